Context: an optimization exercise on an open-source flow, tuned for small area, a short achievable clock period and few clock cycles per item. The choices shown serve that exercise and are no tape-out recipe. The RTL was checked by simulation tests, not by an equivalence proof against the original design. Runs are listed by start time; runs that overlapped did not see each other's results, and the first one shown may already differ from the original design. The series may have gaps, and a smaller design here may also do less where the tests do not look. No activity file was given, so power comes from the tool's default toggle rates.

## flow/config.mk

```make
export PLATFORM = sky130hd
export DESIGN_NAME = glyph_grid_extent_finder
export DESIGN_NICKNAME = glyph_grid_extent_finder
export VERILOG_FILES = /design/flow/design.v
export SDC_FILE = /design/flow/constraint.sdc
export NUM_CORES = 4
export LEC_CHECK = 0
export CAP_MARGIN = 20
export CORE_MARGIN = 2
export CORE_UTILIZATION = 30
export PLACE_DENSITY = 0.45
export SLEW_MARGIN = 20
```

## flow/design.v

```verilog
`default_nettype none
package ggef_pkg;
  localparam MAX_CELL_SIZE = 64;
  localparam GRID_CELLS    = 16;
  localparam GLYPH_COUNT   = 256;
  localparam CELL_POS_W  = $clog2(MAX_CELL_SIZE);
  localparam CELL_SIZE_W = CELL_POS_W + 1;
  localparam GRID_W      = $clog2(GRID_CELLS);
  localparam GLYPH_W     = $clog2(GLYPH_COUNT);
  localparam logic [GLYPH_W-1:0]     LETTER_A_IDX  = GLYPH_W'(65);
  localparam logic [CELL_SIZE_W-1:0] CELL_SIZE_RST = CELL_SIZE_W'(8);
  localparam logic [CELL_SIZE_W-1:0] CELL_SIZE_MAX = CELL_SIZE_W'(MAX_CELL_SIZE);
  localparam logic CFG_CELL_WIDTH  = 1'b0;
  localparam logic CFG_CELL_HEIGHT = 1'b1;
  localparam logic OP_PIXEL = 1'b0;
  localparam logic OP_QUERY = 1'b1;
  localparam logic ST_IDLE = 1'b0;
  localparam logic ST_EXEC = 1'b1;
  localparam EXT_W   = 2 * CELL_POS_W + 1;
  localparam EXT_VLD = 2 * CELL_POS_W;
  function automatic logic [CELL_SIZE_W-1:0] eff_size(input logic [CELL_SIZE_W-1:0] v);
    logic [CELL_SIZE_W-1:0] r;
    r = v;
    if (v == '0) begin
      r = CELL_SIZE_W'(1);
    end else if (v > CELL_SIZE_MAX) begin
      r = CELL_SIZE_MAX;
    end
    eff_size = r;
  endfunction
endpackage
`default_nettype wire
`default_nettype none
module glyph_grid_extent_finder (
  input  wire logic                        clk,
  input  wire logic                        rst_n,
  input  wire logic                        cfg_we,
  input  wire logic                        cfg_index,
  input  wire logic [6:0]                  cfg_data,
  input  wire logic                        in_valid,
  output      logic                        in_stall,
  input  wire logic                        in_op,
  input  wire logic                        in_frame_start,
  input  wire logic [31:0]                 in_pixel_value,
  input  wire logic [7:0]                  in_glyph_index,
  output      logic                        out_valid,
  input  wire logic                        out_stall,
  output      logic [9:0]                  out_glyph_x,
  output      logic [10:0]                 out_glyph_y,
  output      logic [6:0]                  out_glyph_w,
  output      logic [6:0]                  out_glyph_h,
  output      logic [5:0]                  out_space_width,
  output      logic [6:0]                  out_line_height
);
  localparam MAX_CELL_SIZE = ggef_pkg::MAX_CELL_SIZE;
  localparam GLYPH_COUNT   = ggef_pkg::GLYPH_COUNT;
  localparam CELL_POS_W    = ggef_pkg::CELL_POS_W;
  localparam CELL_SIZE_W   = ggef_pkg::CELL_SIZE_W;
  localparam GRID_W        = ggef_pkg::GRID_W;
  localparam GLYPH_W       = ggef_pkg::GLYPH_W;
  localparam EXT_W         = ggef_pkg::EXT_W;
  localparam EXT_VLD       = ggef_pkg::EXT_VLD;
  localparam logic [GLYPH_W-1:0]     LETTER_A_IDX  = ggef_pkg::LETTER_A_IDX;
  localparam logic [CELL_SIZE_W-1:0] CELL_SIZE_RST = ggef_pkg::CELL_SIZE_RST;
  localparam logic [CELL_SIZE_W-1:0] CELL_SIZE_MAX = ggef_pkg::CELL_SIZE_MAX;
  localparam logic CFG_CELL_WIDTH = ggef_pkg::CFG_CELL_WIDTH;
  localparam logic OP_PIXEL = ggef_pkg::OP_PIXEL;
  localparam logic OP_QUERY = ggef_pkg::OP_QUERY;
  localparam logic ST_IDLE  = ggef_pkg::ST_IDLE;
  localparam logic ST_EXEC  = ggef_pkg::ST_EXEC;
  logic [CELL_SIZE_W-1:0] cell_width_r;
  logic [CELL_SIZE_W-1:0] cell_height_r;
  logic [CELL_SIZE_W-1:0] cw;
  logic [CELL_SIZE_W-1:0] ch;
  logic                   state_r, state_nxt;
  logic [31:0]            bg_r, bg_nxt;
  logic [CELL_POS_W-1:0]  icc_r, icc_nxt;
  logic [GRID_W-1:0]      cc_r, cc_nxt;
  logic [CELL_POS_W-1:0]  icr_r, icr_nxt;
  logic [GRID_W-1:0]      cr_r, cr_nxt;
  logic [CELL_SIZE_W-1:0] top_row_r, top_row_nxt;
  logic [CELL_SIZE_W-1:0] a_bot_r, a_bot_nxt;
  logic                   item_op_r;
  logic                   item_fs_r;
  logic [31:0]            item_pix_r;
  logic [GLYPH_W-1:0]     item_gi_r;
  logic [EXT_W-1:0]       mem [GLYPH_COUNT];
  logic [EXT_W-1:0]       rd_data_r;
  logic [GLYPH_W-1:0]     rd_addr;
  logic                   rd_en;
  logic                   wr_en;
  logic [GLYPH_W-1:0]     wr_addr;
  logic [EXT_W-1:0]       wr_data;
  logic                   out_valid_r, out_valid_nxt;
  logic [9:0]             out_x_r, out_x_nxt;
  logic [10:0]            out_y_r, out_y_nxt;
  logic [6:0]             out_w_r, out_w_nxt;
  logic [6:0]             out_h_r, out_h_nxt;
  logic [5:0]             out_sp_r, out_sp_nxt;
  logic [6:0]             out_lh_r, out_lh_nxt;
  logic                   in_xfer;
  logic                   exec_fire;
  logic                   pix_fire;
  logic                   qry_fire;
  logic [31:0]            e_bg;
  logic [CELL_POS_W-1:0]  e_icc;
  logic [GRID_W-1:0]      e_cc;
  logic [CELL_POS_W-1:0]  e_icr;
  logic [GRID_W-1:0]      e_cr;
  logic [CELL_SIZE_W-1:0] e_top;
  logic [CELL_SIZE_W-1:0] e_abot;
  logic                   ink;
  logic [EXT_W-1:0]       cur;
  logic [CELL_SIZE_W-1:0] icc_inc;
  logic [CELL_SIZE_W-1:0] icr_inc;
  assign cw = ggef_pkg::eff_size(cell_width_r);
  assign ch = ggef_pkg::eff_size(cell_height_r);
  assign in_xfer   = in_valid && !in_stall;
  assign exec_fire = (state_r == ST_EXEC) &&
                     ((item_op_r == OP_PIXEL) || !(out_valid_r && out_stall));
  assign pix_fire  = exec_fire && (item_op_r == OP_PIXEL);
  assign qry_fire  = exec_fire && (item_op_r == OP_QUERY);
  always_comb begin
    state_nxt = state_r;
    case (state_r)
      ST_IDLE: begin
        if (in_xfer) state_nxt = ST_EXEC;
      end
      ST_EXEC: begin
        if (exec_fire) state_nxt = ST_IDLE;
      end
      default: state_nxt = ST_IDLE;
    endcase
  end
  always_comb begin
    in_stall = 1'b1;
    case (state_r)
      ST_IDLE: in_stall = 1'b0;
      ST_EXEC: in_stall = 1'b1;
      default: in_stall = 1'b1;
    endcase
  end
  assign rd_en   = in_xfer;
  assign rd_addr = (in_op == OP_QUERY) ? in_glyph_index :
                   (in_frame_start ? '0 : {cr_r, cc_r});
  always_comb begin
    e_bg   = item_fs_r ? item_pix_r : bg_r;
    e_icc  = item_fs_r ? '0 : icc_r;
    e_cc   = item_fs_r ? '0 : cc_r;
    e_icr  = item_fs_r ? '0 : icr_r;
    e_cr   = item_fs_r ? '0 : cr_r;
    e_top  = item_fs_r ? ch : top_row_r;
    e_abot = item_fs_r ? ch : a_bot_r;
    ink = (item_pix_r != e_bg);
    cur = rd_data_r;
    if (e_icc == '0 && e_icr == '0) cur = '0;
    wr_data     = cur;
    top_row_nxt = e_top;
    a_bot_nxt   = e_abot;
    if (ink) begin
      if (!cur[EXT_VLD]) begin
        wr_data[EXT_VLD]   = 1'b1;
        wr_data[2*CELL_POS_W-1:CELL_POS_W]  = e_icc;
        wr_data[CELL_POS_W-1:0] = e_icc;
      end else begin
        if (e_icc < cur[2*CELL_POS_W-1:CELL_POS_W])  wr_data[2*CELL_POS_W-1:CELL_POS_W]  = e_icc;
        if (e_icc > cur[CELL_POS_W-1:0]) wr_data[CELL_POS_W-1:0] = e_icc;
      end
      if (CELL_SIZE_W'(e_icr) < e_top) top_row_nxt = CELL_SIZE_W'(e_icr);
      if ({e_cr, e_cc} == LETTER_A_IDX) a_bot_nxt = CELL_SIZE_W'(e_icr);
    end
    wr_addr = {e_cr, e_cc};
    wr_en   = pix_fire;
    icc_inc = CELL_SIZE_W'(e_icc) + CELL_SIZE_W'(1);
    icr_inc = CELL_SIZE_W'(e_icr) + CELL_SIZE_W'(1);
    icc_nxt = e_icc + CELL_POS_W'(1);
    cc_nxt  = e_cc;
    icr_nxt = e_icr;
    cr_nxt  = e_cr;
    if (icc_inc >= cw) begin
      icc_nxt = '0;
      cc_nxt  = e_cc + GRID_W'(1);
      if (e_cc == {GRID_W{1'b1}}) begin
        icr_nxt = e_icr + CELL_POS_W'(1);
        if (icr_inc >= ch) begin
          icr_nxt = '0;
          cr_nxt  = e_cr + GRID_W'(1);
        end
      end
    end
    bg_nxt = e_bg;
  end
  always_comb begin
    logic [10:0] x_full;
    logic [10:0] y_full;
    x_full = 11'(item_gi_r[GRID_W-1:0]) * 11'(cw);
    out_w_nxt = cw;
    if (rd_data_r[EXT_VLD]) begin
      x_full    = x_full + 11'(rd_data_r[2*CELL_POS_W-1:CELL_POS_W]);
      out_w_nxt = 7'(rd_data_r[CELL_POS_W-1:0]) - 7'(rd_data_r[2*CELL_POS_W-1:CELL_POS_W]) + 7'd1;
    end
    y_full     = 11'(item_gi_r[GLYPH_W-1:GRID_W]) * 11'(ch) + 11'(top_row_r);
    out_x_nxt  = x_full[9:0];
    out_y_nxt  = y_full;
    out_h_nxt  = (ch > top_row_r) ? 7'(ch - top_row_r) : 7'd0;
    out_lh_nxt = (a_bot_r > top_row_r) ? 7'(a_bot_r - top_row_r) : 7'd0;
    out_sp_nxt = 6'(cw >> 1);
    out_valid_nxt = out_valid_r;
    if (out_valid_r && !out_stall) out_valid_nxt = 1'b0;
    if (qry_fire) out_valid_nxt = 1'b1;
  end
  always_ff @(posedge clk) begin
    if (wr_en) mem[wr_addr] <= wr_data;
    if (rd_en) rd_data_r <= mem[rd_addr];
  end
  always_ff @(posedge clk) begin
    if (!rst_n) begin
      state_r       <= ST_IDLE;
      cell_width_r  <= CELL_SIZE_RST;
      cell_height_r <= CELL_SIZE_RST;
      bg_r          <= '0;
      icc_r         <= '0;
      cc_r          <= '0;
      icr_r         <= '0;
      cr_r          <= '0;
      top_row_r     <= CELL_SIZE_RST;
      a_bot_r       <= CELL_SIZE_RST;
      out_valid_r   <= 1'b0;
    end else begin
      state_r     <= state_nxt;
      out_valid_r <= out_valid_nxt;
      if (cfg_we) begin
        if (cfg_index == CFG_CELL_WIDTH) cell_width_r  <= cfg_data;
        else                             cell_height_r <= cfg_data;
      end
      if (pix_fire) begin
        bg_r      <= bg_nxt;
        icc_r     <= icc_nxt;
        cc_r      <= cc_nxt;
        icr_r     <= icr_nxt;
        cr_r      <= cr_nxt;
        top_row_r <= top_row_nxt;
        a_bot_r   <= a_bot_nxt;
      end
    end
  end
  always_ff @(posedge clk) begin
    if (in_xfer) begin
      item_op_r  <= in_op;
      item_fs_r  <= in_frame_start;
      item_pix_r <= in_pixel_value;
      item_gi_r  <= in_glyph_index;
    end
    if (qry_fire) begin
      out_x_r  <= out_x_nxt;
      out_y_r  <= out_y_nxt;
      out_w_r  <= out_w_nxt;
      out_h_r  <= out_h_nxt;
      out_sp_r <= out_sp_nxt;
      out_lh_r <= out_lh_nxt;
    end
  end
  assign out_valid       = out_valid_r;
  assign out_glyph_x     = out_x_r;
  assign out_glyph_y     = out_y_r;
  assign out_glyph_w     = out_w_r;
  assign out_glyph_h     = out_h_r;
  assign out_space_width = out_sp_r;
  assign out_line_height = out_lh_r;
endmodule
`default_nettype wire
```

## flow/run.sh

```bash
#!/bin/bash
# synth_recipe.tcl (not shown) runs the flow's synth.tcl, then flattens the netlist and writes it again
# the make line also repeats each setting of config.mk as NAME=value (left out here)
make -C /OpenROAD-flow-scripts/flow DESIGN_CONFIG=/design/flow/config.mk WORK_HOME=/design/flow/orfs CLKGATE_MAP_FILE= SYNTH_SCRIPT=/design/flow/synth_recipe.tcl finish
```

## flow/constraint.sdc

```tcl
create_clock -name core_clock -period 8.0 [get_ports {clk}]
set_input_delay 1.6000 -clock core_clock [delete_from_list [all_inputs] [get_ports {clk}]]
set_output_delay 1.6000 -clock core_clock [all_outputs]
set_load 0.01 [all_outputs]
```

==> results of run 1 <==
[registers in the layout, summed over array words and instances (netlist names), 8 cells and up]
name / count
mem: 3328
bg_r: 32
item_pix_r: 32
rd_data_r: 13
out_y_r: 11
out_x_r: 10
item_gi_r: 8
[worst max path at each step]
stage	startpoint	endpoint	depth (start not counted)
floorplan	item_fs_r$_DFFE_PP_	mem[0][1]$_DFFE_PP_	19
global placement	in_frame_start	rd_data_r[0]$_DFFE_PP_	9
detailed placement	in_frame_start	rd_data_r[12]$_DFFE_PP_	11
CTS	item_fs_r$_DFFE_PP_	mem[33][4]$_DFFE_PP_	17
global route	item_fs_r$_DFFE_PP_	mem[198][1]$_DFFE_PP_	18
finish	item_fs_r$_DFFE_PP_	mem[241][0]$_DFFE_PP_	17
[stage by stage]
| stage | area (sq um) | TNS [ns] | util |
|---|---|---|---|
| 2_1_floorplan | 139000 | -3045.22 | - |
| 5_1_grt | 162000 | 0 | 0.351 |
| 4_1_cts | 162000 | 0 | 0.351 |
| 3_3_place_gp | 150000 | 0 | 0.325 |
| 3_5_place_dp | 150000 | 0 | 0.325 |
| 6_report | 162000 | 0 | 0.351 |
[power by group]
part / internal [uW] / switching (uW)
Clock: 9870 / 7280
Sequential: 20200 / 70.9
Combinational: 660 / 1470
[cell families after synthesis]
logic type                 Yosys count  synth area share
muxes                              520            0.0751
DFF                               3513             0.755
adders and majority gates          135            0.0138
buffers and inverters              623            0.0201
and+or+nand+nor                   2945            0.0914
AOI/OAI and AO/OA                  820            0.0402
xor gates and xnor gates            70           0.00452
[worst max-delay path: stages, from the launching register on]
cell and delay, ns:
edfxtp_1 0.36, buf_4 0.29, inv_1 0.10, buf_4 0.34, nand2_1 0.27, ha_1 0.27, nand3_1 0.39, nand2_1 0.22
ha_1 0.37, nor2b_1 0.13, o21a_1 0.16, o21a_1 0.17, o21a_1 0.16, o21a_1 0.17, o22ai_1 0.14, a31o_2 0.46
mux2_8 0.58, buf_12 0.38
[cell type report]
| cell class | count | share of cell area |
|---|---|---|
| Antenna cell | 11 | 0.000170 |
| Tap cell | 6149 | 0.0476 |
| Inverter | 113 | 0.00262 |
| Clock buffer | 460 | 0.0614 |
| Clock inverter | 225 | 0.0126 |
| Multi-Input combinational cell | 4490 | 0.196 |
| Timing Repair Buffer | 551 | 0.0318 |
| Sequential cell | 3513 | 0.648 |
[layer usage]
layer / track usage / routed length [um] / vias up
met5: 0 / 13 / -
met4: 0.0414 / 10300 / 2
met3: 0.0265 / 26300 / 489
met2: 0.296 / 207000 / 2611
met1: 0.261 / 197000 / 42453
li1: - / - / 34106
[synthesized netlist by cell type, types with 9 or more instances]
| master | n | area (sq um) |
|---|---|---|
| edfxtp_1 | 3431 | 103000 |
| nand2_1 | 1677 | 6290 |
| nand3_1 | 579 | 2900 |
| mux4_2 | 416 | 9370 |
| nor2_1 | 322 | 1210 |
| buf_2 | 252 | 1260 |
| a21oi_1 | 232 | 1160 |
| clkbuf_1 | 211 | 792 |
| a32oi_1 | 169 | 1480 |
| nand4_1 | 167 | 1040 |
| a22oi_1 | 159 | 1190 |
| a31oi_1 | 114 | 713 |
| inv_1 | 112 | 420 |
| ha_1 | 105 | 1310 |
| mux2i_1 | 99 | 991 |
| dfxtp_1 | 82 | 1640 |
| nor3_1 | 64 | 320 |
| xor2_1 | 47 | 412 |
| o21ai_0 | 45 | 225 |
| and2_1 | 41 | 257 |
| buf_4 | 32 | 240 |
| fa_1 | 30 | 601 |
| nor2b_1 | 27 | 169 |
| nor4_1 | 22 | 138 |
| xnor2_1 | 22 | 193 |
| a221oi_1 | 21 | 184 |
| buf_1 | 13 | 48.8 |
| a21o_1 | 12 | 90.1 |
| nand2b_1 | 10 | 62.6 |
| o21a_1 | 9 | 67.6 |
==> flow_summary.toml, run 1 <==
[sta]
finalWorstSetupSlack_ns = 1.96
period_share = 0.755
pins_over_their_slew_limit = 0
timing.max_slew.rel_slack = 0.152
max_slew.worst_pin.slew_ns = 1.27
final.hold.worst_slack_ns = 0.467
finalClockSkew_ns = 0.0563
timing.final.hold_violations = 0
setup_viol = 0
finalWorstPathRequiredPeriod_ns = 6.04
fmax_ghz = 0.166
grt_setup_unrepaired = "no"

[setup_path]
timing_worst_setup_path_type = "reg2reg"
worstRegToRegCells = 17
setup.reg_to_reg.worst_slack_ns = 1.96
r2r_end = "mem[241][0]$_DFFE_PP_"
worstPathMaxFanout = 116
cp-start-kind = "register"
setup.worst_path.end_class = "register"
worst_ep_arrival_time_ns = 6.48
cp.required_ns = 8.44
regToRegStartpoint = "item_fs_r$_DFFE_PP_"

[place]
place.detailed.instances = 14813
port_buffers = 104
post-dp-hpwl_mm = 270
gp_congestion = 0.828
dpl_worst_slack_ns = 1.29

[cts]
cts-buffers-inserted = 376
clkTransAtPathRegs_ns = 0.06
clk-insertion-delay-late_ns = 0.97
cts_tree = "built"
clock-root-buffer = "clkbuf_16"
postCtsResizedCells = 0
hold_fix_buffers_cts = 0
clkSinkCount = 3513
cts_buffer_depth = 4
h_tree_lvl_count = 5
postCtsSetupBuffers = 0

[layout]
final_cells = 15512
multiInputGateArea_sq_mm = 0.0317
area_delta_synth_final_pct = 16.6
drive_above_1_share = 0.159
finalNetCount = 9235
fillerInstances = 43679
ff_latch_area_sq_mm = 0.105
final_common_cell = "edfxtp_1"
layout.cells.most_common_list = "3,431 x edfxtp_1, 1,673 x nand2_1, 573 x nand3_1, 416 x mux4_2, 389 x buf_4"

[logic_synthesis]
seq_area_frac_synth = 0.755
yosys_most_used_dff = "edfxtp_1"
yosys_warns = 1
syn_nets = 8816
synth_seq_cells = 3513
synth.avg_cell_area_sq_um = 16.1
syn-instance-count = 8626
syn_area_sq_mm = 0.139
share_of_flip_flops_with_an_asynchronous_set_or_reset = 0
yosysUniqueCellTypes = 70
synth_edf_count = 3431

[global_routing]
number_of_antenna_violations_at_the_first_check_in_global_routing = 17
wire_length_of_the_first_global_routing_pass_mm = 619
grt_start_max_net_pins = 181
grt_use_total = 0.183
grt_overflow = 0
grt_pass1_vias = 78414

[outcome]
outcome = "timing/DRC/antenna clean"

[route]
detail_route.vias_per_cell = 5.14
via_count = 79661
wl_mm = 440
detailedRoute.firstPassIterationCount = 6
detail-route-antenna-nets = 0
avgRoutedWirePerCell_um = 28.4
iteration_0_drc_count_of_the_detailed_router = 8617
detail_route.drc_violations = 0

[pwr]
power.total_uw = 39600
leakagePower_uw = 0.0524
power_per_cell_area_mw_per_mm2 = 245
ir_worst_vdd_mv = 0.176

[floorplan]
placeableCoreArea_sq_mm = 0.460
pin_count = 105
die_height_um = 684
die_area_sq_mm = 0.468
initial_core_util = 0.301
placement_rows = 249
chip_width_um = 684

[worst_hold_path]
holdCritStartpoint = "bg_r[20]$_SDFFE_PN0P_"
worst_hold_path.num_cells = 2
min_path_type = "reg2reg"
hold_end = "bg_r[20]$_SDFFE_PN0P_"

[flow_run]
max-cap-violations = 0
Testbench counts, summed over its fixed seeds: cycles 83,924, items 41,958.
==> run 2: changes to the inputs <==
==> flow/design.v (replaced) <==
`default_nettype none
package ggef_pkg;
  localparam MAX_CELL_SIZE = 64;
  localparam GRID_CELLS    = 16;
  localparam GLYPH_COUNT   = 256;
  localparam CELL_POS_W  = $clog2(MAX_CELL_SIZE);
  localparam CELL_SIZE_W = CELL_POS_W + 1;
  localparam GRID_W      = $clog2(GRID_CELLS);
  localparam GLYPH_W     = $clog2(GLYPH_COUNT);
  localparam logic [GLYPH_W-1:0]     LETTER_A_IDX  = GLYPH_W'(65);
  localparam logic [CELL_SIZE_W-1:0] CELL_SIZE_RST = CELL_SIZE_W'(8);
  localparam logic [CELL_SIZE_W-1:0] CELL_SIZE_MAX = CELL_SIZE_W'(MAX_CELL_SIZE);
  localparam logic CFG_CELL_WIDTH  = 1'b0;
  localparam logic CFG_CELL_HEIGHT = 1'b1;
  localparam logic OP_PIXEL = 1'b0;
  localparam logic OP_QUERY = 1'b1;
  localparam logic ST_IDLE = 1'b0;
  localparam logic ST_EXEC = 1'b1;
  localparam EXT_W   = 2 * CELL_POS_W + 1;
  localparam EXT_VLD = 2 * CELL_POS_W;
  function automatic logic [CELL_SIZE_W-1:0] eff_size(input logic [CELL_SIZE_W-1:0] v);
    logic [CELL_SIZE_W-1:0] r;
    r = v;
    if (v == '0) begin
      r = CELL_SIZE_W'(1);
    end else if (v > CELL_SIZE_MAX) begin
      r = CELL_SIZE_MAX;
    end
    eff_size = r;
  endfunction
endpackage
`default_nettype wire
`default_nettype none
module glyph_grid_extent_finder (
  input  wire logic                        clk,
  input  wire logic                        rst_n,
  input  wire logic                        cfg_we,
  input  wire logic                        cfg_index,
  input  wire logic [6:0]                  cfg_data,
  input  wire logic                        in_valid,
  output      logic                        in_stall,
  input  wire logic                        in_op,
  input  wire logic                        in_frame_start,
  input  wire logic [31:0]                 in_pixel_value,
  input  wire logic [7:0]                  in_glyph_index,
  output      logic                        out_valid,
  input  wire logic                        out_stall,
  output      logic [9:0]                  out_glyph_x,
  output      logic [10:0]                 out_glyph_y,
  output      logic [6:0]                  out_glyph_w,
  output      logic [6:0]                  out_glyph_h,
  output      logic [5:0]                  out_space_width,
  output      logic [6:0]                  out_line_height
);
  localparam logic [11:0] EMPTY = {6'd63, 6'd0};
  logic [6:0]  cw_r, ch_r;
  logic [5:0]  cwm1_r, chm1_r;
  logic [6:0]  cfg_eff;
  logic [31:0] bg_r;
  logic        sk_v, sk_op, sk_fs, sk_ink;
  logic [7:0]  sk_ra;
  logic        v1, op1, fs1, ink1;
  logic [7:0]  ra1;
  logic [5:0]  icc_r, icr_r;
  logic [3:0]  cc_r, cr_r;
  logic [6:0]  top_r, abot_r;
  logic [11:0] cur_r;             
  logic [11:0] mem [256];
  logic [11:0] rdata;
  logic        v2;
  logic [11:0] rd2;
  logic [9:0]  px2;
  logic [10:0] y2;
  logic [6:0]  h2, lh2;
  logic        ov;
  logic [9:0]  ox;
  logic [10:0] oy;
  logic [6:0]  ow, oh, olh;
  logic take, out_free, s2_free, s1_go, s1_free, s1_load, pix1;
  assign take     = in_valid && !sk_v;
  assign out_free = !ov || !out_stall;
  assign s2_free  = !v2 || out_free;
  assign s1_go    = v1 && (!op1 || s2_free);
  assign s1_free  = !v1 || s1_go;
  assign s1_load  = s1_free && (sk_v || take);
  assign pix1     = v1 && !op1;
  logic [5:0]  p_icc, p_icr;
  logic [3:0]  p_cc, p_cr;
  logic [6:0]  e_top, e_abot;
  logic        first, icc_last, icr_last, adv;
  logic [11:0] base, merged;
  logic [5:0]  m_left, m_right;
  logic [5:0]  icc_d, icr_d;
  logic [3:0]  cc_d, cr_d;
  logic [6:0]  top_d, abot_d;
  always_comb begin
    p_icc  = fs1 ? 6'd0 : icc_r;
    p_icr  = fs1 ? 6'd0 : icr_r;
    p_cc   = fs1 ? 4'd0 : cc_r;
    p_cr   = fs1 ? 4'd0 : cr_r;
    e_top  = fs1 ? ch_r : top_r;
    e_abot = fs1 ? ch_r : abot_r;
    first  = (p_icc == 6'd0) && (p_icr == 6'd0);
    base   = first ? EMPTY : cur_r;
    m_left  = base[11:6];
    m_right = base[5:0];
    if (ink1 && (p_icc < base[11:6])) m_left  = p_icc;
    if (ink1 && (p_icc > base[5:0]))  m_right = p_icc;
    merged = {m_left, m_right};
    top_d  = e_top;
    abot_d = e_abot;
    if (ink1 && ({1'b0, p_icr} < e_top)) top_d = {1'b0, p_icr};
    if (ink1 && ({p_cr, p_cc} == 8'd65)) abot_d = {1'b0, p_icr};
    icc_last = (p_icc == cwm1_r);
    icr_last = (p_icr == chm1_r);
    adv      = icc_last;
    icc_d = p_icc + 6'd1;
    cc_d  = p_cc;
    icr_d = p_icr;
    cr_d  = p_cr;
    if (icc_last) begin
      icc_d = 6'd0;
      cc_d  = p_cc + 4'd1;
      if (p_cc == 4'd15) begin
        icr_d = p_icr + 6'd1;
        if (icr_last) begin
          icr_d = 6'd0;
          cr_d  = p_cr + 4'd1;
        end
      end
    end
    if (!pix1) begin
      icc_d  = icc_r;
      cc_d   = cc_r;
      icr_d  = icr_r;
      cr_d   = cr_r;
      top_d  = top_r;
      abot_d = abot_r;
    end
  end
  logic        t_ink;
  logic [7:0]  t_ra;
  assign t_ink = !in_frame_start && (in_pixel_value != bg_r);
  assign t_ra  = in_op ? in_glyph_index :
                 in_frame_start ? 8'h01 : {cr_d, cc_d + 4'd1};
  logic [9:0]  q_px;
  logic [10:0] q_y;
  logic [6:0]  q_h, q_lh;
  assign rdata = mem[ra1];
  always_comb begin
    q_px = 10'(ra1[3:0] * cw_r);
    q_y  = 11'(ra1[7:4] * ch_r) + 11'(top_r);
    q_h  = (ch_r > top_r) ? ch_r - top_r : 7'd0;
    q_lh = (abot_r > top_r) ? abot_r - top_r : 7'd0;
  end
  logic        r_vld;
  logic [9:0]  r_x;
  logic [6:0]  r_w;
  always_comb begin
    r_vld = rd2[11:6] <= rd2[5:0];
    r_x   = r_vld ? px2 + 10'(rd2[11:6]) : px2;
    r_w   = r_vld ? 7'(rd2[5:0]) - 7'(rd2[11:6]) + 7'd1 : cw_r;
  end
  assign cfg_eff = (cfg_data == 7'd0) ? 7'd1 : (cfg_data > 7'd64) ? 7'd64 : cfg_data;
  always_ff @(posedge clk) begin
    if (!rst_n) begin
      cw_r       <= 7'd8;
      ch_r       <= 7'd8;
      cwm1_r     <= 6'd7;
      chm1_r     <= 6'd7;
      bg_r       <= '0;
      sk_v       <= 1'b0;
      v1         <= 1'b0;
      v2         <= 1'b0;
      ov         <= 1'b0;
      icc_r      <= '0;
      cc_r       <= '0;
      icr_r      <= '0;
      cr_r       <= '0;
      top_r      <= 7'd8;
      abot_r     <= 7'd8;
    end else begin
      if (cfg_we) begin
        if (cfg_index == 1'b0) begin
          cw_r   <= cfg_eff;
          cwm1_r <= 6'(cfg_eff - 7'd1);
        end else begin
          ch_r   <= cfg_eff;
          chm1_r <= 6'(cfg_eff - 7'd1);
        end
      end
      if (take && !in_op && in_frame_start) bg_r <= in_pixel_value;
      if (sk_v) begin
        if (s1_free) sk_v <= 1'b0;
      end else if (take && !s1_free) begin
        sk_v <= 1'b1;
      end
      if (s1_free) v1 <= sk_v || take;
      if (s2_free) v2 <= v1 && op1 && s1_go;
      if (out_free) ov <= v2;
      icc_r  <= icc_d;
      cc_r   <= cc_d;
      icr_r  <= icr_d;
      cr_r   <= cr_d;
      top_r  <= top_d;
      abot_r <= abot_d;
    end
  end
  always_ff @(posedge clk) begin
    if (!sk_v) begin
      sk_op  <= in_op;
      sk_fs  <= in_frame_start;
      sk_ink <= t_ink;
      sk_ra  <= t_ra;
    end
    if (s1_load) begin
      op1  <= sk_v ? sk_op  : in_op;
      fs1  <= sk_v ? sk_fs  : in_frame_start;
      ink1 <= sk_v ? sk_ink : t_ink;
      ra1  <= sk_v ? sk_ra  : t_ra;
    end
    if (pix1) begin
      mem[{p_cr, p_cc}] <= merged;
      cur_r <= adv ? rdata : merged;
    end
    if (s2_free && v1 && op1) begin
      rd2 <= rdata;
      px2 <= q_px;
      y2  <= q_y;
      h2  <= q_h;
      lh2 <= q_lh;
    end
    if (out_free && v2) begin
      ox  <= r_x;
      oy  <= y2;
      ow  <= r_w;
      oh  <= h2;
      olh <= lh2;
    end
  end
  assign in_stall        = sk_v;
  assign out_valid       = ov;
  assign out_glyph_x     = ox;
  assign out_glyph_y     = oy;
  assign out_glyph_w     = ow;
  assign out_glyph_h     = oh;
  assign out_space_width = cw_r[6:1];
  assign out_line_height = olh;
endmodule
`default_nettype wire
==> run 2 against run 1 <==
  * Via count decreased by 17%
  * Sequential power decreased by 6%
  * Critical endpoint is now mem[199][0]$_DFFE_PP_
  * Fmax increased by 6.2%
  * Register-to-register slack improved by 0.35 ns
  * Clock-buffer cell count decreased by 11
==> flow_summary.toml, run 2 <==
[logic_synthesis]
synth_edf_count = 3184
yosys_most_used_dff = "edfxtp_1"
synth.most_common_cell = "edfxtp_1"
synth.avg_cell_area_sq_um = 20.0
post_synth_xor_area_fraction = 0.00477
syn-instance-count = 6597
post_synth_fa_ha_maj_area_fraction = 0.0137
synth_seq_cells = 3299
syn_area_sq_mm = 0.132
synth_largest_area_cell = "edfxtp_1"
yosysUniqueCellTypes = 88
seq_area_frac_synth = 0.741
synth_simple_gate_area_frac = 0.0340
post-synth-top-area-fraction = 0.724
share_of_flip_flops_with_an_asynchronous_set_or_reset = 0
synth.area.mux_share = 0.159
syn_nets = 6779
yosys_warns = 1
top_post_synthesis_cells_by_area = "edfxtp_1 72%, mux4_2 14%, dfxtp_1 1.7%"
share_of_the_synthesized_area_in_compound_gates_ao_oa_aoi_oai = 0.0280
synth.cells.most_frequent = "3,184 x edfxtp_1, 809 x mux4_2, 402 x nor2_1, 269 x nand2_1, 208 x mux2i_1"
synth_comb_area_leader = "multiplexers"

[sta]
max_slew.worst_pin.slew_ns = 1.17
timing.final.hold_violations = 0
grt_setup_unrepaired = "no"
finalWorstSetupSlack_ns = 2.31
period_share = 0.711
fmax_ghz = 0.176
finalWorstPathRequiredPeriod_ns = 5.69
setup_viol = 0
pins_over_their_slew_limit = 0
finalClockSkew_ns = 0.0430
timing.max_slew.rel_slack = 0.217

[pwr]
leakagePower_uw = 0.0486
seqPwrFrac = 0.507
power.clock.fraction = 0.427
switching_share = 0.228
ir_worst_vdd_mv = 0.177
power.total_uw = 37500
combPwrFrac = 0.066
netSwitchingPower_uw = 8540
power_per_cell_area_mw_per_mm2 = 245
internal_power_uw = 28900

[place]
port_buffers = 104
post-dp-hpwl_mm = 229
dpl_worst_slack_ns = 2.37
placed_cell_area_sq_mm = 0.142
place.detailed.instances = 12512
gp_congestion = 0.791

[route]
detail_route.vias_per_cell = 5.04
detail_route.drc_violations = 0
wl_mm = 386
avgRoutedWirePerCell_um = 29.3
detail-route-antenna-nets = 0
iteration_0_drc_count_of_the_detailed_router = 6122
detailedRoute.firstPassIterationCount = 5
via_count = 66357

[layout]
largest-register = "mem"
final_cells = 13156
biggestRegsByFlops = "mem x3072, bg_r x32"
layout.cells.most_common_list = "3,184 x edfxtp_1, 809 x mux4_2, 358 x clkbuf_16, 299 x nor2_1, 267 x nand2_1"
final_area_sq_mm = 0.153
finalNetCount = 7169
post-route-util = 0.349
drive_above_1_share = 0.249
area_delta_synth_final_pct = 15.6
final_common_cell = "edfxtp_1"
fillerInstances = 40914
largest_register_ff_count = 3072

[setup_path]
cp_slowest_cell = "a311oi_2"
cp-start-kind = "register"
cp_cell_sequence = "buf_4 > nor2b_1 > inv_1 > ha_1 > nand3_1 > nand2_1 > ha_1 > nand3_1 > o21ai_0 > a21oi_1 > a311oi_2 > mux2_8 > buf_4"
setup.worst_path.end_class = "register"
worst_ep_arrival_time_ns = 6.31
timing_worst_setup_path_type = "reg2reg"
worstPathMaxFanout = 135
cp_slowest_stage_delay_ns = 0.91
cp.required_ns = 8.62

[cts]
cts_tree = "built"
h_tree_lvl_count = 5
cts_buffer_depth = 4
cts-buffers-inserted = 353
clk-insertion-delay-late_ns = 0.96
clkSinkCount = 3299
clkTransAtPathRegs_ns = 0.06
postCtsResizedCells = 0
postCtsSetupBuffers = 0
clock-root-buffer = "clkbuf_16"
hold_fix_buffers_cts = 0

[outcome]
outcome = "timing/DRC/antenna clean"

[global_routing]
grt_overflow = 0
grt_use_total = 0.170
grt_start_max_net_pins = 190
wire_length_of_the_first_global_routing_pass_mm = 540
number_of_antenna_violations_at_the_first_check_in_global_routing = 17
grt_pass1_vias = 67326

[floorplan]
die_area_sq_mm = 0.446
chip_width_um = 668
placement_rows = 243
placeableCoreArea_sq_mm = 0.438
pin_count = 105
die_height_um = 668
initial_core_util = 0.302

[flow_run]
max-cap-violations = 0

[worst_hold_path]
min_path_type = "reg2reg"
run 2: cell types whose count changed after synthesis, sizes merged, moves of 95 or more:
cell	delta
a22oi	-139
mux2i	+109
edfxtp	-247
mux4	+398
nand4	-151
nand2	-1408
nand3	-514
a31oi	-95
a32oi	-164
run 2: metrics by stage:
stage	hold WS (ns)	TNS [ns]
3_5_place_dp	0.405	0
4_1_cts	0.408	0
3_3_place_gp	0.401	0
6_report	0.410	0
2_1_floorplan	0.400	-1931.86
5_1_grt	0.413	0
run 2: power groups by stage:
stage | Combinational [uW] | Sequential, uW | Clock (uW)
after floorplan | 1540 | 19400 | 0
after global placement | 2510 | 19400 | 0
after detailed placement | 2520 | 19400 | 0
after CTS | 2530 | 19000 | 16400
after global routing | 2640 | 19000 | 17000
final | 2480 | 19000 | 16000
run 2: logic make-up (layout without fill, tap and decap cells):
logic type               count (synthesis)  in the layout
other                                    0              4
adder cells (fa/ha/maj)                127            127
buffers and inverters                  476           1151
AO/OA/AOI/OAI                          559            559
AND/OR/NAND/NOR                        993            993
flip-flops                            3299           3299
XOR/XNOR                                72             72
multiplexers                          1071           1071
run 2: final timing paths:
check | startpoint | endpoint | slack [ns] | cells after the start
worst max-delay path | fs1$_DFFE_PP_ | mem[199][0]$_DFFE_PP_ | 2.31 | 13
worst min-delay path | y2[8]$_DFFE_PP_ | oy[8]$_DFFE_PP_ | 0.41 | 0
worst max register to register | fs1$_DFFE_PP_ | mem[199][0]$_DFFE_PP_ | 2.31 | 13
worst min register to register | y2[8]$_DFFE_PP_ | oy[8]$_DFFE_PP_ | 0.41 | 0
run 2: cell type report:
cell class	count	area, sq um	area share
tap	5880	7360	0.0482
clock inverter	191	1770	0.0116
inverter	112	440	0.00288
clock buffer	449	9390	0.0615
antenna	4	10.0	0.0000655
timing repair buffer	399	3620	0.0237
multi-input combinational	2822	32200	0.211
sequential	3299	97900	0.641
run 2: metal layers:
layer  part of all wire  track usage
met1               0.45        0.244
met2               0.47        0.276
met3              0.053       0.0240
met4              0.023       0.0379
met5                  0            0
run 2: worst max-delay path, delay by kind of cell, from the launching register on:
kind | cells | cell delay (ns)
compound gates | 3 | 1.20
simple gates | 4 | 0.93
flops | 1 | 0.38
mux | 1 | 0.81
buf+inv | 3 | 1.10
fa+ha+maj | 2 | 0.64
Testbench counts for the RTL of run 2, summed over its fixed seeds: cycles 41,982, items 41,958.
==> run 3: changes to the inputs <==
--- a/flow/design.v
+++ b/flow/design.v
@@ -57,17 +57,23 @@
   logic [5:0]  cwm1_r, chm1_r;
   logic [6:0]  cfg_eff;
   logic [31:0] bg_r;
+  logic [7:0]  t_r;
   logic        sk_v, sk_op, sk_fs, sk_ink;
-  logic [7:0]  sk_ra;
+  logic [7:0]  sk_gi;
   logic        v1, op1, fs1, ink1;
-  logic [7:0]  ra1;
+  logic [7:0]  gi1;
+  logic [7:0]  ra1;               
+  logic [7:0]  pa;                
   logic [5:0]  icc_r, icr_r;
   logic [3:0]  cc_r, cr_r;
   logic [6:0]  top_r, abot_r;
-  logic [11:0] cur_r;             
-  logic [11:0] mem [256];
-  logic [11:0] rdata;
+  logic [11:0] ring [256];
+  logic [11:0] rb   [16];          
+  logic [15:0] pend;               
+  logic        fl;                 
   logic        v2;
+  logic        s2_rd;             
+  logic        par2;              
   logic [11:0] rd2;
   logic [9:0]  px2;
   logic [10:0] y2;
@@ -76,18 +82,28 @@
   logic [9:0]  ox;
   logic [10:0] oy;
   logic [6:0]  ow, oh, olh;
-  logic take, out_free, s2_free, s1_go, s1_free, s1_load, pix1;
+  logic [15:0] touched;
+  logic        touched_any;
+  always_comb begin
+    for (int c = 0; c < 16; c++)
+      touched[c] = (icr_r != 6'd0) || (4'(c) < cc_r) || ((4'(c) == cc_r) && (icc_r != 6'd0));
+    touched_any = (icr_r != 6'd0) || (cc_r != 4'd0) || (icc_r != 6'd0);
+  end
+  logic take, out_free, s2_free, fs_ready, s1_go, s1_free, s1_load, pix1, pproc, mark;
   assign take     = in_valid && !sk_v;
   assign out_free = !ov || !out_stall;
-  assign s2_free  = !v2 || out_free;
-  assign s1_go    = v1 && (!op1 || s2_free);
+  assign s2_free  = !v2 || (out_free && !s2_rd);
+  assign fs_ready = (pend == 16'd0) && (fl || !touched_any);
+  assign s1_go    = v1 && (op1 ? (s2_free && !(v2 && s2_rd)) : (!fs1 || fs_ready));
   assign s1_free  = !v1 || s1_go;
   assign s1_load  = s1_free && (sk_v || take);
   assign pix1     = v1 && !op1;
+  assign pproc    = pix1 && (!fs1 || fs_ready);
+  assign mark     = pix1 && fs1 && !fl && touched_any;
   logic [5:0]  p_icc, p_icr;
   logic [3:0]  p_cc, p_cr;
   logic [6:0]  e_top, e_abot;
-  logic        first, icc_last, icr_last, adv;
+  logic        first, icc_last, icr_last;
   logic [11:0] base, merged;
   logic [5:0]  m_left, m_right;
   logic [5:0]  icc_d, icr_d;
@@ -101,7 +117,7 @@
     e_top  = fs1 ? ch_r : top_r;
     e_abot = fs1 ? ch_r : abot_r;
     first  = (p_icc == 6'd0) && (p_icr == 6'd0);
-    base   = first ? EMPTY : cur_r;
+    base   = first ? EMPTY : rb[0];
     m_left  = base[11:6];
     m_right = base[5:0];
     if (ink1 && (p_icc < base[11:6])) m_left  = p_icc;
@@ -113,7 +129,6 @@
     if (ink1 && ({p_cr, p_cc} == 8'd65)) abot_d = {1'b0, p_icr};
     icc_last = (p_icc == cwm1_r);
     icr_last = (p_icr == chm1_r);
-    adv      = icc_last;
     icc_d = p_icc + 6'd1;
     cc_d  = p_cc;
     icr_d = p_icr;
@@ -129,27 +144,43 @@
         end
       end
     end
-    if (!pix1) begin
-      icc_d  = icc_r;
-      cc_d   = cc_r;
-      icr_d  = icr_r;
-      cr_d   = cr_r;
-      top_d  = top_r;
-      abot_d = abot_r;
-    end
-  end
-  logic        t_ink;
-  logic [7:0]  t_ra;
-  assign t_ink = !in_frame_start && (in_pixel_value != bg_r);
-  assign t_ra  = in_op ? in_glyph_index :
-                 in_frame_start ? 8'h01 : {cr_d, cc_d + 4'd1};
+  end
+  logic        wb_en;
+  logic [11:0] wb_data;
+  logic [15:0] wsel;
+  logic [3:0]  wbc_r, wbi_r;
+  logic [15:0] hot_r;
+  logic        wb_touched;
+  logic [7:0]  t_n;
+  logic [3:0]  tk_n, cr_n, cc_n, wbc_n;
+  always_comb begin
+    wb_en      = pend[wbc_r];
+    wb_touched = (icr_r != 6'd0) || (wbc_r < cc_r) || ((wbc_r == cc_r) && (icc_r != 6'd0));
+    wb_data    = rb[wbi_r];
+    for (int k = 0; k < 16; k++)
+      wsel[k] = wb_en && (wb_touched ? hot_r[k] : hot_r[(k + 1) % 16]);
+    t_n   = t_r + 8'd1;
+    tk_n  = t_n[7:4] + 4'(t_n[3:0] != 4'd0);
+    cr_n  = pproc ? cr_d : cr_r;
+    cc_n  = pproc ? cc_d : cc_r;
+    wbc_n = wbc_r - 4'd1;
+  end
+  logic [5:0]  ring_rd;
+  logic [11:0] rb_rd;
+  logic        q_use_rb;
+  logic [3:0]  q_r, q_c;
   logic [9:0]  q_px;
   logic [10:0] q_y;
   logic [6:0]  q_h, q_lh;
-  assign rdata = mem[ra1];
-  always_comb begin
-    q_px = 10'(ra1[3:0] * cw_r);
-    q_y  = 11'(ra1[7:4] * ch_r) + 11'(top_r);
+  always_comb begin
+    q_r      = gi1[7:4];
+    q_c      = gi1[3:0];
+    ring_rd  = ring[pa][11:6];
+    rb_rd    = rb[4'(q_c - cc_r)];
+    q_use_rb = (touched[q_c] && (q_r == cr_r)) ||
+               (pend[q_c] && !touched[q_c] && (q_r == cr_r - 4'd1));
+    q_px = 10'(q_c * cw_r);
+    q_y  = 11'(q_r * ch_r) + 11'(top_r);
     q_h  = (ch_r > top_r) ? ch_r - top_r : 7'd0;
     q_lh = (abot_r > top_r) ? abot_r - top_r : 7'd0;
   end
@@ -161,24 +192,35 @@
     r_x   = r_vld ? px2 + 10'(rd2[11:6]) : px2;
     r_w   = r_vld ? 7'(rd2[5:0]) - 7'(rd2[11:6]) + 7'd1 : cw_r;
   end
+  logic        t_ink;
+  logic [7:0]  ld_gi;
+  assign t_ink = !in_frame_start && (in_pixel_value != bg_r);
+  assign ld_gi = sk_v ? sk_gi : in_glyph_index;
   assign cfg_eff = (cfg_data == 7'd0) ? 7'd1 : (cfg_data > 7'd64) ? 7'd64 : cfg_data;
   always_ff @(posedge clk) begin
     if (!rst_n) begin
-      cw_r       <= 7'd8;
-      ch_r       <= 7'd8;
-      cwm1_r     <= 6'd7;
-      chm1_r     <= 6'd7;
-      bg_r       <= '0;
-      sk_v       <= 1'b0;
-      v1         <= 1'b0;
-      v2         <= 1'b0;
-      ov         <= 1'b0;
-      icc_r      <= '0;
-      cc_r       <= '0;
-      icr_r      <= '0;
-      cr_r       <= '0;
-      top_r      <= 7'd8;
-      abot_r     <= 7'd8;
+      cw_r   <= 7'd8;
+      ch_r   <= 7'd8;
+      cwm1_r <= 6'd7;
+      chm1_r <= 6'd7;
+      bg_r   <= '0;
+      t_r    <= '0;
+      wbc_r  <= '0;
+      wbi_r  <= '0;
+      hot_r  <= 16'd1;
+      sk_v   <= 1'b0;
+      v1     <= 1'b0;
+      v2     <= 1'b0;
+      s2_rd  <= 1'b0;
+      ov     <= 1'b0;
+      icc_r  <= '0;
+      cc_r   <= '0;
+      icr_r  <= '0;
+      cr_r   <= '0;
+      top_r  <= 7'd8;
+      abot_r <= 7'd8;
+      pend   <= '0;
+      fl     <= 1'b0;
     end else begin
       if (cfg_we) begin
         if (cfg_index == 1'b0) begin
@@ -189,6 +231,10 @@
           chm1_r <= 6'(cfg_eff - 7'd1);
         end
       end
+      t_r   <= t_n;
+      wbc_r <= wbc_n;
+      wbi_r <= wbc_n - cc_n;
+      for (int k = 0; k < 16; k++) hot_r[k] <= (4'(cr_n + tk_n) == 4'(k));
       if (take && !in_op && in_frame_start) bg_r <= in_pixel_value;
       if (sk_v) begin
         if (s1_free) sk_v <= 1'b0;
@@ -197,13 +243,40 @@
       end
       if (s1_free) v1 <= sk_v || take;
       if (s2_free) v2 <= v1 && op1 && s1_go;
-      if (out_free) ov <= v2;
-      icc_r  <= icc_d;
-      cc_r   <= cc_d;
-      icr_r  <= icr_d;
-      cr_r   <= cr_d;
-      top_r  <= top_d;
-      abot_r <= abot_d;
+      s2_rd <= s2_free && v1 && op1 && s1_go && !q_use_rb;
+      if (out_free) ov <= v2 && !s2_rd;
+      if (pproc) begin
+        icc_r  <= icc_d;
+        cc_r   <= cc_d;
+        icr_r  <= icr_d;
+        cr_r   <= cr_d;
+        top_r  <= top_d;
+        abot_r <= abot_d;
+      end
+      if (pproc) fl <= 1'b0;
+      else if (mark) fl <= 1'b1;
+      for (int c = 0; c < 16; c++) begin
+        if ((mark && touched[c]) || (pproc && icc_last && icr_last && (p_cc == 4'(c))))
+          pend[c] <= 1'b1;
+        else if (wb_en && (wbc_r == 4'(c)))
+          pend[c] <= 1'b0;
+      end
+    end
+  end
+  always_ff @(posedge clk) begin
+    for (int p = 0; p < 256; p++) begin
+      if ((p % 16) == 1 && wsel[p / 16]) ring[p] <= {wb_data[5:0], wb_data[11:6]};
+      else ring[p] <= {ring[(p + 255) % 256][5:0], ring[(p + 255) % 256][11:6]};
+    end
+  end
+  always_ff @(posedge clk) begin
+    if (pproc) begin
+      if (icc_last) begin
+        for (int i = 0; i < 15; i++) rb[i] <= rb[i + 1];
+        rb[15] <= merged;
+      end else begin
+        rb[0] <= merged;
+      end
     end
   end
   always_ff @(posedge clk) begin
@@ -211,26 +284,35 @@
       sk_op  <= in_op;
       sk_fs  <= in_frame_start;
       sk_ink <= t_ink;
-      sk_ra  <= t_ra;
+      sk_gi  <= in_glyph_index;
     end
     if (s1_load) begin
       op1  <= sk_v ? sk_op  : in_op;
       fs1  <= sk_v ? sk_fs  : in_frame_start;
       ink1 <= sk_v ? sk_ink : t_ink;
-      ra1  <= sk_v ? sk_ra  : t_ra;
-    end
-    if (pix1) begin
-      mem[{p_cr, p_cc}] <= merged;
-      cur_r <= adv ? rdata : merged;
-    end
+      gi1  <= ld_gi;
+      ra1  <= ld_gi + t_r + 8'd1;
+    end else begin
+      ra1  <= ra1 + 8'd1;
+    end
+    if (s2_free && v1 && op1 && s1_go && !q_use_rb) pa <= ra1 + 8'd1;
+    else if (s1_load)                               pa <= ld_gi + t_r + 8'd1;
+    else                                            pa <= ra1 + 8'd1;
     if (s2_free && v1 && op1) begin
-      rd2 <= rdata;
+      par2 <= pa[0];
+      if (q_use_rb)   rd2        <= rb_rd;
+      else if (pa[0]) rd2[5:0]   <= ring_rd;
+      else            rd2[11:6]  <= ring_rd;
       px2 <= q_px;
       y2  <= q_y;
       h2  <= q_h;
       lh2 <= q_lh;
     end
-    if (out_free && v2) begin
+    if (s2_rd) begin
+      if (par2) rd2[11:6] <= ring_rd;
+      else      rd2[5:0]  <= ring_rd;
+    end
+    if (out_free && v2 && !s2_rd) begin
       ox  <= r_x;
       oy  <= y2;
       ow  <= r_w;
--- a/flow/config.mk
+++ b/flow/config.mk
@@ -7,6 +7,8 @@
 export LEC_CHECK = 0
 export CAP_MARGIN = 20
 export CORE_MARGIN = 2
-export CORE_UTILIZATION = 30
-export PLACE_DENSITY = 0.45
+export CORE_UTILIZATION = 50
+export PLACE_DENSITY = 0.6
+export SETUP_SLACK_MARGIN = 4.8
 export SLEW_MARGIN = 20
+export TNS_END_PERCENT = 10
==> run 3 against run 2 <==
  * Power up 14%
  * Critical path type unchanged
  * Synthesized area is 23% lower
  * Clock skew grew 0.093 ns
  * Hold slack got worse by 0.15 ns
  * Critical endpoint is now rd2[3]$_DFF_P_
  * Still clean
  * Largest power group unchanged
==> flow_summary.toml, run 3 <==
[place]
gp_congestion = 1.04
post-dp-hpwl_mm = 263
port_buffers = 104
dpl_worst_slack_ns = 2.70

[global_routing]
grt_pass1_vias = 68490
number_of_antenna_violations_at_the_first_check_in_global_routing = 42
wire_length_of_the_first_global_routing_pass_mm = 554
grt_overflow = 0
grt_start_max_net_pins = 81
grt_use_total = 0.382

[sta]
period_share = 0.475
grt_setup_unrepaired = "yes"
timing.max_slew.rel_slack = 0.255
finalWorstPathRequiredPeriod_ns = 3.80
finalWorstSetupSlack_ns = 4.20
timing.final.hold_violations = 0
setup_viol = 0
finalClockSkew_ns = 0.136
setup-tns-final_ns = 0
max_slew.worst_pin.slew_ns = 1.11
pins_over_their_slew_limit = 0
fmax_ghz = 0.263

[setup_path]
cp.required_ns = 8.82
worstPathMaxFanout = 53
setup.reg_to_reg.worst_slack_ns = 4.20
kind_of_cell_adding_the_most_delay_to_the_critical_path = "compound AO/OA/AOI/OAI gates"
cp_num_cells = 12
cp-start-kind = "register"
worstSetupStartpoint = "pa[4]$_DFF_P_"
r2r_end = "rd2[3]$_DFF_P_"
regToRegStartpoint = "pa[4]$_DFF_P_"
critPathCapture = "rd2[3]$_DFF_P_"
worstRegToRegCells = 12
cp_cell_sequence = "buf_4 > buf_16 > nor4bb_4 > clkbuf_16 > a22oi_1 > o22ai_2 > nor2_1 > nand4_1 > nor4_4 > a31oi_4 > nor2b_1 > a221o_1"
worst_ep_arrival_time_ns = 4.62
cp_slowest_stage_delay_ns = 0.68
timing_worst_setup_path_type = "reg2reg"
setup.worst_path.end_class = "register"
critPathBufInv = 3
cp_slowest_cell = "a22oi_1"

[route]
wl_mm = 417
via_count = 72812
avgRoutedWirePerCell_um = 36.4
iteration_0_drc_count_of_the_detailed_router = 11582
detailedRoute.firstPassIterationCount = 10
detail_route.vias_per_cell = 6.35
detail-route-antenna-nets = 0
detail_route.drc_violations = 0

[logic_synthesis]
yosys_most_used_dff = "dfxtp_1"
yosys_warns = 3
synth_seq_cells = 3538
synth.avg_cell_area_sq_um = 12.9
synth.cells.most_frequent = "3,257 x dfxtp_1, 557 x nand3_1, 385 x a22oi_1, 379 x nand2_1, 281 x edfxtp_1"
syn_area_sq_mm = 0.102
syn_nets = 8101
syn-instance-count = 7890
yosysUniqueCellTypes = 93
seq_area_frac_synth = 0.721
synth_largest_area_cell = "dfxtp_1"
share_of_flip_flops_with_an_asynchronous_set_or_reset = 0
post-synth-top-area-fraction = 0.639
top_post_synthesis_cells_by_area = "dfxtp_1 64%, edfxtp_1 8.3%, a22oi_1 2.8%"
synth_edf_count = 281
synth.most_common_cell = "dfxtp_1"

[floorplan]
die_area_sq_mm = 0.208
placeableCoreArea_sq_mm = 0.203
die_height_um = 456
pin_count = 105
placement_rows = 165
chip_width_um = 456
initial_core_util = 0.504

[pwr]
power_per_cell_area_mw_per_mm2 = 339
seqPwrFrac = 0.454
internal_power_uw = 30600
combPwrFrac = 0.160
ir_worst_vdd_mv = 0.288
netSwitchingPower_uw = 12100
switching_share = 0.284
power.total_uw = 42800
power.clock.fraction = 0.386
leakagePower_uw = 0.0485

[flow_run]
max-cap-violations = 0

[layout]
layout.cells.most_common_list = "3,221 x dfxtp_1, 543 x nand3_1, 384 x buf_4, 366 x clkbuf_16, 348 x a22oi_1"
largest-register = "ring"
biggestRegsByFlops = "ring x3072, rb x192, bg_r x32"
finalNetCount = 8732
area_delta_synth_final_pct = 23.6
final_common_cell = "dfxtp_1"
drive_above_1_share = 0.212
largest_register_ff_count = 3072
fillerInstances = 15502

[cts]
clock-root-buffer = "clkbuf_16"
clkTransAtPathRegs_ns = 0.06
h_tree_lvl_count = 5
cts_buffer_depth = 4
clk-insertion-delay-late_ns = 1.02
clkSinkCount = 3538
cts-buffers-inserted = 349
cts_tree = "built"

[worst_hold_path]
min_path_type = "reg2reg"

[outcome]
outcome = "timing/DRC/antenna clean"
## run 3: cell count changes after synthesis, sizes merged, moves of 147 or more
cell    previous run  this run
a22oi             20       385
nand3             65       557
nand4             16       163
nor2             402       210
mux2              49       214
edfxtp          3184       281
dfxtp            115      3257
mux4             814        17
## run 3: kinds of logic after synthesis
| group | after synthesis | synth area share |
|---|---|---|
| flops | 3538 | 0.721 |
| fa+ha+maj | 156 | 0.0217 |
| simple gates | 1774 | 0.0903 |
| compound gates | 1416 | 0.0983 |
| mux | 300 | 0.0342 |
| xor+xnor | 126 | 0.0109 |
| buf+inv | 580 | 0.0234 |
## run 3: what timing repair did
action / CTS / global route
hold buffers: 0 / 0
cloned: 33 / 14
pin swaps: 131 / 126
setup endpoints to repair: 557 / 466
setup buffers: 240 / 122
gates resized for setup: 526 / 267
## run 3: worst min path at each step
stage / start / end / cells past startpoint / slack (ns)
6_report: ring[182][1]$_DFF_P_ / ring[183][7]$_DFF_P_ / 0 / 0.26
5_1_grt: ring[154][1]$_DFF_P_ / ring[155][7]$_DFF_P_ / 0 / 0.27
4_1_cts: ring[10][0]$_DFF_P_ / ring[11][6]$_DFF_P_ / 0 / 0.25
3_5_place_dp: ring[99][4]$_DFF_P_ / ring[100][10]$_DFF_P_ / 0 / 0.31
3_3_place_gp: ring[179][0]$_DFF_P_ / ring[180][6]$_DFF_P_ / 0 / 0.31
2_1_floorplan: ring[255][4]$_DFF_P_ / ring[0][10]$_DFF_P_ / 0 / 0.31
## run 3: stage by stage
step / cells / util / cell area [sq um] / hold WS, ns
floorplan: 7890 / - / 102000 / 0.310
CTS: 11315 / 0.611 / 124000 / 0.255
global placement: 10429 / 0.527 / 107000 / 0.310
finish: 11472 / 0.623 / 126000 / 0.263
global route: 11456 / 0.623 / 126000 / 0.270
detailed placement: 10431 / 0.527 / 107000 / 0.312
## run 3: cell type report
cell class                      count  area [sq um]  share of cell area
Antenna cell                       19          47.5            0.000377
Clock buffer                      473          9950              0.0789
Clock inverter                    138          1590              0.0126
Inverter                          136           558             0.00442
Multi-Input combinational cell   3781         28900               0.229
Sequential cell                  3538         73700               0.584
Tap cell                         2672          3340              0.0265
Timing Repair Buffer              715          8090              0.0641
## run 3: power by group through the flow
stage | Combinational (uW) | Sequential (uW) | Clock (uW)
floorplan | 2290 | 19400 | 0
global placement | 4410 | 19900 | 0
detailed placement | 4450 | 19900 | 0
CTS | 5920 | 19400 | 16600
global route | 6710 | 19400 | 17300
finish | 6830 | 19400 | 16500
## run 3: per-layer routing
layer,part of all wire,global-route usage,vias to the layer above
met3,0.13,0.127,1891
met5,0.0012,0,-
met1,0.36,0.472,35471
met2,0.42,0.562,5767
li1,-,-,29645
met4,0.091,0.267,38
## run 3: worst reg2reg max path: cells and delay by family, from the launching register on
kind	cells	cell delay [ns]
buf+inv	3	0.63
simple gates	5	1.11
compound gates	4	1.45
flops	1	0.45
Testbench counts for the RTL of run 3, summed over its fixed seeds: cycles 44,030, items 41,958.
==> run 4: changes to the inputs <==
==> flow/design.v (replaced) <==
`default_nettype none
package ggef_pkg;
  localparam MAX_CELL_SIZE = 64;
  localparam GRID_CELLS    = 16;
  localparam GLYPH_COUNT   = 256;
  localparam CELL_POS_W  = $clog2(MAX_CELL_SIZE);
  localparam CELL_SIZE_W = CELL_POS_W + 1;
  localparam GRID_W      = $clog2(GRID_CELLS);
  localparam GLYPH_W     = $clog2(GLYPH_COUNT);
  localparam logic [GLYPH_W-1:0]     LETTER_A_IDX  = GLYPH_W'(65);
  localparam logic [CELL_SIZE_W-1:0] CELL_SIZE_RST = CELL_SIZE_W'(8);
  localparam logic [CELL_SIZE_W-1:0] CELL_SIZE_MAX = CELL_SIZE_W'(MAX_CELL_SIZE);
  localparam logic CFG_CELL_WIDTH  = 1'b0;
  localparam logic CFG_CELL_HEIGHT = 1'b1;
  localparam logic OP_PIXEL = 1'b0;
  localparam logic OP_QUERY = 1'b1;
  localparam logic ST_IDLE = 1'b0;
  localparam logic ST_EXEC = 1'b1;
  localparam EXT_W   = 2 * CELL_POS_W + 1;
  localparam EXT_VLD = 2 * CELL_POS_W;
  function automatic logic [CELL_SIZE_W-1:0] eff_size(input logic [CELL_SIZE_W-1:0] v);
    logic [CELL_SIZE_W-1:0] r;
    r = v;
    if (v == '0) begin
      r = CELL_SIZE_W'(1);
    end else if (v > CELL_SIZE_MAX) begin
      r = CELL_SIZE_MAX;
    end
    eff_size = r;
  endfunction
endpackage
`default_nettype wire
`default_nettype none
module glyph_grid_extent_finder (
  input  wire logic                        clk,
  input  wire logic                        rst_n,
  input  wire logic                        cfg_we,
  input  wire logic                        cfg_index,
  input  wire logic [6:0]                  cfg_data,
  input  wire logic                        in_valid,
  output      logic                        in_stall,
  input  wire logic                        in_op,
  input  wire logic                        in_frame_start,
  input  wire logic [31:0]                 in_pixel_value,
  input  wire logic [7:0]                  in_glyph_index,
  output      logic                        out_valid,
  input  wire logic                        out_stall,
  output      logic [9:0]                  out_glyph_x,
  output      logic [10:0]                 out_glyph_y,
  output      logic [6:0]                  out_glyph_w,
  output      logic [6:0]                  out_glyph_h,
  output      logic [5:0]                  out_space_width,
  output      logic [6:0]                  out_line_height
);
  localparam logic [11:0] EMPTY = {6'd63, 6'd0};
  logic [6:0]  cw_r, ch_r;
  logic [5:0]  cwm1_r, chm1_r;
  logic [6:0]  cfg_eff;
  logic [31:0] bg_r;
  logic [7:0]  t_r;
  logic        sk_v, sk_op, sk_fs, sk_ink;
  logic [7:0]  sk_gi;
  logic        v1, op1, fs1, ink1;
  logic [7:0]  gi1;
  logic [7:0]  ra1;               
  logic [15:0] pa_row, pa_col;
  logic        pa0;
  logic [5:0]  icc_r, icr_r;
  logic [3:0]  cc_r, cr_r;
  logic [6:0]  top_r, abot_r;
  logic [11:0] ring [256];
  logic [11:0] rb   [16];          
  logic [15:0] pend;               
  logic        fl;                 
  logic        v2, s2b;           
  logic        urb2;              
  logic        par2;              
  logic [11:0] rd2;
  logic [5:0]  rr_r;              
  logic [3:0]  gcol2, grow2;
  logic [6:0]  top2, abot2;       
  logic [9:0]  xs2;               
  logic [8:0]  ya2;               
  logic [7:0]  yb2;
  logic [6:0]  h2, lh2;
  logic        ov;
  logic [9:0]  ox;
  logic [10:0] oy;
  logic [6:0]  ow, oh, olh;
  logic        iccl_r, icrl_r, first_r, a65_r, tany_r, fsr_r;
  logic [15:0] touched;
  always_comb begin
    for (int c = 0; c < 16; c++)
      touched[c] = (icr_r != 6'd0) || (4'(c) < cc_r) || ((4'(c) == cc_r) && (icc_r != 6'd0));
  end
  logic take, out_free, s2_free, s1_go, s1_free, s1_load, pix1, pproc, mark, mv;
  assign take     = in_valid && !sk_v;
  assign out_free = !ov || !out_stall;
  assign s2_free  = !v2 || (!s2b && out_free);
  assign s1_go    = v1 && (op1 ? s2_free : (!fs1 || fsr_r));
  assign s1_free  = !v1 || s1_go;
  assign s1_load  = s1_free && (sk_v || take);
  assign pix1     = v1 && !op1;
  assign pproc    = pix1 && (!fs1 || fsr_r);
  assign mark     = pix1 && fs1 && !fl && tany_r;
  assign mv       = v1 && op1 && s2_free;
  logic [5:0]  p_icc, p_icr;
  logic [3:0]  p_cc, p_cr;
  logic        icc_last, icr_last;
  logic [11:0] base, merged;
  logic [5:0]  m_left, m_right;
  logic [5:0]  icc_d, icr_d;
  logic [3:0]  cc_d, cr_d;
  logic [6:0]  top_d, abot_d;
  always_comb begin
    p_icc  = fs1 ? 6'd0 : icc_r;
    p_icr  = fs1 ? 6'd0 : icr_r;
    p_cc   = fs1 ? 4'd0 : cc_r;
    p_cr   = fs1 ? 4'd0 : cr_r;
    base    = first_r ? EMPTY : rb[0];
    m_left  = (ink1 && (icc_r < base[11:6])) ? icc_r : base[11:6];
    m_right = (ink1 && (icc_r > base[5:0]))  ? icc_r : base[5:0];
    merged  = fs1 ? {(ink1 ? 6'd0 : 6'd63), 6'd0} : {m_left, m_right};
    if (fs1) begin
      top_d  = ink1 ? 7'd0 : ch_r;
      abot_d = ch_r;
    end else begin
      top_d  = (ink1 && ({1'b0, icr_r} < top_r)) ? {1'b0, icr_r} : top_r;
      abot_d = (ink1 && a65_r) ? {1'b0, icr_r} : abot_r;
    end
    icc_last = fs1 ? (cwm1_r == 6'd0) : iccl_r;
    icr_last = fs1 ? (chm1_r == 6'd0) : icrl_r;
    icc_d = p_icc + 6'd1;
    cc_d  = p_cc;
    icr_d = p_icr;
    cr_d  = p_cr;
    if (icc_last) begin
      icc_d = 6'd0;
      cc_d  = p_cc + 4'd1;
      if (p_cc == 4'd15) begin
        icr_d = p_icr + 6'd1;
        if (icr_last) begin
          icr_d = 6'd0;
          cr_d  = p_cr + 4'd1;
        end
      end
    end
  end
  logic [3:0]  wbc_r, wbi_r;
  logic        wbe_r;
  logic [15:0] wsel_r;
  logic [11:0] wb_data;
  logic [7:0]  t_n;
  logic [3:0]  tk_n, cc_n, cr_n, wbc_n, wbi_b, wbi_n;
  logic [5:0]  icc_n, icr_n;
  logic [15:0] pend_n, hot0, hot_n, wsel_n;
  logic        wbe_n, wbt_n, fsp, rowinc, fl_n, tany_n;
  always_comb begin
    wb_data = rb[wbi_r];
    t_n   = t_r + 8'd1;
    tk_n  = t_n[7:4] + 4'(t_n[3:0] != 4'd0);
    wbc_n = wbc_r - 4'd1;
    icc_n = pproc ? icc_d : icc_r;
    icr_n = pproc ? icr_d : icr_r;
    cc_n  = pproc ? cc_d : cc_r;
    cr_n  = pproc ? cr_d : cr_r;
    fl_n  = pproc ? 1'b0 : (mark ? 1'b1 : fl);
    tany_n = (icr_n != 6'd0) || (cc_n != 4'd0) || (icc_n != 6'd0);
    wbi_b = wbc_n - ((pproc && fs1) ? 4'd0 : cc_r);
    wbi_n = (pproc && icc_last) ? wbi_b - 4'd1 : wbi_b;
    for (int c = 0; c < 16; c++) begin
      if ((mark && touched[c]) || (pproc && icc_last && icr_last && (p_cc == 4'(c))))
        pend_n[c] = 1'b1;
      else if (wbe_r && (wbc_r == 4'(c)))
        pend_n[c] = 1'b0;
      else
        pend_n[c] = pend[c];
    end
    wbe_n = pend_n[wbc_n];
    wbt_n = (icr_n != 6'd0) || (wbc_n < cc_n) || ((wbc_n == cc_n) && (icc_n != 6'd0));
    fsp    = pproc && fs1;
    rowinc = pproc && !fs1 && icc_last && (p_cc == 4'd15) && icr_last;
    for (int k = 0; k < 16; k++) hot0[k] = (4'(cr_r + tk_n) == 4'(k));
    for (int k = 0; k < 16; k++)
      hot_n[k] = fsp ? (tk_n == 4'(k)) : rowinc ? hot0[(k + 15) % 16] : hot0[k];
    for (int k = 0; k < 16; k++)
      wsel_n[k] = wbe_n && (wbt_n ? hot_n[k] : hot_n[(k + 1) % 16]);
  end
  logic [5:0]  ring_rd;
  logic [11:0] rb_rd;
  logic        q_use_rb;
  logic [3:0]  q_r, q_c;
  logic [5:0]  rrow [16];
  always_comb begin
    for (int r = 0; r < 16; r++) begin
      rrow[r] = '0;
      for (int c = 0; c < 16; c++)
        rrow[r] = rrow[r] | ({6{pa_col[c]}} & ring[16 * r + c][11:6]);
    end
    ring_rd = '0;
    for (int r = 0; r < 16; r++) ring_rd = ring_rd | ({6{pa_row[r]}} & rrow[r]);
    q_r      = gi1[7:4];
    q_c      = gi1[3:0];
    rb_rd    = rb[4'(q_c - cc_r)];
    q_use_rb = (touched[q_c] && (q_r == cr_r)) ||
               (pend[q_c] && !touched[q_c] && (q_r == cr_r - 4'd1));
  end
  logic [9:0]  b_xs;
  logic [8:0]  b_ya;
  logic [7:0]  b_yb;
  logic [6:0]  b_h, b_lh;
  logic [11:0] c_ent;
  logic        c_vld;
  logic [9:0]  c_x, c_xs;
  logic [6:0]  c_w, c_ws;
  logic [10:0] c_y;
  always_comb begin
    b_xs = ((gcol2[0] ? 10'(cw_r)              : 10'd0) + (gcol2[1] ? 10'({cw_r, 1'b0}) : 10'd0))
         + ((gcol2[2] ? 10'({cw_r, 2'b00})     : 10'd0) + (gcol2[3] ? 10'({cw_r, 3'b000}) : 10'd0));
    b_ya = (grow2[0] ? 9'(ch_r) : 9'd0) + (grow2[1] ? 9'({ch_r, 1'b0}) : 9'd0) + 9'(top2);
    b_yb = (grow2[2] ? 8'(ch_r) : 8'd0) + (grow2[3] ? 8'({ch_r, 1'b0}) : 8'd0);
    b_h  = (ch_r > top2) ? ch_r - top2 : 7'd0;
    b_lh = (abot2 > top2) ? abot2 - top2 : 7'd0;
    if (urb2)      c_ent = rd2;
    else if (par2) c_ent = {rr_r, rd2[5:0]};
    else           c_ent = {rd2[11:6], rr_r};
    c_vld = c_ent[11:6] <= c_ent[5:0];
    c_xs  = xs2 + 10'(c_ent[11:6]);
    c_ws  = 7'(c_ent[5:0]) - 7'(c_ent[11:6]) + 7'd1;
    c_x   = c_vld ? c_xs : xs2;
    c_w   = c_vld ? c_ws : cw_r;
    c_y   = 11'(ya2) + {1'b0, yb2, 2'b00};
  end
  logic        t_ink;
  logic [7:0]  ld_gi, pa_n;
  assign t_ink = !in_frame_start && (in_pixel_value != bg_r);
  assign ld_gi = sk_v ? sk_gi : in_glyph_index;
  assign pa_n  = (mv || !s1_load) ? ra1 + 8'd1 : ld_gi + t_r + 8'd1;
  assign cfg_eff = (cfg_data == 7'd0) ? 7'd1 : (cfg_data > 7'd64) ? 7'd64 : cfg_data;
  always_ff @(posedge clk) begin
    if (!rst_n) begin
      cw_r    <= 7'd8;
      ch_r    <= 7'd8;
      cwm1_r  <= 6'd7;
      chm1_r  <= 6'd7;
      bg_r    <= '0;
      t_r     <= '0;
      wbc_r   <= '0;
      wbi_r   <= '0;
      wbe_r   <= 1'b0;
      wsel_r  <= '0;
      iccl_r  <= 1'b0;
      icrl_r  <= 1'b0;
      first_r <= 1'b1;
      a65_r   <= 1'b0;
      tany_r  <= 1'b0;
      fsr_r   <= 1'b1;
      sk_v    <= 1'b0;
      v1      <= 1'b0;
      v2      <= 1'b0;
      s2b     <= 1'b0;
      ov      <= 1'b0;
      icc_r   <= '0;
      cc_r    <= '0;
      icr_r   <= '0;
      cr_r    <= '0;
      top_r   <= 7'd8;
      abot_r  <= 7'd8;
      pend    <= '0;
      fl      <= 1'b0;
    end else begin
      if (cfg_we) begin
        if (cfg_index == 1'b0) begin
          cw_r   <= cfg_eff;
          cwm1_r <= 6'(cfg_eff - 7'd1);
        end else begin
          ch_r   <= cfg_eff;
          chm1_r <= 6'(cfg_eff - 7'd1);
        end
      end
      t_r    <= t_n;
      wbc_r  <= wbc_n;
      wbi_r  <= wbi_n;
      wbe_r  <= wbe_n;
      wsel_r <= wsel_n;
      iccl_r  <= (icc_n == cwm1_r);
      icrl_r  <= (icr_n == chm1_r);
      first_r <= (icc_n == 6'd0) && (icr_n == 6'd0);
      a65_r   <= ({cr_n, cc_n} == 8'd65);
      tany_r  <= tany_n;
      fsr_r   <= (pend_n == 16'd0) && (fl_n || !tany_n);
      if (take && !in_op && in_frame_start) bg_r <= in_pixel_value;
      if (sk_v) begin
        if (s1_free) sk_v <= 1'b0;
      end else if (take && !s1_free) begin
        sk_v <= 1'b1;
      end
      if (s1_free) v1 <= sk_v || take;
      if (s2_free) v2 <= mv;
      s2b <= mv;
      if (out_free) ov <= v2 && !s2b;
      if (pproc) begin
        icc_r  <= icc_d;
        cc_r   <= cc_d;
        icr_r  <= icr_d;
        cr_r   <= cr_d;
        top_r  <= top_d;
        abot_r <= abot_d;
      end
      fl   <= fl_n;
      pend <= pend_n;
    end
  end
  always_ff @(posedge clk) begin
    for (int p = 0; p < 256; p++) begin
      if ((p % 16) == 1 && wsel_r[p / 16]) ring[p] <= {wb_data[5:0], wb_data[11:6]};
      else ring[p] <= {ring[(p + 255) % 256][5:0], ring[(p + 255) % 256][11:6]};
    end
  end
  always_ff @(posedge clk) begin
    if (pproc) begin
      if (icc_last) begin
        for (int i = 0; i < 15; i++) rb[i] <= rb[i + 1];
        rb[15] <= merged;
      end else begin
        rb[0] <= merged;
      end
    end
  end
  always_ff @(posedge clk) begin
    if (!sk_v) begin
      sk_op  <= in_op;
      sk_fs  <= in_frame_start;
      sk_ink <= t_ink;
      sk_gi  <= in_glyph_index;
    end
    if (s1_load) begin
      op1  <= sk_v ? sk_op  : in_op;
      fs1  <= sk_v ? sk_fs  : in_frame_start;
      ink1 <= sk_v ? sk_ink : t_ink;
      gi1  <= ld_gi;
      ra1  <= ld_gi + t_r + 8'd1;
    end else begin
      ra1  <= ra1 + 8'd1;
    end
    for (int k = 0; k < 16; k++) begin
      pa_row[k] <= (pa_n[7:4] == 4'(k));
      pa_col[k] <= (pa_n[3:0] == 4'(k));
    end
    pa0  <= pa_n[0];
    rr_r <= ring_rd;
    if (mv) begin
      urb2  <= q_use_rb;
      par2  <= pa0;
      rd2   <= rb_rd;
      gcol2 <= gi1[3:0];
      grow2 <= gi1[7:4];
      top2  <= top_r;
      abot2 <= abot_r;
    end else if (v2 && s2b) begin
      xs2 <= b_xs;
      ya2 <= b_ya;
      yb2 <= b_yb;
      h2  <= b_h;
      lh2 <= b_lh;
      if (!urb2) begin
        if (par2) rd2[5:0]  <= rr_r;
        else      rd2[11:6] <= rr_r;
      end
    end else if (v2 && !out_free) begin
      urb2 <= 1'b1;
      rd2  <= c_ent;
    end
    if (out_free && v2 && !s2b) begin
      ox  <= c_x;
      oy  <= c_y;
      ow  <= c_w;
      oh  <= h2;
      olh <= lh2;
    end
  end
  assign in_stall        = sk_v;
  assign out_valid       = ov;
  assign out_glyph_x     = ox;
  assign out_glyph_y     = oy;
  assign out_glyph_w     = ow;
  assign out_glyph_h     = oh;
  assign out_space_width = cw_r[6:1];
  assign out_line_height = olh;
endmodule
`default_nettype wire
--- a/flow/config.mk
+++ b/flow/config.mk
@@ -11,4 +11,4 @@
 export PLACE_DENSITY = 0.6
 export SETUP_SLACK_MARGIN = 4.8
 export SLEW_MARGIN = 20
-export TNS_END_PERCENT = 10
+export TNS_END_PERCENT = 100
==> run 4 against run 3 <==
  * Still clean
  * Sequential power rose by 5%
  * Register-to-register slack improved by 0.51 ns
  * Non-clock buffer count fell by 408
  * Clock skew fell by 0.066 ns
  * First-iteration DRC count fell by 56%
  * Hold slack improved by 0.031 ns
  * Combinational power fell by 55%
  * Sequential cell count rose by 67
  * Power fell by 6.6%
  * Synthesized area fell by 2.9%
  * Via count fell by 21%
  * Sequential share of layout area rose by 5.9 points
  * Largest cell class unchanged
==> flow_summary.toml, run 4 <==
[place]
place.detailed.instances = 9538
post-dp-hpwl_mm = 149
port_buffers = 104
gp_congestion = 0.899

[cts]
clk-insertion-delay-late_ns = 0.94
cts_buffer_depth = 4
cts_tree = "built"
clkTransAtPathRegs_ns = 0.06
clkSinkCount = 3605
clock-root-buffer = "clkbuf_16"
h_tree_lvl_count = 5
cts-buffers-inserted = 351

[floorplan]
die_height_um = 449
die_area_sq_mm = 0.202
placeableCoreArea_sq_mm = 0.197
placement_rows = 163
chip_width_um = 449
pin_count = 105
initial_core_util = 0.503

[layout]
layout.cells.most_common_list = "3,233 x dfxtp_1, 397 x a22oi_1, 362 x clkbuf_16, 322 x edfxtp_1, 294 x a221oi_1"
largest_register_ff_count = 3072
largest-register = "ring"
biggestRegsByFlops = "ring x3072, rb x192, bg_r x32"
ff_latch_area_sq_mm = 0.0755
final_cells = 10255
drive_above_1_share = 0.164
area_delta_synth_final_pct = 18.3
fillerInstances = 15224
final_common_cell = "dfxtp_1"
finalNetCount = 7560
multiInputGateArea_sq_mm = 0.0234

[route]
wl_mm = 258
detail_route.drc_violations = 0
avgRoutedWirePerCell_um = 25.2
detail_route.vias_per_cell = 5.60
detail-route-antenna-nets = 0
detailedRoute.firstPassIterationCount = 8
via_count = 57383
iteration_0_drc_count_of_the_detailed_router = 5063

[logic_synthesis]
yosysUniqueCellTypes = 77
share_of_flip_flops_with_an_asynchronous_set_or_reset = 0
yosys_warns = 4
yosys_most_used_dff = "dfxtp_1"
syn_area_sq_mm = 0.0992
synth_seq_cells = 3605
syn-instance-count = 7004
post-synth-top-area-fraction = 0.663
top_post_synthesis_cells_by_area = "dfxtp_1 66%, edfxtp_1 9.7%, a22oi_1 3.0%"
synth.most_common_cell = "dfxtp_1"
seq_area_frac_synth = 0.760
synth_largest_area_cell = "dfxtp_1"
synth.avg_cell_area_sq_um = 14.2
syn_nets = 7211
synth_edf_count = 322
synth.cells.most_frequent = "3,283 x dfxtp_1, 398 x a22oi_1, 322 x edfxtp_1, 298 x a221oi_1, 282 x a22o_1"

[setup_path]
cp-start-kind = "register"
worstPathMaxFanout = 61
worst_ep_arrival_time_ns = 3.97
setup.worst_path.end_class = "register"
timing_worst_setup_path_type = "reg2reg"
cp.required_ns = 8.68

[global_routing]
number_of_antenna_violations_at_the_first_check_in_global_routing = 14
wire_length_of_the_first_global_routing_pass_mm = 379
grt_pass1_vias = 57040
grt_overflow = 0
grt_start_max_net_pins = 184
grt_use_total = 0.249

[sta]
pins_over_their_slew_limit = 0
max_slew.worst_pin.slew_ns = 1.11
finalWorstPathRequiredPeriod_ns = 3.29
setup-tns-final_ns = 0
timing.max_slew.rel_slack = 0.263
setup_viol = 0
period_share = 0.411
finalClockSkew_ns = 0.0703
grt_setup_unrepaired = "yes"
timing.final.hold_violations = 0
fmax_ghz = 0.304

[worst_hold_path]
min_path_type = "reg2reg"

[pwr]
leakagePower_uw = 0.0457
ir_worst_vdd_mv = 0.277
power_per_cell_area_mw_per_mm2 = 340

[outcome]
outcome = "timing/DRC/antenna clean"

[flow_run]
max-cap-violations = 0
[run 4: changes by cell type in the layout (fill, tap and decap cells not counted), sizes merged, moves of 56 or more]
cell | before | now
buf | 580 | 222
a221oi | 50 | 300
nand2 | 380 | 255
nand3 | 557 | 100
a31oi | 63 | 7
a22o | 55 | 282
o22ai | 117 | 27
a21boi | 64 | 7
[run 4: cells by family after synthesis]
kind of cell | count (synthesis) | synth area share
buf+inv | 465 | 0.0180
flops | 3605 | 0.760
xor+xnor | 127 | 0.0115
compound gates | 1432 | 0.110
mux | 273 | 0.0312
fa+ha+maj | 152 | 0.0213
simple gates | 950 | 0.0478
[run 4: layout make-up]
type | count | area share
Antenna cell | 1 | 0.0000213
Inverter | 149 | 0.00502
Tap cell | 2640 | 0.0281
Clock inverter | 121 | 0.0125
Multi-Input combinational cell | 2939 | 0.199
Clock buffer | 493 | 0.0868
Timing Repair Buffer | 307 | 0.0249
Sequential cell | 3605 | 0.644
[run 4: worst max-delay path: stages (launching register included)]
cell and delay (ns):
dfxtp_4 0.43, buf_12 0.25, buf_8 0.34, a22o_1 0.23
a221oi_1 0.29, nand4_1 0.46, a221oi_2 0.43, nand4_1 0.14
nand4b_1 0.35
[run 4: worst paths after layout]
path / from / end / slack [ns] / depth (start not counted)
max: pa_col[10]$_DFF_P_ / rr_r[0]$_DFF_P_ / 4.71 / 8
min: ring[29][2]$_DFF_P_ / ring[30][8]$_DFF_P_ / 0.29 / 0
max reg2reg: pa_col[10]$_DFF_P_ / rr_r[0]$_DFF_P_ / 4.71 / 8
min reg2reg: ring[29][2]$_DFF_P_ / ring[30][8]$_DFF_P_ / 0.29 / 0
[run 4: routing by layer]
metal  GRT usage  vias to the layer above  part of all wire
met4      0.0858                        2             0.034
li1            -                    25950                 -
met3      0.0388                      592             0.062
met1       0.354                    28739              0.46
met2       0.388                     2100              0.45
met5           0                        -          0.000050
[run 4: metrics by stage]
step	instance area (sq um)	power, uW	setup WS [ns]	utilization	hold WS, ns
finish	117000	39900	4.71	0.595	0.294
CTS	116000	40100	4.76	0.590	0.293
detailed placement	104000	23600	3.26	0.526	0.312
global route	117000	41100	4.68	0.595	0.296
global placement	104000	23500	3.35	0.526	0.310
floorplan	99300	21700	2.62	-	0.310
[run 4: what timing repair did]
action                     4_1_cts  5_1_grt
gates cloned                     5        6
gates resized for setup        277      133
hold buffers                     0        0
pin swaps                       31       52
setup buffers                   48       43
setup endpoints to repair      331      127
[run 4: report_power, final]
part / switching [uW] / total, uW / internal, uW
Combinational: 2160 / 3040 / 881
Sequential: 839 / 20400 / 19500
Clock: 6650 / 16500 / 9890
Total: 9650 / 39900 / 30300
Testbench counts for the RTL of run 4, summed over its fixed seeds: cycles 44,030, items 41,958.
==> run 5: changes to the inputs <==
--- a/flow/config.mk
+++ b/flow/config.mk
@@ -8,6 +8,9 @@
 export CAP_MARGIN = 20
 export CORE_MARGIN = 2
 export CORE_UTILIZATION = 50
+export CTS_BUF_LIST = sky130_fd_sc_hd__clkbuf_16
+export CTS_CLUSTER_DIAMETER = 60
+export CTS_CLUSTER_SIZE = 24
 export PLACE_DENSITY = 0.6
 export SETUP_SLACK_MARGIN = 4.8
 export SLEW_MARGIN = 20
==> run 5 against run 4 <==
  * Critical path type unchanged
  * Fmax increased by 0.79%
  * Non-clock buffer count decreased by 16
  * Clock skew shrank 0.042 ns
  * Largest cell class unchanged
  * First-iteration DRC count grew 3.1%
  * Routed wire length down 2.2%
  * Final cell count decreased by 3.3%
  * Critical path depth is the same
  * Die area is the same
  * Global-route usage fell by 0.53 points
  * Clock power down 36%
  * Core utilization decreased by 3.0 points
==> flow_summary.toml, run 5 <==
[logic_synthesis]
post-synth-top-area-fraction = 0.663
synth.avg_cell_area_sq_um = 14.2
seq_area_frac_synth = 0.760
yosys_most_used_dff = "dfxtp_1"
synth.cells.most_frequent = "3,283 x dfxtp_1, 398 x a22oi_1, 322 x edfxtp_1, 298 x a221oi_1, 282 x a22o_1"
yosys_warns = 4
synth_edf_count = 322
share_of_flip_flops_with_an_asynchronous_set_or_reset = 0
syn-instance-count = 7004
synth_largest_area_cell = "dfxtp_1"
yosysUniqueCellTypes = 77
syn_area_sq_mm = 0.0992
synth.most_common_cell = "dfxtp_1"
top_post_synthesis_cells_by_area = "dfxtp_1 66%, edfxtp_1 9.7%, a22oi_1 3.0%"
syn_nets = 7211
synth_seq_cells = 3605

[route]
detail_route.vias_per_cell = 5.64
via_count = 55893
avgRoutedWirePerCell_um = 25.5
detail_route.drc_violations = 0
wl_mm = 252
iteration_0_drc_count_of_the_detailed_router = 5220
detailedRoute.firstPassIterationCount = 7
detail-route-antenna-nets = 0

[setup_path]
worstPathMaxFanout = 61
cp_slowest_stage_delay_ns = 0.47
critPathCapture = "rr_r[0]$_DFF_P_"
worstSetupStartpoint = "pa_col[10]$_DFF_P_"
timing_worst_setup_path_type = "reg2reg"
regToRegStartpoint = "pa_col[10]$_DFF_P_"
r2r_end = "rr_r[0]$_DFF_P_"
setup.worst_path.end_class = "register"
cp_cell_sequence = "buf_12 > buf_6 > a22o_1 > a221oi_1 > nand4_1 > a221oi_1 > nand4_1 > nand4b_1"
cp-start-kind = "register"
worstRegToRegCells = 8
cp.required_ns = 8.65
cp_slowest_cell = "a221oi_1"
setup.reg_to_reg.worst_slack_ns = 4.74
worst_ep_arrival_time_ns = 3.91

[global_routing]
wire_length_of_the_first_global_routing_pass_mm = 370
grt_pass1_vias = 55117
number_of_antenna_violations_at_the_first_check_in_global_routing = 14
grt_use_total = 0.244
grt_overflow = 0
grt_start_max_net_pins = 184

[cts]
clkTransAtPathRegs_ns = 0.09
cts_buffer_depth = 3
h_tree_lvl_count = 4
cts_tree = "built"
cts-buffers-inserted = 192
clk-insertion-delay-late_ns = 0.86
clkSinkCount = 3605
clock-root-buffer = "clkbuf_16"
hold_fix_buffers_cts = 0

[layout]
largest-register = "ring"
post-route-util = 0.565
layout.cells.most_common_list = "3,233 x dfxtp_1, 398 x a22oi_1, 322 x edfxtp_1, 296 x a221oi_1, 282 x a22o_1"
area_delta_synth_final_pct = 12.3
finalNetCount = 7384
fillerInstances = 15808
drive_above_1_share = 0.125
largest_register_ff_count = 3072
biggestRegsByFlops = "ring x3072, rb x192, bg_r x32"
final_common_cell = "dfxtp_1"

[pwr]
leakagePower_uw = 0.0428
ir_worst_vdd_mv = 0.257
power_per_cell_area_mw_per_mm2 = 305

[sta]
fmax_ghz = 0.307
grt_setup_unrepaired = "yes"
timing.max_slew.rel_slack = 0.210
pins_over_their_slew_limit = 0
finalClockSkew_ns = 0.0285
setup-tns-final_ns = 0
setup_viol = 0
finalWorstPathRequiredPeriod_ns = 3.26
period_share = 0.408
timing.final.hold_violations = 0
max_slew.worst_pin.slew_ns = 1.18

[floorplan]
initial_core_util = 0.503
die_area_sq_mm = 0.202
pin_count = 105
die_height_um = 449
placement_rows = 163
placeableCoreArea_sq_mm = 0.197
chip_width_um = 449

[flow_run]
max-cap-violations = 0

[outcome]
outcome = "timing/DRC/antenna clean"

[place]
port_buffers = 104
post-dp-hpwl_mm = 149
gp_congestion = 0.899

[worst_hold_path]
min_path_type = "reg2reg"
-- run 5: cell counts after synthesis --
No cell type changed its count.
-- run 5: per-stage QoR --
| step | worst slack [ns] | hold WS [ns] | instance area [sq um] | std cells | power [uW] |
|---|---|---|---|---|---|
| floorplan | 2.62 | 0.310 | 99300 | 7004 | 21700 |
| global placement | 3.35 | 0.310 | 104000 | 9538 | 23500 |
| detailed placement | 3.26 | 0.312 | 104000 | 9538 | 23600 |
| CTS | 4.76 | 0.314 | 111000 | 9881 | 34000 |
| global route | 4.74 | 0.316 | 111000 | 9915 | 35000 |
| finish | 4.74 | 0.310 | 111000 | 9917 | 33900 |
-- run 5: power by group --
| group | leakage, uW | internal (uW) | switching [uW] |
|---|---|---|---|
| Sequential | 0.0295 | 19500 | 829 |
| Clock | 0.00295 | 4780 | 5820 |
| Combinational | 0.0104 | 874 | 2150 |
-- run 5: cells by family (layout without fill, tap and decap cells) --
| logic type | Yosys count | after routing | share of synthesized area |
|---|---|---|---|
| buffers and inverters | 465 | 732 | 0.0180 |
| DFF | 3605 | 3605 | 0.760 |
| and+or+nand+nor | 950 | 950 | 0.0478 |
| other | 0 | 2 | 0 |
| xor gates and xnor gates | 127 | 127 | 0.0115 |
| adders and majority gates | 152 | 152 | 0.0213 |
| muxes | 273 | 273 | 0.0312 |
| AOI/OAI and AO/OA | 1432 | 1436 | 0.110 |
-- run 5: final cells by class --
cell class | count | area [sq um] | share of cell area
sequential | 3605 | 75500 | 0.678
tap | 2640 | 3300 | 0.0297
timing repair buffer | 291 | 2860 | 0.0256
clock buffer | 194 | 4850 | 0.0436
antenna | 2 | 5.00 | 0.0000449
clock inverter | 98 | 1030 | 0.00921
multi-input combinational | 2938 | 23200 | 0.209
inverter | 149 | 587 | 0.00527
-- run 5: metal layers --
metal,global-route usage,wire length (um)
met2,0.382,114000
met3,0.0340,15200
met4,0.0692,7820
met5,0,0
met1,0.353,116000
-- run 5: worst min path at each step --
stage | from | end | slack, ns | depth (start not counted)
3_3_place_gp | ring[185][0]$_DFF_P_ | ring[186][6]$_DFF_P_ | 0.31 | 0
3_5_place_dp | ring[153][3]$_DFF_P_ | ring[154][9]$_DFF_P_ | 0.31 | 0
6_report | ring[20][1]$_DFF_P_ | ring[21][7]$_DFF_P_ | 0.31 | 0
2_1_floorplan | ring[255][4]$_DFF_P_ | ring[0][10]$_DFF_P_ | 0.31 | 0
5_1_grt | ring[21][4]$_DFF_P_ | ring[22][10]$_DFF_P_ | 0.32 | 0
4_1_cts | ring[20][1]$_DFF_P_ | ring[21][7]$_DFF_P_ | 0.31 | 0
-- run 5: repair_timing --
item                                    4_1_cts  5_1_grt
pin swaps                                    32       46
resized for setup                           187       98
setup buffers                                46       29
endpoints found under the setup margin      331      113
cloned                                        5        4
-- run 5: worst max-delay path, delay by kind of cell (launching register included) --
kind	cells	cell delay (ns)
AO/OA/AOI/OAI	3	0.97
buffers and inverters	2	0.62
flip-flops	1	0.43
AND/OR/NAND/NOR	3	0.89
==> run 6: changes to the inputs <==
--- a/flow/design.v
+++ b/flow/design.v
@@ -87,6 +87,7 @@
   logic [9:0]  ox;
   logic [10:0] oy;
   logic [6:0]  ow, oh, olh;
+  logic [5:0]  osp;               
   logic        iccl_r, icrl_r, first_r, a65_r, tany_r, fsr_r;
   logic [15:0] touched;
   always_comb begin
@@ -279,6 +280,7 @@
         end
       end
       t_r    <= t_n;
+      osp    <= cw_r[6:1];
       wbc_r  <= wbc_n;
       wbi_r  <= wbi_n;
       wbe_r  <= wbe_n;
@@ -385,7 +387,7 @@
   assign out_glyph_y     = oy;
   assign out_glyph_w     = ow;
   assign out_glyph_h     = oh;
-  assign out_space_width = cw_r[6:1];
+  assign out_space_width = osp;
   assign out_line_height = olh;
 endmodule
 `default_nettype wire
--- a/flow/config.mk
+++ b/flow/config.mk
@@ -7,11 +7,11 @@
 export LEC_CHECK = 0
 export CAP_MARGIN = 20
 export CORE_MARGIN = 2
-export CORE_UTILIZATION = 50
+export CORE_UTILIZATION = 62
 export CTS_BUF_LIST = sky130_fd_sc_hd__clkbuf_16
 export CTS_CLUSTER_DIAMETER = 60
 export CTS_CLUSTER_SIZE = 24
-export PLACE_DENSITY = 0.6
+export PLACE_DENSITY = 0.72
 export SETUP_SLACK_MARGIN = 4.8
 export SLEW_MARGIN = 20
 export TNS_END_PERCENT = 100
==> run 6 against run 5 <==
  * Final area is 0.48% higher
  * Combinational power grew 28%
  * Sequential share of layout area decreased by 0.18 points
  * Critical path depth up 4
  * Hold slack gained 0.0042 ns
  * Clock-buffer cell count fell by 2
  * Final cell count is 3.0% lower
  * Power is 0.58% lower
  * Register-to-register slack improved by 0.06 ns
  * Fmax is 1.7% higher
  * Die area down 18%
  * Setup slack gained 0.055 ns
  * Critical path type unchanged
  * Largest cell class unchanged
  * Largest power group unchanged
==> flow_summary.toml, run 6 <==
[pwr]
switching_share = 0.263
seqPwrFrac = 0.582
power.clock.fraction = 0.304
power_per_cell_area_mw_per_mm2 = 302
netSwitchingPower_uw = 8870
power.total_uw = 33700
ir_worst_vdd_mv = 0.272
internal_power_uw = 24900
leakagePower_uw = 0.0436
combPwrFrac = 0.114

[setup_path]
worst_ep_arrival_time_ns = 3.91
cp_cell_sequence = "buf_12 > nor2_4 > ha_2 > and3_4 > o311ai_1 > a32o_2 > a221o_1 > o41ai_4 > nand4_4 > clkbuf_16 > mux2i_1 > nor2_1"
setup.worst_path.end_class = "register"
timing_worst_setup_path_type = "reg2reg"
cp-start-kind = "register"
cp_slowest_stage_delay_ns = 0.47
worstPathMaxFanout = 14
cp_slowest_cell = "edfxtp_1"
cp.required_ns = 8.71

[logic_synthesis]
yosys_most_used_dff = "dfxtp_1"
syn_area_sq_mm = 0.100
synth.most_common_cell = "dfxtp_1"
synth_largest_area_cell = "dfxtp_1"
synth.cells.most_frequent = "3,283 x dfxtp_1, 330 x a221oi_1, 328 x edfxtp_1, 321 x a22o_1, 270 x nand2_1"
syn-instance-count = 7184
seq_area_frac_synth = 0.754
synth.avg_cell_area_sq_um = 13.9
syn_nets = 7391
yosysUniqueCellTypes = 96
synth_seq_cells = 3611
post-synth-top-area-fraction = 0.656
yosys_warns = 4
synth_edf_count = 328
top_post_synthesis_cells_by_area = "dfxtp_1 66%, edfxtp_1 9.8%, a221oi_1 2.9%"
share_of_flip_flops_with_an_asynchronous_set_or_reset = 0

[global_routing]
wire_length_of_the_first_global_routing_pass_mm = 368
number_of_antenna_violations_at_the_first_check_in_global_routing = 7
grt_use_total = 0.302
grt_overflow = 0
grt_pass1_vias = 56643
grt_start_max_net_pins = 97

[sta]
timing.max_slew.rel_slack = 0.179
max_slew.worst_pin.slew_ns = 1.23
fmax_ghz = 0.312
setup_viol = 0
finalClockSkew_ns = 0.0349
period_share = 0.401
grt_setup_unrepaired = "yes"
final.hold.worst_slack_ns = 0.314
setup-tns-final_ns = 0
finalWorstPathRequiredPeriod_ns = 3.21
timing.final.hold_violations = 0
pins_over_their_slew_limit = 0

[cts]
hold_fix_buffers_cts = 0
cts-buffers-inserted = 187
h_tree_lvl_count = 4
clkSinkCount = 3611
clkTransAtPathRegs_ns = 0.09
cts_tree = "built"
clock-root-buffer = "clkbuf_16"
clk-insertion-delay-late_ns = 0.85
cts_buffer_depth = 3

[floorplan]
initial_core_util = 0.624
die_area_sq_mm = 0.165
placeableCoreArea_sq_mm = 0.161
die_height_um = 406
pin_count = 105
chip_width_um = 406
placement_rows = 147

[place]
port_buffers = 104
placed_cell_area_sq_mm = 0.104
post-dp-hpwl_mm = 146
gp_congestion = 0.931

[layout]
largest_register_ff_count = 3072
insertedDiodeCount = 0
finalNetCount = 7594
post-route-util = 0.697
drive_above_1_share = 0.118
final_area_sq_mm = 0.112
final_common_cell = "dfxtp_1"
largest-register = "ring"
area_delta_synth_final_pct = 11.7
layout.cells.most_common_list = "3,243 x dfxtp_1, 328 x edfxtp_1, 327 x a221oi_1, 321 x a22o_1, 265 x nand2_1"
biggestRegsByFlops = "ring x3072, rb x192, bg_r x32"

[route]
avgRoutedWirePerCell_um = 26.5
iteration_0_drc_count_of_the_detailed_router = 5872
detail_route.drc_violations = 0
detailedRoute.firstPassIterationCount = 7
wl_mm = 255
detail_route.vias_per_cell = 6.04
via_count = 58089
detail-route-antenna-nets = 0

[worst_hold_path]
min_path_type = "reg2reg"

[flow_run]
max-cap-violations = 0

[outcome]
outcome = "timing/DRC/antenna clean"
[run 6: cell types whose count changed in the layout (fill, tap and decap cells not counted), moves of 13 or more]
cell | before | now
a221oi_1 | 296 | 327
a22o_1 | 282 | 321
a22oi_1 | 398 | 264
a32o_1 | 0 | 13
buf_4 | 143 | 179
inv_1 | 156 | 225
mux2_2 | 216 | 146
mux2i_1 | 41 | 115
nand2_1 | 250 | 265
nand3_1 | 94 | 111
nor2_1 | 166 | 187
[run 6: final timing paths]
| path | startpoint | to | slack, ns | depth (start not counted) |
|---|---|---|---|---|
| worst max-delay path | fs1$_DFFE_PP_ | wsel_r[3]$_SDFF_PN0_ | 4.79 | 12 |
| worst min-delay path | ring[201][1]$_DFF_P_ | ring[202][7]$_DFF_P_ | 0.31 | 0 |
| worst max register to register | fs1$_DFFE_PP_ | wsel_r[3]$_SDFF_PN0_ | 4.79 | 12 |
| worst min register to register | ring[201][1]$_DFF_P_ | ring[202][7]$_DFF_P_ | 0.31 | 0 |
[run 6: cell type report]
cell class / instances / area, sq um
flip-flops and latches: 3611 / 75700
multi-input cells: 3030 / 23900
repair inverters: 1 / 5.00
clock inverters: 73 / 801
well taps: 2160 / 2700
clock buffers: 192 / 4800
inverters: 221 / 855
repair buffers: 335 / 3200
fillers: 10964 / 48600
[run 6: power by group through the flow]
| stage | combinational [uW] | sequential (uW) | clock [uW] |
|---|---|---|---|
| after floorplan | 2140 | 19600 | 0 |
| after global placement | 3540 | 20000 | 0 |
| after detailed placement | 3560 | 20000 | 0 |
| after CTS | 3690 | 19600 | 10300 |
| after global routing | 4020 | 19700 | 11000 |
| final | 3860 | 19600 | 10300 |
[run 6: critical path: cells and delay by family, from the launching register on]
| kind | cells | cell delay (ns) |
|---|---|---|
| compound gates | 4 | 1.17 |
| simple gates | 4 | 0.59 |
| flops | 1 | 0.47 |
| buf+inv | 2 | 0.42 |
| fa+ha+maj | 1 | 0.22 |
| mux | 1 | 0.18 |
[run 6: per-layer routing]
layer	share of wire	GRT usage	vias to the layer above
met1	0.44	0.435	28985
met3	0.086	0.0632	558
met5	0.00016	0.00119	-
met2	0.44	0.458	2490
li1	-	-	26050
met4	0.035	0.0953	6
[run 6: timing repair]
item	4_1_cts	5_1_grt
resized for setup	225	109
setup buffers	66	58
endpoints found under the setup margin	354	69
pin swaps	40	49
gates cloned	8	6
[run 6: logic make-up (layout without fill, tap and decap cells)]
logic type                 count (synthesis)  after routing  share of synthesized area
AOI/OAI and AO/OA                       1448           1449                      0.111
xor gates and xnor gates                 127            127                     0.0115
adders and majority gates                153            153                     0.0212
buffers and inverters                    545            822                     0.0209
muxes                                    279            279                     0.0304
DFF                                     3611           3611                      0.754
and+or+nand+nor                         1021           1022                     0.0510
[run 6: through the flow]
stage / setup slack (ns) / std cells
6_report: 4.79 / 9623
2_1_floorplan: 2.36 / 7184
4_1_cts: 4.76 / 9558
3_3_place_gp: 3.23 / 9219
5_1_grt: 4.73 / 9623
3_5_place_dp: 3.22 / 9219
Testbench counts for the RTL of run 6, summed over its fixed seeds: cycles 44,030, items 41,958.
==> run 7: changes to the inputs <==
--- a/flow/config.mk
+++ b/flow/config.mk
@@ -7,11 +7,11 @@
 export LEC_CHECK = 0
 export CAP_MARGIN = 20
 export CORE_MARGIN = 2
-export CORE_UTILIZATION = 62
+export CORE_UTILIZATION = 50
 export CTS_BUF_LIST = sky130_fd_sc_hd__clkbuf_16
-export CTS_CLUSTER_DIAMETER = 60
-export CTS_CLUSTER_SIZE = 24
-export PLACE_DENSITY = 0.72
+export CTS_CLUSTER_DIAMETER = 80
+export CTS_CLUSTER_SIZE = 32
+export PLACE_DENSITY = 0.6
 export SETUP_SLACK_MARGIN = 4.8
 export SLEW_MARGIN = 20
 export TNS_END_PERCENT = 100
==> run 7 against run 6 <==
  * Routed wire length rose by 1.5%
  * Setup slack got worse by 0.074 ns
  * Critical path depth rose by 1
  * Register-to-register slack got worse by 0.07 ns
==> flow_summary.toml, run 7 <==
[cts]
clock-root-buffer = "clkbuf_16"
clk-insertion-delay-late_ns = 0.84
clkSinkCount = 3611
cts_buffer_depth = 3
clkTransAtPathRegs_ns = 0.11
cts-buffers-inserted = 146
cts_tree = "built"
h_tree_lvl_count = 4

[layout]
post-route-util = 0.557
area_delta_synth_final_pct = 10.8
final_cells = 10064
largest-register = "ring"
biggestRegsByFlops = "ring x3072, rb x192, bg_r x32"
largest_register_ff_count = 3072
finalNetCount = 7550
drive_above_1_share = 0.109
final_common_cell = "dfxtp_1"
layout.cells.most_common_list = "3,244 x dfxtp_1, 328 x edfxtp_1, 326 x a221oi_1, 321 x a22o_1, 266 x a22oi_1"
final_area_sq_mm = 0.111

[global_routing]
wire_length_of_the_first_global_routing_pass_mm = 374
grt_overflow = 0
number_of_antenna_violations_at_the_first_check_in_global_routing = 10
grt_use_total = 0.247
grt_start_max_net_pins = 185
grt_pass1_vias = 55726

[setup_path]
setup.reg_to_reg.worst_slack_ns = 4.72
setup.worst_path.end_class = "register"
worst_ep_arrival_time_ns = 3.80
cp-start-kind = "register"
r2r_end = "rd2[6]$_DFFE_PP_"
worstRegToRegCells = 13
regToRegStartpoint = "gi1[0]$_DFFE_PP_"
cp.required_ns = 8.53
timing_worst_setup_path_type = "reg2reg"
worstPathMaxFanout = 9

[worst_hold_path]
hold_end = "ring[140][11]$_DFF_P_"
holdCritStartpoint = "ring[139][5]$_DFF_P_"
min_path_type = "reg2reg"
worst_hold_path.num_cells = 0

[sta]
setup-tns-final_ns = 0
timing.max_slew.rel_slack = 0.183
finalWorstPathRequiredPeriod_ns = 3.28
fmax_ghz = 0.305
finalClockSkew_ns = 0.0468
max_slew.worst_pin.slew_ns = 1.22
grt_setup_unrepaired = "yes"
setup_viol = 0
timing.final.hold_violations = 0
period_share = 0.410
pins_over_their_slew_limit = 0

[pwr]
leakagePower_uw = 0.0429
power_per_cell_area_mw_per_mm2 = 294
power.total_uw = 32600
ir_worst_vdd_mv = 0.233

[floorplan]
chip_width_um = 452
die_area_sq_mm = 0.204
placement_rows = 164
initial_core_util = 0.502
die_height_um = 452
placeableCoreArea_sq_mm = 0.199
pin_count = 105

[logic_synthesis]
synth.avg_cell_area_sq_um = 13.9
synth.most_common_cell = "dfxtp_1"
seq_area_frac_synth = 0.754
syn_area_sq_mm = 0.100
yosys_most_used_dff = "dfxtp_1"
share_of_flip_flops_with_an_asynchronous_set_or_reset = 0
synth_largest_area_cell = "dfxtp_1"
post-synth-top-area-fraction = 0.656
synth.cells.most_frequent = "3,283 x dfxtp_1, 330 x a221oi_1, 328 x edfxtp_1, 321 x a22o_1, 270 x nand2_1"
synth_seq_cells = 3611
syn-instance-count = 7184
yosys_warns = 4
top_post_synthesis_cells_by_area = "dfxtp_1 66%, edfxtp_1 9.8%, a221oi_1 2.9%"
yosysUniqueCellTypes = 96
synth_edf_count = 328
syn_nets = 7391

[route]
detail_route.drc_violations = 0
detailedRoute.firstPassIterationCount = 7
avgRoutedWirePerCell_um = 25.7
iteration_0_drc_count_of_the_detailed_router = 5388
via_count = 56873
wl_mm = 259
detail_route.vias_per_cell = 5.65
detail-route-antenna-nets = 0

[outcome]
outcome = "timing/DRC/antenna clean"

[place]
port_buffers = 104
placed_cell_area_sq_mm = 0.105
post-dp-hpwl_mm = 154
gp_congestion = 0.976
place.detailed.instances = 9734

[flow_run]
max-cap-violations = 0
-- run 7: cell counts after synthesis --
Identical to the previous run, type by type.
-- run 7: final cells by class --
class                   count  area (sq um)
multi-input cells        3028         23600
flip-flops and latches   3611         75700
fillers                 16284         88400
inverters                 221           847
well taps                2656          3320
repair inverters            1          5.00
diodes                      9          22.5
clock buffers             153          3830
repair buffers            334          3140
clock inverters            51           562
-- run 7: routing by layer --
| metal | GRT usage | vias to the layer above | wire, um |
|---|---|---|---|
| met3 | 0.0395 | 410 | 16800 |
| li1 | - | 25944 | - |
| met4 | 0.0740 | 0 | 7610 |
| met5 | 0 | - | 0 |
| met1 | 0.351 | 28559 | 118000 |
| met2 | 0.390 | 1960 | 117000 |
-- run 7: logic make-up (layout without fill, tap and decap cells) --
| logic type | after synthesis | after routing | synth area share |
|---|---|---|---|
| xor+xnor | 127 | 127 | 0.0115 |
| flops | 3611 | 3611 | 0.754 |
| mux | 279 | 279 | 0.0304 |
| buf+inv | 545 | 760 | 0.0209 |
| simple gates | 1021 | 1021 | 0.0510 |
| other cells | 0 | 9 | 0 |
| fa+ha+maj | 153 | 153 | 0.0212 |
| compound gates | 1448 | 1448 | 0.111 |
-- run 7: worst max-delay path: stages, from the launching register on --
cell and delay, ns:
edfxtp_1 0.41, buf_6 0.16, inv_2 0.06, ha_4 0.14, inv_2 0.04, fa_2 0.47, xor2_4 0.19, buf_12 0.15
buf_4 0.13, nand3_1 0.26, nor2_1 0.23, a211o_1 0.38, nor4_4 0.23, o22ai_1 0.15
-- run 7: worst max-delay path by stage --
stage,start,depth (start not counted),slack [ns],to
floorplan,op1$_DFFE_PP_,13,2.36,wsel_r[13]$_SDFF_PN0_
global placement,out_stall,8,3.39,rd2[4]$_DFFE_PP_
detailed placement,out_stall,8,3.32,rd2[4]$_DFFE_PP_
CTS,gi1[0]$_DFFE_PP_,13,4.72,rd2[6]$_DFFE_PP_
global route,fs1$_DFFE_PP_,13,4.66,wsel_r[2]$_SDFF_PN0_
finish,gi1[0]$_DFFE_PP_,13,4.72,rd2[6]$_DFFE_PP_
-- run 7: power breakdown --
part	leakage [uW]	switching, uW	internal [uW]
clock network	0.00218	5500	3600
logic	0.0111	2560	1310
registers	0.0296	664	19000
-- run 7: stage by stage --
stage / setup slack [ns] / hold WS [ns]
2_1_floorplan: 2.36 / 0.310
3_5_place_dp: 3.32 / 0.312
3_3_place_gp: 3.39 / 0.310
4_1_cts: 4.72 / 0.315
5_1_grt: 4.66 / 0.314
6_report: 4.72 / 0.311
-- run 7: repair_timing --
action,4_1_cts,5_1_grt
pin swaps,42,35
endpoints found under the hold margin,0,0
cloned,3,4
setup buffers,59,51
gates resized for setup,211,86
hold buffers,0,0
endpoints found under the setup margin,156,72
==> run 8: changes to the inputs <==
==> flow/flow/run.sh (new file) <==
#!/bin/bash
# The standard layout, with two changes: the port buffers are buf_4 cells (instead of the
# resizer's default pick, a delay buffer), and timing repair may resize a cell into any cell of
# the same function (not only one of the same footprint).
set -euo pipefail
export BUFFER_PORTS_ARGS="-buffer_cell sky130_fd_sc_hd__buf_4"
bash standard.sh MATCH_CELL_FOOTPRINT=0 finish > flow_standard.log 2>&1
==> flow/standard.sh (new file) <==
#!/bin/bash
# synth_recipe.tcl (not shown) runs the flow's synth.tcl, then flattens the netlist and writes it again
# the make line also repeats each setting of config.mk as NAME=value (left out here)
make -C /OpenROAD-flow-scripts/flow DESIGN_CONFIG=/design/flow/config.mk WORK_HOME=/design/flow/orfs CLKGATE_MAP_FILE= SYNTH_SCRIPT=/design/flow/synth_recipe.tcl "${@:-finish}"
--- a/flow/config.mk
+++ b/flow/config.mk
@@ -9,8 +9,8 @@
 export CORE_MARGIN = 2
 export CORE_UTILIZATION = 50
 export CTS_BUF_LIST = sky130_fd_sc_hd__clkbuf_16
-export CTS_CLUSTER_DIAMETER = 80
-export CTS_CLUSTER_SIZE = 32
+export CTS_CLUSTER_DIAMETER = 60
+export CTS_CLUSTER_SIZE = 24
 export PLACE_DENSITY = 0.6
 export SETUP_SLACK_MARGIN = 4.8
 export SLEW_MARGIN = 20
removed: flow/run.sh
==> run 8 against run 7 <==
  * Clock-buffer cell count up 48
  * Clock skew down 0.011 ns
  * Sequential power about the same
  * Clock power up 19%
  * Non-clock buffer count up 2
  * Critical path depth up 2
  * Power up 4.9%
  * First-iteration DRC count down 1.3%
  * Fmax up 1.9%
  * Final cell count up 0.79%
  * Register-to-register slack better by 0.06 ns
  * Synthesized area unchanged
  * Highest routed layer is now met5
==> flow_summary.toml, run 8 <==
[outcome]
outcome = "timing/DRC/antenna clean"

[route]
detail_route.vias_per_cell = 5.62
via_count = 57059
wl_mm = 260
avgRoutedWirePerCell_um = 25.7
detail-route-antenna-nets = 0
detail_route.drc_violations = 0
detailedRoute.firstPassIterationCount = 8
iteration_0_drc_count_of_the_detailed_router = 5319

[sta]
max_slew.worst_pin.slew_ns = 1.17
finalClockSkew_ns = 0.0358
fmax_ghz = 0.311
final.hold.worst_slack_ns = 0.312
setup_viol = 0
timing.max_slew.rel_slack = 0.217
finalWorstPathRequiredPeriod_ns = 3.22
grt_setup_unrepaired = "yes"
pins_over_their_slew_limit = 0
timing.final.hold_violations = 0
period_share = 0.402
setup-tns-final_ns = 0

[worst_hold_path]
hold_end = "ring[89][6]$_DFF_P_"
holdCritStartpoint = "ring[88][0]$_DFF_P_"
worst_hold_path.num_cells = 0
min_path_type = "reg2reg"

[cts]
cts-buffers-inserted = 194
h_tree_lvl_count = 4
clkSinkCount = 3611
hold_fix_buffers_cts = 0
cts_tree = "built"
clock-root-buffer = "clkbuf_16"
cts_buffer_depth = 3
clk-insertion-delay-late_ns = 0.87
clkTransAtPathRegs_ns = 0.09

[pwr]
power.clock.fraction = 0.315
netSwitchingPower_uw = 9110
ir_worst_vdd_mv = 0.240
switching_share = 0.266
leakagePower_uw = 0.0438
combPwrFrac = 0.112
internal_power_uw = 25100
seqPwrFrac = 0.573
power_per_cell_area_mw_per_mm2 = 304

[setup_path]
worstPathMaxFanout = 4
timing_worst_setup_path_type = "reg2reg"
cp.required_ns = 8.59
r2r_end = "rd2[4]$_DFFE_PP_"
worstRegToRegCells = 15
cp-start-kind = "register"
worst_ep_arrival_time_ns = 3.81
setup.reg_to_reg.worst_slack_ns = 4.78
regToRegStartpoint = "gi1[0]$_DFFE_PP_"
setup.worst_path.end_class = "register"

[floorplan]
chip_width_um = 452
pin_count = 105
die_height_um = 452
placeableCoreArea_sq_mm = 0.199
placement_rows = 164
initial_core_util = 0.502
die_area_sq_mm = 0.204

[global_routing]
number_of_antenna_violations_at_the_first_check_in_global_routing = 9
grt_use_total = 0.249
grt_start_max_net_pins = 88
grt_pass1_vias = 56254
wire_length_of_the_first_global_routing_pass_mm = 378
grt_overflow = 0

[logic_synthesis]
yosys_warns = 4
synth.area.mux_share = 0.0304
synth.avg_cell_area_sq_um = 13.9
top_post_synthesis_cells_by_area = "dfxtp_1 66%, edfxtp_1 9.8%, a221oi_1 2.9%"
post_synth_fa_ha_maj_area_fraction = 0.0212
yosys_most_used_dff = "dfxtp_1"
seq_area_frac_synth = 0.754
yosysUniqueCellTypes = 96
post-synth-top-area-fraction = 0.656
synth.cells.most_frequent = "3,283 x dfxtp_1, 330 x a221oi_1, 328 x edfxtp_1, 321 x a22o_1, 270 x nand2_1"
syn-instance-count = 7184
synth_comb_area_leader = "compound AO/OA/AOI/OAI gates"
syn_nets = 7391
post_synth_xor_area_fraction = 0.0115
synth_edf_count = 328
synth_largest_area_cell = "dfxtp_1"
synth_simple_gate_area_frac = 0.0510
syn_area_sq_mm = 0.100
synth_seq_cells = 3611
synth.most_common_cell = "dfxtp_1"
share_of_flip_flops_with_an_asynchronous_set_or_reset = 0
share_of_the_synthesized_area_in_compound_gates_ao_oa_aoi_oai = 0.111

[place]
place.detailed.instances = 9736
port_buffers = 104
post-dp-hpwl_mm = 156
gp_congestion = 0.964

[layout]
fillerInstances = 16144
layout.cells.most_common_list = "3,244 x dfxtp_1, 328 x edfxtp_1, 325 x a221oi_1, 321 x a22o_1, 272 x buf_4"
largest_register_ff_count = 3072
multiInputGateArea_sq_mm = 0.0237
largest-register = "ring"
drive_above_1_share = 0.133
area_delta_synth_final_pct = 12.4
finalNetCount = 7600
biggestRegsByFlops = "ring x3072, rb x192, bg_r x32"
ff_latch_area_sq_mm = 0.0757
final_common_cell = "dfxtp_1"
final_cells = 10144
post-route-util = 0.564

[flow_run]
max-cap-violations = 0
[run 8: cell types whose count changed in the layout (fill, tap and decap cells not counted), moves of 6 or more]
cell / change
clkinv_8: +8
clkbuf_16: +49
inv_12: +8
dlygate4sd2_1: -47
buf_6: +11
clkinv_2: +6
buf_4: +86
clkdlybuf4s50_1: -50
[run 8: metal layers]
layer | GRT usage | up-vias | part of all wire
met5 | 0 | - | 0.000050
met4 | 0.0772 | 2 | 0.032
met3 | 0.0390 | 472 | 0.058
met2 | 0.394 | 1918 | 0.45
met1 | 0.351 | 28571 | 0.46
li1 | - | 26096 | -
[run 8: how the worst max path moves through the flow]
| stage | from | endpoint | slack (ns) |
|---|---|---|---|
| after floorplan | op1$_DFFE_PP_ | wsel_r[13]$_SDFF_PN0_ | 2.38 |
| after global placement | gi1[0]$_DFFE_PP_ | rd2[6]$_DFFE_PP_ | 3.56 |
| after detailed placement | gi1[0]$_DFFE_PP_ | rd2[6]$_DFFE_PP_ | 3.45 |
| after CTS | cc_r[0]$_SDFF_PN0_ | rd2[10]$_DFFE_PP_ | 4.74 |
| after global routing | gcol2[0]$_DFFE_PP_ | xs2[8]$_DFFE_PP_ | 4.70 |
| final | gi1[0]$_DFFE_PP_ | rd2[4]$_DFFE_PP_ | 4.78 |
[run 8: stage by stage]
step,total power (uW),cell area [sq um],setup slack [ns]
2_1_floorplan,21700,100000,2.38
3_3_place_gp,23700,104000,3.56
3_5_place_dp,23700,104000,3.45
4_1_cts,34400,112000,4.74
5_1_grt,35300,113000,4.70
6_report,34200,113000,4.78
[run 8: cell families after synthesis]
| kind of cell | after synthesis |
|---|---|
| muxes | 279 |
| xor gates and xnor gates | 127 |
| AOI/OAI and AO/OA | 1448 |
| DFF | 3611 |
| adders and majority gates | 153 |
| buffers and inverters | 545 |
| and+or+nand+nor | 1021 |
[run 8: timing repair]
action,CTS,global route
resized for setup,149,116
setup buffers,58,50
setup endpoints to repair,257,66
cloned,4,4
pin swaps,32,60
[run 8: area by class of cell]
type                       count  area share
timing repair inverter         1   0.0000445
multi-input combinational   3028       0.210
clock inverter                86     0.00921
sequential                  3611       0.672
timing repair buffer         336      0.0267
inverter                     221     0.00745
clock buffer                 201      0.0447
tap                         2656      0.0295
antenna                        4   0.0000889
[run 8: critical path, cell delays in order (launching register included)]
cell and delay [ns]:
edfxtp_1 0.40, buf_6 0.15, inv_4 0.05, ha_4 0.15, inv_2 0.04, fa_2 0.45, buf_6 0.16, nor2b_4 0.13
buf_8 0.14, a221oi_2 0.26, nor2_1 0.09, nor3_1 0.19, o21ai_1 0.10, a311o_1 0.35, nor3_2 0.18, o22ai_1 0.10
[run 8: power by group through the flow]
stage,sequential [uW],combinational [uW],clock (uW)
after floorplan,19600,2140,0
after global placement,20000,3630,0
after detailed placement,20000,3640,0
after CTS,19600,3760,11000
after global routing,19700,4030,11600
final,19600,3820,10800
==> run 9: changes to the inputs <==
--- a/flow/design.v
+++ b/flow/design.v
@@ -77,8 +77,7 @@
   logic        par2;              
   logic [11:0] rd2;
   logic [5:0]  rr_r;              
-  logic [3:0]  gcol2, grow2;
-  logic [6:0]  top2, abot2;       
+  logic [3:0]  gcol2;
   logic [9:0]  xs2;               
   logic [8:0]  ya2;               
   logic [7:0]  yb2;
@@ -207,9 +206,9 @@
                (pend[q_c] && !touched[q_c] && (q_r == cr_r - 4'd1));
   end
   logic [9:0]  b_xs;
-  logic [8:0]  b_ya;
-  logic [7:0]  b_yb;
-  logic [6:0]  b_h, b_lh;
+  logic [8:0]  q_ya;
+  logic [7:0]  q_yb;
+  logic [6:0]  q_h, q_lh;
   logic [11:0] c_ent;
   logic        c_vld;
   logic [9:0]  c_x, c_xs;
@@ -218,10 +217,10 @@
   always_comb begin
     b_xs = ((gcol2[0] ? 10'(cw_r)              : 10'd0) + (gcol2[1] ? 10'({cw_r, 1'b0}) : 10'd0))
          + ((gcol2[2] ? 10'({cw_r, 2'b00})     : 10'd0) + (gcol2[3] ? 10'({cw_r, 3'b000}) : 10'd0));
-    b_ya = (grow2[0] ? 9'(ch_r) : 9'd0) + (grow2[1] ? 9'({ch_r, 1'b0}) : 9'd0) + 9'(top2);
-    b_yb = (grow2[2] ? 8'(ch_r) : 8'd0) + (grow2[3] ? 8'({ch_r, 1'b0}) : 8'd0);
-    b_h  = (ch_r > top2) ? ch_r - top2 : 7'd0;
-    b_lh = (abot2 > top2) ? abot2 - top2 : 7'd0;
+    q_ya = (gi1[4] ? 9'(ch_r) : 9'd0) + (gi1[5] ? 9'({ch_r, 1'b0}) : 9'd0) + 9'(top_r);
+    q_yb = (gi1[6] ? 8'(ch_r) : 8'd0) + (gi1[7] ? 8'({ch_r, 1'b0}) : 8'd0);
+    q_h  = (ch_r > top_r) ? ch_r - top_r : 7'd0;
+    q_lh = (abot_r > top_r) ? abot_r - top_r : 7'd0;
     if (urb2)      c_ent = rd2;
     else if (par2) c_ent = {rr_r, rd2[5:0]};
     else           c_ent = {rd2[11:6], rr_r};
@@ -356,15 +355,12 @@
       par2  <= pa0;
       rd2   <= rb_rd;
       gcol2 <= gi1[3:0];
-      grow2 <= gi1[7:4];
-      top2  <= top_r;
-      abot2 <= abot_r;
+      ya2   <= q_ya;
+      yb2   <= q_yb;
+      h2    <= q_h;
+      lh2   <= q_lh;
     end else if (v2 && s2b) begin
       xs2 <= b_xs;
-      ya2 <= b_ya;
-      yb2 <= b_yb;
-      h2  <= b_h;
-      lh2 <= b_lh;
       if (!urb2) begin
         if (par2) rd2[5:0]  <= rr_r;
         else      rd2[11:6] <= rr_r;
==> flow/run.sh (new file) <==
#!/bin/bash
# synth_recipe.tcl (not shown) runs the flow's synth.tcl, then flattens the netlist and writes it again
# the make line also repeats each setting of config.mk as NAME=value (left out here)
make -C /OpenROAD-flow-scripts/flow DESIGN_CONFIG=/design/flow/config.mk WORK_HOME=/design/flow/orfs CLKGATE_MAP_FILE= SYNTH_SCRIPT=/design/flow/synth_recipe.tcl finish
--- a/flow/config.mk
+++ b/flow/config.mk
@@ -7,11 +7,11 @@
 export LEC_CHECK = 0
 export CAP_MARGIN = 20
 export CORE_MARGIN = 2
-export CORE_UTILIZATION = 50
+export CORE_UTILIZATION = 62
 export CTS_BUF_LIST = sky130_fd_sc_hd__clkbuf_16
 export CTS_CLUSTER_DIAMETER = 60
 export CTS_CLUSTER_SIZE = 24
-export PLACE_DENSITY = 0.6
+export PLACE_DENSITY = 0.72
 export SETUP_SLACK_MARGIN = 4.8
 export SLEW_MARGIN = 20
 export TNS_END_PERCENT = 100
removed: flow/flow/run.sh
removed: flow/standard.sh
==> run 9 against run 8 <==
  * First-iteration DRC count up 18%
  * Die area down 19%
  * Clock power down 5%
  * Combinational power down 16%
==> flow_summary.toml, run 9 <==
[route]
wl_mm = 253
avgRoutedWirePerCell_um = 26.5
iteration_0_drc_count_of_the_detailed_router = 6265
via_count = 57397
detail_route.vias_per_cell = 6.02
detailedRoute.firstPassIterationCount = 9
detail_route.drc_violations = 0
detail-route-antenna-nets = 0

[global_routing]
grt_overflow = 0
wire_length_of_the_first_global_routing_pass_mm = 367
grt_use_total = 0.301
grt_start_max_net_pins = 185
number_of_antenna_violations_at_the_first_check_in_global_routing = 12
grt_pass1_vias = 56251

[sta]
final.hold.worst_slack_ns = 0.314
grt_setup_unrepaired = "yes"
pins_over_their_slew_limit = 0
timing.final.hold_violations = 0
setup_viol = 0
max_slew.worst_pin.slew_ns = 1.20
finalClockSkew_ns = 0.0322
timing.max_slew.rel_slack = 0.201
period_share = 0.413
fmax_ghz = 0.303
finalWorstPathRequiredPeriod_ns = 3.30
setup-tns-final_ns = 0

[pwr]
leakagePower_uw = 0.0431
power_per_cell_area_mw_per_mm2 = 300
ir_worst_vdd_mv = 0.266

[logic_synthesis]
yosys_most_used_dff = "dfxtp_1"
syn_nets = 7352
syn-instance-count = 7145
top_post_synthesis_cells_by_area = "dfxtp_1 66%, edfxtp_1 9.3%, a221oi_1 2.6%"
synth.cells.most_frequent = "3,283 x dfxtp_1, 310 x a22oi_1, 310 x edfxtp_1, 301 x nand2_1, 300 x a221oi_1"
seq_area_frac_synth = 0.752
post-synth-top-area-fraction = 0.658
synth.avg_cell_area_sq_um = 14.0
syn_area_sq_mm = 0.0998
synth_seq_cells = 3593
synth_largest_area_cell = "dfxtp_1"
share_of_flip_flops_with_an_asynchronous_set_or_reset = 0
synth.most_common_cell = "dfxtp_1"
synth_edf_count = 310
yosys_warns = 4
yosysUniqueCellTypes = 95

[setup_path]
cp-start-kind = "register"
setup.worst_path.end_class = "register"
r2r_end = "wsel_r[13]$_SDFF_PN0_"
critPathCapture = "wsel_r[13]$_SDFF_PN0_"
worstRegToRegCells = 18
worstSetupStartpoint = "fs1$_DFFE_PP_"
timing_worst_setup_path_type = "reg2reg"
worst_ep_arrival_time_ns = 4.04
cp.required_ns = 8.74
regToRegStartpoint = "fs1$_DFFE_PP_"
worstPathMaxFanout = 8
setup.reg_to_reg.worst_slack_ns = 4.70

[layout]
largest-register = "ring"
biggestRegsByFlops = "ring x3072, rb x192, bg_r x32"
layout.cells.most_common_list = "3,238 x dfxtp_1, 310 x a22oi_1, 310 x edfxtp_1, 298 x a221oi_1, 292 x a22o_1"
final_common_cell = "dfxtp_1"
area_delta_synth_final_pct = 10.9
largest_register_ff_count = 3072
finalNetCount = 7505
insertedDiodeCount = 0
drive_above_1_share = 0.114
post-route-util = 0.691

[floorplan]
placeableCoreArea_sq_mm = 0.160
chip_width_um = 405
pin_count = 105
die_area_sq_mm = 0.164
die_height_um = 405
initial_core_util = 0.623
placement_rows = 147

[place]
port_buffers = 104
gp_congestion = 0.989
post-dp-hpwl_mm = 148

[worst_hold_path]
min_path_type = "reg2reg"

[flow_run]
max-cap-violations = 0

[cts]
clock-root-buffer = "clkbuf_16"
clkSinkCount = 3593
clkTransAtPathRegs_ns = 0.09
clk-insertion-delay-late_ns = 0.85
h_tree_lvl_count = 4
cts-buffers-inserted = 187
cts_buffer_depth = 3
cts_tree = "built"

[outcome]
outcome = "timing/DRC/antenna clean"
==> run 9: changes by cell type in the layout (fill, tap and decap cells not counted), moves of 24 or more <==
cell,change
buf_4,-134
nor2_1,-59
dlygate4sd2_1,+52
clkdlybuf4s50_1,+50
a22oi_1,+45
a21boi_0,+43
inv_1,-38
mux2i_1,-34
a22o_1,-29
a221oi_1,-27
mux2_2,+27
nand2_1,+25
and2_1,+24
==> run 9: timing repair <==
action | in CTS | in global routing
setup buffers | 50 | 27
pin swaps | 35 | 28
gates resized for setup | 189 | 94
cloned | 7 | 3
hold buffers | 0 | 0
setup endpoints to repair | 242 | 74
endpoints found under the hold margin | 0 | 0
==> run 9: metal layers <==
layer	global-route usage	vias up	routed length [um]
met5	0	-	72
met4	0.0994	10	8760
met3	0.0544	542	19900
met2	0.461	2330	112000
met1	0.436	28708	112000
li1	-	25807	-
==> run 9: cell families (layout without fill, tap and decap cells) <==
kind of cell / after synthesis / count (layout) / synth area share
AOI/OAI and AO/OA: 1455 / 1455 / 0.111
xor gates and xnor gates: 126 / 127 / 0.0113
adders and majority gates: 152 / 152 / 0.0212
buffers and inverters: 504 / 728 / 0.0196
DFF: 3593 / 3593 / 0.752
muxes: 288 / 288 / 0.0323
and+or+nand+nor: 1027 / 1027 / 0.0528
==> run 9: metrics by stage <==
step / setup slack (ns) / cell area, sq um / total power, uW / std cells
2_1_floorplan: 3.69 / 100000 / 21500 / 7145
3_3_place_gp: 3.40 / 103000 / 23100 / 9182
3_5_place_dp: 3.30 / 103000 / 23100 / 9182
4_1_cts: 4.78 / 110000 / 33200 / 9500
5_1_grt: 4.52 / 111000 / 34200 / 9530
6_report: 4.70 / 111000 / 33200 / 9530
==> run 9: where the power goes <==
part | internal (uW) | total (uW) | switching, uW | leakage (uW)
logic | 1060 | 3220 | 2160 | 0.0109
clock network | 4550 | 10300 | 5710 | 0.00277
registers | 19000 | 19800 | 722 | 0.0294
total | 24600 | 33200 | 8600 | 0.0431
==> run 9: final cells by class <==
class / instances / area [sq um]
Tap cell: 2160 / 2700
Timing Repair Buffer: 285 / 2810
Fill cell: 10988 / 49500
Clock inverter: 69 / 739
Multi-Input combinational cell: 3049 / 23800
Inverter: 182 / 711
Sequential cell: 3593 / 75100
Clock buffer: 192 / 4800
==> run 9: worst min path at each step <==
stage               slack (ns)                    end  depth (start not counted)            startpoint
global placement          0.31   ring[141][8]$_DFF_P_                          0  ring[140][2]$_DFF_P_
floorplan                 0.31    ring[0][10]$_DFF_P_                          0  ring[255][4]$_DFF_P_
finish                    0.31   ring[233][9]$_DFF_P_                          0  ring[232][3]$_DFF_P_
CTS                       0.31   ring[61][10]$_DFF_P_                          0   ring[60][4]$_DFF_P_
detailed placement        0.31  ring[144][10]$_DFF_P_                          0  ring[143][4]$_DFF_P_
global route              0.32   ring[240][8]$_DFF_P_                          0  ring[239][2]$_DFF_P_
==> run 9: worst max-delay path, cell delays in order (launching register included) <==
cell and delay, ns:
edfxtp_1 0.47, buf_12 0.19, nor2b_4 0.12, inv_2 0.06
ha_4 0.26, nand2_2 0.04, o22a_1 0.21, o21ai_2 0.20
inv_1 0.06, ha_1 0.30, nor2b_4 0.13, o21a_1 0.12
o21a_1 0.13, o21ai_2 0.07, a211oi_4 0.25, buf_4 0.16
buf_12 0.14, mux2i_4 0.23, nor2_2 0.04
Testbench counts for the RTL of run 9, summed over its fixed seeds: cycles 44,030, items 41,958.
==> run 10: changes to the inputs <==
--- a/flow/config.mk
+++ b/flow/config.mk
@@ -7,11 +7,11 @@
 export LEC_CHECK = 0
 export CAP_MARGIN = 20
 export CORE_MARGIN = 2
-export CORE_UTILIZATION = 62
+export CORE_UTILIZATION = 70
 export CTS_BUF_LIST = sky130_fd_sc_hd__clkbuf_16
 export CTS_CLUSTER_DIAMETER = 60
-export CTS_CLUSTER_SIZE = 24
-export PLACE_DENSITY = 0.72
+export CTS_CLUSTER_SIZE = 28
+export PLACE_DENSITY = 0.8
 export SETUP_SLACK_MARGIN = 4.8
 export SLEW_MARGIN = 20
 export TNS_END_PERCENT = 100
==> run 10 against run 9 <==
  * Critical path depth decreased by 3
  * Die area fell by 11%
  * Sequential cell count unchanged
  * Critical endpoint is now rd2[10]$_DFFE_PP_
  * Sequential power is essentially flat
==> flow_summary.toml, run 10 <==
[floorplan]
initial_core_util = 0.705
placement_rows = 138
chip_width_um = 382
die_area_sq_mm = 0.146
pin_count = 105
placeableCoreArea_sq_mm = 0.142
die_height_um = 382

[pwr]
seqPwrFrac = 0.597
combPwrFrac = 0.098
power.clock.fraction = 0.304
power.total_uw = 33000
switching_share = 0.261
leakagePower_uw = 0.0431
ir_worst_vdd_mv = 0.280
netSwitchingPower_uw = 8620
internal_power_uw = 24400
power_per_cell_area_mw_per_mm2 = 299

[global_routing]
grt_use_total = 0.342
number_of_antenna_violations_at_the_first_check_in_global_routing = 13
grt_overflow = 0
grt_start_max_net_pins = 185
grt_pass1_vias = 58272
wire_length_of_the_first_global_routing_pass_mm = 373

[cts]
cts-buffers-inserted = 171
h_tree_lvl_count = 4
clkTransAtPathRegs_ns = 0.10
cts_buffer_depth = 3
cts_tree = "built"
clock-root-buffer = "clkbuf_16"
clk-insertion-delay-late_ns = 0.85
clkSinkCount = 3593

[setup_path]
cp_cell_sequence = "inv_2 > ha_2 > inv_1 > fa_2 > xnor2_4 > buf_12 > buf_12 > buf_12 > mux2i_2 > o22ai_2 > a21oi_2 > a21oi_1 > a311oi_1 > o211a_1 > o2bb2ai_1"
cp_slowest_cell = "fa_2"
regToRegStartpoint = "gi1[0]$_DFFE_PP_"
timing_worst_setup_path_type = "reg2reg"
kind_of_cell_adding_the_most_delay_to_the_critical_path = "compound AO/OA/AOI/OAI gates"
cp_slowest_stage_delay_ns = 0.49
cp-start-kind = "register"
cp.required_ns = 8.58
worst_ep_arrival_time_ns = 3.93
setup.worst_path.end_class = "register"
worstPathMaxFanout = 8
worst_path_most_repeated_cell = "buf_12"
worstSetupStartpoint = "gi1[0]$_DFFE_PP_"
critPathBufInv = 5

[layout]
finalNetCount = 7513
area_delta_synth_final_pct = 10.7
largest-register = "ring"
layout.cells.most_common_list = "3,237 x dfxtp_1, 310 x a22oi_1, 310 x edfxtp_1, 299 x a221oi_1, 292 x a22o_1"
fillerInstances = 8184
biggestRegsByFlops = "ring x3072, rb x192, bg_r x32"
post-route-util = 0.781
final_common_cell = "dfxtp_1"
drive_above_1_share = 0.118
largest_register_ff_count = 3072

[place]
gp_congestion = 1.02
post-dp-hpwl_mm = 148
port_buffers = 104

[logic_synthesis]
synth_seq_cells = 3593
share_of_flip_flops_with_an_asynchronous_set_or_reset = 0
syn-instance-count = 7145
yosys_warns = 4
syn_area_sq_mm = 0.0998
post-synth-top-area-fraction = 0.658
yosysUniqueCellTypes = 95
synth.most_common_cell = "dfxtp_1"
top_post_synthesis_cells_by_area = "dfxtp_1 66%, edfxtp_1 9.3%, a221oi_1 2.6%"
yosys_most_used_dff = "dfxtp_1"
synth_largest_area_cell = "dfxtp_1"
seq_area_frac_synth = 0.752
synth_edf_count = 310
synth.cells.most_frequent = "3,283 x dfxtp_1, 310 x a22oi_1, 310 x edfxtp_1, 301 x nand2_1, 300 x a221oi_1"
syn_nets = 7352
synth.avg_cell_area_sq_um = 14.0

[sta]
fmax_ghz = 0.299
final.hold.worst_slack_ns = 0.310
setup-tns-final_ns = 0
setup_viol = 0
period_share = 0.418
timing.final.hold_violations = 0
finalClockSkew_ns = 0.0504
grt_setup_unrepaired = "yes"
pins_over_their_slew_limit = 0
finalWorstPathRequiredPeriod_ns = 3.35
timing.max_slew.rel_slack = 0.221
max_slew.worst_pin.slew_ns = 1.17

[route]
met1_length_mm = 107
detailedRoute.firstPassIterationCount = 10
detail_route.drc_violations = 0
met2RoutedLength_mm = 116
detail_route.vias_per_cell = 6.30
met3_wirelength_mm = 22.3
avgRoutedWirePerCell_um = 27.5
iteration_0_drc_count_of_the_detailed_router = 6200
detail-route-antenna-nets = 0
via_count = 58496
highest_layer = "met5"
wl_mm = 255

[flow_run]
max-cap-violations = 0

[outcome]
outcome = "timing/DRC/antenna clean"

[worst_hold_path]
min_path_type = "reg2reg"
holdCritStartpoint = "ring[50][3]$_DFF_P_"
==> run 10: power groups by stage <==
stage / clock, uW / sequential [uW] / combinational [uW]
2_1_floorplan: 0 / 19700 / 1800
3_3_place_gp: 0 / 20100 / 2950
6_report: 10100 / 19700 / 3250
4_1_cts: 10100 / 19700 / 3140
5_1_grt: 10700 / 19800 / 3370
3_5_place_dp: 0 / 20100 / 2990
==> run 10: repair_timing <==
item	in CTS	in global routing
cloned	5	1
hold buffers	0	0
setup buffers	78	42
setup endpoints to repair	322	69
pin swaps	38	43
gates resized for setup	199	102
==> run 10: path summary, 6_finish.rpt <==
kind                         endpoint  slack, ns  cells past startpoint
setup / recovery    rd2[10]$_DFFE_PP_       4.65                     15
setup reg to reg    rd2[10]$_DFFE_PP_       4.65                     15
hold reg to reg   ring[51][9]$_DFF_P_       0.31                      0
hold / removal    ring[51][9]$_DFF_P_       0.31                      0
==> run 10: through the flow <==
stage               instance area (sq um)  cells  setup WS [ns]
CTS                                110000   9233           4.79
detailed placement                 103000   8897           3.33
global route                       110000   9281           4.58
floorplan                          100000   7145           3.69
finish                             111000   9292           4.65
global placement                   103000   8897           3.38
==> run 10: cells by family after synthesis <==
group,share of synthesized area
flip-flops,0.752
XOR/XNOR,0.0113
adder cells (fa/ha/maj),0.0212
AO/OA/AOI/OAI,0.111
multiplexers,0.0323
buffers and inverters,0.0196
AND/OR/NAND/NOR,0.0528
==> run 10: cell type report <==
class / instances / area (sq um) / share of cell area
Antenna cell: 16 / 40.0 / 0.000362
Clock buffer: 175 / 4380 / 0.0396
Clock inverter: 78 / 1010 / 0.00911
Inverter: 182 / 729 / 0.00660
Multi-Input combinational cell: 3048 / 23800 / 0.216
Sequential cell: 3593 / 75100 / 0.680
Tap cell: 1890 / 2360 / 0.0214
Timing Repair Buffer: 309 / 3010 / 0.0272
Timing Repair inverter: 1 / 8.76 / 0.0000793
==> run 10: per-layer routing <==
layer  track usage  vias to the layer above
li1              -                    25846
met1         0.471                    29137
met2         0.532                     2847
met3        0.0792                      658
met4         0.129                        8
met5             0                        -
==> run 10: worst reg2reg max path, stage by stage, from the launching register on <==
cell and delay, ns:
edfxtp_1 0.46, inv_2 0.11, ha_2 0.19, inv_1 0.08, fa_2 0.49, xnor2_4 0.23
buf_12 0.15, buf_12 0.14, buf_12 0.14, mux2i_2 0.22, o22ai_2 0.11, a21oi_2 0.12
a21oi_1 0.05, a311oi_1 0.28, o211a_1 0.27, o2bb2ai_1 0.08
==> run 11: changes to the inputs <==
==> flow/flow/run.sh (new file) <==
#!/bin/bash
# The standard layout, with two changes: the port buffers are buf_4 cells (instead of the
# resizer's default pick, a delay buffer), and timing repair may resize a cell into any cell of
# the same function (not only one of the same footprint).
set -euo pipefail
export BUFFER_PORTS_ARGS="-buffer_cell sky130_fd_sc_hd__buf_4"
bash standard.sh MATCH_CELL_FOOTPRINT=0 finish > flow_standard.log 2>&1
==> flow/standard.sh (new file) <==
#!/bin/bash
# synth_recipe.tcl (not shown) runs the flow's synth.tcl, then flattens the netlist and writes it again
# the make line also repeats each setting of config.mk as NAME=value (left out here)
make -C /OpenROAD-flow-scripts/flow DESIGN_CONFIG=/design/flow/config.mk WORK_HOME=/design/flow/orfs CLKGATE_MAP_FILE= SYNTH_SCRIPT=/design/flow/synth_recipe.tcl "${@:-finish}"
--- a/flow/config.mk
+++ b/flow/config.mk
@@ -7,11 +7,11 @@
 export LEC_CHECK = 0
 export CAP_MARGIN = 20
 export CORE_MARGIN = 2
-export CORE_UTILIZATION = 70
+export CORE_UTILIZATION = 62
 export CTS_BUF_LIST = sky130_fd_sc_hd__clkbuf_16
 export CTS_CLUSTER_DIAMETER = 60
-export CTS_CLUSTER_SIZE = 28
-export PLACE_DENSITY = 0.8
+export CTS_CLUSTER_SIZE = 24
+export PLACE_DENSITY = 0.72
 export SETUP_SLACK_MARGIN = 4.8
 export SLEW_MARGIN = 20
 export TNS_END_PERCENT = 100
removed: flow/run.sh
==> run 11 against run 10 <==
  * Combinational power is 2% lower
  * Non-clock buffer count shrank 17
  * Synthesized cell count did not move
  * Power grew 1.2%
  * Global-route usage decreased by 3.6 points
  * Critical path depth is 3 lower
  * Register-to-register slack better by 0.09 ns
  * Sequential share of layout area fell by 0.17 points
  * Final area grew 0.24%
  * Routed wire length about the same
  * Die area increased by 13%
  * Critical endpoint is now wsel_r[14]$_SDFF_PN0_
==> flow_summary.toml, run 11 <==
[logic_synthesis]
synth_largest_area_cell = "dfxtp_1"
yosys_most_used_dff = "dfxtp_1"
synth.avg_cell_area_sq_um = 14.0
synth_edf_count = 310
synth.cells.most_frequent = "3,283 x dfxtp_1, 310 x a22oi_1, 310 x edfxtp_1, 301 x nand2_1, 300 x a221oi_1"
post-synth-top-area-fraction = 0.658
seq_area_frac_synth = 0.752
syn_area_sq_mm = 0.0998
share_of_flip_flops_with_an_asynchronous_set_or_reset = 0
yosysUniqueCellTypes = 95
synth.most_common_cell = "dfxtp_1"
top_post_synthesis_cells_by_area = "dfxtp_1 66%, edfxtp_1 9.3%, a221oi_1 2.6%"
yosys_warns = 4
syn_nets = 7352
synth_seq_cells = 3593
syn-instance-count = 7145

[route]
detail_route.vias_per_cell = 6.04
via_count = 57723
detailedRoute.firstPassIterationCount = 8
detail_route.drc_violations = 0
wl_mm = 256
iteration_0_drc_count_of_the_detailed_router = 5783
avgRoutedWirePerCell_um = 26.7
detail-route-antenna-nets = 0

[floorplan]
chip_width_um = 405
placeableCoreArea_sq_mm = 0.160
pin_count = 105
placement_rows = 147
initial_core_util = 0.623
die_height_um = 405
die_area_sq_mm = 0.164

[cts]
clkSinkCount = 3593
h_tree_lvl_count = 4
clkTransAtPathRegs_ns = 0.09
clk-insertion-delay-late_ns = 0.85
cts_buffer_depth = 3
cts-buffers-inserted = 190
clock-root-buffer = "clkbuf_16"
cts_tree = "built"
hold_fix_buffers_cts = 0

[global_routing]
grt_start_max_net_pins = 96
number_of_antenna_violations_at_the_first_check_in_global_routing = 19
grt_overflow = 0
grt_pass1_vias = 56716
wire_length_of_the_first_global_routing_pass_mm = 371
grt_use_total = 0.306

[place]
post-dp-hpwl_mm = 149
port_buffers = 104
gp_congestion = 0.981

[layout]
area_delta_synth_final_pct = 11.0
largest_register_ff_count = 3072
layout.cells.most_common_list = "3,240 x dfxtp_1, 310 x a22oi_1, 310 x edfxtp_1, 299 x a221oi_1, 294 x nand2_1"
final_common_cell = "dfxtp_1"
largest-register = "ring"
post-route-util = 0.692
ff_latch_area_sq_mm = 0.0751
finalNetCount = 7514
multiInputGateArea_sq_mm = 0.0237
biggestRegsByFlops = "ring x3072, rb x192, bg_r x32"
fillerInstances = 11051
drive_above_1_share = 0.129

[setup_path]
regToRegStartpoint = "fs1$_DFFE_PP_"
timing_worst_setup_path_type = "reg2reg"
setup.reg_to_reg.worst_slack_ns = 4.74
r2r_end = "wsel_r[14]$_SDFF_PN0_"
worstRegToRegCells = 12
setup.worst_path.end_class = "register"
worst_ep_arrival_time_ns = 4.05
cp.required_ns = 8.79
cp-start-kind = "register"
worstPathMaxFanout = 13
worstSetupStartpoint = "fs1$_DFFE_PP_"

[worst_hold_path]
holdCritStartpoint = "ring[115][0]$_DFF_P_"
worst_hold_path.num_cells = 0
min_path_type = "reg2reg"
hold_end = "ring[116][6]$_DFF_P_"

[sta]
setup_viol = 0
setup-tns-final_ns = 0
final.hold.worst_slack_ns = 0.313
finalClockSkew_ns = 0.0332
timing.max_slew.rel_slack = 0.223
fmax_ghz = 0.307
timing.final.hold_violations = 0
max_slew.worst_pin.slew_ns = 1.17
pins_over_their_slew_limit = 0
finalWorstPathRequiredPeriod_ns = 3.26
grt_setup_unrepaired = "yes"
period_share = 0.408

[pwr]
leakagePower_uw = 0.0432
internal_power_uw = 24700
power.clock.fraction = 0.313
ir_worst_vdd_mv = 0.281
power.total_uw = 33400
netSwitchingPower_uw = 8700
combPwrFrac = 0.095
power_per_cell_area_mw_per_mm2 = 302
seqPwrFrac = 0.592
switching_share = 0.260

[outcome]
outcome = "timing/DRC/antenna clean"

[flow_run]
max-cap-violations = 0
[run 11: cell counts after synthesis]
Identical to the previous run, type by type.
[run 11: cell families (layout without fill, tap and decap cells)]
kind of cell / Yosys count / after routing / share of synthesized area
xor gates and xnor gates: 126 / 126 / 0.0113
and+or+nand+nor: 1027 / 1027 / 0.0528
DFF: 3593 / 3593 / 0.752
buffers and inverters: 504 / 750 / 0.0196
AOI/OAI and AO/OA: 1455 / 1455 / 0.111
muxes: 288 / 288 / 0.0323
other: 0 / 10 / 0
adders and majority gates: 152 / 152 / 0.0212
[run 11: power by group through the flow]
stage	clock network (uW)	registers (uW)	logic [uW]
floorplan	0	19700	1800
global placement	0	20200	2930
detailed placement	0	20200	2960
CTS	10600	19800	3090
global route	11200	19900	3310
finish	10500	19800	3180
[run 11: metrics by stage]
step | area (sq um) | worst slack, ns | std cells
floorplan | 100000 | 3.71 | 7145
global placement | 103000 | 3.50 | 9178
detailed placement | 103000 | 3.48 | 9178
CTS | 110000 | 4.79 | 9512
global route | 111000 | 4.66 | 9552
finish | 111000 | 4.74 | 9561
[run 11: worst max-delay path by stage]
stage / to / slack (ns) / cells past startpoint
2_1_floorplan: wbi_r[3]$_SDFF_PN0_ / 3.71 / 8
3_3_place_gp: wsel_r[2]$_SDFF_PN0_ / 3.50 / 15
3_5_place_dp: wsel_r[6]$_SDFF_PN0_ / 3.48 / 15
4_1_cts: ox[9]$_DFFE_PP_ / 4.79 / 11
5_1_grt: wsel_r[0]$_SDFF_PN0_ / 4.66 / 12
6_report: wsel_r[14]$_SDFF_PN0_ / 4.74 / 12
[run 11: layout make-up]
cell class                 instances  area share
tap                             2160      0.0244
inverter                         182     0.00639
antenna                           10    0.000226
timing repair buffer             292      0.0239
sequential                      3593       0.678
clock buffer                     195      0.0440
multi-input combinational       3048       0.214
clock inverter                    81     0.00845
[run 11: routing by layer]
metal,global-route usage,part of all wire,vias to the layer above
met5,0,0.00026,-
met4,0.115,0.038,10
met3,0.0699,0.089,552
met2,0.468,0.44,2534
met1,0.427,0.43,28790
li1,-,-,25837
[run 11: repair_timing]
action / 4_1_cts / 5_1_grt
resized for setup: 143 / 69
cloned: 7 / 3
setup buffers: 51 / 36
pin swaps: 20 / 26
endpoints found under the setup margin: 248 / 70
[run 11: worst max-delay path, cell delays in order, from the launching register on]
cell	delay, ns
edfxtp_1	0.44
buf_12	0.18
inv_4	0.09
nand2_2	0.09
inv_2	0.10
ha_4	0.17
nand2_1	0.14
nor4_2	0.81
xnor2_1	0.17
or4_1	0.46
o22ai_1	0.30
mux2i_1	0.15
nor2_2	0.09
==> run 12: changes to the inputs <==
--- a/flow/design.v
+++ b/flow/design.v
@@ -62,6 +62,7 @@
   logic [7:0]  sk_gi;
   logic        v1, op1, fs1, ink1;
   logic [7:0]  gi1;
+  logic [3:0]  qi1;               
   logic [7:0]  ra1;               
   logic [15:0] pa_row, pa_col;
   logic        pa0;
@@ -88,11 +89,7 @@
   logic [6:0]  ow, oh, olh;
   logic [5:0]  osp;               
   logic        iccl_r, icrl_r, first_r, a65_r, tany_r, fsr_r;
-  logic [15:0] touched;
-  always_comb begin
-    for (int c = 0; c < 16; c++)
-      touched[c] = (icr_r != 6'd0) || (4'(c) < cc_r) || ((4'(c) == cc_r) && (icc_r != 6'd0));
-  end
+  logic [15:0] touched, touched_n;
   logic take, out_free, s2_free, s1_go, s1_free, s1_load, pix1, pproc, mark, mv;
   assign take     = in_valid && !sk_v;
   assign out_free = !ov || !out_stall;
@@ -177,9 +174,14 @@
         pend_n[c] = pend[c];
     end
     wbe_n = pend_n[wbc_n];
-    wbt_n = (icr_n != 6'd0) || (wbc_n < cc_n) || ((wbc_n == cc_n) && (icc_n != 6'd0));
     fsp    = pproc && fs1;
     rowinc = pproc && !fs1 && icc_last && (p_cc == 4'd15) && icr_last;
+    touched_n = touched;
+    if (pproc) begin
+      if (rowinc) touched_n = '0;
+      else        touched_n = (fs1 ? 16'd0 : touched) | (16'd1 << p_cc);
+    end
+    wbt_n = touched_n[wbc_n];
     for (int k = 0; k < 16; k++) hot0[k] = (4'(cr_r + tk_n) == 4'(k));
     for (int k = 0; k < 16; k++)
       hot_n[k] = fsp ? (tk_n == 4'(k)) : rowinc ? hot0[(k + 15) % 16] : hot0[k];
@@ -201,7 +203,7 @@
     for (int r = 0; r < 16; r++) ring_rd = ring_rd | ({6{pa_row[r]}} & rrow[r]);
     q_r      = gi1[7:4];
     q_c      = gi1[3:0];
-    rb_rd    = rb[4'(q_c - cc_r)];
+    rb_rd    = rb[qi1];
     q_use_rb = (touched[q_c] && (q_r == cr_r)) ||
                (pend[q_c] && !touched[q_c] && (q_r == cr_r - 4'd1));
   end
@@ -254,6 +256,7 @@
       first_r <= 1'b1;
       a65_r   <= 1'b0;
       tany_r  <= 1'b0;
+      touched <= '0;
       fsr_r   <= 1'b1;
       sk_v    <= 1'b0;
       v1      <= 1'b0;
@@ -289,6 +292,7 @@
       first_r <= (icc_n == 6'd0) && (icr_n == 6'd0);
       a65_r   <= ({cr_n, cc_n} == 8'd65);
       tany_r  <= tany_n;
+      touched <= touched_n;
       fsr_r   <= (pend_n == 16'd0) && (fl_n || !tany_n);
       if (take && !in_op && in_frame_start) bg_r <= in_pixel_value;
       if (sk_v) begin
@@ -340,6 +344,7 @@
       fs1  <= sk_v ? sk_fs  : in_frame_start;
       ink1 <= sk_v ? sk_ink : t_ink;
       gi1  <= ld_gi;
+      qi1  <= ld_gi[3:0] - cc_n;
       ra1  <= ld_gi + t_r + 8'd1;
     end else begin
       ra1  <= ra1 + 8'd1;
==> run 12 against run 11 <==
  * Global-route usage down 1.2 points
  * Critical path depth increased by 4
  * Hold slack worse by 0.0084 ns
  * Die area is 0.17% higher
  * Combinational power shrank 8.5%
  * Fmax up 3.3%
  * Core utilization is 0.43 points lower
  * Largest cell class unchanged
  * Highest routed layer unchanged
==> flow_summary.toml, run 12 <==
[setup_path]
cp_slowest_stage_delay_ns = 0.38
cp_cell_sequence = "ha_4 > nand3_2 > xnor2_2 > ha_4 > ha_4 > xor2_4 > inv_2 > ha_4 > a21oi_4 > xnor2_2 > buf_6 > buf_6 > xnor2_4 > a2bb2oi_2 > mux2i_1 > and2_1"
critPathBufInv = 3
cp_slowest_cell = "dfxtp_4"
cp.required_ns = 8.73
cp-start-kind = "register"
kind_of_cell_adding_the_most_delay_to_the_critical_path = "adder cells"
worst_path_most_repeated_cell = "ha_4"
setup.worst_path.end_class = "register"
timing_worst_setup_path_type = "reg2reg"
worst_ep_arrival_time_ns = 3.89
worstPathMaxFanout = 6

[pwr]
seqPwrFrac = 0.601
ir_worst_vdd_mv = 0.301
switching_share = 0.257
leakagePower_uw = 0.0429
netSwitchingPower_uw = 8480
power_per_cell_area_mw_per_mm2 = 299
internal_power_uw = 24500
power.clock.fraction = 0.311
combPwrFrac = 0.088

[worst_hold_path]
min_path_type = "reg2reg"

[layout]
largest-register = "ring"
drive_above_1_share = 0.121
finalNetCount = 7396
largest_register_ff_count = 3072
layout.cells.most_common_list = "3,263 x dfxtp_1, 346 x a221oi_1, 339 x a22o_1, 314 x edfxtp_1, 307 x a22oi_1"
insertedDiodeCount = 0
area_delta_synth_final_pct = 10.2
final_common_cell = "dfxtp_1"
ff_latch_area_sq_mm = 0.0756
multiInputGateArea_sq_mm = 0.0234
biggestRegsByFlops = "ring x3072, rb x192, bg_r x32"
fillerInstances = 11059

[logic_synthesis]
syn_area_sq_mm = 0.100
post_synth_fa_ha_maj_area_fraction = 0.0209
yosysUniqueCellTypes = 85
synth.cells.most_frequent = "3,299 x dfxtp_1, 346 x a221oi_1, 340 x a22o_1, 314 x edfxtp_1, 307 x a22oi_1"
syn_nets = 7257
synth_seq_cells = 3613
yosys_warns = 4
share_of_the_synthesized_area_in_compound_gates_ao_oa_aoi_oai = 0.113
synth_largest_area_cell = "dfxtp_1"
post_synth_xor_area_fraction = 0.0115
synth_comb_area_leader = "compound AO/OA/AOI/OAI gates"
yosys_most_used_dff = "dfxtp_1"
seq_area_frac_synth = 0.755
top_post_synthesis_cells_by_area = "dfxtp_1 66%, edfxtp_1 9.4%, a221oi_1 3.0%"
synth_simple_gate_area_frac = 0.0491
synth.avg_cell_area_sq_um = 14.2
synth.area.mux_share = 0.0313
synth_edf_count = 314
post-synth-top-area-fraction = 0.661
synth.most_common_cell = "dfxtp_1"
syn-instance-count = 7052
share_of_flip_flops_with_an_asynchronous_set_or_reset = 0

[floorplan]
placeableCoreArea_sq_mm = 0.160
die_height_um = 406
placement_rows = 147
die_area_sq_mm = 0.164
chip_width_um = 406
initial_core_util = 0.623
pin_count = 105

[sta]
final.hold.worst_slack_ns = 0.305
setup-tns-final_ns = 0
grt_setup_unrepaired = "yes"
finalWorstPathRequiredPeriod_ns = 3.16
max_slew.worst_pin.slew_ns = 1.17
period_share = 0.395
finalClockSkew_ns = 0.0353
fmax_ghz = 0.317
pins_over_their_slew_limit = 0
timing.max_slew.rel_slack = 0.217
timing.final.hold_violations = 0
setup_viol = 0

[global_routing]
grt_start_max_net_pins = 96
number_of_antenna_violations_at_the_first_check_in_global_routing = 10
wire_length_of_the_first_global_routing_pass_mm = 360
grt_use_total = 0.294
grt_pass1_vias = 55974
grt_overflow = 0

[cts]
clkSinkCount = 3613
cts-buffers-inserted = 187
hold_fix_buffers_cts = 0
clk-insertion-delay-late_ns = 0.86
cts_tree = "built"
clkTransAtPathRegs_ns = 0.09
cts_buffer_depth = 3
clock-root-buffer = "clkbuf_16"
h_tree_lvl_count = 4

[place]
port_buffers = 104
gp_congestion = 0.920
post-dp-hpwl_mm = 145

[route]
detailedRoute.firstPassIterationCount = 7
detail_route.drc_violations = 0
avgRoutedWirePerCell_um = 26.1
iteration_0_drc_count_of_the_detailed_router = 6223
detail-route-antenna-nets = 0
wl_mm = 246
detail_route.vias_per_cell = 6.02
via_count = 56756

[flow_run]
max-cap-violations = 0

[outcome]
outcome = "timing/DRC/antenna clean"
==> run 12: cell families (layout without fill, tap and decap cells) <==
family | Yosys count | in the layout
compound gates | 1443 | 1443
simple gates | 953 | 954
xor+xnor | 130 | 130
flops | 3613 | 3613
buf+inv | 487 | 699
mux | 276 | 276
fa+ha+maj | 150 | 150
==> run 12: routing by layer <==
metal	share of wire	vias up	GRT usage	wire, um
li1	-	25516	-	-
met1	0.45	28436	0.425	110000
met2	0.44	2306	0.448	109000
met3	0.081	488	0.0603	19900
met4	0.031	10	0.0901	7690
met5	0.00030	-	0	75
==> run 12: power by group through the flow <==
stage	combinational (uW)	sequential [uW]	clock (uW)
3_5_place_dp	2790	20200	0
5_1_grt	3040	19900	11000
4_1_cts	2850	19800	10300
6_report	2910	19800	10200
2_1_floorplan	1660	19800	0
3_3_place_gp	2770	20200	0
==> run 12: cell type report <==
class	count	share of cell area
repair buffers	271	0.0211
clock inverters	72	0.00694
multi-input cells	2953	0.213
clock buffers	191	0.0434
flip-flops and latches	3613	0.686
well taps	2160	0.0245
repair inverters	2	0.000114
inverters	163	0.00564
==> run 12: worst paths after layout <==
check,endpoint,start,slack [ns],cells after the start
max,wsel_r[14]$_SDFF_PN0_,t_r[1]$_SDFF_PN0_,4.84,16
min,ring[128][8]$_DFF_P_,ring[127][2]$_DFF_P_,0.30,0
max reg2reg,wsel_r[14]$_SDFF_PN0_,t_r[1]$_SDFF_PN0_,4.84,16
min reg2reg,ring[128][8]$_DFF_P_,ring[127][2]$_DFF_P_,0.30,0
==> run 12: metrics by stage <==
step           setup WS, ns   util  cells  total power (uW)  cell area (sq um)
2_1_floorplan          2.79      -   7052             21400             100000
3_3_place_gp           3.73  0.645   9090             23000             103000
3_5_place_dp           3.58  0.645   9090             23000             103000
4_1_cts                4.77  0.683   9386             33000             110000
5_1_grt                4.70  0.687   9425             33900             110000
6_report               4.84  0.687   9425             33000             110000
==> run 12: worst register-to-register path, stage by stage, from the launching register on <==
cell and delay (ns):
dfxtp_4 0.38, ha_4 0.15, nand3_2 0.09, xnor2_2 0.24
ha_4 0.21, ha_4 0.16, xor2_4 0.16, inv_2 0.09
ha_4 0.33, a21oi_4 0.07, xnor2_2 0.13, buf_6 0.14
buf_6 0.12, xnor2_4 0.30, a2bb2oi_2 0.21, mux2i_1 0.09
and2_1 0.16
==> run 12: timing repair <==
item | 4_1_cts | 5_1_grt
pin swaps | 15 | 27
gates cloned | 5 | 2
endpoints found under the setup margin | 196 | 119
gates resized for setup | 66 | 61
hold endpoints to repair | 0 | 0
setup buffers | 28 | 37
Testbench counts for the RTL of run 12, summed over its fixed seeds: cycles 44,030, items 41,958.
==> run 13: changes to the inputs <==
==> flow/run.sh (new file) <==
#!/bin/bash
# synth_recipe.tcl (not shown) runs the flow's synth.tcl, then flattens the netlist and writes it again
# the make line also repeats each setting of config.mk as NAME=value (left out here)
make -C /OpenROAD-flow-scripts/flow DESIGN_CONFIG=/design/flow/config.mk WORK_HOME=/design/flow/orfs CLKGATE_MAP_FILE= SYNTH_SCRIPT=/design/flow/synth_recipe.tcl finish
removed: flow/flow/run.sh
removed: flow/standard.sh
==> run 13 against run 12 <==
  * Critical path type unchanged
  * Sequential power barely moved
  * Critical endpoint is now rr_r[2]$_DFF_P_
  * Hold slack got worse by 0.0041 ns
  * Clock-buffer cell count fell by 3
  * Core utilization rose by 0.36 points
  * Via count rose by 0.50%
==> flow_summary.toml, run 13 <==
[outcome]
outcome = "timing/DRC/antenna clean"

[logic_synthesis]
synth_largest_area_cell = "dfxtp_1"
synth.avg_cell_area_sq_um = 14.2
seq_area_frac_synth = 0.755
yosys_most_used_dff = "dfxtp_1"
synth_edf_count = 314
share_of_flip_flops_with_an_asynchronous_set_or_reset = 0
synth_seq_cells = 3613
synth.cells.most_frequent = "3,299 x dfxtp_1, 346 x a221oi_1, 340 x a22o_1, 314 x edfxtp_1, 307 x a22oi_1"
post-synth-top-area-fraction = 0.661
yosysUniqueCellTypes = 85
syn_area_sq_mm = 0.100
syn_nets = 7257
synth.most_common_cell = "dfxtp_1"
yosys_warns = 4
syn-instance-count = 7052
top_post_synthesis_cells_by_area = "dfxtp_1 66%, edfxtp_1 9.4%, a221oi_1 3.0%"

[setup_path]
cp_slowest_cell = "dfxtp_4"
worstPathMaxFanout = 34
setup.worst_path.end_class = "register"
cp-start-kind = "register"
worst_path_most_repeated_cell = "nand4_1"
kind_of_cell_adding_the_most_delay_to_the_critical_path = "compound AO/OA/AOI/OAI gates"
worst_ep_arrival_time_ns = 3.79
cp_num_cells = 7
worstRegToRegCells = 7
cp.required_ns = 8.53
cp_slowest_stage_delay_ns = 0.52
timing_worst_setup_path_type = "reg2reg"
cp_cell_sequence = "buf_4 > a22o_1 > a221oi_1 > nand4_1 > a22oi_1 > nand4_1 > nand4b_1"
critPathBufInv = 1

[sta]
period_share = 0.407
fmax_ghz = 0.307
grt_setup_unrepaired = "yes"
max_slew.worst_pin.slew_ns = 1.19
pins_over_their_slew_limit = 0
finalClockSkew_ns = 0.0335
setup_viol = 0
timing.max_slew.rel_slack = 0.204
timing.final.hold_violations = 0
setup-tns-final_ns = 0
finalWorstPathRequiredPeriod_ns = 3.26

[route]
iteration_0_drc_count_of_the_detailed_router = 5819
detail_route.vias_per_cell = 6.04
via_count = 57041
detail-route-antenna-nets = 0
detailedRoute.firstPassIterationCount = 7
wl_mm = 247
detail_route.drc_violations = 0
avgRoutedWirePerCell_um = 26.1

[cts]
hold_fix_buffers_cts = 0
cts_buffer_depth = 3
cts_tree = "built"
clkTransAtPathRegs_ns = 0.09
h_tree_lvl_count = 4
cts-buffers-inserted = 187
clk-insertion-delay-late_ns = 0.85
clkSinkCount = 3613
clock-root-buffer = "clkbuf_16"

[place]
port_buffers = 104
placed_cell_area_sq_mm = 0.104
post-dp-hpwl_mm = 144
gp_congestion = 0.934

[pwr]
netSwitchingPower_uw = 8510
power.clock.fraction = 0.308
internal_power_uw = 24500
ir_worst_vdd_mv = 0.253
leakagePower_uw = 0.0430
power_per_cell_area_mw_per_mm2 = 298
switching_share = 0.258
combPwrFrac = 0.091
seqPwrFrac = 0.601
power.total_uw = 33000

[global_routing]
grt_use_total = 0.294
grt_overflow = 0
number_of_antenna_violations_at_the_first_check_in_global_routing = 8
grt_pass1_vias = 55943
grt_start_max_net_pins = 97
wire_length_of_the_first_global_routing_pass_mm = 360

[worst_hold_path]
min_path_type = "reg2reg"
worst_hold_path.num_cells = 0

[floorplan]
placement_rows = 147
chip_width_um = 406
placeableCoreArea_sq_mm = 0.160
pin_count = 105
initial_core_util = 0.623
die_area_sq_mm = 0.164
die_height_um = 406

[flow_run]
max-cap-violations = 0

[layout]
ff_latch_area_sq_mm = 0.0756
finalNetCount = 7417
post-route-util = 0.691
largest_register_ff_count = 3072
final_area_sq_mm = 0.111
multiInputGateArea_sq_mm = 0.0237
final_common_cell = "dfxtp_1"
drive_above_1_share = 0.113
biggestRegsByFlops = "ring x3072, rb x192, bg_r x32"
layout.cells.most_common_list = "3,263 x dfxtp_1, 342 x a221oi_1, 339 x a22o_1, 314 x edfxtp_1, 307 x a22oi_1"
fillerInstances = 11112
largest-register = "ring"
area_delta_synth_final_pct = 10.8
run 13: cell counts after synthesis:
No cell type changed its count.
run 13: area by class of cell:
| cell class | instances | area share |
|---|---|---|
| Tap cell | 2160 | 0.0244 |
| Antenna cell | 4 | 0.0000904 |
| Timing Repair inverter | 2 | 0.000192 |
| Clock buffer | 188 | 0.0425 |
| Clock inverter | 72 | 0.00717 |
| Sequential cell | 3613 | 0.682 |
| Inverter | 163 | 0.00592 |
| Timing Repair Buffer | 291 | 0.0240 |
| Multi-Input combinational cell | 2954 | 0.214 |
run 13: metal layers:
layer	global-route usage	vias to the layer above	wire, um
met5	0	-	13
met4	0.0843	2	6970
met3	0.0633	471	20600
met2	0.453	2336	111000
met1	0.420	28643	108000
li1	-	25589	-
run 13: logic make-up (layout without fill, tap and decap cells):
kind of cell / after synthesis / count (layout) / synth area share
AND/OR/NAND/NOR: 953 / 954 / 0.0491
buffers and inverters: 487 / 716 / 0.0188
flip-flops: 3613 / 3613 / 0.755
multiplexers: 276 / 276 / 0.0313
adder cells (fa/ha/maj): 150 / 150 / 0.0209
AO/OA/AOI/OAI: 1443 / 1444 / 0.113
other: 0 / 4 / 0
XOR/XNOR: 130 / 130 / 0.0115
run 13: worst reg2reg max path: stages (launching register included):
cell	delay (ns)
dfxtp_4	0.52
buf_4	0.44
a22o_1	0.34
a221oi_1	0.28
nand4_1	0.28
a22oi_1	0.44
nand4_1	0.15
nand4b_1	0.51
run 13: through the flow:
stage,std cells,setup WS (ns),hold slack [ns]
3_3_place_gp,9087,2.97,0.310
4_1_cts,9397,4.68,0.308
6_report,9447,4.74,0.301
5_1_grt,9443,4.66,0.314
2_1_floorplan,7052,4.44,0.310
3_5_place_dp,9087,2.82,0.312
run 13: repair_timing:
item | CTS | global route
setup buffers | 44 | 43
pin swaps | 22 | 33
endpoints found under the setup margin | 349 | 59
resized for setup | 147 | 87
cloned | 6 | 3
run 13: path summary, 6_finish.rpt:
kind	startpoint	endpoint	slack (ns)
worst min register to register	ring[77][4]$_DFF_P_	ring[78][10]$_DFF_P_	0.30
worst max-delay path	pa_col[2]$_DFF_P_	rr_r[2]$_DFF_P_	4.74
worst max register to register	pa_col[2]$_DFF_P_	rr_r[2]$_DFF_P_	4.74
worst min-delay path	ring[77][4]$_DFF_P_	ring[78][10]$_DFF_P_	0.30
run 13: power by group through the flow:
| stage | Clock [uW] | Sequential, uW | Combinational, uW |
|---|---|---|---|
| 2_1_floorplan | 0 | 19800 | 1660 |
| 3_3_place_gp | 0 | 20200 | 2800 |
| 3_5_place_dp | 0 | 20200 | 2820 |
| 4_1_cts | 10300 | 19800 | 2900 |
| 5_1_grt | 10900 | 19900 | 3120 |
| 6_report | 10200 | 19800 | 3000 |
==> run 14: changes to the inputs <==
==> flow/flow/run.sh (new file) <==
#!/bin/bash
# The standard layout, with two changes: the port buffers are buf_4 cells (instead of the
# resizer's default pick, a delay buffer), and timing repair may resize a cell into any cell of
# the same function (not only one of the same footprint).
set -euo pipefail
export BUFFER_PORTS_ARGS="-buffer_cell sky130_fd_sc_hd__buf_4"
bash standard.sh MATCH_CELL_FOOTPRINT=0 finish > flow_standard.log 2>&1
==> flow/standard.sh (new file) <==
#!/bin/bash
# synth_recipe.tcl (not shown) runs the flow's synth.tcl, then flattens the netlist and writes it again
# the make line also repeats each setting of config.mk as NAME=value (left out here)
make -C /OpenROAD-flow-scripts/flow DESIGN_CONFIG=/design/flow/config.mk WORK_HOME=/design/flow/orfs CLKGATE_MAP_FILE= SYNTH_SCRIPT=/design/flow/synth_recipe.tcl "${@:-finish}"
--- a/flow/config.mk
+++ b/flow/config.mk
@@ -12,6 +12,6 @@
 export CTS_CLUSTER_DIAMETER = 60
 export CTS_CLUSTER_SIZE = 24
 export PLACE_DENSITY = 0.72
-export SETUP_SLACK_MARGIN = 4.8
+export SETUP_SLACK_MARGIN = 5
 export SLEW_MARGIN = 20
 export TNS_END_PERCENT = 100
removed: flow/run.sh
==> run 14 against run 13 <==
  * Clock power barely moved
  * Final cell count increased by 0.23%
  * Sequential power about the same
  * First-iteration DRC count up 0.19%
  * Register-to-register slack better by 0.17 ns
  * Die area unchanged
  * Setup slack better by 0.17 ns
  * Global-route usage rose by 0.45 points
  * Critical path depth rose by 7
  * Critical path type unchanged
  * Largest power group unchanged
  * Highest routed layer is now met4
==> flow_summary.toml, run 14 <==
[logic_synthesis]
syn-instance-count = 7052
synth_seq_cells = 3613
seq_area_frac_synth = 0.755
synth_edf_count = 314
yosys_most_used_dff = "dfxtp_1"
top_post_synthesis_cells_by_area = "dfxtp_1 66%, edfxtp_1 9.4%, a221oi_1 3.0%"
syn_nets = 7257
synth.most_common_cell = "dfxtp_1"
synth.cells.most_frequent = "3,299 x dfxtp_1, 346 x a221oi_1, 340 x a22o_1, 314 x edfxtp_1, 307 x a22oi_1"
syn_area_sq_mm = 0.100
synth_largest_area_cell = "dfxtp_1"
post-synth-top-area-fraction = 0.661
synth.avg_cell_area_sq_um = 14.2
yosysUniqueCellTypes = 85
yosys_warns = 4
share_of_flip_flops_with_an_asynchronous_set_or_reset = 0

[layout]
largest_register_ff_count = 3072
finalNetCount = 7443
layout.cells.most_common_list = "3,259 x dfxtp_1, 342 x a221oi_1, 340 x a22o_1, 314 x edfxtp_1, 304 x a22oi_1"
final_common_cell = "dfxtp_1"
multiInputGateArea_sq_mm = 0.0239
largest-register = "ring"
area_delta_synth_final_pct = 11.3
ff_latch_area_sq_mm = 0.0756
post-route-util = 0.694
fillerInstances = 11012
biggestRegsByFlops = "ring x3072, rb x192, bg_r x32"
drive_above_1_share = 0.138

[cts]
clk-insertion-delay-late_ns = 0.87
cts_buffer_depth = 3
h_tree_lvl_count = 4
clkTransAtPathRegs_ns = 0.09
clock-root-buffer = "clkbuf_16"
hold_fix_buffers_cts = 0
cts-buffers-inserted = 186
clkSinkCount = 3613
cts_tree = "built"

[route]
wl_mm = 250
avgRoutedWirePerCell_um = 26.4
detail-route-antenna-nets = 0
via_count = 57187
iteration_0_drc_count_of_the_detailed_router = 5830
detail_route.vias_per_cell = 6.04
detail_route.drc_violations = 0
detailedRoute.firstPassIterationCount = 10

[setup_path]
cp-start-kind = "register"
cp_slowest_stage_delay_ns = 0.45
setup.reg_to_reg.worst_slack_ns = 4.91
worstRegToRegCells = 14
worst_ep_arrival_time_ns = 3.83
cp_slowest_cell = "fa_2"
regToRegStartpoint = "t_r[0]$_SDFF_PN0_"
setup.worst_path.end_class = "register"
r2r_end = "wsel_r[15]$_SDFF_PN0_"
worstSetupStartpoint = "t_r[0]$_SDFF_PN0_"
timing_worst_setup_path_type = "reg2reg"
worstPathMaxFanout = 4
kind_of_cell_adding_the_most_delay_to_the_critical_path = "adder cells"
worst_path_most_repeated_cell = "ha_4"
cp.required_ns = 8.74
cp_cell_sequence = "ha_4 > nand3_4 > xnor2_4 > ha_4 > ha_1 > inv_2 > fa_2 > xor2_4 > nand2_1 > nor2_2 > mux2_4 > mux2i_2 > mux2i_1 > and2_1"
critPathBufInv = 1

[global_routing]
grt_use_total = 0.298
grt_start_max_net_pins = 185
grt_overflow = 0
grt_pass1_vias = 56889
number_of_antenna_violations_at_the_first_check_in_global_routing = 5
wire_length_of_the_first_global_routing_pass_mm = 365

[worst_hold_path]
holdCritStartpoint = "ring[248][2]$_DFF_P_"
min_path_type = "reg2reg"
hold_end = "ring[249][8]$_DFF_P_"
worst_hold_path.num_cells = 0

[sta]
finalWorstPathRequiredPeriod_ns = 3.09
final.hold.worst_slack_ns = 0.307
finalClockSkew_ns = 0.0467
max_slew.worst_pin.slew_ns = 1.16
grt_setup_unrepaired = "yes"
timing.max_slew.rel_slack = 0.227
period_share = 0.386
setup_viol = 0
pins_over_their_slew_limit = 0
timing.final.hold_violations = 0
setup-tns-final_ns = 0
fmax_ghz = 0.323

[outcome]
outcome = "timing/DRC/antenna clean"

[pwr]
power.total_uw = 33100
leakagePower_uw = 0.0432
power_per_cell_area_mw_per_mm2 = 297
ir_worst_vdd_mv = 0.299

[floorplan]
die_area_sq_mm = 0.164
die_height_um = 406
pin_count = 105
initial_core_util = 0.623
placeableCoreArea_sq_mm = 0.160
placement_rows = 147
chip_width_um = 406

[flow_run]
max-cap-violations = 0

[place]
port_buffers = 104
gp_congestion = 0.947
post-dp-hpwl_mm = 147
## run 14: what timing repair did
item	in CTS	in global routing
hold endpoints to repair	0	0
setup buffers	61	48
cloned	9	1
pin swaps	41	53
gates resized for setup	178	117
endpoints found under the setup margin	367	122
## run 14: per-stage QoR
stage	cells	setup WS, ns	cell area [sq um]
floorplan	7052	2.79	100000
global placement	9091	3.80	103000
detailed placement	9091	3.75	103000
CTS	9419	4.93	110000
global route	9468	4.76	111000
finish	9469	4.91	111000
## run 14: cell families (layout without fill, tap and decap cells)
group | after synthesis | count (layout) | share of synthesized area
AOI/OAI and AO/OA | 1443 | 1446 | 0.113
xor gates and xnor gates | 130 | 130 | 0.0115
adders and majority gates | 150 | 150 | 0.0209
buffers and inverters | 487 | 739 | 0.0188
DFF | 3613 | 3613 | 0.755
muxes | 276 | 276 | 0.0313
other | 0 | 1 | 0
and+or+nand+nor | 953 | 954 | 0.0491
## run 14: layer usage
metal  track usage  vias up  share of wire
met5             0        -              0
met4        0.0988        0          0.033
met3        0.0626      520          0.086
met2         0.454     2397           0.44
met1         0.428    28638           0.44
li1              -    25632              -
## run 14: how the worst max path moves through the flow
stage | endpoint | slack (ns) | cells after the start
finish | wsel_r[15]$_SDFF_PN0_ | 4.91 | 14
global route | xs2[9]$_DFFE_PP_ | 4.76 | 13
detailed placement | wsel_r[12]$_SDFF_PN0_ | 3.75 | 10
floorplan | qi1[3]$_DFFE_PP_ | 2.79 | 12
global placement | wsel_r[10]$_SDFF_PN0_ | 3.80 | 10
CTS | out_glyph_y[1] | 4.93 | 1
## run 14: final cells by class
cell class	count	share of cell area
inverter	163	0.00572
clock inverter	68	0.00673
antenna	1	0.0000225
multi-input combinational	2956	0.215
tap	2160	0.0243
clock buffer	190	0.0427
sequential	3613	0.679
timing repair inverter	1	0.0000450
timing repair buffer	317	0.0260
## run 14: report_power, final
group / total, uW / internal [uW] / switching, uW / leakage (uW)
clock network: 10200 / 4550 / 5700 / 0.00274
registers: 19900 / 19100 / 750 / 0.0295
logic: 2990 / 970 / 2020 / 0.0109
total: 33100 / 24600 / 8470 / 0.0432
## run 14: worst reg2reg max path: stages (launching register included)
cell     delay [ns]
dfxtp_4        0.38
ha_4           0.17
nand3_4        0.10
xnor2_4        0.15
ha_4           0.27
ha_1           0.18
inv_2          0.06
fa_2           0.45
xor2_4         0.22
nand2_1        0.17
nor2_2         0.10
mux2_4         0.30
mux2i_2        0.20
mux2i_1        0.11
and2_1         0.14
==> run 15: changes to the inputs <==
--- a/flow/config.mk
+++ b/flow/config.mk
@@ -9,8 +9,8 @@
 export CORE_MARGIN = 2
 export CORE_UTILIZATION = 62
 export CTS_BUF_LIST = sky130_fd_sc_hd__clkbuf_16
-export CTS_CLUSTER_DIAMETER = 60
-export CTS_CLUSTER_SIZE = 24
+export CTS_CLUSTER_DIAMETER = 50
+export CTS_CLUSTER_SIZE = 20
 export PLACE_DENSITY = 0.72
 export SETUP_SLACK_MARGIN = 5
 export SLEW_MARGIN = 20
==> run 15 against run 14 <==
  * Still clean on timing, DRC and antenna
  * Non-clock buffer count is 17 higher
  * Clock power is 8% higher
  * Sequential cell count stayed put
  * Final cell count is 0.68% higher
  * Global-route usage is 0.13 points higher
  * Clock-buffer cell count is 33 higher
  * Combinational power is 2% higher
  * Critical path depth stayed put
  * Critical path type unchanged
  * Critical endpoint is now wsel_r[0]$_SDFF_PN0_
  * Largest cell class unchanged
==> flow_summary.toml, run 15 <==
[outcome]
outcome = "timing/DRC/antenna clean"

[global_routing]
grt_pass1_vias = 57149
wire_length_of_the_first_global_routing_pass_mm = 367
grt_overflow = 0
grt_start_max_net_pins = 185
grt_use_total = 0.300
gr-usage-met3 = 0.0655
global_routing_usage_on_met1 = 0.426
gr-max-usage-layer = "met2"
number_of_antenna_violations_at_the_first_check_in_global_routing = 11
grtUsageMet2 = 0.460

[logic_synthesis]
post_synth_fa_ha_maj_area_fraction = 0.0209
synth_edf_count = 314
synth.avg_cell_area_sq_um = 14.2
synth_seq_cells = 3613
post-synth-top-area-fraction = 0.661
synth.cells.most_frequent = "3,299 x dfxtp_1, 346 x a221oi_1, 340 x a22o_1, 314 x edfxtp_1, 307 x a22oi_1"
share_of_flip_flops_with_an_asynchronous_set_or_reset = 0
syn-instance-count = 7052
share_of_the_synthesized_area_in_compound_gates_ao_oa_aoi_oai = 0.113
syn_area_sq_mm = 0.100
synth_largest_area_cell = "dfxtp_1"
seq_area_frac_synth = 0.755
post_synth_xor_area_fraction = 0.0115
synth_comb_area_leader = "compound AO/OA/AOI/OAI gates"
syn_nets = 7257
top_post_synthesis_cells_by_area = "dfxtp_1 66%, edfxtp_1 9.4%, a221oi_1 3.0%"
yosysUniqueCellTypes = 85
yosys_most_used_dff = "dfxtp_1"
yosys_warns = 4
synth_simple_gate_area_frac = 0.0491
synth.area.mux_share = 0.0313
synth.most_common_cell = "dfxtp_1"

[route]
avgRoutedWirePerCell_um = 26.5
detail-route-antenna-nets = 0
wl_mm = 253
detailedRoute.firstPassIterationCount = 9
detail_route.drc_violations = 0
iteration_0_drc_count_of_the_detailed_router = 5858
via_count = 57569
detail_route.vias_per_cell = 6.04

[setup_path]
cp.required_ns = 8.73
cp_cell_sequence = "ha_4 > nand3_4 > xnor2_4 > ha_4 > ha_4 > inv_4 > fa_2 > xor2_4 > nand2_1 > nor2_2 > mux2_4 > mux2i_2 > mux2i_1 > and2_1"
cp_slowest_cell = "fa_2"
timing_worst_setup_path_type = "reg2reg"
setup.worst_path.end_class = "register"
critPathBufInv = 1
cp_slowest_stage_delay_ns = 0.43
cp-start-kind = "register"
kind_of_cell_adding_the_most_delay_to_the_critical_path = "adder cells"
worst_ep_arrival_time_ns = 3.87
worst_path_most_repeated_cell = "ha_4"
worstPathMaxFanout = 4

[layout]
biggestRegsByFlops = "ring x3072, rb x192, bg_r x32"
largest-register = "ring"
drive_above_1_share = 0.143
post-route-util = 0.700
largest_register_ff_count = 3072
area_delta_synth_final_pct = 12.3
finalNetCount = 7495
layout.cells.most_common_list = "3,259 x dfxtp_1, 344 x a221oi_1, 340 x a22o_1, 314 x edfxtp_1, 303 x a22oi_1"
final_cells = 9533
final_common_cell = "dfxtp_1"

[sta]
period_share = 0.392
timing.max_slew.rel_slack = 0.259
max_slew.worst_pin.slew_ns = 1.11
timing.final.hold_violations = 0
pins_over_their_slew_limit = 0
grt_setup_unrepaired = "yes"
setup-tns-final_ns = 0
setup_viol = 0
finalClockSkew_ns = 0.0446
fmax_ghz = 0.319
finalWorstPathRequiredPeriod_ns = 3.14

[cts]
clkSinkCount = 3613
cts-buffers-inserted = 221
cts_buffer_depth = 3
cts_tree = "built"
clkTransAtPathRegs_ns = 0.08
clk-insertion-delay-late_ns = 0.85
h_tree_lvl_count = 4
clock-root-buffer = "clkbuf_16"

[place]
gp_congestion = 0.947
place.detailed.instances = 9091
post-dp-hpwl_mm = 147
port_buffers = 104

[floorplan]
initial_core_util = 0.623
chip_width_um = 406
die_area_sq_mm = 0.164
pin_count = 105
placement_rows = 147
die_height_um = 406
placeableCoreArea_sq_mm = 0.160

[pwr]
power.total_uw = 33900
power_per_cell_area_mw_per_mm2 = 302
leakagePower_uw = 0.0438
ir_worst_vdd_mv = 0.289

[worst_hold_path]
min_path_type = "reg2reg"

[flow_run]
max-cap-violations = 0
## run 15: cell types whose count changed in the layout (fill, tap and decap cells not counted), moves of 4 or more
cell / delta
buf_4: +13
clkbuf_16: +35
clkinv_1: +6
clkinv_2: +4
inv_1: +6
inv_16: -4
inv_2: +7
inv_8: -5
## run 15: where the power goes
part	switching [uW]	internal (uW)	total, uW	leakage, uW
Clock	5800	5230	11000	0.00320
Sequential	754	19100	19900	0.0295
Combinational	2040	992	3040	0.0110
Total	8600	25300	33900	0.0438
## run 15: per-layer routing
layer,vias up,part of all wire
met5,-,0.00042
met4,10,0.033
met3,548,0.085
met2,2474,0.45
met1,28792,0.44
li1,25745,-
## run 15: final cells by class
cell class                      count  area, sq um
Inverter                          163          637
Sequential cell                  3613        75600
Timing Repair Buffer              334         3100
Tap cell                         2160         2700
Clock buffer                      223         5580
Multi-Input combinational cell   2956        23900
Fill cell                       10854        48100
Antenna cell                        1         2.50
Timing Repair inverter              1         5.00
Clock inverter                     82          773
## run 15: what timing repair did
action	in CTS	in global routing
pin swaps	31	55
resized for setup	160	132
hold endpoints to repair	0	0
gates cloned	8	4
setup buffers	63	61
hold buffers	0	0
setup endpoints to repair	360	123
## run 15: through the flow
step,area [sq um],hold WS [ns],setup WS (ns)
6_report,112000,0.303,4.86
5_1_grt,112000,0.310,4.80
4_1_cts,111000,0.302,4.96
3_5_place_dp,103000,0.312,3.75
3_3_place_gp,103000,0.310,3.80
2_1_floorplan,100000,0.310,2.79
## run 15: kinds of logic after synthesis
family,count (synthesis)
simple gates,953
compound gates,1443
fa+ha+maj,150
buf+inv,487
flops,3613
mux,276
xor+xnor,130
## run 15: worst paths after layout
kind                       start                    to  slack (ns)  depth (start not counted)
max            t_r[0]$_SDFF_PN0_  wsel_r[0]$_SDFF_PN0_        4.86                         14
min          ring[20][0]$_DFF_P_   ring[21][6]$_DFF_P_        0.30                          0
max reg2reg    t_r[0]$_SDFF_PN0_  wsel_r[0]$_SDFF_PN0_        4.86                         14
min reg2reg  ring[20][0]$_DFF_P_   ring[21][6]$_DFF_P_        0.30                          0

## static timing again, ports no longer ideal
The flow's constraints put no driver on any port. The routed layouts listed below were extracted and timed again, unchanged, in two steps. Step 1: set_driving_cell puts a clkbuf_16 on clk and a buf_2 on each other input, an assumption about the parent block. Step 2 adds t to the input delays and takes it off the output delays; t is the mean of the earliest and latest rising clock arrival at the registers after step 1. Input paths then give back, and output paths get back, about the clock's delay inside the block. Slacks: ideal ports / drivers / drivers and shift; pairs: ideal ports / drivers.
run | t (ns) | setup WS [ns] | worst setup path after step 2 | clock arrival spread, ns
run 1 | 1.043 | 1.961 / 1.961 / 1.083 | input to register | 0.057 / 0.057
run 2 | 1.051 | 2.314 / 2.314 / 2.314 | register to register | 0.056 / 0.057
run 3 | 1.038 | 4.203 / 4.203 / 3.774 | input to register | 0.136 / 0.137
run 4 | 0.999 | 4.713 / 4.713 / 3.931 | input to register | 0.075 / 0.075
run 5 | 0.937 | 4.739 / 4.739 / 3.944 | input to register | 0.036 / 0.036
run 6 | 0.909 | 4.795 / 4.743 / 3.985 | input to register | 0.038 / 0.037
run 7 | 0.901 | 4.721 / 4.721 / 3.962 | input to register | 0.052 / 0.052
run 8 | 0.938 | 4.781 / 4.771 / 4.014 | input to register | 0.041 / 0.041
run 9 | 0.918 | 4.697 / 4.697 / 3.937 | input to register | 0.034 / 0.034
run 10 | 0.905 | 4.652 / 4.652 / 3.987 | input to register | 0.054 / 0.054
run 11 | 0.915 | 4.738 / 4.738 / 4.069 | input to register | 0.034 / 0.035
run 12 | 0.921 | 4.843 / 4.843 / 4.067 | input to register | 0.049 / 0.049
run 13 | 0.923 | 4.743 / 4.743 / 3.904 | input to register | 0.037 / 0.036
run 14 | 0.924 | 4.909 / 4.909 / 4.214 | input to register | 0.047 / 0.047
run 15 | 0.911 | 4.862 / 4.862 / 4.169 | input to register | 0.048 / 0.048
After both steps every run listed still meets setup and hold. For run 1, which loses most, drivers alone change the setup slack by 0.000 ns; drivers and shift together by -0.878 ns.
